From an optimization exercise on the open Yosys and OpenROAD flow, aimed at small area; shortcuts taken in it are not production practice. RTL that was checked went through simulation tests only; none was proved equivalent to the original. The runs stand in the order in which they began. Some may have run side by side, so a run need not build on the results above it, and the first need not be the original design. Some runs may be left out. An edit can pass the tests and still lose a function that they never use. Only the layout flow was run in runs 2, 5, 10 and 11; the RTL was not checked for function there. Power and IR drop assume default switching activity.

### design.v
`default_nettype none
package tinyrv1_pkg;
  localparam logic [31:0] reset_pc = 32'h0000_0200;
  localparam int unsigned reg_aw  = 5;    
  localparam int unsigned rd_lsb  = 7;
  localparam int unsigned rs1_lsb = 15;
  localparam int unsigned rs2_lsb = 20;
  localparam logic [31:0] op_add  = 32'b0000000_?????_?????_000_?????_0110011;
  localparam logic [31:0] op_addi = 32'b????????????_?????_000_?????_0010011;
  localparam logic [31:0] op_mul  = 32'b0000001_?????_?????_000_?????_0110011;
  localparam logic [31:0] op_lw   = 32'b????????????_?????_010_?????_0000011;
  localparam logic [31:0] op_sw   = 32'b???????_?????_?????_010_?????_0100011;
  localparam logic [31:0] op_jal  = 32'b????????????????????_?????_1101111;
  localparam logic [31:0] op_jr   = 32'b000000000000_?????_000_00000_1100111;  
  localparam logic [31:0] op_bne  = 32'b???????_?????_?????_001_?????_1100011;
  typedef struct packed {
    logic add;
    logic addi;
    logic mul;
    logic lw;
    logic sw;
    logic jal;
    logic jr;
    logic bne;
  } op_class_t;
  typedef enum logic [1:0] {
    imm_i,
    imm_s,
    imm_j,
    imm_b
  } imm_type_e;
  typedef enum logic [1:0] {
    pc_plus4,
    pc_jal,    
    pc_jr,     
    pc_br      
  } pc_sel_e;
  typedef enum logic [1:0] {
    byp_rf,
    byp_x,
    byp_m,
    byp_w
  } byp_sel_e;
  typedef enum logic {wb_result, wb_load} wb_sel_e;
  typedef enum logic {res_alu, res_mul} result_sel_e;
  typedef enum logic {op2_rf, op2_imm} op2_sel_e;
  typedef enum logic {op1_rf, op1_pc} op1_sel_e;    
  typedef enum logic {mem_read, mem_write} mem_type_e;
endpackage
`default_nettype wire
`default_nettype none
import tinyrv1_pkg::*;
module proc_decode (
  input  logic [31:0]            inst,
  output tinyrv1_pkg::op_class_t cls
);
  always_comb begin
    cls = '0;
    casez (inst)
      op_add:  cls.add  = 1'b1;
      op_addi: cls.addi = 1'b1;
      op_mul:  cls.mul  = 1'b1;
      op_lw:   cls.lw   = 1'b1;
      op_sw:   cls.sw   = 1'b1;
      op_jal:  cls.jal  = 1'b1;
      op_jr:   cls.jr   = 1'b1;
      op_bne:  cls.bne  = 1'b1;
      default: ;
    endcase
  end
endmodule
`default_nettype wire
`default_nettype none
module proc_regfile (
  input  logic       clk,
  input  logic [4:0] raddr0,
  output logic       rbit0,
  input  logic [4:0] raddr1,
  output logic       rbit1,
  input  logic       wen,
  input  logic [4:0] waddr,
  input  logic       wbit
);
  logic [31:0] tap;
  assign tap[0] = 1'b0;    
  for (genvar r = 1; r < 32; r++) begin : g_reg
    logic [31:0] q;
    always_ff @(posedge clk) begin
      q <= {(wen && waddr == 5'(r)) ? wbit : q[0], q[31:1]};
    end
    assign tap[r] = q[0];
  end
  assign rbit0 = tap[raddr0];
  assign rbit1 = tap[raddr1];
endmodule
`default_nettype wire
`default_nettype none
import tinyrv1_pkg::*;
module proc (
  input  logic        clk,
  input  logic        rst,
  output logic        imemreq_val,
  output logic [31:0] imemreq_addr,
  input  logic [31:0] imemresp_data,
  output logic        dmemreq_val,
  output logic        dmemreq_type,    
  output logic [31:0] dmemreq_addr,
  output logic [31:0] dmemreq_wdata,
  input  logic [31:0] dmemresp_rdata
);
  logic [4:0]  ph;
  logic [1:0]  pass;
  logic        init;
  logic [31:1] pc;
  logic [31:0] s;
  logic [31:0] w;
  logic [30:0] c;        
  logic        cx;       
  logic        cp;       
  logic        diff;     
  logic [31:0] inst;
  tinyrv1_pkg::op_class_t cls;
  logic        other;
  logic        last_ph;
  logic        first_ph;
  assign inst     = imemresp_data;
  assign last_ph  = (ph == 5'd31);
  assign first_ph = (ph == 5'd0);
  proc_decode decode_i (.inst(inst), .cls(cls));
  assign other = !(cls.add | cls.addi | cls.mul | cls.lw | cls.sw | cls.jal | cls.jr | cls.bne);
  logic a;         
  logic b;         
  logic pcb;       
  logic four;      
  logic imm;       
  logic wbit;
  logic wen;
  proc_regfile rf_i (
    .clk    (clk),
    .raddr0 (inst[19:15]),
    .rbit0  (a),
    .raddr1 (inst[24:20]),
    .rbit1  (b),
    .wen    (wen),
    .waddr  (inst[11:7]),
    .wbit   (wbit)
  );
  assign pcb  = first_ph ? 1'b0 : pc[ph];
  assign four = (ph == 5'd2);
  always_comb begin
    imm = inst[31];
    if (cls.jal) begin
      if (first_ph)        imm = 1'b0;
      else if (ph < 5'd11) imm = inst[5'd20 + ph];
      else if (ph == 5'd11) imm = inst[20];
      else if (ph < 5'd20) imm = inst[ph];
    end else if (cls.bne) begin
      if (first_ph)        imm = 1'b0;
      else if (ph < 5'd5)  imm = inst[5'd7 + ph];
      else if (ph < 5'd11) imm = inst[5'd20 + ph];
      else if (ph == 5'd11) imm = inst[7];
    end else if (cls.sw) begin
      if (ph < 5'd5)       imm = inst[5'd7 + ph];
      else if (ph < 5'd12) imm = inst[5'd20 + ph];
    end else begin
      if (ph < 5'd12)      imm = inst[5'd20 + ph];
    end
  end
  logic xa, xb, xsum, xco;
  logic pb, psum, pco;
  logic xci, pci;
  assign xa  = cls.jal ? pcb : a;
  assign xb  = cls.add ? b : cls.jal ? four : imm;
  assign xci = first_ph ? 1'b0 : cx;
  assign {xco, xsum} = xa + xb + xci;
  assign pb  = (cls.jal || (cls.bne && pass == 2'd0)) ? imm : four;
  assign pci = first_ph ? 1'b0 : cp;
  assign {pco, psum} = pcb + pb + pci;
  always_ff @(posedge clk) begin
    cx <= xco;
    cp <= pco;
  end
  logic taken;
  logic done;      
  logic mul_en;    
  assign taken = (first_ph ? 1'b0 : diff) | (a ^ b);
  always_ff @(posedge clk) diff <= taken;
  always_comb begin
    if (init)
      done = 1'b1;
    else case (pass)
      2'd0:    done = cls.add | cls.addi | cls.jal | cls.jr | other | (cls.bne & taken);
      2'd1:    done = cls.lw | cls.sw | cls.bne;
      default: done = 1'b1;
    endcase
  end
  always_ff @(posedge clk) begin
    if (rst) begin
      ph   <= 5'd0;
      pass <= 2'd0;
      init <= 1'b1;
    end else begin
      ph <= ph + 5'd1;
      if (last_ph) begin
        pass <= done ? 2'd0 : pass + 2'd1;
        init <= 1'b0;
      end
    end
  end
  assign mul_en = !init && cls.mul && pass == 2'd1;
  logic mul_out;
  always_comb begin
    wen  = 1'b0;
    wbit = xsum;
    if (!init) begin
      if (pass == 2'd0 && (cls.add | cls.addi | cls.jal)) wen = 1'b1;
      if (pass == 2'd1 && cls.lw)  begin wen = 1'b1; wbit = w[0]; end
      if (pass == 2'd1 && cls.mul) begin wen = 1'b1; wbit = mul_out; end
    end
  end
  logic s_in;
  always_comb begin
    if (init)                                   s_in = (ph == 5'd9);    
    else if (cls.mul && pass != 2'd2)           s_in = 1'b0;
    else if ((cls.lw | cls.sw) && pass == 2'd0) s_in = xsum;
    else if (cls.jr)                            s_in = a & !first_ph;
    else                                        s_in = psum;
  end
  logic [31:0] pp;
  logic [31:0] cc;
  logic [31:0] sum;
  assign pp = (mul_en && a) ? w : 32'd0;
  assign cc = {1'b0, c};
  for (genvar i = 0; i < 32; i++) begin : g_mul
    assign sum[i] = s[i] ^ cc[i] ^ pp[i];
  end
  always_ff @(posedge clk) begin
    for (int i = 0; i < 31; i++)
      c[i] <= mul_en & ((s[i] & cc[i]) | (s[i] & pp[i]) | (cc[i] & pp[i]));
  end
  assign mul_out = sum[0];
  always_ff @(posedge clk) begin
    s <= {s_in, sum[31:1]};
  end
  logic w_ld;
  logic w_hold;
  assign w_ld   = !init && cls.lw && pass == 2'd0 && last_ph;
  assign w_hold = mul_en;
  always_ff @(posedge clk) begin
    if (w_ld)        w <= dmemresp_rdata;
    else if (!w_hold) w <= {b, w[31:1]};
  end
  always_ff @(posedge clk) begin
    if (last_ph && done) pc <= {s_in, s[31:2]};
  end
  assign imemreq_val  = 1'b1;
  assign imemreq_addr = {pc, 1'b0};
  assign dmemreq_val   = !init && pass == 2'd0 && last_ph && (cls.lw | cls.sw);
  assign dmemreq_type  = cls.sw;
  assign dmemreq_addr  = {s_in, s[31:1]};
  assign dmemreq_wdata = {b, w[31:1]};
endmodule
`default_nettype wire
### run.sh
#!/bin/bash
# synth_recipe.tcl (not shown) runs the flow's synth.tcl, then flattens the netlist and writes it again
# the make line also repeats each setting of config.mk as NAME=value (left out here)
make -C /OpenROAD-flow-scripts/flow DESIGN_CONFIG=/design/flow/config.mk WORK_HOME=/design/flow/orfs CLKGATE_MAP_FILE= SYNTH_SCRIPT=/design/flow/synth_recipe.tcl finish
### config.mk
export PLATFORM = sky130hd
export DESIGN_NAME = proc
export DESIGN_NICKNAME = proc
export VERILOG_FILES = /design/flow/design.v
export SDC_FILE = /design/flow/constraint.sdc
export NUM_CORES = 4
export LEC_CHECK = 0
export CAP_MARGIN = 20
export CORE_MARGIN = 2
export CORE_UTILIZATION = 40
export SLEW_MARGIN = 20
### constraint.sdc
create_clock -name core_clock -period 10.0 [get_ports {clk}]
set_input_delay 2.0000 -clock core_clock [delete_from_list [all_inputs] [get_ports {clk}]]
set_output_delay 2.0000 -clock core_clock [all_outputs]
set_load 0.01 [all_outputs]
==> out/results.tsv, run 1 <==
stage	metric	value	unit
layout	fillcell total	5988	
synthesis	mux cell area share after synthesis	0.0527	
grt	antenna violations before repair	6	
floorplanning	Placement Rows	97	
cts	PostCTS Resize Cnt	0	
floorplanning	die width	270	microns
cts	Hold-fix buffers, CTS	0	
grt	GRT Resource Usage Total	0.131	
synthesis	area of the mapped netlist	28400	sq um
sta	Slew @ Worst Pin	0.899	ns
worst_setup_path	Worst Reg2Reg Path Length in Cells	12	
layout	layout overhead on the synthesized area	20.0	%
sta	max frequency	121	MHz
sta	crit path time final	8.25	ns
synthesis	post-synthesis adder-cell area fraction	0.0286	
worst_setup_path	startpoint types	register	
worst_setup_path	worst endpoint required time	8.00	ns
status	outcome	complete, no violations	
worst_setup_path	Crit. Startpoint	ph[1]	
grt	largest net degree at the start of global routing	35	
grt	total gr overflow	0	
route	drt pass-1 iters	5	
route	via count of the routed design	12556	
layout	net count reported at finish	2003	
pwr	VDD IR-drop max	157	uV
floorplanning	Die Height	270	microns
synthesis	distinct cell type count after synthesis	68	
grt	first-pass GRT wire length	74500	microns
sta	TNS Setup	0	ns
cts	Clock Sink Count	1129	
placement	post-DP HPWL	30600	microns
pwr	pwr/cell area	254	nW/um^2
synthesis	xor/xnor share of the synthesized area	0.00340	
sta	Slew Limit Fails	0	
worst_setup_path	reg2reg start	ph[1]	
placement	# port buffers	162	
cts	clk slew on worst S/H paths	0.06	ns
cts	Root Driver	clkbuf_16	
sta	RSZ-0062 raised after global routing	false	
grt	number of global-route vias before repair	13071	
synthesis	sequential share of the synthesized area	0.819	
synthesis	post-synthesis compound-gate area fraction	0.0240	
cts	CTS tree	built	
floorplanning	initial core utilization	0.404	
layout	footprint of the multi-input gates	4350	sq um
route	DR iter-0 viols	618	
route	DRC Markers	0	
layout	ant diodes	0	
cts	clock buffer depth	3	
sta	Slew Limit Headroom	0.400	
placement	RePlAce Congestion	0.858	
floorplanning	# IOs	165	
synthesis	Post-synth EDFFs	63	
hold_path	Hold WC Path Type	register to register	
synthesis	Synth area leaders	dfxtp_1 (75%), edfxtp_1 (6.7%), mux4_2 (2.9%), fa_1 (2.3%), buf_4 (1.9%)	
pwr	total power	8650	uW
route	via density per instance	4.30	
synthesis	most common cell in the netlist	dfxtp_1	
route	WL per Instance	16.1	microns
worst_setup_path	CP endpoint kind	output pin	
sta	crit share post-route	0.825	
synthesis	area leader, netlist	dfxtp_1	
synthesis	Yosys top cell area share	0.753	
synthesis	Synth Warn #	11	
cts	TritonCTS Buffers	103	
worst_setup_path	Arr. time, crit path	6.25	ns
sta	Fin Clk Skew	0.0408	ns
cts	clk latency of the worst-skew pair	0.65	ns
sta	Final Hold Fails	0	
layout	Register Area	23200	sq um
worst_setup_path	WS Path Type	register to output pin	
synthesis	FFs w/ async S/R, synth	0	
worst_setup_path	Max Fanout on Critical Path	17	
synthesis	Mapped Avg Cell Area	16.5	sq um
synthesis	Simple-Gate Fraction of Synth Area	0.0445	
route	drt total wl	47000	microns
synthesis	Synth Flop Type	dfxtp_1	
run	max cap viols	0	
worst_setup_path	RR Endpoint	rf_i.g_reg[28].q[31]	
floorplanning	area of the die	73000	sq um
synthesis	Seq cells post-synth	1129	
worst_setup_path	Critical Path Sink	dmemreq_addr[31]	
worst_setup_path	flop2flop setup slack	4.66	ns
layout	layout cell share with drive strength beyond 1	0.137	
synthesis	Post-Syn Instances	1723	
pwr	static leakage	0.0133	uW
cts	setup bufs post-CTS	0	
synthesis	most frequent cells after synthesis	dfxtp_1 (1,066), buf_4 (71), and2_1 (69), edfxtp_1 (63), mux2_2 (42)	
synthesis	largest family of logic cells by synthesized area	multiplexers	
route	Routed Antenna Nets	0	
floorplanning	Core Area	70100	sq um
sta	# setup viols final	0	
cts	H-tree Lvls	3	
==> cell families (layout without fill, tap and decap cells) <==
group / Yosys count / after routing
AO/OA/AOI/OAI: 97 / 97
multiplexers: 97 / 97
AND/OR/NAND/NOR: 218 / 218
other: 2 / 2
buffers and inverters: 124 / 379
adder cells (fa/ha/maj): 45 / 45
flip-flops: 1129 / 1129
XOR/XNOR: 11 / 11
==> report_power, final <==
part	switching, uW	internal [uW]	leakage, uW	total [uW]
clock network	1600	2280	0.00172	3880
registers	12.3	4550	0.00923	4560
logic	106	102	0.00233	208
==> cell type report <==
type,instances,share of cell area
sequential,1129,0.683
multi-input combinational,470,0.128
clock buffer,144,0.0874
timing repair buffer,172,0.0499
tap,940,0.0346
clock inverter,47,0.0156
inverter,16,0.00177
==> flip-flops by register name, indices dropped and copies added, names as in the netlist <==
signal / count
w: 32
cp: 1
diff: 1
init: 1
pc: 31
c: 31
pass: 2
rf_i.g.q: 992
cx: 1
s: 32
ph: 5
==> layer usage <==
| layer | up-vias | share of wire | global-route usage |
|---|---|---|---|
| met1 | 6109 | 0.46 | 0.175 |
| met2 | 337 | 0.44 | 0.197 |
| met3 | 106 | 0.067 | 0.0435 |
| li1 | 6002 | - | - |
| met5 | - | 0.00028 | 0 |
| met4 | 2 | 0.031 | 0.0532 |
==> critical path, cell delays in order, from the launching register on <==
cell and delay (ns):
dfxtp_1 0.91, inv_1 0.32, ha_1 0.77, buf_4 0.33, mux4_2 0.61, mux4_2 0.50
o21ai_0 0.10, o211a_1 0.22, o22ai_1 0.10, fa_1 0.59, nor2_1 0.06, o41ai_1 0.34
buf_4 0.20, clkdlybuf4s50_1 0.54
==> layout by cell type (no fill, tap or decap), types with 7 or more instances in the layout <==
cell             count
dfxtp_1           1065
clkdlybuf4s50_1    162
clkbuf_16          105
and2_1              69
edfxtp_1            63
mux2_2              42
mux4_2              36
nand2_1             33
fa_1                33
o21ai_0             29
nor2_1              28
clkinv_2            22
nand3_1             21
o31ai_1             21
clkbuf_8            20
clkbuf_1            19
inv_1               15
mux2i_1             14
ha_1                12
buf_4               10
nand3b_1             9
xnor2_1              8
a21oi_1              7
nand4_1              7
nand2b_1             7
bufinv_16            7
==> worst min path at each step <==
stage	startpoint	to	slack, ns	cells past startpoint
floorplan	rf_i.g_reg[10].q[1]	rf_i.g_reg[10].q[0]	0.31	0
global placement	rf_i.g_reg[8].q[26]	rf_i.g_reg[8].q[25]	0.31	0
detailed placement	rf_i.g_reg[26].q[21]	rf_i.g_reg[26].q[20]	0.31	0
CTS	rf_i.g_reg[14].q[15]	rf_i.g_reg[14].q[14]	0.30	0
global route	rf_i.g_reg[7].q[30]	rf_i.g_reg[7].q[29]	0.30	0
finish	rf_i.g_reg[27].q[6]	rf_i.g_reg[27].q[5]	0.30	0
==> metrics by stage <==
stage	hold slack (ns)	setup slack (ns)	std cells	cell area (sq um)	utilization
global route	0.302	1.43	2918	34000	0.485
floorplan	0.310	3.26	1723	28400	-
finish	0.302	1.75	2918	34000	0.485
CTS	0.296	1.60	2918	34000	0.485
detailed placement	0.312	1.85	2727	30500	0.435
global placement	0.310	1.79	2727	30500	0.435
==> inputs of run 2 (changes only) <==
--- a/design.v
+++ b/design.v
@@ -214,17 +214,17 @@
     wbit = xsum;
     if (!init) begin
       if (pass == 2'd0 && (cls.add | cls.addi | cls.jal)) wen = 1'b1;
-      if (pass == 2'd1 && cls.lw)  begin wen = 1'b1; wbit = w[0]; end
+      if (pass == 2'd1 && cls.lw)  begin wen = 1'b1; wbit = dmemresp_rdata[ph]; end
       if (pass == 2'd1 && cls.mul) begin wen = 1'b1; wbit = mul_out; end
     end
   end
   logic s_in;
   always_comb begin
-    if (init)                                   s_in = (ph == 5'd9);    
-    else if (cls.mul && pass != 2'd2)           s_in = 1'b0;
-    else if ((cls.lw | cls.sw) && pass == 2'd0) s_in = xsum;
-    else if (cls.jr)                            s_in = a & !first_ph;
-    else                                        s_in = psum;
+    if (init)                         s_in = (ph == 5'd9);    
+    else if (cls.mul && pass != 2'd2) s_in = 1'b0;
+    else if (cls.sw && pass == 2'd0)  s_in = b;
+    else if (cls.jr)                  s_in = a & !first_ph;
+    else                              s_in = psum;
   end
   logic [31:0] pp;
   logic [31:0] cc;
@@ -242,22 +242,21 @@
   always_ff @(posedge clk) begin
     s <= {s_in, sum[31:1]};
   end
-  logic w_ld;
   logic w_hold;
-  assign w_ld   = !init && cls.lw && pass == 2'd0 && last_ph;
-  assign w_hold = mul_en;
-  always_ff @(posedge clk) begin
-    if (w_ld)        w <= dmemresp_rdata;
-    else if (!w_hold) w <= {b, w[31:1]};
+  logic w_in;
+  assign w_hold = mul_en || (!init && cls.lw && (pass == 2'd1 || last_ph));
+  assign w_in   = cls.mul ? b : xsum;
+  always_ff @(posedge clk) begin
+    if (!w_hold) w <= {w_in, w[31:1]};
   end
   always_ff @(posedge clk) begin
     if (last_ph && done) pc <= {s_in, s[31:2]};
   end
   assign imemreq_val  = 1'b1;
   assign imemreq_addr = {pc, 1'b0};
-  assign dmemreq_val   = !init && pass == 2'd0 && last_ph && (cls.lw | cls.sw);
+  assign dmemreq_val   = !init && ((cls.sw && pass == 2'd0 && last_ph) || (cls.lw && pass == 2'd1));
   assign dmemreq_type  = cls.sw;
-  assign dmemreq_addr  = {s_in, s[31:1]};
-  assign dmemreq_wdata = {b, w[31:1]};
+  assign dmemreq_addr  = {w_in, w[31:1]};
+  assign dmemreq_wdata = {s_in, s[31:1]};
 endmodule
 `default_nettype wire
--- a/config.mk
+++ b/config.mk
@@ -7,5 +7,8 @@
 export LEC_CHECK = 0
 export CAP_MARGIN = 20
 export CORE_MARGIN = 2
-export CORE_UTILIZATION = 40
+export CORE_UTILIZATION = 60
+export CTS_BUF_LIST = sky130_fd_sc_hd__clkbuf_8
+export CTS_CLUSTER_DIAMETER = 80
+export CTS_CLUSTER_SIZE = 20
 export SLEW_MARGIN = 20
==> run 2 against run 1 <==
  * Power down 20%
  * Area after synthesis down 0.24%
  * Clock skew down 0.0088 ns
  * Critical path type is now input pin to output pin
  * Global-route usage up 5.3 points
  * Highest routed layer unchanged
  * Setup slack better by 0.23 ns
  * Critical endpoint unchanged
==> out/results.tsv, run 2 <==
stage	metric	value	unit	change
sta	# setup viols final	0		unchanged
grt	number of global-route vias before repair	12655		-3.2%
floorplanning	# IOs	165		unchanged
sta	TNS Setup	0	ns	unchanged
synthesis	Yosys top cell area share	0.754		+0.00180
synthesis	most frequent cells after synthesis	dfxtp_1 (1,066), buf_4 (69), edfxtp_1 (63), mux2i_1 (52), and2_1 (41)		
placement	post-DP HPWL	29000	microns	-5.4%
sta	crit share post-route	0.802		-0.0228
worst_setup_path	flop2flop setup slack	4.12	ns	-0.54 ns
sta	RSZ-0062 raised after global routing	false		
cts	Clock Sink Count	1129		unchanged
cts	CTS tree	built		
layout	ant diodes	0		unchanged
sta	Slew Limit Headroom	0.351		-0.0486
cts	clk slew on worst S/H paths	0.11	ns	+0.05 ns
floorplanning	Placement Rows	79		-19%
route	DRC Markers	0		unchanged
pwr	Sw Pwr	1450	uW	-16%
pwr	sequential share of power	0.677		+0.150
sta	Final Hold Fails	0		unchanged
hold_path	Hold WC Path Type	register to register		
worst_setup_path	RR Endpoint	rf_i.g_reg[5].q[31]		
worst_setup_path	WS Path Type	input pin to output pin		
route	WL per Instance	17.5	microns	+8.6%
synthesis	Post-Syn Instances	1761		+2.2%
layout	Final Util	0.669		+0.184
grt	GRT Resource Usage Total	0.185		+0.0533
pwr	Clock power frac	0.272		-0.177
grt	total gr overflow	0		unchanged
floorplanning	initial core utilization	0.608		+0.203
cts	TritonCTS Buffers	67		-35%
pwr	static leakage	0.0123	uW	-7.6%
worst_setup_path	reg2reg start	ph[1]		
synthesis	area of the mapped netlist	28300	sq um	-0.24%
cts	H-tree Lvls	3		unchanged
layout	Top Registers	rf_i.g.q x992, s x32, w x32		
route	drt total wl	44000	microns	-6.4%
layout	fillcell total	3305		-45%
worst_setup_path	Crit. Startpoint	imemresp_data[21]		
pwr	internal power	5440	uW	-21%
worst_setup_path	critical-path cell list	clkdlybuf4s50_1 > mux4_2 > nand2b_1 > o211ai_1 > nand4_1 > o22ai_1 > a21oi_1 > fa_1 > inv_1 > o21ai_0 > clkdlybuf4s50_1		
grt	largest net degree at the start of global routing	63		+80%
layout	footprint of the multi-input gates	4330	sq um	-0.43%
floorplanning	Core Area	46600	sq um	-34%
layout	most common cell after layout, fill and taps aside	dfxtp_1		
synthesis	Post-synth EDFFs	63		unchanged
cts	setup bufs post-CTS	0		unchanged
synthesis	Mapped Avg Cell Area	16.1	sq um	-2.4%
synthesis	Synth area leaders	dfxtp_1 (75%), edfxtp_1 (6.7%), fa_1 (2.3%), mux4_2 (2.2%), mux2i_1 (1.8%)		
floorplanning	area of the die	48900	sq um	-33%
sta	crit path time final	8.02	ns	-0.228 ns
synthesis	Seq cells post-synth	1129		unchanged
layout	most frequent cells in the layout	dfxtp_1 (1,065), clkdlybuf4s50_1 (162), clkbuf_8 (68)		
grt	first-pass GRT wire length	70100	microns	-5.9%
synthesis	distinct cell type count after synthesis	60		-12%
cts	Hold-fix buffers, CTS	0		unchanged
cts	clk latency of the worst-skew pair	0.67	ns	+0.02 ns
route	via density per instance	4.92		+14%
layout	Largest register FFs	992		unchanged
sta	Hold Slack	0.317	ns	+0.0144 ns
status	outcome	complete, no violations		
cts	clock buffer depth	3		unchanged
worst_setup_path	most used cell, CP	clkdlybuf4s50_1		
floorplanning	Die Height	221	microns	-18%
pwr	VDD IR-drop max	201	uV	+28%
route	DR iter-0 viols	674		+9.1%
cts	PostCTS Resize Cnt	0		unchanged
sta	Fin Clk Skew	0.0319	ns	-0.00885 ns
floorplanning	die width	221	microns	-18%
sta	max frequency	125	MHz	+2.8%
placement	RePlAce Congestion	0.846		-1.4%
layout	net count reported at finish	2004		+0.050%
pwr	combinational power share	0.052		+0.028
synthesis	Synth Flop Type	dfxtp_1		
synthesis	most common cell in the netlist	dfxtp_1		
layout	Register Area	23200	sq um	unchanged
route	Routed Antenna Nets	0		unchanged
pwr	switch share	0.211		+0.0116
layout	most flop-heavy register	rf_i.g.q		
worst_setup_path	critical path's slowest cell	clkdlybuf4s50_1		
worst_setup_path	CP endpoint kind	output pin		
layout	layout overhead on the synthesized area	10.0	%	
worst_setup_path	worst endpoint required time	8.00	ns	about the same
synthesis	area leader, netlist	dfxtp_1		
synthesis	Synth Warn #	11		unchanged
pwr	total power	6890	uW	-20%
pwr	pwr/cell area	221	nW/um^2	-13%
cts	Root Driver	clkbuf_8		
synthesis	sequential share of the synthesized area	0.821		+0.00196
worst_setup_path	Arr. time, crit path	6.02	ns	-0.23 ns
synthesis	FFs w/ async S/R, synth	0		unchanged
sta	Slew @ Worst Pin	0.970	ns	+0.0711 ns
route	via count of the routed design	12376		-1.4%
run	max cap viols	0		unchanged
worst_setup_path	Max stage delay on crit path	1.11	ns	+0.20 ns
sta	Slew Limit Fails	0		unchanged
worst_setup_path	Worst Reg2Reg Path Length in Cells	14		+2
grt	antenna violations before repair	4		-2
worst_setup_path	startpoint types	input pin		
worst_setup_path	Critical Path Sink	dmemreq_addr[31]		
route	drt pass-1 iters	5		unchanged
layout	layout cell share with drive strength beyond 1	0.0692		-0.0678
worst_setup_path	Max Fanout on Critical Path	18		+1
placement	# port buffers	162		unchanged
[run 2: power groups by stage]
stage                     Clock (uW)  Sequential [uW]  Combinational [uW]
after CTS                       1950             4660                 360
after global placement             0             4760                 358
final                           1870             4660                 357
after floorplan                    0             4740                 249
after detailed placement           0             4770                 357
after global routing            2110             4670                 381
[run 2: cell families after synthesis]
family / Yosys count / synth area share
other: 2 / 0.000265
buffers and inverters: 124 / 0.0260
AND/OR/NAND/NOR: 244 / 0.0483
XOR/XNOR: 8 / 0.00248
adder cells (fa/ha/maj): 45 / 0.0287
flip-flops: 1129 / 0.821
AO/OA/AOI/OAI: 120 / 0.0288
multiplexers: 89 / 0.0443
[run 2: worst min path at each step]
stage	end	startpoint	cells past startpoint	slack, ns
after floorplan	rf_i.g_reg[10].q[0]	rf_i.g_reg[10].q[1]	0	0.31
after global placement	rf_i.g_reg[31].q[30]	rf_i.g_reg[31].q[31]	0	0.31
after detailed placement	rf_i.g_reg[17].q[21]	rf_i.g_reg[17].q[22]	0	0.31
after CTS	rf_i.g_reg[6].q[26]	rf_i.g_reg[6].q[27]	0	0.31
after global routing	rf_i.g_reg[6].q[26]	rf_i.g_reg[6].q[27]	0	0.32
final	rf_i.g_reg[14].q[25]	rf_i.g_reg[14].q[26]	0	0.32
[run 2: routing by layer]
| layer | vias to the layer above | track usage | routed length [microns] |
|---|---|---|---|
| met3 | 79 | 0.0603 | 2940 |
| met5 | - | 0 | 30 |
| li1 | 6016 | - | - |
| met1 | 5992 | 0.256 | 20800 |
| met4 | 4 | 0.0554 | 954 |
| met2 | 285 | 0.280 | 19400 |
[run 2: cell type report]
| class | count | area share |
|---|---|---|
| Tap cell | 607 | 0.0244 |
| Multi-Input combinational cell | 508 | 0.139 |
| Sequential cell | 1129 | 0.746 |
| Timing Repair Buffer | 173 | 0.0547 |
| Inverter | 14 | 0.00169 |
| Clock buffer | 68 | 0.0301 |
| Clock inverter | 16 | 0.00354 |
[run 2: critical path, delay by kind of cell]
| family | cells | cell delay, ns |
|---|---|---|
| AO/OA/AOI/OAI | 4 | 0.82 |
| adder cells (fa/ha/maj) | 1 | 0.49 |
| buffers and inverters | 3 | 1.81 |
| multiplexers | 1 | 0.42 |
| AND/OR/NAND/NOR | 2 | 0.47 |
[run 2: through the flow]
step / area [sq um] / setup slack [ns] / std cells
after floorplan: 28300 / 3.26 / 1761
after global placement: 30100 / 2.07 / 2431
after detailed placement: 30100 / 2.05 / 2431
after CTS: 31100 / 1.92 / 2515
after global routing: 31100 / 1.67 / 2515
final: 31100 / 1.98 / 2515
==> inputs of run 3 (changes only) <==
--- a/design.v
+++ b/design.v
@@ -114,7 +114,6 @@
   logic [31:1] pc;
   logic [31:0] s;
   logic [31:0] w;
-  logic [30:0] c;        
   logic        cx;       
   logic        cp;       
   logic        diff;     
@@ -226,21 +225,37 @@
     else if (cls.jr)                  s_in = a & !first_ph;
     else                              s_in = psum;
   end
+  localparam int G = 8;
   logic [31:0] pp;
-  logic [31:0] cc;
-  logic [31:0] sum;
+  logic [31:0] sig;
+  logic [31:0] s_nx;
+  logic [3:0]  ci;
+  logic [3:0]  co;
   assign pp = (mul_en && a) ? w : 32'd0;
-  assign cc = {1'b0, c};
-  for (genvar i = 0; i < 32; i++) begin : g_mul
-    assign sum[i] = s[i] ^ cc[i] ^ pp[i];
-  end
-  always_ff @(posedge clk) begin
-    for (int i = 0; i < 31; i++)
-      c[i] <= mul_en & ((s[i] & cc[i]) | (s[i] & pp[i]) | (cc[i] & pp[i]));
-  end
-  assign mul_out = sum[0];
-  always_ff @(posedge clk) begin
-    s <= {s_in, sum[31:1]};
+  always_comb begin
+    logic cy;
+    for (int g = 0; g < 32 / G; g++) begin
+      cy = (g == 0) ? 1'b0 : ci[g];
+      for (int i = g * G; i < g * G + G; i++) begin
+        sig[i] = s[i] ^ pp[i] ^ cy;
+        cy     = (s[i] & pp[i]) | (s[i] & cy) | (pp[i] & cy);
+      end
+      co[g] = cy;
+    end
+  end
+  always_comb begin
+    s_nx = {s_in, sig[31:1]};
+    for (int g = 0; g < 32 / G - 1; g++)
+      s_nx[g * G + G - 1] = sig[g * G + G] ^ co[g];
+  end
+  always_ff @(posedge clk) begin
+    ci[0] <= 1'b0;
+    for (int g = 1; g < 32 / G; g++)
+      ci[g] <= mul_en & sig[g * G] & co[g - 1];
+  end
+  assign mul_out = sig[0];
+  always_ff @(posedge clk) begin
+    s <= s_nx;
   end
   logic w_hold;
   logic w_in;
==> run 3 against run 2 <==
  * Still clean
  * Via count is 7.1% lower
  * Largest cell class unchanged
  * Design area is 2.9% lower
  * Clock skew is 0.0024 ns lower
  * Highest routed layer is now met4
  * First-iteration DRC count is 22% lower
  * Cell count is 5.1% lower
  * Register-to-register slack better by 0.22 ns
==> out/results.tsv, run 3 <==
stage	metric	value	unit	change
status	outcome	complete, no violations		
layout	layout cell share with drive strength beyond 1	0.0924		+0.0233
sta	crit path time final	8.17	ns	+0.152 ns
route	Routed Antenna Nets	0		unchanged
pwr	Sw Pwr	1370	uW	-5.8%
synthesis	Post-synth EDFFs	63		unchanged
layout	fin cells	2387		-5.1%
hold_path	Hold WC Path Type	register to register		
grt	number of global-route vias before repair	11796		-6.8%
sta	TNS Setup	0	ns	unchanged
synthesis	most frequent cells after synthesis	dfxtp_1 (1,038), buf_4 (68), edfxtp_1 (63), nand2_1 (54), mux4_2 (44)		
route	DR iter-0 viols	523		-22%
hold_path	hold path start	rf_i.g_reg[6].q[1]		
worst_setup_path	reg2reg start	rf_i.g_reg[28].q[0]		
cts	H-tree Lvls	2		-1
layout	Largest register FFs	992		unchanged
placement	post-DP HPWL	28600	microns	-1.2%
synthesis	Synth area leaders	dfxtp_1 (76%), edfxtp_1 (6.9%), mux4_2 (3.6%), fa_1 (2.3%), buf_4 (1.9%)		
cts	setup bufs post-CTS	0		unchanged
route	WL per Instance	17.6	microns	+0.78%
sta	Fin Clk Skew	0.0295	ns	-0.00237 ns
worst_setup_path	CP endpoint kind	output pin		
grt	antenna violations before repair	2		-2
route	drt total wl	42100	microns	-4.4%
synthesis	area of the mapped netlist	27500	sq um	-2.8%
cts	PostCTS Resize Cnt	0		unchanged
floorplanning	Placement Rows	78		-1.3%
layout	most frequent cells in the layout	dfxtp_1 (1,037), clkdlybuf4s50_1 (162), edfxtp_1 (63)		
pwr	static leakage	0.0118	uW	-4.1%
worst_setup_path	flop2flop setup slack	4.34	ns	+0.22 ns
layout	most common cell after layout, fill and taps aside	dfxtp_1		
route	DRC Markers	0		unchanged
synthesis	Yosys top cell area share	0.756		+0.00141
grt	first-pass GRT wire length	65100	microns	-7.1%
sta	# setup viols final	0		unchanged
layout	most flop-heavy register	rf_i.g.q		
worst_setup_path	worst endpoint required time	8.00	ns	about the same
floorplanning	Die Height	218	microns	-1.4%
synthesis	Synth Flop Type	dfxtp_1		
floorplanning	initial core utilization	0.607		about the same
worst_setup_path	startpoint types	input pin		
floorplanning	die width	218	microns	-1.4%
floorplanning	area of the die	47600	sq um	-2.8%
cts	clk slew on worst S/H paths	0.12	ns	about the same
floorplanning	# IOs	165		unchanged
synthesis	FFs w/ async S/R, synth	0		unchanged
grt	total gr overflow	0		unchanged
cts	clock buffer depth	3		unchanged
placement	# port buffers	162		unchanged
hold_path	Hold Path Sink	rf_i.g_reg[6].q[0]		
worst_setup_path	Max Fanout on Critical Path	11		-7
synthesis	most common cell in the netlist	dfxtp_1		
route	via density per instance	4.82		-2.1%
sta	Slew Limit Headroom	0.317		-0.0345
grt	GRT Resource Usage Total	0.180		-0.00506
sta	Final Hold Fails	0		unchanged
pwr	internal power	5260	uW	-3.2%
route	drt pass-1 iters	4		-1
synthesis	Synth Warn #	11		unchanged
cts	CTS tree	built		
cts	clk latency of the worst-skew pair	0.68	ns	about the same
worst_setup_path	RR Endpoint	ci[1]		
sta	max frequency	122	MHz	-1.9%
worst_setup_path	WS Path Type	input pin to output pin		
synthesis	area leader, netlist	dfxtp_1		
synthesis	sequential share of the synthesized area	0.825		+0.00335
layout	fillcell total	3125		-5.4%
synthesis	distinct cell type count after synthesis	61		+1.7%
synthesis	Post-Syn Instances	1643		-6.7%
pwr	switch share	0.206		-0.00451
layout	Final Util	0.668		-0.00102
hold_path	hold depth	0		unchanged
sta	RSZ-0062 raised after global routing	false		
sta	Slew @ Worst Pin	1.01	ns	+0.0411 ns
worst_setup_path	Arr. time, crit path	6.17	ns	+0.15 ns
placement	Cells after DPL	2312		-4.9%
cts	Root Driver	clkbuf_8		
layout	layout overhead on the synthesized area	9.97	%	about the same
pwr	pwr/cell area	219	nW/um^2	-0.89%
pwr	Clock power frac	0.266		-0.006
sta	Slew Limit Fails	0		unchanged
route	via count of the routed design	11495		-7.1%
layout	net count reported at finish	1887		-5.8%
pwr	sequential share of power	0.684		+0.007
layout	Top Registers	rf_i.g.q x992, s x32, w x32		
placement	RePlAce Congestion	0.846		about the same
pwr	total power	6630	uW	-3.7%
synthesis	Mapped Avg Cell Area	16.7	sq um	+4.2%
sta	crit share post-route	0.817		+0.0152
synthesis	Seq cells post-synth	1101		-2.5%
run	max cap viols	0		unchanged
cts	TritonCTS Buffers	61		-9.0%
floorplanning	Core Area	45300	sq um	-2.7%
cts	Clock Sink Count	1101		-2.5%
pwr	combinational power share	0.050		-0.002
worst_setup_path	Worst Reg2Reg Path Length in Cells	15		+1
cts	Hold-fix buffers, CTS	0		unchanged
pwr	VDD IR-drop max	168	uV	-16%
grt	largest net degree at the start of global routing	38		-40%
## run 3: cell count changes in the layout (fill, tap and decap cells not counted), moves of 11 or more
cell	delta
mux4_2	+16
mux2i_1	-23
dfxtp_1	-28
inv_1	+15
o31ai_1	-27
o21ai_0	-31
nand4_1	-11
mux2_2	+32
nand2_1	+19
and3_1	-30
## run 3: worst max path at each step
stage | endpoint | cells past startpoint | start
CTS | dmemreq_wdata[31] | 15 | ph[1]
detailed placement | ci[1] | 16 | imemresp_data[15]
global placement | ci[1] | 16 | imemresp_data[15]
global route | dmemreq_wdata[31] | 14 | imemresp_data[15]
finish | dmemreq_wdata[31] | 14 | imemresp_data[15]
floorplan | ci[1] | 17 | imemresp_data[15]
## run 3: metal layers
metal / up-vias / track usage / part of all wire
li1: 5555 / - / -
met4: 0 / 0.0687 / 0.029
met5: - / 0 / 0
met2: 209 / 0.280 / 0.46
met1: 5654 / 0.246 / 0.47
met3: 77 / 0.0425 / 0.047
## run 3: final cells by class
cell class	count	area [sq um]	area share
flip-flops and latches	1101	22700	0.750
multi-input cells	414	4090	0.135
repair buffers	166	1650	0.0546
clock buffers	62	853	0.0282
well taps	600	751	0.0248
inverters	31	116	0.00385
clock inverters	11	97.6	0.00323
diodes	2	5.00	0.000166
## run 3: power groups by stage
| stage | sequential (uW) | combinational [uW] | clock (uW) |
|---|---|---|---|
| 2_1_floorplan | 4620 | 225 | 0 |
| 3_3_place_gp | 4640 | 334 | 0 |
| 3_5_place_dp | 4640 | 334 | 0 |
| 4_1_cts | 4540 | 336 | 1830 |
| 6_report | 4540 | 332 | 1760 |
| 5_1_grt | 4550 | 350 | 2000 |
## run 3: cell families after synthesis
group / count (synthesis) / share of synthesized area
DFF: 1101 / 0.825
and+or+nand+nor: 181 / 0.0355
buffers and inverters: 128 / 0.0273
muxes: 114 / 0.0634
AOI/OAI and AO/OA: 58 / 0.0149
adders and majority gates: 46 / 0.0297
xor gates and xnor gates: 13 / 0.00441
other: 2 / 0.000273
## run 3: through the flow
stage / setup WS [ns] / instance area [sq um] / hold WS, ns
floorplan: 3.03 / 27500 / 0.310
global placement: 1.79 / 29300 / 0.310
detailed placement: 1.61 / 29300 / 0.312
CTS: 1.80 / 30200 / 0.321
global route: 1.55 / 30200 / 0.330
finish: 1.83 / 30200 / 0.324
## run 3: worst max-delay path: stages
cell and delay, ns:
clkdlybuf4s50_1 0.91, mux2i_1 0.23, a22oi_1 0.23, nand3_1 0.09, and4_1 0.27, a211oi_1 0.31
nor2_1 0.07, a211o_1 0.31, fa_1 0.43, nor2_1 0.14, a31o_2 0.12, mux2i_1 0.06
o32ai_1 0.34, clkdlybuf4s50_1 0.67
==> inputs of run 4 (changes only) <==
==> flow/run.sh (new file) <==
#!/bin/bash
# The standard layout (standard.sh), with two changes: the ports are
# buffered with the smallest buffer, and the clock tree uses clkbuf_8 leaf
# clusters of up to 20 flip-flops without dummy loads.
set -e
export BUFFER_PORTS_ARGS="-buffer_cell sky130_fd_sc_hd__buf_1"
export CTS_ARGS="-sink_clustering_enable -repair_clock_nets -dont_use_dummy_load -buf_list sky130_fd_sc_hd__clkbuf_8 -sink_clustering_size 20 -sink_clustering_max_diameter 80"
bash standard.sh > standard.log 2>&1
==> standard.sh (new file) <==
#!/bin/bash
# synth_recipe.tcl (not shown) runs the flow's synth.tcl, then flattens the netlist and writes it again
# the make line also repeats each setting of config.mk as NAME=value (left out here)
make -C /OpenROAD-flow-scripts/flow DESIGN_CONFIG=/design/flow/config.mk WORK_HOME=/design/flow/orfs CLKGATE_MAP_FILE= SYNTH_SCRIPT=/design/flow/synth_recipe.tcl "${@:-finish}"
removed: run.sh
==> run 4 against run 3 <==
  * Synthesized cell count did not move
  * Combinational power down 25%
  * Power decreased by 1.2%
  * Clock-buffer cell count up 4
  * Utilization fell by 2.3 points
  * Via count barely moved
  * Global-route usage down 0.20 points
  * Clock power about the same
  * Critical path type unchanged
  * Largest cell class unchanged
  * Largest power group unchanged
  * Highest routed layer unchanged
==> out/results.tsv, run 4 <==
stage	metric	value	unit	change
pwr	pwr/cell area	224	nW/um^2	+2.3%
cts	CTS tree	built		
synthesis	most common cell in the netlist	dfxtp_1		
synthesis	distinct cell type count after synthesis	61		unchanged
synthesis	sequential share of the synthesized area	0.825		unchanged
layout	most common cell after layout, fill and taps aside	dfxtp_1		
hold_path	Hold WC Path Type	register to register		
layout	Largest register FFs	992		unchanged
route	DR iter-0 viols	575		+9.9%
run	max cap viols	0		unchanged
placement	post-DP HPWL	27400	microns	-4.3%
worst_setup_path	CP delay by family, top	compound AO/OA/AOI/OAI gates		
synthesis	Synth area leaders	dfxtp_1 (76%), edfxtp_1 (6.9%), mux4_2 (3.6%), fa_1 (2.3%), buf_4 (1.9%)		
floorplanning	Die Height	218	microns	unchanged
layout	layout overhead on the synthesized area	6.18	%	
placement	# port buffers	162		unchanged
worst_setup_path	worst endpoint required time	8.00	ns	about the same
synthesis	FFs w/ async S/R, synth	0		unchanged
synthesis	Post-Syn Instances	1643		unchanged
layout	most frequent cells in the layout	dfxtp_1 (1,037), buf_1 (162), clkbuf_8 (66)		
route	metal1 wirelength	19400	microns	-1.6%
cts	clk slew on worst S/H paths	0.11	ns	about the same
synthesis	post-synthesis compound-gate area fraction	0.0149		unchanged
worst_setup_path	CP endpoint kind	output pin		
placement	Cells after DPL	2314		+0.087%
sta	crit share post-route	0.738		-0.0789
layout	layout cell share with drive strength beyond 1	0.0927		+0.000260
floorplanning	die width	218	microns	unchanged
floorplanning	Placement Rows	78		unchanged
route	WL per Instance	17.2	microns	-2.3%
sta	crit path time final	7.38	ns	-0.789 ns
route	drt total wl	41100	microns	-2.4%
grt	first-pass GRT wire length	63800	microns	-2.0%
cts	Clock Sink Count	1101		unchanged
worst_setup_path	critical path's slowest cell	buf_1		
sta	Slew @ Worst Pin	1.04	ns	+0.0279 ns
synthesis	most frequent cells after synthesis	dfxtp_1 (1,038), buf_4 (68), edfxtp_1 (63), nand2_1 (54), mux4_2 (44)		
grt	total gr overflow	0		unchanged
worst_setup_path	Worst Reg2Reg Path Length in Cells	15		unchanged
cts	Root Driver	clkbuf_8		
synthesis	post-synthesis adder-cell area fraction	0.0297		unchanged
grt	largest net degree at the start of global routing	38		unchanged
floorplanning	area of the die	47600	sq um	unchanged
cts	setup bufs post-CTS	0		unchanged
synthesis	Simple-Gate Fraction of Synth Area	0.0355		unchanged
grt	GRT Resource Usage Total	0.178		-0.00196
sta	Hold Slack	0.249	ns	-0.0754 ns
grt	number of global-route vias before repair	11615		-1.5%
synthesis	Post-synth EDFFs	63		unchanged
layout	most flop-heavy register	rf_i.g.q		
cts	H-tree Lvls	3		+1
layout	Final Util	0.645		-0.0230
route	drt pass-1 iters	5		+1
layout	Top Registers	rf_i.g.q x992, s x32, w x32		
synthesis	largest family of logic cells by synthesized area	multiplexers		
cts	Hold-fix buffers, CTS	0		unchanged
sta	RSZ-0062 raised after global routing	false		
pwr	static leakage	0.0113	uW	-3.8%
worst_setup_path	Max Fanout on Critical Path	11		unchanged
grt	antenna violations before repair	2		unchanged
sta	Slew Limit Headroom	0.301		-0.0158
layout	design area	29200	sq um	-3.4%
worst_setup_path	Crit. path cell count	14		unchanged
sta	Slew Limit Fails	0		unchanged
route	Routed Antenna Nets	0		unchanged
route	DRC Markers	0		unchanged
synthesis	Synth Warn #	11		unchanged
placement	RePlAce Congestion	0.829		-2.0%
route	via density per instance	4.83		+0.25%
cts	PostCTS Resize Cnt	0		unchanged
route	met3 WL	1980	microns	-0.50%
synthesis	mux cell area share after synthesis	0.0634		unchanged
sta	# setup viols final	0		unchanged
synthesis	area leader, netlist	dfxtp_1		
sta	TNS Setup	0	ns	unchanged
layout	fillcell total	3279		+4.9%
worst_setup_path	WS Path Type	input pin to output pin		
sta	Final Hold Fails	0		unchanged
worst_setup_path	critical-path cell list	buf_1 > mux2i_1 > a22oi_1 > nand3_1 > and4_1 > a211oi_1 > nor2_1 > a211o_1 > fa_1 > nor2_1 > a31o_2 > mux2i_1 > o32ai_1 > buf_1		
worst_setup_path	Arr. time, crit path	5.38	ns	-0.79 ns
cts	clk latency of the worst-skew pair	0.66	ns	-0.02 ns
layout	net count reported at finish	1894		+0.37%
sta	max frequency	135	MHz	+11%
pwr	VDD IR-drop max	183	uV	+9.0%
hold_path	hold depth	0		unchanged
layout	fin cells	2383		-0.17%
cts	TritonCTS Buffers	66		+8.2%
sta	Fin Clk Skew	0.0644	ns	+0.0348 ns
worst_setup_path	Max stage delay on crit path	0.54	ns	-0.37 ns
synthesis	Mapped Avg Cell Area	16.7	sq um	unchanged
cts	clock buffer depth	3		unchanged
worst_setup_path	startpoint types	input pin		
floorplanning	# IOs	165		unchanged
synthesis	Synth Flop Type	dfxtp_1		
route	max layer used	met4		
route	via count of the routed design	11505		+0.087%
synthesis	area of the mapped netlist	27500	sq um	unchanged
placement	Cell Area, Placed	28300	sq um	-3.4%
route	wire length on met2	18200	microns	-5.3%
floorplanning	initial core utilization	0.607		unchanged
floorplanning	Core Area	45300	sq um	unchanged
worst_setup_path	Buf/Inv on CP	2		unchanged
synthesis	xor/xnor share of the synthesized area	0.00441		unchanged
synthesis	Yosys top cell area share	0.756		unchanged
synthesis	Seq cells post-synth	1101		unchanged
status	outcome	complete, no violations		
[run 4: changes by cell type in the layout (fill, tap and decap cells not counted), sizes merged, moves of 3 or more]
cell,before,now
clkdlybuf4s50,162,0
clkinv,4,1
clkbuf,62,66
buf,4,168
inv,36,30
[run 4: cells by family after synthesis]
group                    Yosys count
AO/OA/AOI/OAI                     58
XOR/XNOR                          13
adder cells (fa/ha/maj)           46
buffers and inverters            128
flip-flops                      1101
multiplexers                     114
other                              2
AND/OR/NAND/NOR                  181
[run 4: final timing paths]
path	startpoint	end	slack (ns)
hold reg to reg	rf_i.g_reg[26].q[21]	rf_i.g_reg[26].q[20]	0.25
setup reg to reg	rf_i.g_reg[12].q[0]	ci[1]	4.35
setup / recovery	imemresp_data[15]	dmemreq_wdata[31]	2.62
hold / removal	rf_i.g_reg[26].q[21]	rf_i.g_reg[26].q[20]	0.25
[run 4: worst register-to-register path, stage by stage (launching register included)]
cell and delay (ns):
dfxtp_1 0.39, mux4_2 0.47, mux4_2 0.48, nor2_1 0.10
a31oi_1 0.12, and2b_1 0.56, and2_1 0.34, ha_1 0.19
fa_1 0.38, fa_1 0.38, fa_1 0.38, fa_1 0.38
fa_1 0.39, fa_1 0.39, fa_1 0.41, nor3b_1 0.15
[run 4: layout make-up]
class                   count  area, sq um  share of cell area
well taps                 600          751              0.0257
multi-input cells         414         4080               0.140
repair buffers            168          653              0.0224
clock buffers              66          908              0.0311
diodes                      3         7.51            0.000257
flip-flops and latches   1101        22700               0.777
inverters                  31          116             0.00399
[run 4: report_power, final]
group / switching [uW] / internal [uW]
Clock: 1160 / 600
Combinational: 153 / 95.4
Sequential: 44.0 / 4490
[run 4: metal layers]
layer,vias up,GRT usage
met2,230,0.266
met3,105,0.0439
li1,5567,-
met4,0,0.0834
met1,5603,0.246
met5,-,0
[run 4: metrics by stage]
| step | worst slack, ns | power (uW) |
|---|---|---|
| final | 2.62 | 6550 |
| after CTS | 2.57 | 6640 |
| after global routing | 2.33 | 6810 |
| after global placement | 2.09 | 4890 |
| after detailed placement | 1.93 | 4890 |
| after floorplan | 3.03 | 4840 |
==> inputs of run 5 (changes only) <==
--- a/design.v
+++ b/design.v
@@ -109,9 +109,10 @@
   input  logic [31:0] dmemresp_rdata
 );
   logic [4:0]  ph;
-  logic [1:0]  pass;
+  logic        pass;
   logic        init;
-  logic [31:1] pc;
+  logic [31:0] r;
+  logic [11:2] f;
   logic [31:0] s;
   logic [31:0] w;
   logic        cx;       
@@ -119,14 +120,12 @@
   logic        diff;     
   logic [31:0] inst;
   tinyrv1_pkg::op_class_t cls;
-  logic        other;
   logic        last_ph;
   logic        first_ph;
   assign inst     = imemresp_data;
   assign last_ph  = (ph == 5'd31);
   assign first_ph = (ph == 5'd0);
   proc_decode decode_i (.inst(inst), .cls(cls));
-  assign other = !(cls.add | cls.addi | cls.mul | cls.lw | cls.sw | cls.jal | cls.jr | cls.bne);
   logic a;         
   logic b;         
   logic pcb;       
@@ -144,35 +143,34 @@
     .waddr  (inst[11:7]),
     .wbit   (wbit)
   );
-  assign pcb  = first_ph ? 1'b0 : pc[ph];
+  assign pcb  = r[0];
   assign four = (ph == 5'd2);
   always_comb begin
     imm = inst[31];
     if (cls.jal) begin
-      if (first_ph)        imm = 1'b0;
-      else if (ph < 5'd11) imm = inst[5'd20 + ph];
+      if (first_ph)         imm = 1'b0;
+      else if (ph < 5'd11)  imm = inst[5'd20 + ph];
       else if (ph == 5'd11) imm = inst[20];
-      else if (ph < 5'd20) imm = inst[ph];
+      else if (ph < 5'd20)  imm = inst[ph];
     end else if (cls.bne) begin
-      if (first_ph)        imm = 1'b0;
-      else if (ph < 5'd5)  imm = inst[5'd7 + ph];
-      else if (ph < 5'd11) imm = inst[5'd20 + ph];
+      if (first_ph)         imm = 1'b0;
+      else if (ph < 5'd5)   imm = inst[5'd7 + ph];
+      else if (ph < 5'd11)  imm = inst[5'd20 + ph];
       else if (ph == 5'd11) imm = inst[7];
     end else if (cls.sw) begin
-      if (ph < 5'd5)       imm = inst[5'd7 + ph];
-      else if (ph < 5'd12) imm = inst[5'd20 + ph];
+      if (ph < 5'd5)        imm = inst[5'd7 + ph];
+      else if (ph < 5'd12)  imm = inst[5'd20 + ph];
     end else begin
-      if (ph < 5'd12)      imm = inst[5'd20 + ph];
-    end
-  end
-  logic xa, xb, xsum, xco;
-  logic pb, psum, pco;
-  logic xci, pci;
-  assign xa  = cls.jal ? pcb : a;
-  assign xb  = cls.add ? b : cls.jal ? four : imm;
+      if (ph < 5'd12)       imm = inst[5'd20 + ph];
+    end
+  end
+  logic xa, xb, xsum, xco, xci;
+  logic pb, psum, pco, pci;
+  assign xa  = (cls.jal | cls.bne) ? pcb : a;
+  assign xb  = cls.add ? b : (cls.jal | cls.bne) ? four : imm;
   assign xci = first_ph ? 1'b0 : cx;
   assign {xco, xsum} = xa + xb + xci;
-  assign pb  = (cls.jal || (cls.bne && pass == 2'd0)) ? imm : four;
+  assign pb  = (cls.jal | cls.bne) ? imm : four;
   assign pci = first_ph ? 1'b0 : cp;
   assign {pco, psum} = pcb + pb + pci;
   always_ff @(posedge clk) begin
@@ -184,47 +182,46 @@
   logic mul_en;    
   assign taken = (first_ph ? 1'b0 : diff) | (a ^ b);
   always_ff @(posedge clk) diff <= taken;
-  always_comb begin
-    if (init)
-      done = 1'b1;
-    else case (pass)
-      2'd0:    done = cls.add | cls.addi | cls.jal | cls.jr | other | (cls.bne & taken);
-      2'd1:    done = cls.lw | cls.sw | cls.bne;
-      default: done = 1'b1;
-    endcase
-  end
+  assign done = init | pass | !(cls.lw | cls.mul | (cls.bne & !taken));
   always_ff @(posedge clk) begin
     if (rst) begin
       ph   <= 5'd0;
-      pass <= 2'd0;
+      pass <= 1'b0;
       init <= 1'b1;
     end else begin
       ph <= ph + 5'd1;
       if (last_ph) begin
-        pass <= done ? 2'd0 : pass + 2'd1;
+        pass <= !done;
         init <= 1'b0;
       end
     end
   end
-  assign mul_en = !init && cls.mul && pass == 2'd1;
+  assign mul_en = !init && cls.mul && pass;
   logic mul_out;
   always_comb begin
     wen  = 1'b0;
     wbit = xsum;
     if (!init) begin
-      if (pass == 2'd0 && (cls.add | cls.addi | cls.jal)) wen = 1'b1;
-      if (pass == 2'd1 && cls.lw)  begin wen = 1'b1; wbit = dmemresp_rdata[ph]; end
-      if (pass == 2'd1 && cls.mul) begin wen = 1'b1; wbit = mul_out; end
-    end
+      if (!pass && (cls.add | cls.addi | cls.jal)) wen = 1'b1;
+      if (pass && cls.lw)  begin wen = 1'b1; wbit = dmemresp_rdata[ph]; end
+      if (pass && cls.mul) begin wen = 1'b1; wbit = mul_out; end
+    end
+  end
+  logic r_in;
+  always_comb begin
+    if (init)      r_in = (ph == 5'd9);    
+    else if (pass) r_in = cls.bne ? s[0] : r[0];
+    else if (cls.jr) r_in = a & !first_ph;
+    else           r_in = psum;
+  end
+  always_ff @(posedge clk) begin
+    r <= {r_in, r[31:1]};
+  end
+  always_ff @(posedge clk) begin
+    if (last_ph && done) f <= r[12:3];
   end
   logic s_in;
-  always_comb begin
-    if (init)                         s_in = (ph == 5'd9);    
-    else if (cls.mul && pass != 2'd2) s_in = 1'b0;
-    else if (cls.sw && pass == 2'd0)  s_in = b;
-    else if (cls.jr)                  s_in = a & !first_ph;
-    else                              s_in = psum;
-  end
+  assign s_in = cls.sw ? b : cls.bne ? xsum : 1'b0;
   localparam int G = 8;
   logic [31:0] pp;
   logic [31:0] sig;
@@ -259,17 +256,14 @@
   end
   logic w_hold;
   logic w_in;
-  assign w_hold = mul_en || (!init && cls.lw && (pass == 2'd1 || last_ph));
+  assign w_hold = mul_en || (!init && cls.lw && (pass || last_ph));
   assign w_in   = cls.mul ? b : xsum;
   always_ff @(posedge clk) begin
     if (!w_hold) w <= {w_in, w[31:1]};
   end
-  always_ff @(posedge clk) begin
-    if (last_ph && done) pc <= {s_in, s[31:2]};
-  end
   assign imemreq_val  = 1'b1;
-  assign imemreq_addr = {pc, 1'b0};
-  assign dmemreq_val   = !init && ((cls.sw && pass == 2'd0 && last_ph) || (cls.lw && pass == 2'd1));
+  assign imemreq_addr = {20'd0, f, 2'b00};
+  assign dmemreq_val   = !init && ((cls.sw && !pass && last_ph) || (cls.lw && pass));
   assign dmemreq_type  = cls.sw;
   assign dmemreq_addr  = {w_in, w[31:1]};
   assign dmemreq_wdata = {s_in, s[31:1]};
==> run 5 against run 4 <==
  * Still clean
  * Via count down 5.1%
  * Worst hold slack better by 0.021 ns
  * Critical path depth decreased by 4
  * Fmax grew 0.59%
  * Clock power barely moved
  * Sequential power increased by 1%
  * Synthesized cell count down 0.67%
  * Non-clock buffer count down 19
  * Setup slack gained 0.043 ns
  * Power grew 0.71%
  * Area after synthesis decreased by 0.67%
==> out/results.tsv, run 5 <==
stage	metric	value	unit	change
route	drt pass-1 iters	4		-1
route	via count of the routed design	10923		-5.1%
pwr	static leakage	0.0113	uW	about the same
cts	clk latency of the worst-skew pair	0.65	ns	about the same
route	met3 WL	1830	microns	-7.4%
placement	post-DP HPWL	25800	microns	-5.7%
floorplanning	die width	217	microns	-0.33%
route	DRC Markers	0		unchanged
synthesis	area leader, netlist	dfxtp_1		
sta	max frequency	136	MHz	+0.59%
sta	Final Hold Fails	0		unchanged
synthesis	Post-Syn Instances	1632		-0.67%
sta	RSZ-0062 raised after global routing	false		
sta	crit path time final	7.34	ns	-0.0433 ns
cts	Hold-fix buffers, CTS	0		unchanged
layout	most common cell after layout, fill and taps aside	dfxtp_1		
synthesis	Synth area leaders	dfxtp_1 (78%), edfxtp_1 (4.6%), mux4_2 (3.6%), buf_4 (2.4%), fa_1 (2.3%)		
synthesis	Mapped Avg Cell Area	16.7	sq um	about the same
pwr	total power	6600	uW	+0.71%
layout	footprint of the multi-input gates	3870	sq um	-5.3%
pwr	Sw Pwr	1360	uW	+0.24%
layout	net count reported at finish	1855		-2.1%
worst_setup_path	startpoint types	input pin		
cts	Clock Sink Count	1111		+0.91%
sta	TNS Setup	0	ns	unchanged
layout	Final Util	0.639		-0.00584
floorplanning	area of the die	47200	sq um	-0.66%
route	WL per Instance	16.6	microns	-3.6%
grt	number of global-route vias before repair	10889		-6.3%
synthesis	distinct cell type count after synthesis	62		+1.6%
layout	layout overhead on the synthesized area	5.70	%	
layout	layout cell share with drive strength beyond 1	0.0923		-0.000433
status	outcome	complete, no violations		
sta	final setup margin	2.66	ns	+0.0433 ns
sta	Slew Limit Fails	0		unchanged
synthesis	most common cell in the netlist	dfxtp_1		
sta	# setup viols final	0		unchanged
run	max cap viols	0		unchanged
cts	setup bufs post-CTS	0		unchanged
cts	H-tree Lvls	3		unchanged
route	DR iter-0 viols	483		-16%
synthesis	sequential share of the synthesized area	0.830		+0.00519
cts	TritonCTS Buffers	67		+1.5%
pwr	combinational power share	0.036		-0.002
route	max layer used	met4		
worst_setup_path	Max Fanout on Critical Path	9		-2
route	metal1 wirelength	19600	microns	+1.2%
cts	CTS tree	built		
layout	fillcell total	3259		-0.61%
floorplanning	initial core utilization	0.604		-0.00276
sta	crit share post-route	0.734		-0.00433
grt	total gr overflow	0		unchanged
pwr	switch share	0.207		-0.000974
synthesis	Seq cells post-synth	1111		+0.91%
route	Routed Antenna Nets	0		unchanged
route	via density per instance	4.65		-3.6%
layout	most frequent cells in the layout	dfxtp_1 (1,069), buf_1 (141), clkbuf_8 (67)		
cts	clk slew on worst S/H paths	0.10	ns	about the same
floorplanning	Core Area	45200	sq um	-0.22%
synthesis	Post-synth EDFFs	42		-33%
pwr	sequential share of power	0.695		+0.002
worst_setup_path	Arr. time, crit path	5.34	ns	-0.04 ns
grt	first-pass GRT wire length	60600	microns	-5.1%
grt	largest net degree at the start of global routing	33		-13%
route	drt total wl	39000	microns	-5.0%
sta	Slew @ Worst Pin	0.830	ns	-0.209 ns
pwr	Clock power frac	0.269		about the same
layout	most flop-heavy register	rf_i.g.q		
synthesis	FFs w/ async S/R, synth	0		unchanged
placement	RePlAce Congestion	0.810		-2.3%
layout	Register Area	22700	sq um	about the same
placement	pre-CTS setup slack	2.35	ns	+0.415 ns
pwr	pwr/cell area	229	nW/um^2	+1.8%
worst_setup_path	WS Path Type	input pin to output pin		
hold_path	Hold WC Path Type	register to register		
synthesis	Synth Warn #	11		unchanged
synthesis	area of the mapped netlist	27300	sq um	-0.67%
synthesis	Yosys top cell area share	0.784		+0.0278
floorplanning	# IOs	165		unchanged
cts	PostCTS Resize Cnt	0		unchanged
sta	Hold Slack	0.270	ns	+0.0206 ns
worst_setup_path	worst endpoint required time	8.00	ns	about the same
sta	Fin Clk Skew	0.0868	ns	+0.0224 ns
placement	# port buffers	141		-13%
pwr	internal power	5230	uW	+0.83%
cts	clock buffer depth	3		unchanged
floorplanning	Placement Rows	78		unchanged
floorplanning	Die Height	217	microns	-0.33%
layout	Largest register FFs	992		unchanged
cts	Root Driver	clkbuf_8		
sta	Slew Limit Headroom	0.446		+0.145
worst_setup_path	CP endpoint kind	output pin		
grt	GRT Resource Usage Total	0.169		-0.00861
route	wire length on met2	16700	microns	-8.5%
grt	antenna violations before repair	0		-2
synthesis	Synth Flop Type	dfxtp_1		
synthesis	most frequent cells after synthesis	dfxtp_1 (1,069), buf_4 (88), mux4_2 (44), edfxtp_1 (42), nand2_1 (42)		
pwr	VDD IR-drop max	187	uV	+2.3%
run 5: power by group through the flow:
stage	Combinational (uW)	Clock, uW	Sequential, uW
final	239	1770	4590
after detailed placement	240	0	4690
after CTS	241	1860	4590
after global placement	240	0	4690
after floorplan	235	0	4660
after global routing	261	2010	4600
run 5: final cells by class:
class                           instances  area share
Sequential cell                      1111       0.785
Multi-Input combinational cell        400       0.134
Clock buffer                           67      0.0319
Tap cell                              600      0.0260
Timing Repair Buffer                  149      0.0204
Inverter                               18     0.00234
Antenna cell                            3    0.000260
run 5: worst paths after layout:
kind	start	endpoint	slack, ns	cells past startpoint
setup / recovery	imemresp_data[25]	dmemreq_addr[31]	2.66	10
hold / removal	rf_i.g_reg[24].q[20]	rf_i.g_reg[24].q[19]	0.27	0
setup reg to reg	rf_i.g_reg[24].q[0]	ci[1]	4.86	15
hold reg to reg	rf_i.g_reg[24].q[20]	rf_i.g_reg[24].q[19]	0.27	0
run 5: per-layer routing:
layer | vias to the layer above | track usage
met5 | - | 0
met4 | 0 | 0.0664
met3 | 58 | 0.0330
met2 | 233 | 0.252
met1 | 5261 | 0.246
li1 | 5371 | -
run 5: logic make-up after synthesis:
logic type / count (synthesis) / share of synthesized area
flops: 1111 / 0.830
simple gates: 193 / 0.0394
buf+inv: 142 / 0.0324
mux: 91 / 0.0551
fa+ha+maj: 42 / 0.0280
compound gates: 39 / 0.0111
xor+xnor: 12 / 0.00385
other cells: 2 / 0.000275
run 5: metrics by stage:
step	instances	cell area, sq um
2_1_floorplan	1653	27400
3_3_place_gp	2277	27900
3_5_place_dp	2277	27900
4_1_cts	2344	28800
5_1_grt	2345	28900
6_report	2348	28900
run 5: worst max-delay path: stages:
cell	delay (ns)
buf_1	0.27
mux4_2	0.53
mux2i_1	0.25
mux2i_1	0.14
a2111oi_2	0.57
a2111oi_0	0.25
nor3_1	0.33
fa_1	0.54
mux2i_1	0.27
buf_1	0.19
==> inputs of run 6 (changes only) <==
--- a/design.v
+++ b/design.v
@@ -73,10 +73,8 @@
 `default_nettype none
 module proc_regfile (
   input  logic       clk,
-  input  logic [4:0] raddr0,
-  output logic       rbit0,
-  input  logic [4:0] raddr1,
-  output logic       rbit1,
+  input  logic [4:0] raddr,
+  output logic       rbit,
   input  logic       wen,
   input  logic [4:0] waddr,
   input  logic       wbit
@@ -90,8 +88,7 @@
     end
     assign tap[r] = q[0];
   end
-  assign rbit0 = tap[raddr0];
-  assign rbit1 = tap[raddr1];
+  assign rbit = tap[raddr];
 endmodule
 `default_nettype wire
 `default_nettype none
@@ -109,7 +106,7 @@
   input  logic [31:0] dmemresp_rdata
 );
   logic [4:0]  ph;
-  logic        pass;
+  logic [1:0]  pass;
   logic        init;
   logic [31:0] r;
   logic [11:2] f;
@@ -127,18 +124,17 @@
   assign first_ph = (ph == 5'd0);
   proc_decode decode_i (.inst(inst), .cls(cls));
   logic a;         
-  logic b;         
+  logic rs2_sel;
   logic pcb;       
   logic four;      
   logic imm;       
   logic wbit;
   logic wen;
+  assign rs2_sel = pass == 2'd0 && (cls.add | cls.sw | cls.mul | cls.bne);
   proc_regfile rf_i (
     .clk    (clk),
-    .raddr0 (inst[19:15]),
-    .rbit0  (a),
-    .raddr1 (inst[24:20]),
-    .rbit1  (b),
+    .raddr  (rs2_sel ? inst[24:20] : inst[19:15]),
+    .rbit   (a),
     .wen    (wen),
     .waddr  (inst[11:7]),
     .wbit   (wbit)
@@ -167,7 +163,7 @@
   logic xa, xb, xsum, xco, xci;
   logic pb, psum, pco, pci;
   assign xa  = (cls.jal | cls.bne) ? pcb : a;
-  assign xb  = cls.add ? b : (cls.jal | cls.bne) ? four : imm;
+  assign xb  = cls.add ? w[0] : (cls.jal | cls.bne) ? four : imm;
   assign xci = first_ph ? 1'b0 : cx;
   assign {xco, xsum} = xa + xb + xci;
   assign pb  = (cls.jal | cls.bne) ? imm : four;
@@ -180,39 +176,49 @@
   logic taken;
   logic done;      
   logic mul_en;    
-  assign taken = (first_ph ? 1'b0 : diff) | (a ^ b);
+  assign taken = (first_ph ? 1'b0 : diff) | (a ^ w[0]);
   always_ff @(posedge clk) diff <= taken;
-  assign done = init | pass | !(cls.lw | cls.mul | (cls.bne & !taken));
+  always_comb begin
+    if (init)
+      done = 1'b1;
+    else case (pass)
+      2'd0:    done = !(cls.add | cls.sw | cls.lw | cls.mul | cls.bne);
+      2'd1:    done = !cls.bne | taken;
+      default: done = 1'b1;
+    endcase
+  end
   always_ff @(posedge clk) begin
     if (rst) begin
       ph   <= 5'd0;
-      pass <= 1'b0;
+      pass <= 2'd0;
       init <= 1'b1;
     end else begin
       ph <= ph + 5'd1;
       if (last_ph) begin
-        pass <= !done;
+        pass <= done ? 2'd0 : pass + 2'd1;
         init <= 1'b0;
       end
     end
   end
-  assign mul_en = !init && cls.mul && pass;
+  assign mul_en = !init && cls.mul && pass == 2'd1;
   logic mul_out;
   always_comb begin
     wen  = 1'b0;
     wbit = xsum;
     if (!init) begin
-      if (!pass && (cls.add | cls.addi | cls.jal)) wen = 1'b1;
-      if (pass && cls.lw)  begin wen = 1'b1; wbit = dmemresp_rdata[ph]; end
-      if (pass && cls.mul) begin wen = 1'b1; wbit = mul_out; end
+      if (pass == 2'd0 && (cls.addi | cls.jal)) wen = 1'b1;
+      if (pass == 2'd1 && cls.add) wen = 1'b1;
+      if (pass == 2'd1 && cls.lw)  begin wen = 1'b1; wbit = dmemresp_rdata[ph]; end
+      if (pass == 2'd1 && cls.mul) begin wen = 1'b1; wbit = mul_out; end
     end
   end
   logic r_in;
   always_comb begin
-    if (init)      r_in = (ph == 5'd9);    
-    else if (pass) r_in = cls.bne ? s[0] : r[0];
-    else if (cls.jr) r_in = a & !first_ph;
-    else           r_in = psum;
+    if (init)             r_in = (ph == 5'd9);    
+    else if (cls.jr)      r_in = a & !first_ph;
+    else if (cls.bne)     r_in = (pass == 2'd0) ? r[0] : (pass == 2'd1) ? psum : s[0];
+    else if (pass == 2'd0) r_in = psum;
+    else                  r_in = r[0];
   end
   always_ff @(posedge clk) begin
     r <= {r_in, r[31:1]};
@@ -221,7 +227,7 @@
     if (last_ph && done) f <= r[12:3];
   end
   logic s_in;
-  assign s_in = cls.sw ? b : cls.bne ? xsum : 1'b0;
+  assign s_in = cls.sw ? ((pass == 2'd0) ? a : s[0]) : cls.bne ? xsum : 1'b0;
   localparam int G = 8;
   logic [31:0] pp;
   logic [31:0] sig;
@@ -256,14 +262,14 @@
   end
   logic w_hold;
   logic w_in;
-  assign w_hold = mul_en || (!init && cls.lw && (pass || last_ph));
-  assign w_in   = cls.mul ? b : xsum;
+  assign w_hold = mul_en || (!init && cls.lw && (pass == 2'd1 || last_ph));
+  assign w_in   = rs2_sel ? a : xsum;
   always_ff @(posedge clk) begin
     if (!w_hold) w <= {w_in, w[31:1]};
   end
   assign imemreq_val  = 1'b1;
   assign imemreq_addr = {20'd0, f, 2'b00};
-  assign dmemreq_val   = !init && ((cls.sw && !pass && last_ph) || (cls.lw && pass));
+  assign dmemreq_val   = !init && pass == 2'd1 && ((cls.sw && last_ph) || cls.lw);
   assign dmemreq_type  = cls.sw;
   assign dmemreq_addr  = {w_in, w[31:1]};
   assign dmemreq_wdata = {s_in, s[31:1]};
==> run 6 against run 5 <==
  * Synthesized cell count rose by 2.6%
  * Setup slack worse by 0.88 ns
  * Utilization rose by 0.091 points
  * Largest cell class unchanged
  * Flip-flop and latch count grew 1
  * Sequential share of layout area is 0.13 points higher
  * Design area about the same
  * Global-route usage rose by 0.29 points
  * Die area barely moved
==> out/results.tsv, run 6 <==
stage	metric	value	unit	change
status	outcome	complete, no violations		
sta	crit path time final	8.22	ns	+0.881 ns
cts	TritonCTS Buffers	66		-1.5%
route	DR iter-0 viols	559		+16%
run	max cap viols	0		unchanged
cts	clock buffer depth	3		unchanged
worst_setup_path	WS Path Type	input pin to output pin		
layout	most frequent cells in the layout	dfxtp_1 (1,069), buf_1 (141), clkbuf_8 (66)		
worst_setup_path	Max Fanout on Critical Path	13		+4
placement	post-DP HPWL	26400	microns	+2.3%
synthesis	Synth area leaders	dfxtp_1 (78%), edfxtp_1 (4.6%), mux4_2 (2.6%), buf_4 (2.4%), fa_1 (2.3%)		
worst_setup_path	Arr. time, crit path	6.22	ns	+0.88 ns
cts	Root Driver	clkbuf_8		
floorplanning	Placement Rows	78		unchanged
route	via count of the routed design	11332		+3.7%
sta	TNS Setup	0	ns	unchanged
placement	# port buffers	141		unchanged
synthesis	sequential share of the synthesized area	0.831		+0.00134
layout	layout overhead on the synthesized area	5.70	%	about the same
floorplanning	area of the die	47200	sq um	about the same
synthesis	Yosys top cell area share	0.785		+0.00131
cts	H-tree Lvls	3		unchanged
cts	Hold-fix buffers, CTS	0		unchanged
grt	largest net degree at the start of global routing	33		unchanged
worst_setup_path	worst endpoint required time	8.00	ns	about the same
worst_setup_path	CP endpoint kind	output pin		
layout	net count reported at finish	1904		+2.6%
cts	clk latency of the worst-skew pair	0.66	ns	about the same
synthesis	area of the mapped netlist	27300	sq um	about the same
cts	setup bufs post-CTS	0		unchanged
sta	Final Hold Fails	0		unchanged
layout	Largest register FFs	992		unchanged
layout	layout cell share with drive strength beyond 1	0.0731		-0.0192
worst_setup_path	startpoint types	input pin		
floorplanning	die width	217	microns	about the same
synthesis	Synth Warn #	11		unchanged
sta	Slew Limit Fails	0		unchanged
route	drt total wl	39400	microns	+0.96%
route	drt pass-1 iters	5		+1
synthesis	FFs w/ async S/R, synth	0		unchanged
sta	Slew @ Worst Pin	0.761	ns	-0.0691 ns
sta	# setup viols final	0		unchanged
synthesis	distinct cell type count after synthesis	70		+13%
route	WL per Instance	16.5	microns	-0.98%
sta	max frequency	122	MHz	-11%
grt	antenna violations before repair	3		+3
layout	most common cell after layout, fill and taps aside	dfxtp_1		
synthesis	Post-Syn Instances	1674		+2.6%
floorplanning	initial core utilization	0.605		+0.000864
hold_path	Hold WC Path Type	register to register		
floorplanning	# IOs	165		unchanged
synthesis	Post-synth EDFFs	42		unchanged
cts	Clock Sink Count	1112		+0.090%
floorplanning	Die Height	217	microns	about the same
cts	CTS tree	built		
placement	RePlAce Congestion	0.842		+4.0%
pwr	static leakage	0.0112	uW	-0.69%
synthesis	most common cell in the netlist	dfxtp_1		
cts	PostCTS Resize Cnt	0		unchanged
pwr	VDD IR-drop max	184	uV	-1.7%
sta	RSZ-0062 raised after global routing	false		
synthesis	Mapped Avg Cell Area	16.3	sq um	-2.6%
synthesis	area leader, netlist	dfxtp_1		
route	Routed Antenna Nets	0		unchanged
sta	crit share post-route	0.822		+0.0881
grt	total gr overflow	0		unchanged
layout	most flop-heavy register	rf_i.g.q		
grt	GRT Resource Usage Total	0.172		+0.00286
grt	first-pass GRT wire length	61600	microns	+1.7%
synthesis	Seq cells post-synth	1112		+0.090%
placement	Cell Area, Placed	27900	sq um	about the same
synthesis	Synth Flop Type	dfxtp_1		
sta	Fin Clk Skew	0.0700	ns	-0.0168 ns
sta	Slew Limit Headroom	0.488		+0.0417
cts	clk slew on worst S/H paths	0.11	ns	about the same
floorplanning	Core Area	45100	sq um	-0.22%
route	DRC Markers	0		unchanged
route	via density per instance	4.73		+1.8%
grt	number of global-route vias before repair	11047		+1.5%
pwr	pwr/cell area	229	nW/um^2	about the same
layout	design area	28800	sq um	about the same
synthesis	most frequent cells after synthesis	dfxtp_1 (1,070), buf_4 (88), o21ai_0 (54), nand2_1 (43), edfxtp_1 (42)		
==> run 6: changes by cell type in the layout (fill, tap and decap cells not counted), sizes merged, moves of 6 or more <==
cell and delta:
inv +6, nand3 +8, o21ai +52, mux4 -13
o31ai +23, nor2 -19, mux2 -27
==> run 6: final timing paths <==
check	cells after the start	slack, ns	endpoint	startpoint
max	14	1.78	dmemreq_addr[31]	imemresp_data[13]
min	0	0.26	rf_i.g_reg[31].q[23]	rf_i.g_reg[31].q[24]
max reg2reg	20	3.72	ci[2]	pass[0]
min reg2reg	0	0.26	rf_i.g_reg[31].q[23]	rf_i.g_reg[31].q[24]
==> run 6: final cells by class <==
| type | instances | area, sq um |
|---|---|---|
| clock buffers | 66 | 908 |
| repair buffers | 148 | 602 |
| multi-input cells | 441 | 3800 |
| flip-flops and latches | 1112 | 22700 |
| fillers | 3316 | 16200 |
| well taps | 600 | 751 |
| inverters | 25 | 93.8 |
| diodes | 2 | 5.00 |
==> run 6: logic make-up (layout without fill, tap and decap cells) <==
kind of cell	after synthesis	after routing	share of synthesized area
mux	55	55	0.0358
xor+xnor	12	12	0.00385
compound gates	125	125	0.0299
buf+inv	142	239	0.0330
other cells	2	25	0.000275
flops	1112	1112	0.831
fa+ha+maj	44	44	0.0290
simple gates	182	182	0.0370
==> run 6: where the power goes <==
part,switching (uW),internal [uW],leakage (uW)
Clock,1160,599,0.000475
Sequential,58.8,4540,0.00906
Combinational,150,90.4,0.00171
==> run 6: worst max-delay path: stages <==
cell and delay, ns:
buf_1 0.23, nor4_1 0.32, nand4_1 0.46, o211ai_2 0.33, nand2_2 0.33, mux2i_4 0.39, mux2i_1 0.24, a31oi_1 0.15
a31oi_2 0.39, nand2_1 0.19, mux2i_1 0.23, fa_1 0.47, a21oi_1 0.27, buf_1 0.19
==> run 6: through the flow <==
stage                     hold WS [ns]  setup WS [ns]  utilization  instances  power (uW)
after global placement           0.310           1.45        0.619       2325        4940
after global routing             0.255           1.35        0.640       2392        6870
after floorplan                  0.310           2.72            -       1695        4900
final                            0.260           1.78        0.640       2394        6600
after CTS                        0.259           1.75        0.639       2391        6690
after detailed placement         0.312           1.37        0.619       2325        4940
==> run 6: per-layer routing <==
| layer | wire length [microns] | GRT usage | up-vias |
|---|---|---|---|
| li1 | - | - | 5556 |
| met1 | 18800 | 0.242 | 5449 |
| met2 | 17400 | 0.257 | 245 |
| met3 | 1870 | 0.0407 | 80 |
| met4 | 1410 | 0.0747 | 2 |
| met5 | 13 | 0 | - |
==> inputs of run 7 (changes only) <==
==> flow/run.sh (replaced) <==
#!/bin/bash
# The standard layout (standard.sh), with two changes: the ports are
# buffered with the smallest buffer, and the clock tree uses clkbuf_8 leaf
# clusters of up to 20 flip-flops without dummy loads.
set -e
export BUFFER_PORTS_ARGS="-buffer_cell sky130_fd_sc_hd__buf_1"
export CTS_ARGS="-sink_clustering_enable -repair_clock_nets -dont_use_dummy_load -buf_list sky130_fd_sc_hd__clkbuf_8 -sink_clustering_size 20 -sink_clustering_max_diameter 60"
bash standard.sh > standard.log 2>&1
==> config.mk (replaced) <==
export PLATFORM = sky130hd
export DESIGN_NAME = proc
export DESIGN_NICKNAME = proc
export VERILOG_FILES = /design/flow/design.v
export SDC_FILE = /design/flow/constraint.sdc
export NUM_CORES = 4
export LEC_CHECK = 0
export CAP_MARGIN = 20
export CORE_MARGIN = 2
export CORE_UTILIZATION = 75
export SLEW_MARGIN = 20
==> run 7 against run 6 <==
  * Still clean
  * Design area fell by 0.76%
  * First-iteration DRC count rose by 26%
  * Fmax fell by 0.41%
  * Power rose by 0.14%
  * Worst hold slack improved by 0.014 ns
  * Critical endpoint is now dmemreq_wdata[31]
  * Largest cell class unchanged
==> out/results.tsv, run 7 <==
stage	metric	value	unit	change
floorplanning	die width	195	microns	-10%
worst_setup_path	startpoint types	input pin		
worst_setup_path	flop2flop setup slack	3.78	ns	+0.06 ns
worst_setup_path	Max Fanout on Critical Path	12		-1
synthesis	most common cell in the netlist	dfxtp_1		
synthesis	largest family of logic cells by synthesized area	simple AND/OR/NAND/NOR gates		
route	DRC Markers	0		unchanged
synthesis	distinct cell type count after synthesis	70		unchanged
layout	layout cell share with drive strength beyond 1	0.0715		-0.00155
placement	# port buffers	141		unchanged
worst_setup_path	CP endpoint kind	output pin		
floorplanning	# IOs	165		unchanged
sta	crit share post-route	0.825		+0.00339
worst_setup_path	Arr. time, crit path	6.25	ns	+0.03 ns
pwr	static leakage	0.0112	uW	-0.20%
worst_setup_path	WS Path Type	input pin to output pin		
cts	TritonCTS Buffers	66		unchanged
layout	most frequent cells in the layout	dfxtp_1 (1,069), buf_1 (141), clkbuf_8 (66)		
synthesis	Simple-Gate Fraction of Synth Area	0.0370		unchanged
route	Routed Antenna Nets	0		unchanged
grt	number of global-route vias before repair	12124		+9.7%
sta	max frequency	121	MHz	-0.41%
synthesis	most frequent cells after synthesis	dfxtp_1 (1,070), buf_4 (88), o21ai_0 (54), nand2_1 (43), edfxtp_1 (42)		
sta	Final Hold Fails	0		unchanged
synthesis	Yosys top cell area share	0.785		unchanged
cts	Hold-fix buffers, CTS	0		unchanged
placement	post-DP HPWL	30600	microns	+16%
floorplanning	Placement Rows	69		-12%
sta	Slew Limit Headroom	0.388		-0.101
cts	clk slew on worst S/H paths	0.11	ns	about the same
synthesis	FFs w/ async S/R, synth	0		unchanged
route	metal1 wirelength	19200	microns	+2.3%
layout	most flop-heavy register	rf_i.g.q		
hold_path	Hold WC Path Type	register to register		
sta	Fin Clk Skew	0.0755	ns	+0.00555 ns
route	via density per instance	5.21		+10%
synthesis	mux cell area share after synthesis	0.0358		unchanged
sta	crit path time final	8.25	ns	+0.0339 ns
floorplanning	initial core utilization	0.763		+0.158
cts	PostCTS Resize Cnt	0		unchanged
route	met3 WL	2200	microns	+18%
placement	RePlAce Congestion	0.869		+3.1%
synthesis	area of the mapped netlist	27300	sq um	unchanged
synthesis	xor/xnor share of the synthesized area	0.00385		unchanged
layout	Largest register FFs	992		unchanged
floorplanning	area of the die	37900	sq um	-20%
floorplanning	Core Area	35700	sq um	-21%
route	wire length on met2	21300	microns	+22%
cts	setup bufs post-CTS	0		unchanged
pwr	total power	6610	uW	+0.14%
cts	Clock Sink Count	1112		unchanged
sta	Slew Limit Fails	0		unchanged
route	drt pass-1 iters	5		unchanged
cts	clk latency of the worst-skew pair	0.66	ns	about the same
grt	GRT Resource Usage Total	0.238		+0.0658
synthesis	Seq cells post-synth	1112		unchanged
layout	net count reported at finish	1901		-0.16%
grt	first-pass GRT wire length	68100	microns	+11%
synthesis	Mapped Avg Cell Area	16.3	sq um	unchanged
floorplanning	Die Height	195	microns	-10%
sta	Slew @ Worst Pin	0.917	ns	+0.155 ns
grt	total gr overflow	0		unchanged
cts	H-tree Lvls	3		unchanged
layout	most common cell after layout, fill and taps aside	dfxtp_1		
sta	TNS Setup	0	ns	unchanged
layout	fin cells	2251		-6.0%
cts	CTS tree	built		
layout	Final Util	0.801		+0.161
synthesis	post-synthesis adder-cell area fraction	0.0290		unchanged
synthesis	Synth area leaders	dfxtp_1 (78%), edfxtp_1 (4.6%), mux4_2 (2.6%), buf_4 (2.4%), fa_1 (2.3%)		
sta	# setup viols final	0		unchanged
sta	Hold Slack	0.274	ns	+0.0140 ns
sta	RSZ-0062 raised after global routing	false		
route	DR iter-0 viols	704		+26%
cts	Root Driver	clkbuf_8		
worst_setup_path	worst endpoint required time	8.00	ns	about the same
grt	largest net degree at the start of global routing	33		unchanged
cts	clock buffer depth	3		unchanged
synthesis	post-synthesis compound-gate area fraction	0.0299		unchanged
status	outcome	complete, no violations		
synthesis	Post-synth EDFFs	42		unchanged
synthesis	Synth Warn #	11		unchanged
synthesis	sequential share of the synthesized area	0.831		unchanged
synthesis	Synth Flop Type	dfxtp_1		
pwr	pwr/cell area	231	nW/um^2	+0.91%
route	max layer used	met5		
route	drt total wl	44300	microns	+12%
run	max cap viols	0		unchanged
synthesis	area leader, netlist	dfxtp_1		
route	via count of the routed design	11719		+3.4%
grt	antenna violations before repair	3		unchanged
route	WL per Instance	19.7	microns	+20%
layout	layout overhead on the synthesized area	4.89	%	
pwr	VDD IR-drop max	195	uV	+5.9%
synthesis	Post-Syn Instances	1674		unchanged
placement	Cells after DPL	2184		-6.1%
[run 7: worst max-delay path: stages]
cell and delay [ns]:
buf_1 0.19, nor4_1 0.35, nand4_1 0.50, o211ai_2 0.35
nand3_1 0.49, a32oi_1 0.42, a32o_1 0.27, nor4b_4 0.07
a31oi_2 0.28, nand2_1 0.18, mux2i_1 0.22, fa_1 0.46
o32ai_1 0.24, buf_1 0.21
[run 7: area by class of cell]
type	instances	area, sq um
antenna	1	2.50
clock buffer	66	908
fill	1698	7120
inverter	25	93.8
multi-input combinational	441	3800
sequential	1112	22700
tap	461	577
timing repair buffer	145	559
[run 7: kinds of logic after synthesis]
kind of cell	Yosys count
buf+inv	142
fa+ha+maj	44
mux	55
simple gates	182
other cells	2
compound gates	125
xor+xnor	12
flops	1112
[run 7: final timing paths]
path / endpoint / cells past startpoint / from
max: dmemreq_wdata[31] / 14 / imemresp_data[14]
min: rf_i.g_reg[20].q[2] / 0 / rf_i.g_reg[20].q[3]
min reg2reg: rf_i.g_reg[20].q[2] / 0 / rf_i.g_reg[20].q[3]
max reg2reg: ci[1] / 19 / pass[0]
[run 7: power breakdown]
part / total [uW] / leakage, uW / internal [uW] / switching [uW]
Clock: 1770 / 0.000475 / 600 / 1170
Combinational: 242 / 0.00169 / 88.7 / 154
Sequential: 4600 / 0.00906 / 4540 / 58.4
Total: 6610 / 0.0112 / 5230 / 1380
[run 7: stage by stage]
stage | instance area [sq um] | worst slack (ns)
floorplan | 27400 | 2.72
global placement | 27700 | 1.27
detailed placement | 27700 | 1.45
CTS | 28600 | 1.80
global route | 28600 | 1.49
finish | 28600 | 1.75
[run 7: routing by layer]
| layer | up-vias | global-route usage |
|---|---|---|
| li1 | 5543 | - |
| met1 | 5683 | 0.312 |
| met2 | 384 | 0.392 |
| met3 | 107 | 0.0446 |
| met4 | 2 | 0.106 |
| met5 | - | 0 |
==> inputs of run 8 (changes only) <==
==> flow/run.sh (replaced) <==
#!/bin/bash
# The standard layout (standard.sh), with two changes: the ports are
# buffered with the smallest buffer, and the clock tree uses clkbuf_8 leaf
# clusters of up to 20 flip-flops without dummy loads.
set -e
export BUFFER_PORTS_ARGS="-buffer_cell sky130_fd_sc_hd__buf_1"
export CTS_ARGS="-sink_clustering_enable -repair_clock_nets -dont_use_dummy_load -buf_list sky130_fd_sc_hd__clkbuf_8 -sink_clustering_size 20 -sink_clustering_max_diameter 80"
bash standard.sh > standard.log 2>&1
--- a/config.mk
+++ b/config.mk
@@ -5,7 +5,8 @@
 export SDC_FILE = /design/flow/constraint.sdc
 export NUM_CORES = 4
 export LEC_CHECK = 0
+export ABC_AREA = 1
 export CAP_MARGIN = 20
 export CORE_MARGIN = 2
-export CORE_UTILIZATION = 75
+export CORE_UTILIZATION = 60
 export SLEW_MARGIN = 20
==> run 8 against run 7 <==
  * Utilization is 16 points lower
  * Still clean
  * Clock power hardly changed
  * Largest cell class unchanged
  * Power is 1.1% higher
  * Cell count is 18% higher
  * Combinational power is 23% higher
==> out/results.tsv, run 8 <==
stage	metric	value	unit	change
route	WL per Instance	17.3	microns	-12%
synthesis	post-synthesis adder-cell area fraction	0.0288		-0.000214
worst_setup_path	Max stage delay on crit path	0.53	ns	+0.03 ns
synthesis	area of the mapped netlist	27500	sq um	+0.74%
sta	# setup viols final	0		unchanged
synthesis	Synth Flop Type	dfxtp_1		
status	outcome	complete, no violations		
synthesis	sequential share of the synthesized area	0.825		-0.00613
worst_setup_path	WS Path Type	input pin to output pin		
synthesis	Post-Syn Instances	1939		+16%
worst_setup_path	startpoint types	input pin		
cts	TritonCTS Buffers	66		unchanged
route	Routed Antenna Nets	0		unchanged
layout	ant diodes	0		-1
cts	Hold-fix buffers, CTS	0		unchanged
cts	clk slew on worst S/H paths	0.11	ns	about the same
placement	Cells after DPL	2594		+19%
synthesis	most common cell in the netlist	dfxtp_1		
floorplanning	# IOs	165		unchanged
run	max cap viols	0		unchanged
sta	Slew Limit Headroom	0.391		+0.00320
sta	crit share post-route	0.754		-0.0714
sta	final setup margin	2.46	ns	+0.714 ns
sta	Final Hold Fails	0		unchanged
synthesis	largest family of logic cells by synthesized area	simple AND/OR/NAND/NOR gates		
synthesis	post-synthesis compound-gate area fraction	0.0337		+0.00374
worst_setup_path	critical-path cell list	buf_1 > nand2_1 > nor2_2 > nand3_2 > nand3_4 > nand3_2 > nand2_2 > nand2_1 > nand3_1 > nand3_1 > nand3_1 > nand3_2 > nand2_4 > o21ai_0 > fa_1 > o21ai_0 > buf_1		
floorplanning	Die Height	218	microns	+12%
layout	most flop-heavy register	rf_i.g.q		
synthesis	xor/xnor share of the synthesized area	0.00350		-0.000347
synthesis	FFs w/ async S/R, synth	0		unchanged
placement	post-DP HPWL	32200	microns	+5.2%
worst_setup_path	critical path's slowest cell	fa_1		
layout	layout cell share with drive strength beyond 1	0.0534		-0.0182
cts	H-tree Lvls	3		unchanged
placement	RePlAce Congestion	0.845		-2.7%
pwr	static leakage	0.0117	uW	+4.5%
layout	footprint of the multi-input gates	3610	sq um	-5.0%
pwr	pwr/cell area	230	nW/um^2	-0.43%
sta	max frequency	133	MHz	+9.5%
worst_setup_path	Buf/Inv on CP	2		unchanged
floorplanning	initial core utilization	0.607		-0.156
grt	first-pass GRT wire length	70700	microns	+3.8%
hold_path	Hold WC Path Type	register to register		
worst_setup_path	Arr. time, crit path	5.54	ns	-0.71 ns
placement	Cell Area, Placed	28100	sq um	+1.6%
layout	fin cells	2661		+18%
synthesis	Synth area leaders	dfxtp_1 (78%), edfxtp_1 (4.6%), buf_4 (2.4%), fa_1 (2.3%), inv_1 (1.8%)		
synthesis	Simple-Gate Fraction of Synth Area	0.0583		+0.0213
pwr	VDD IR-drop max	191	uV	-1.6%
layout	most frequent cells in the layout	dfxtp_1 (1,070), buf_1 (141), inv_1 (130)		
synthesis	distinct cell type count after synthesis	47		-33%
placement	pre-CTS setup slack	2.20	ns	+0.743 ns
cts	setup bufs post-CTS	0		unchanged
layout	most common cell after layout, fill and taps aside	dfxtp_1		
floorplanning	Core Area	45300	sq um	+27%
layout	fillcell total	3255		+92%
layout	net count reported at finish	2173		+14%
route	via count of the routed design	12510		+6.7%
layout	Final Util	0.642		-0.159
grt	largest net degree at the start of global routing	52		+58%
grt	GRT Resource Usage Total	0.199		-0.0384
route	DR iter-0 viols	673		-4.4%
floorplanning	die width	218	microns	+12%
cts	PostCTS Resize Cnt	0		unchanged
grt	number of global-route vias before repair	12679		+4.6%
synthesis	Mapped Avg Cell Area	14.2	sq um	-13%
synthesis	mux cell area share after synthesis	0.00328		-0.0325
synthesis	Yosys top cell area share	0.779		-0.00579
worst_setup_path	CP endpoint kind	output pin		
sta	RSZ-0062 raised after global routing	false		
route	via density per instance	4.70		-9.7%
grt	total gr overflow	0		unchanged
worst_setup_path	worst endpoint required time	8.00	ns	about the same
sta	Slew @ Worst Pin	0.902	ns	-0.0143 ns
placement	# port buffers	141		unchanged
sta	crit path time final	7.54	ns	-0.714 ns
floorplanning	Placement Rows	78		+13%
worst_setup_path	Max Fanout on Critical Path	13		+1
layout	design area	29100	sq um	+1.6%
floorplanning	area of the die	47500	sq um	+25%
synthesis	Post-synth EDFFs	42		unchanged
route	drt pass-1 iters	5		unchanged
sta	Fin Clk Skew	0.0452	ns	-0.0303 ns
synthesis	Seq cells post-synth	1112		unchanged
sta	Slew Limit Fails	0		unchanged
layout	layout overhead on the synthesized area	5.75	%	
grt	antenna violations before repair	2		-1
synthesis	Synth Warn #	11		unchanged
layout	Register Area	22700	sq um	about the same
cts	clk latency of the worst-skew pair	0.67	ns	about the same
cts	Root Driver	clkbuf_8		
sta	TNS Setup	0	ns	unchanged
synthesis	area leader, netlist	dfxtp_1		
cts	Clock Sink Count	1112		unchanged
route	drt total wl	46000	microns	+3.9%
layout	Largest register FFs	992		unchanged
worst_setup_path	CP delay by family, top	simple AND/OR/NAND/NOR gates		
synthesis	most frequent cells after synthesis	dfxtp_1 (1,070), inv_1 (130), nor2_1 (121), nand2_1 (98), buf_4 (87)		
route	DRC Markers	0		unchanged
cts	clock buffer depth	3		unchanged
cts	CTS tree	built		
-- run 8: changes by cell type in the layout (fill, tap and decap cells not counted), sizes merged, moves of 26 or more --
cell | before | now
nor2 | 21 | 126
nand3 | 18 | 85
a21oi | 12 | 38
nand2 | 45 | 112
and2 | 32 | 0
inv | 24 | 139
mux4 | 31 | 0
-- run 8: logic make-up (layout without fill, tap and decap cells) --
logic type	Yosys count	count (layout)
AO/OA/AOI/OAI	156	156
XOR/XNOR	11	11
adder cells (fa/ha/maj)	44	44
buffers and inverters	253	354
flip-flops	1112	1112
multiplexers	9	9
other	2	23
AND/OR/NAND/NOR	352	352
-- run 8: layout make-up --
cell class / count / share of cell area
Tap cell: 600 / 0.0258
Clock buffer: 66 / 0.0312
Inverter: 141 / 0.0182
Timing Repair Buffer: 147 / 0.0204
Sequential cell: 1112 / 0.780
Multi-Input combinational cell: 595 / 0.124
-- run 8: power breakdown --
part           switching [uW]  internal, uW
Clock                    1170           600
Combinational             213          85.2
Sequential               69.2          4550
Total                    1450          5230
-- run 8: routing by layer --
layer | up-vias | GRT usage | wire (microns)
met1 | 5942 | 0.270 | 21400
li1 | 6200 | - | -
met4 | 0 | 0.0823 | 1280
met5 | - | 0 | 0
met2 | 284 | 0.317 | 21100
met3 | 84 | 0.0389 | 2240
-- run 8: through the flow --
stage	hold slack (ns)	total power [uW]
finish	0.308	6680
global route	0.314	6940
CTS	0.308	6750
detailed placement	0.312	5020
global placement	0.310	5020
floorplan	0.310	4960
-- run 8: final timing paths --
kind | startpoint | to | slack [ns] | cells after the start
max | imemresp_data[1] | dmemreq_wdata[31] | 2.46 | 17
min reg2reg | rf_i.g_reg[11].q[12] | rf_i.g_reg[11].q[11] | 0.31 | 0
min | rf_i.g_reg[11].q[12] | rf_i.g_reg[11].q[11] | 0.31 | 0
max reg2reg | pass[1] | s[7] | 4.32 | 19
-- run 8: worst register-to-register path, stage by stage (launching register included) --
cell	delay (ns)
dfxtp_1	0.30
inv_1	0.10
ha_1	0.48
nand3_2	0.40
nand2_2	0.33
nand3_1	0.11
nand2_1	0.08
nand2_1	0.06
nand3_2	0.09
nand2_4	0.13
nand2_2	0.44
nor2_1	0.14
fa_1	0.43
fa_1	0.39
fa_1	0.40
fa_1	0.39
fa_1	0.40
fa_1	0.39
fa_1	0.40
xnor2_1	0.13
==> inputs of run 9 (changes only) <==
==> flow/run.sh (replaced) <==
#!/bin/bash
# The standard layout (standard.sh), with two changes: the ports are
# buffered with the smallest buffer, and the clock tree uses clkbuf_8 leaf
# clusters of up to 20 flip-flops without dummy loads.
set -e
export BUFFER_PORTS_ARGS="-buffer_cell sky130_fd_sc_hd__buf_1"
export CTS_ARGS="-sink_clustering_enable -repair_clock_nets -dont_use_dummy_load -buf_list sky130_fd_sc_hd__clkbuf_8 -sink_clustering_size 20 -sink_clustering_max_diameter 60"
bash standard.sh > standard.log 2>&1
--- a/config.mk
+++ b/config.mk
@@ -5,8 +5,8 @@
 export SDC_FILE = /design/flow/constraint.sdc
 export NUM_CORES = 4
 export LEC_CHECK = 0
-export ABC_AREA = 1
+export ABC_CLOCK_PERIOD_IN_PS = 50000
 export CAP_MARGIN = 20
 export CORE_MARGIN = 2
-export CORE_UTILIZATION = 60
+export CORE_UTILIZATION = 75
 export SLEW_MARGIN = 20
==> run 9 against run 8 <==
  * Still clean
  * Clock power about the same
  * Synthesized cell count is 14% lower
  * Setup slack worse by 0.71 ns
  * Flip-flop and latch count is the same
  * Non-clock buffer count shrank 2
  * Wire length decreased by 3.7%
  * Clock skew is 0.030 ns higher
  * Register-to-register slack lost 0.54 ns
  * Largest cell class unchanged
  * Largest power group unchanged
==> out/results.tsv, run 9 <==
stage	metric	value	unit	change
status	outcome	complete, no violations		
synthesis	Yosys top cell area share	0.785		+0.00579
layout	Largest register FFs	992		unchanged
grt	first-pass GRT wire length	68100	microns	-3.6%
cts	PostCTS Resize Cnt	0		unchanged
pwr	combinational power share	0.037		-0.008
sta	# setup viols final	0		unchanged
synthesis	Post-Syn Instances	1674		-14%
run	max cap viols	0		unchanged
route	WL per Instance	19.7	microns	+14%
layout	Register Area	22700	sq um	about the same
cts	clock buffer depth	3		unchanged
layout	fillcell total	1698		-48%
worst_setup_path	worst endpoint required time	8.00	ns	about the same
synthesis	FFs w/ async S/R, synth	0		unchanged
worst_setup_path	critical-path cell list	buf_1 > nor4_1 > nand4_1 > o211ai_2 > nand3_1 > a32oi_1 > a32o_1 > nor4b_4 > a31oi_2 > nand2_1 > mux2i_1 > fa_1 > o32ai_1 > buf_1		
sta	Final Hold Fails	0		unchanged
placement	Cells after DPL	2184		-16%
worst_setup_path	CP endpoint kind	output pin		
floorplanning	Die Height	195	microns	-11%
cts	Clock Sink Count	1112		unchanged
route	via density per instance	5.21		+11%
cts	Hold-fix buffers, CTS	0		unchanged
grt	GRT Resource Usage Total	0.238		+0.0384
cts	CTS tree	built		
synthesis	area of the mapped netlist	27300	sq um	-0.74%
synthesis	Synth area leaders	dfxtp_1 (78%), edfxtp_1 (4.6%), mux4_2 (2.6%), buf_4 (2.4%), fa_1 (2.3%)		
worst_setup_path	Arr. time, crit path	6.25	ns	+0.71 ns
sta	crit path time final	8.25	ns	+0.714 ns
layout	fin cells	2251		-15%
worst_setup_path	Buf/Inv on CP	2		unchanged
synthesis	sequential share of the synthesized area	0.831		+0.00613
sta	TNS Setup	0	ns	unchanged
synthesis	distinct cell type count after synthesis	70		+49%
placement	pre-CTS setup slack	1.45	ns	-0.743 ns
synthesis	most frequent cells after synthesis	dfxtp_1 (1,070), buf_4 (88), o21ai_0 (54), nand2_1 (43), edfxtp_1 (42)		
pwr	switch share	0.209		-0.00800
placement	# port buffers	141		unchanged
cts	setup bufs post-CTS	0		unchanged
route	DR iter-0 viols	704		+4.6%
sta	max frequency	121	MHz	-8.7%
pwr	sequential share of power	0.696		+0.005
pwr	pwr/cell area	231	nW/um^2	+0.43%
cts	H-tree Lvls	3		unchanged
pwr	internal power	5230	uW	-0.11%
sta	Slew Limit Fails	0		unchanged
pwr	VDD IR-drop max	195	uV	+1.7%
layout	layout overhead on the synthesized area	4.89	%	
layout	most flop-heavy register	rf_i.g.q		
cts	clk slew on worst S/H paths	0.11	ns	about the same
worst_setup_path	startpoint types	input pin		
synthesis	Synth Flop Type	dfxtp_1		
floorplanning	Core Area	35700	sq um	-21%
sta	Slew Limit Headroom	0.388		-0.00320
placement	RePlAce Congestion	0.869		+2.8%
worst_setup_path	Max Fanout on Critical Path	12		-1
sta	RSZ-0062 raised after global routing	false		
placement	post-DP HPWL	30600	microns	-4.9%
floorplanning	Placement Rows	69		-12%
worst_setup_path	CP delay by family, top	simple AND/OR/NAND/NOR gates		
route	Routed Antenna Nets	0		unchanged
worst_setup_path	critical path's slowest cell	nand4_1		
floorplanning	initial core utilization	0.763		+0.156
synthesis	area leader, netlist	dfxtp_1		
route	via count of the routed design	11719		-6.3%
floorplanning	die width	195	microns	-11%
layout	most common cell after layout, fill and taps aside	dfxtp_1		
synthesis	Post-synth EDFFs	42		unchanged
cts	TritonCTS Buffers	66		unchanged
grt	largest net degree at the start of global routing	33		-37%
pwr	Sw Pwr	1380	uW	-4.8%
synthesis	Synth Warn #	11		unchanged
layout	footprint of the multi-input gates	3800	sq um	+5.3%
sta	final setup margin	1.75	ns	-0.714 ns
grt	total gr overflow	0		unchanged
cts	Root Driver	clkbuf_8		
route	drt total wl	44300	microns	-3.7%
sta	Fin Clk Skew	0.0755	ns	+0.0303 ns
floorplanning	# IOs	165		unchanged
worst_setup_path	most used cell, CP	buf_1		
route	DRC Markers	0		unchanged
sta	Slew @ Worst Pin	0.917	ns	+0.0143 ns
layout	layout cell share with drive strength beyond 1	0.0715		+0.0182
synthesis	most common cell in the netlist	dfxtp_1		
pwr	Clock power frac	0.267		+0.003
sta	crit share post-route	0.825		+0.0714
layout	most frequent cells in the layout	dfxtp_1 (1,069), buf_1 (141), clkbuf_8 (66)		
worst_setup_path	WS Path Type	input pin to output pin		
pwr	static leakage	0.0112	uW	-4.3%
layout	net count reported at finish	1901		-13%
sta	Hold Slack	0.274	ns	-0.0342 ns
floorplanning	area of the die	37900	sq um	-20%
hold_path	Hold WC Path Type	register to register		
cts	clk latency of the worst-skew pair	0.66	ns	about the same
synthesis	Seq cells post-synth	1112		unchanged
grt	number of global-route vias before repair	12124		-4.4%
worst_setup_path	Max stage delay on crit path	0.50	ns	-0.03 ns
route	drt pass-1 iters	5		unchanged
grt	antenna violations before repair	3		+1
synthesis	Mapped Avg Cell Area	16.3	sq um	+15%
==> run 9: cell type report <==
class,count,area share
Sequential cell,1112,0.792
Multi-Input combinational cell,441,0.133
Antenna cell,1,0.0000874
Clock buffer,66,0.0317
Tap cell,461,0.0202
Inverter,25,0.00328
Timing Repair Buffer,145,0.0195
==> run 9: layer usage <==
metal,vias to the layer above,wire (microns),global-route usage,share of wire
li1,5543,-,-,-
met1,5683,19200,0.312,0.43
met2,384,21300,0.392,0.48
met3,107,2200,0.0446,0.050
met4,2,1630,0.106,0.037
met5,-,13,0,0.00029
==> run 9: worst paths after layout <==
check / start / to / slack (ns) / depth (start not counted)
max: imemresp_data[14] / dmemreq_wdata[31] / 1.75 / 14
max reg2reg: pass[0] / ci[1] / 3.78 / 19
min: rf_i.g_reg[20].q[3] / rf_i.g_reg[20].q[2] / 0.27 / 0
min reg2reg: rf_i.g_reg[20].q[3] / rf_i.g_reg[20].q[2] / 0.27 / 0
==> run 9: power groups by stage <==
| stage | combinational [uW] | clock, uW | sequential, uW |
|---|---|---|---|
| after floorplan | 234 | 0 | 4670 |
| after global placement | 235 | 0 | 4700 |
| after detailed placement | 240 | 0 | 4700 |
| after CTS | 241 | 1800 | 4600 |
| after global routing | 260 | 1930 | 4610 |
| final | 242 | 1770 | 4600 |
==> run 9: cell families after synthesis <==
kind of cell,count (synthesis),synth area share
xor+xnor,12,0.00385
buf+inv,142,0.0330
mux,55,0.0358
flops,1112,0.831
simple gates,182,0.0370
fa+ha+maj,44,0.0290
other cells,2,0.000275
compound gates,125,0.0299
==> run 9: through the flow <==
step | instance area [sq um] | power [uW] | utilization
after CTS | 28600 | 6640 | 0.801
after floorplan | 27400 | 4900 | -
after global placement | 27700 | 4930 | 0.775
after global routing | 28600 | 6790 | 0.801
final | 28600 | 6610 | 0.801
after detailed placement | 27700 | 4940 | 0.775
==> inputs of run 10 (changes only) <==
--- a/design.v
+++ b/design.v
@@ -123,6 +123,18 @@
   assign last_ph  = (ph == 5'd31);
   assign first_ph = (ph == 5'd0);
   proc_decode decode_i (.inst(inst), .cls(cls));
+  logic op_j;      
+  logic op_b;      
+  logic op_s;      
+  logic op_r;      
+  logic op_mul;    
+  logic op_ld;     
+  assign op_j   = inst[3];
+  assign op_b   = inst[6];
+  assign op_s   = inst[5] & !inst[4] & !inst[6];
+  assign op_r   = inst[5] & inst[4];
+  assign op_mul = op_r & inst[25];
+  assign op_ld  = !inst[5] & !inst[4];
   logic a;         
   logic rs2_sel;
   logic pcb;       
@@ -130,7 +142,7 @@
   logic imm;       
   logic wbit;
   logic wen;
-  assign rs2_sel = pass == 2'd0 && (cls.add | cls.sw | cls.mul | cls.bne);
+  assign rs2_sel = pass == 2'd0 && inst[5] && !inst[2];    
   proc_regfile rf_i (
     .clk    (clk),
     .raddr  (rs2_sel ? inst[24:20] : inst[19:15]),
@@ -141,32 +153,48 @@
   );
   assign pcb  = r[0];
   assign four = (ph == 5'd2);
+  logic [15:0] hiv;
+  logic [7:0]  lov;
+  logic [7:0]  jmv;
+  logic        hi, lo, jm;
+  logic        lt5, lt11, lt12, lt20, eq11;
+  assign hiv = {4'b0, inst[31:20]};
+  assign lov = {3'b0, inst[11:7]};
+  assign jmv = {inst[15:12], inst[19:16]};
+  assign hi  = hiv[ph[3:0]];
+  assign lo  = lov[ph[2:0]];
+  assign jm  = jmv[ph[2:0]];
+  assign lt5  = ph < 5'd5;
+  assign lt11 = ph < 5'd11;
+  assign lt12 = ph < 5'd12;
+  assign lt20 = ph < 5'd20;
+  assign eq11 = ph == 5'd11;
   always_comb begin
     imm = inst[31];
-    if (cls.jal) begin
-      if (first_ph)         imm = 1'b0;
-      else if (ph < 5'd11)  imm = inst[5'd20 + ph];
-      else if (ph == 5'd11) imm = inst[20];
-      else if (ph < 5'd20)  imm = inst[ph];
-    end else if (cls.bne) begin
-      if (first_ph)         imm = 1'b0;
-      else if (ph < 5'd5)   imm = inst[5'd7 + ph];
-      else if (ph < 5'd11)  imm = inst[5'd20 + ph];
-      else if (ph == 5'd11) imm = inst[7];
-    end else if (cls.sw) begin
-      if (ph < 5'd5)        imm = inst[5'd7 + ph];
-      else if (ph < 5'd12)  imm = inst[5'd20 + ph];
+    if (op_j) begin
+      if (first_ph)  imm = 1'b0;
+      else if (lt11) imm = hi;
+      else if (eq11) imm = inst[20];
+      else if (lt20) imm = jm;
+    end else if (op_b) begin
+      if (first_ph)  imm = 1'b0;
+      else if (lt5)  imm = lo;
+      else if (lt11) imm = hi;
+      else if (eq11) imm = inst[7];
+    end else if (op_s) begin
+      if (lt5)       imm = lo;
+      else if (lt12) imm = hi;
     end else begin
-      if (ph < 5'd12)       imm = inst[5'd20 + ph];
+      if (lt12)      imm = hi;
     end
   end
   logic xa, xb, xsum, xco, xci;
   logic pb, psum, pco, pci;
-  assign xa  = (cls.jal | cls.bne) ? pcb : a;
-  assign xb  = cls.add ? w[0] : (cls.jal | cls.bne) ? four : imm;
+  assign xa  = op_b ? pcb : a;
+  assign xb  = op_r ? w[0] : op_b ? four : imm;
   assign xci = first_ph ? 1'b0 : cx;
   assign {xco, xsum} = xa + xb + xci;
-  assign pb  = (cls.jal | cls.bne) ? imm : four;
+  assign pb  = (cls.jal | pass[0]) ? imm : four;    
   assign pci = first_ph ? 1'b0 : cp;
   assign {pco, psum} = pcb + pb + pci;
   always_ff @(posedge clk) begin
@@ -183,7 +211,7 @@
       done = 1'b1;
     else case (pass)
       2'd0:    done = !(cls.add | cls.sw | cls.lw | cls.mul | cls.bne);
-      2'd1:    done = !cls.bne | taken;
+      2'd1:    done = !op_b | taken;
       default: done = 1'b1;
     endcase
   end
@@ -200,24 +228,23 @@
       end
     end
   end
-  assign mul_en = !init && cls.mul && pass == 2'd1;
+  assign mul_en = !init && op_mul && pass == 2'd1;
   logic mul_out;
   always_comb begin
     wen  = 1'b0;
     wbit = xsum;
     if (!init) begin
       if (pass == 2'd0 && (cls.addi | cls.jal)) wen = 1'b1;
-      if (pass == 2'd1 && cls.add) wen = 1'b1;
-      if (pass == 2'd1 && cls.lw)  begin wen = 1'b1; wbit = dmemresp_rdata[ph]; end
-      if (pass == 2'd1 && cls.mul) begin wen = 1'b1; wbit = mul_out; end
+      if (pass == 2'd1 && op_r)    begin wen = 1'b1; wbit = op_mul ? mul_out : xsum; end
+      if (pass == 2'd1 && !inst[5]) begin wen = 1'b1; wbit = dmemresp_rdata[ph]; end
     end
   end
   logic r_in;
   always_comb begin
     if (init)             r_in = (ph == 5'd9);    
     else if (cls.jr)      r_in = a & !first_ph;
-    else if (cls.bne)     r_in = (pass == 2'd0) ? r[0] : (pass == 2'd1) ? psum : s[0];
-    else if (pass == 2'd0) r_in = psum;
+    else if (pass == 2'd0) r_in = cls.bne ? r[0] : psum;
+    else if (op_b)        r_in = pass[0] ? psum : s[0];
     else                  r_in = r[0];
   end
   always_ff @(posedge clk) begin
@@ -227,19 +254,20 @@
     if (last_ph && done) f <= r[12:3];
   end
   logic s_in;
-  assign s_in = cls.sw ? ((pass == 2'd0) ? a : s[0]) : cls.bne ? xsum : 1'b0;
-  localparam int G = 8;
+  assign s_in = op_s ? ((pass == 2'd0) ? a : s[0]) : op_b ? xsum : 1'b0;
+  localparam int NG = 3;
+  localparam logic [23:0] GL = {6'd32, 6'd22, 6'd11, 6'd0};    
   logic [31:0] pp;
   logic [31:0] sig;
   logic [31:0] s_nx;
-  logic [3:0]  ci;
-  logic [3:0]  co;
+  logic [NG-1:0] ci;
+  logic [NG-1:0] co;
   assign pp = (mul_en && a) ? w : 32'd0;
   always_comb begin
     logic cy;
-    for (int g = 0; g < 32 / G; g++) begin
+    for (int g = 0; g < NG; g++) begin
       cy = (g == 0) ? 1'b0 : ci[g];
-      for (int i = g * G; i < g * G + G; i++) begin
+      for (int i = GL[6*g +: 6]; i < GL[6*(g+1) +: 6]; i++) begin
         sig[i] = s[i] ^ pp[i] ^ cy;
         cy     = (s[i] & pp[i]) | (s[i] & cy) | (pp[i] & cy);
       end
@@ -248,13 +276,13 @@
   end
   always_comb begin
     s_nx = {s_in, sig[31:1]};
-    for (int g = 0; g < 32 / G - 1; g++)
-      s_nx[g * G + G - 1] = sig[g * G + G] ^ co[g];
+    for (int g = 0; g < NG - 1; g++)
+      s_nx[GL[6*(g+1) +: 6] - 1] = sig[GL[6*(g+1) +: 6]] ^ co[g];
   end
   always_ff @(posedge clk) begin
     ci[0] <= 1'b0;
-    for (int g = 1; g < 32 / G; g++)
-      ci[g] <= mul_en & sig[g * G] & co[g - 1];
+    for (int g = 1; g < NG; g++)
+      ci[g] <= mul_en & sig[GL[6*g +: 6]] & co[g - 1];
   end
   assign mul_out = sig[0];
   always_ff @(posedge clk) begin
@@ -262,15 +290,15 @@
   end
   logic w_hold;
   logic w_in;
-  assign w_hold = mul_en || (!init && cls.lw && (pass == 2'd1 || last_ph));
+  assign w_hold = mul_en || (!init && op_ld && (pass == 2'd1 || last_ph));
   assign w_in   = rs2_sel ? a : xsum;
   always_ff @(posedge clk) begin
     if (!w_hold) w <= {w_in, w[31:1]};
   end
   assign imemreq_val  = 1'b1;
   assign imemreq_addr = {20'd0, f, 2'b00};
-  assign dmemreq_val   = !init && pass == 2'd1 && ((cls.sw && last_ph) || cls.lw);
-  assign dmemreq_type  = cls.sw;
+  assign dmemreq_val   = !init && pass == 2'd1 && ((op_s && last_ph) || op_ld);
+  assign dmemreq_type  = inst[5];
   assign dmemreq_addr  = {w_in, w[31:1]};
   assign dmemreq_wdata = {s_in, s[31:1]};
 endmodule
==> flow/run.sh (replaced) <==
#!/bin/bash
# The standard layout (standard.sh), with two changes: the ports are
# buffered with the smallest buffer, and the clock tree uses clkbuf_8 leaf
# clusters of up to 20 flip-flops without dummy loads.
set -e
export BUFFER_PORTS_ARGS="-buffer_cell sky130_fd_sc_hd__buf_1"
export CTS_ARGS="-sink_clustering_enable -repair_clock_nets -dont_use_dummy_load -buf_list sky130_fd_sc_hd__clkbuf_8 -sink_clustering_size 16 -sink_clustering_max_diameter 60"
bash standard.sh > standard.log 2>&1
--- a/config.mk
+++ b/config.mk
@@ -5,8 +5,7 @@
 export SDC_FILE = /design/flow/constraint.sdc
 export NUM_CORES = 4
 export LEC_CHECK = 0
-export ABC_CLOCK_PERIOD_IN_PS = 50000
 export CAP_MARGIN = 20
 export CORE_MARGIN = 2
-export CORE_UTILIZATION = 75
+export CORE_UTILIZATION = 60
 export SLEW_MARGIN = 20
==> run 10 against run 9 <==
  * Combinational power decreased by 17%
  * Clock power rose by 8%
  * Fmax is 2.0% higher
  * Register-to-register slack got worse by 1.1 ns
  * Sequential power down 0.9%
  * Global-route usage shrank 6.8 points
  * Non-clock buffer count rose by 1
  * Clock skew decreased by 0.022 ns
==> out/results.tsv, run 10 <==
stage	metric	value	unit	change
pwr	internal power	5300	uW	+1.5%
grt	number of global-route vias before repair	10873		-10%
pwr	pwr/cell area	233	nW/um^2	+1.1%
pwr	Clock power frac	0.286		+0.019
grt	first-pass GRT wire length	60000	microns	-12%
floorplanning	Core Area	44200	sq um	+24%
cts	Hold-fix buffers, CTS	0		unchanged
synthesis	Synth Flop Type	dfxtp_1		
floorplanning	# IOs	165		unchanged
sta	# setup viols final	0		unchanged
synthesis	Post-synth EDFFs	42		unchanged
synthesis	most frequent cells after synthesis	dfxtp_1 (1,069), buf_4 (89), nor2_1 (50), edfxtp_1 (42), mux2_2 (36)		
placement	Cell Area, Placed	27500	sq um	-0.74%
route	DR iter-0 viols	472		-33%
pwr	combinational power share	0.030		-0.007
sta	Slew Limit Headroom	0.379		-0.00877
placement	# port buffers	141		unchanged
cts	Clock Sink Count	1111		-0.090%
grt	GRT Resource Usage Total	0.169		-0.0685
cts	setup bufs post-CTS	0		unchanged
layout	design area	28600	sq um	about the same
route	via count of the routed design	10978		-6.3%
synthesis	area leader, netlist	dfxtp_1		
sta	Final Hold Fails	0		unchanged
route	drt total wl	38100	microns	-14%
synthesis	FFs w/ async S/R, synth	0		unchanged
status	outcome	complete, no violations		
grt	largest net degree at the start of global routing	33		unchanged
route	via density per instance	4.69		-10%
floorplanning	die width	216	microns	+11%
layout	layout overhead on the synthesized area	6.39	%	
pwr	sequential share of power	0.684		-0.012
worst_setup_path	flop2flop setup slack	2.69	ns	-1.09 ns
synthesis	distinct cell type count after synthesis	61		-13%
synthesis	sequential share of the synthesized area	0.843		+0.0115
sta	crit share post-route	0.809		-0.0161
layout	most flop-heavy register	rf_i.g.q		
route	drt pass-1 iters	5		unchanged
synthesis	Synth area leaders	dfxtp_1 (80%), edfxtp_1 (4.7%), buf_4 (2.5%), fa_1 (2.4%), mux4_2 (2.1%)		
route	Routed Antenna Nets	0		unchanged
sta	RSZ-0062 raised after global routing	false		
synthesis	Synth Warn #	11		unchanged
cts	TritonCTS Buffers	80		+21%
layout	most frequent cells in the layout	dfxtp_1 (1,069), buf_1 (141), clkbuf_8 (80)		
cts	clk slew on worst S/H paths	0.10	ns	about the same
sta	Slew @ Worst Pin	0.932	ns	+0.0151 ns
cts	Root Driver	clkbuf_8		
layout	net count reported at finish	1855		-2.4%
floorplanning	Die Height	216	microns	+11%
pwr	VDD IR-drop max	183	uV	-6.2%
cts	clock buffer depth	3		unchanged
cts	PostCTS Resize Cnt	0		unchanged
synthesis	Seq cells post-synth	1111		-0.090%
run	max cap viols	0		unchanged
worst_setup_path	worst endpoint required time	10.53	ns	+2.53 ns
placement	post-DP HPWL	24900	microns	-19%
worst_setup_path	WS Path Type	input pin to register		
layout	Largest register FFs	992		unchanged
sta	max frequency	124	MHz	+2.0%
pwr	static leakage	0.0113	uW	+0.24%
floorplanning	area of the die	46500	sq um	+23%
route	WL per Instance	16.2	microns	-17%
placement	RePlAce Congestion	0.805		-7.4%
worst_setup_path	Max Fanout on Critical Path	30		+18
worst_setup_path	Arr. time, crit path	8.63	ns	+2.38 ns
layout	layout cell share with drive strength beyond 1	0.0870		+0.0155
synthesis	Post-Syn Instances	1616		-3.5%
sta	crit path time final	8.09	ns	-0.161 ns
hold_path	Hold WC Path Type	register to register		
synthesis	most common cell in the netlist	dfxtp_1		
cts	clk latency of the worst-skew pair	0.66	ns	about the same
sta	TNS Setup	0	ns	unchanged
cts	CTS tree	built		
floorplanning	Placement Rows	77		+12%
route	DRC Markers	0		unchanged
pwr	switch share	0.205		-0.00350
synthesis	area of the mapped netlist	26900	sq um	-1.5%
worst_setup_path	startpoint types	input pin		
sta	Fin Clk Skew	0.0539	ns	-0.0216 ns
layout	most common cell after layout, fill and taps aside	dfxtp_1		
cts	H-tree Lvls	3		unchanged
synthesis	Mapped Avg Cell Area	16.6	sq um	+2.1%
sta	Slew Limit Fails	0		unchanged
grt	total gr overflow	0		unchanged
floorplanning	initial core utilization	0.608		-0.155
synthesis	Yosys top cell area share	0.796		+0.0108
grt	antenna violations before repair	1		-2
worst_setup_path	CP endpoint kind	register		
pwr	Sw Pwr	1370	uW	-0.66%
run 10: cell count changes after synthesis, moves of 8 or more:
cell	delta
o21ai_0	-36
mux2_2	+30
nor2_1	+29
o31ai_1	-24
nand2_1	-22
xnor2_1	-8
run 10: per-stage QoR:
step	total power (uW)	std cells	hold WS, ns	setup slack, ns	util
after floorplan	4850	1637	0.310	2.17	-
after global placement	4870	2259	0.310	1.21	0.622
final	6670	2343	0.301	1.91	0.647
after CTS	6770	2339	0.298	1.86	0.647
after detailed placement	4870	2259	0.312	1.12	0.622
after global routing	6950	2340	0.298	1.56	0.647
run 10: routing by layer:
layer / global-route usage / vias to the layer above / part of all wire
li1: - / 5349 / -
met1: 0.248 / 5298 / 0.50
met2: 0.245 / 269 / 0.42
met3: 0.0369 / 62 / 0.053
met4: 0.0706 / 0 / 0.024
met5: 0 / - / 0
run 10: power by group through the flow:
stage | clock (uW) | sequential (uW) | combinational (uW)
2_1_floorplan | 0 | 4650 | 198
3_3_place_gp | 0 | 4670 | 200
3_5_place_dp | 0 | 4670 | 202
4_1_cts | 2000 | 4570 | 203
5_1_grt | 2150 | 4580 | 221
6_report | 1910 | 4560 | 201
run 10: worst paths after layout:
kind | from | endpoint | depth (start not counted)
worst max-delay path | imemresp_data[20] | s[21] | 21
worst min-delay path | rf_i.g_reg[20].q[25] | rf_i.g_reg[20].q[24] | 0
worst max register to register | pass[0] | s[21] | 22
worst min register to register | rf_i.g_reg[20].q[25] | rf_i.g_reg[20].q[24] | 0
run 10: cell type report:
cell class              instances  area (sq um)
multi-input cells             392          3460
inverters                      18          67.6
clock buffers                  80          1100
flip-flops and latches       1111         22700
diodes                          4          10.0
fillers                      3124         15600
repair buffers                146           567
well taps                     592           741
run 10: cell families after synthesis:
group	Yosys count	share of synthesized area
fa+ha+maj	40	0.0275
compound gates	66	0.0171
simple gates	176	0.0351
buf+inv	134	0.0319
xor+xnor	6	0.00195
other cells	2	0.000279
flops	1111	0.843
mux	81	0.0435
run 10: critical path: stages:
cell      delay (ns)
buf_1           0.68
mux4_2          0.59
mux2i_1         0.25
o21bai_1        0.13
a211oi_2        0.27
nor3_2          0.09
buf_4           0.22
nand2_1         0.11
fa_1            0.16
inv_1           0.04
fa_1            0.37
fa_1            0.39
fa_1            0.38
fa_1            0.39
fa_1            0.38
fa_1            0.39
fa_1            0.41
fa_1            0.40
fa_1            0.39
fa_1            0.40
xor2_1          0.17
==> inputs of run 11 (changes only) <==
==> flow/run.sh (replaced) <==
#!/bin/bash
# The standard layout (standard.sh), with two changes: the ports are
# buffered with the smallest buffer, and the clock tree uses clkbuf_8 leaf
# clusters of up to 20 flip-flops without dummy loads.
set -e
export BUFFER_PORTS_ARGS="-buffer_cell sky130_fd_sc_hd__buf_1"
export CTS_ARGS="-sink_clustering_enable -repair_clock_nets -dont_use_dummy_load -buf_list sky130_fd_sc_hd__clkbuf_8 -sink_clustering_size 20 -sink_clustering_max_diameter 80"
bash standard.sh > standard.log 2>&1
==> run 11 against run 10 <==
  * Still clean
  * Power fell by 2.1%
  * Flip-flop and latch count did not move
  * Design area fell by 0.63%
  * Register-to-register slack got worse by 0.06 ns
  * Setup slack got worse by 0.030 ns
  * Sequential power barely moved
==> out/results.tsv, run 11 <==
stage	metric	value	unit	change
synthesis	FFs w/ async S/R, synth	0		unchanged
synthesis	Seq cells post-synth	1111		unchanged
pwr	VDD IR-drop max	171	uV	-6.5%
route	drt pass-1 iters	7		+2
synthesis	area leader, netlist	dfxtp_1		
worst_setup_path	startpoint types	input pin		
worst_setup_path	Max Fanout on Critical Path	30		unchanged
synthesis	Synth Flop Type	dfxtp_1		
status	outcome	complete, no violations		
worst_setup_path	Arr. time, crit path	8.63	ns	about the same
layout	design area	28400	sq um	-0.63%
route	via count of the routed design	10865		-1.0%
placement	post-DP HPWL	24900	microns	unchanged
route	WL per Instance	16.2	microns	-0.16%
synthesis	Synth area leaders	dfxtp_1 (80%), edfxtp_1 (4.7%), buf_4 (2.5%), fa_1 (2.4%), mux4_2 (2.1%)		
grt	largest net degree at the start of global routing	33		unchanged
floorplanning	Die Height	216	microns	unchanged
grt	antenna violations before repair	1		unchanged
route	DR iter-0 viols	533		+13%
layout	most frequent cells in the layout	dfxtp_1 (1,069), buf_1 (141), clkbuf_8 (67)		
synthesis	sequential share of the synthesized area	0.843		unchanged
synthesis	area of the mapped netlist	26900	sq um	unchanged
route	DRC Markers	0		unchanged
placement	RePlAce Congestion	0.805		unchanged
layout	Largest register FFs	992		unchanged
sta	max frequency	123	MHz	-0.37%
cts	H-tree Lvls	3		unchanged
floorplanning	initial core utilization	0.608		unchanged
worst_setup_path	WS Path Type	input pin to register		
grt	GRT Resource Usage Total	0.167		-0.00193
cts	CTS tree	built		
sta	crit path time final	8.12	ns	+0.0301 ns
sta	RSZ-0062 raised after global routing	false		
grt	total gr overflow	0		unchanged
floorplanning	# IOs	165		unchanged
cts	clk slew on worst S/H paths	0.12	ns	+0.02 ns
synthesis	Post-Syn Instances	1616		unchanged
cts	setup bufs post-CTS	0		unchanged
cts	Hold-fix buffers, CTS	0		unchanged
grt	number of global-route vias before repair	10765		-0.99%
pwr	static leakage	0.0112	uW	-0.83%
cts	clock buffer depth	3		unchanged
sta	TNS Setup	0	ns	unchanged
synthesis	Mapped Avg Cell Area	16.6	sq um	unchanged
route	Routed Antenna Nets	0		unchanged
worst_setup_path	flop2flop setup slack	2.63	ns	-0.06 ns
synthesis	most frequent cells after synthesis	dfxtp_1 (1,069), buf_4 (89), nor2_1 (50), edfxtp_1 (42), mux2_2 (36)		
floorplanning	Core Area	44200	sq um	unchanged
route	drt total wl	37800	microns	-0.72%
route	via density per instance	4.66		-0.48%
floorplanning	Placement Rows	77		unchanged
placement	# port buffers	141		unchanged
pwr	pwr/cell area	230	nW/um^2	-1.5%
layout	most common cell after layout, fill and taps aside	dfxtp_1		
run	max cap viols	0		unchanged
cts	Root Driver	clkbuf_8		
synthesis	Post-synth EDFFs	42		unchanged
cts	TritonCTS Buffers	67		-16%
sta	crit share post-route	0.812		+0.00301
floorplanning	area of the die	46500	sq um	unchanged
layout	layout overhead on the synthesized area	5.73	%	
layout	layout cell share with drive strength beyond 1	0.0802		-0.00684
synthesis	Synth Warn #	11		unchanged
sta	# setup viols final	0		unchanged
layout	Final Util	0.643		-0.00405
sta	Fin Clk Skew	0.0914	ns	+0.0374 ns
sta	Slew Limit Headroom	0.388		+0.00906
placement	pre-CTS setup slack	1.12	ns	unchanged
sta	Hold Slack	0.277	ns	-0.0237 ns
sta	final setup margin	1.88	ns	-0.0301 ns
grt	first-pass GRT wire length	59300	microns	-1.2%
layout	most flop-heavy register	rf_i.g.q		
synthesis	distinct cell type count after synthesis	61		unchanged
synthesis	Yosys top cell area share	0.796		unchanged
sta	Slew @ Worst Pin	0.918	ns	-0.0136 ns
hold_path	Hold WC Path Type	register to register		
cts	Clock Sink Count	1111		unchanged
sta	Final Hold Fails	0		unchanged
cts	clk latency of the worst-skew pair	0.65	ns	about the same
worst_setup_path	CP endpoint kind	register		
floorplanning	die width	216	microns	unchanged
synthesis	most common cell in the netlist	dfxtp_1		
sta	Slew Limit Fails	0		unchanged
layout	net count reported at finish	1842		-0.70%
placement	Cell Area, Placed	27500	sq um	unchanged
worst_setup_path	worst endpoint required time	10.51	ns	-0.02 ns
cts	PostCTS Resize Cnt	0		unchanged
[run 11: kinds of logic (layout without fill, tap and decap cells)]
group / Yosys count / count (layout) / share of synthesized area
flip-flops: 1111 / 1111 / 0.843
AND/OR/NAND/NOR: 176 / 176 / 0.0351
buffers and inverters: 134 / 231 / 0.0319
multiplexers: 81 / 81 / 0.0435
AO/OA/AOI/OAI: 66 / 66 / 0.0171
adder cells (fa/ha/maj): 40 / 40 / 0.0275
XOR/XNOR: 6 / 6 / 0.00195
other: 2 / 27 / 0.000279
[run 11: cell type report]
class | instances | area, sq um
diodes | 4 | 10.0
clock buffers | 67 | 922
fillers | 3130 | 15800
inverters | 18 | 67.6
multi-input cells | 392 | 3460
flip-flops and latches | 1111 | 22700
well taps | 592 | 741
repair buffers | 146 | 567
[run 11: metrics by stage]
step	total power, uW	std cells
finish	6530	2330
global route	6800	2327
CTS	6620	2326
detailed placement	4870	2259
global placement	4870	2259
floorplan	4850	1637
[run 11: critical path, stage by stage]
cell and delay [ns]:
buf_1 0.59, mux4_2 0.59, mux2i_1 0.23, o211ai_1 0.17, a211oi_2 0.34, nor3_2 0.09
buf_4 0.23, nand2_1 0.11, fa_1 0.16, inv_1 0.04, fa_1 0.37, fa_1 0.39
fa_1 0.38, fa_1 0.39, fa_1 0.38, fa_1 0.39, fa_1 0.41, fa_1 0.40
fa_1 0.39, fa_1 0.40, xor2_1 0.17
[run 11: layer usage]
metal	global-route usage	share of wire
met1	0.247	0.50
met2	0.245	0.42
met3	0.0399	0.053
met4	0.0554	0.023
met5	0	0
[run 11: path summary, 6_finish.rpt]
| kind | start | end | depth (start not counted) |
|---|---|---|---|
| max | imemresp_data[15] | s[21] | 21 |
| min | r[15] | r[14] | 0 |
| max reg2reg | pass[0] | s[21] | 22 |
| min reg2reg | r[15] | r[14] | 0 |
[run 11: power breakdown]
part / internal (uW) / switching [uW]
Combinational: 72.2 / 128
Clock: 608 / 1160
Sequential: 4510 / 52.2
==> inputs of run 12 (changes only) <==
--- a/design.v
+++ b/design.v
@@ -106,7 +106,7 @@
   input  logic [31:0] dmemresp_rdata
 );
   logic [4:0]  ph;
-  logic [1:0]  pass;
+  logic [1:0]  pass;      
   logic        init;
   logic [31:0] r;
   logic [11:2] f;
@@ -218,16 +218,13 @@
   always_ff @(posedge clk) begin
     if (rst) begin
       ph   <= 5'd0;
-      pass <= 2'd0;
-      init <= 1'b1;
+      pass <= 2'd3;
     end else begin
       ph <= ph + 5'd1;
-      if (last_ph) begin
-        pass <= done ? 2'd0 : pass + 2'd1;
-        init <= 1'b0;
-      end
+      if (last_ph) pass <= done ? 2'd0 : pass + 2'd1;
     end
   end
+  assign init = (pass == 2'd3);
   assign mul_en = !init && op_mul && pass == 2'd1;
   logic mul_out;
   always_comb begin
==> run 12 against run 11 <==
  * Power hardly changed
  * Via count is 1.3% higher
  * Sequential share of layout area is 0.14 points lower
  * First-iteration DRC count is 27% higher
  * Highest routed layer unchanged
  * Clock-buffer cell count is 1 lower
  * Setup slack worse by 0.25 ns
==> out/results.tsv, run 12 <==
stage	metric	value	unit	change
worst_setup_path	Worst Reg2Reg Path Length in Cells	21		-4.5%
synthesis	Seq cells post-synth	1110		-0.090%
hold_path	Hold WC Path Type	register to register		
sta	Slew @ Worst Pin	1.07	ns	+0.154 ns
pwr	pwr/cell area	229	nW/um^2	-0.19%
route	DRC Markers	0		unchanged
floorplanning	area of the die	46600	sq um	about the same
placement	Cells after DPL	2264		+0.22%
route	Routed Antenna Nets	0		unchanged
layout	design area	28500	sq um	about the same
sta	TNS Setup	0	ns	unchanged
route	WL per Instance	16.4	microns	+0.83%
synthesis	Mapped Avg Cell Area	16.6	sq um	-0.23%
sta	RSZ-0062 raised after global routing	false		
layout	most frequent cells in the layout	dfxtp_1 (1,068), buf_1 (141), clkbuf_8 (66)		
sta	crit share post-route	0.837		+0.0249
worst_setup_path	worst endpoint required time	10.44	ns	-0.07 ns
synthesis	Synth Warn #	11		unchanged
grt	total gr overflow	0		unchanged
status	outcome	complete, no violations		
sta	Fin Clk Skew	0.0900	ns	-0.00133 ns
synthesis	distinct cell type count after synthesis	67		+9.8%
placement	RePlAce Congestion	0.855		+6.2%
cts	TritonCTS Buffers	66		-1.5%
layout	Register Area	22600	sq um	about the same
worst_setup_path	RR Endpoint	ci[1]		
placement	post-DP HPWL	25500	microns	+2.4%
sta	crit path time final	8.37	ns	+0.249 ns
cts	PostCTS Resize Cnt	0		unchanged
synthesis	Synth area leaders	dfxtp_1 (79%), edfxtp_1 (4.7%), buf_4 (2.5%), fa_1 (2.4%), mux4_2 (1.7%)		
floorplanning	Die Height	216	microns	about the same
cts	clk latency of the worst-skew pair	0.66	ns	about the same
route	DR iter-0 viols	675		+27%
sta	max frequency	119	MHz	-3.0%
grt	antenna violations before repair	2		+1
floorplanning	die width	216	microns	about the same
worst_setup_path	startpoint types	input pin		
cts	clock buffer depth	3		unchanged
worst_setup_path	CP delay by family, top	adder cells		
synthesis	Yosys top cell area share	0.794		-0.00137
worst_setup_path	critical path's slowest cell	o311ai_1		
synthesis	area of the mapped netlist	26900	sq um	about the same
cts	Clock Sink Count	1110		-0.090%
layout	fin cells	2332		+0.086%
route	via count of the routed design	11002		+1.3%
grt	first-pass GRT wire length	61000	microns	+2.7%
worst_setup_path	WS Path Type	input pin to register		
cts	setup bufs post-CTS	0		unchanged
synthesis	area leader, netlist	dfxtp_1		
cts	CTS tree	built		
route	via density per instance	4.72		+1.2%
worst_setup_path	Max Fanout on Critical Path	17		-43%
worst_setup_path	Arr. time, crit path	8.82	ns	+0.19 ns
layout	footprint of the multi-input gates	3450	sq um	-0.33%
run	max cap viols	0		unchanged
hold_path	hold depth	0		unchanged
route	drt pass-1 iters	5		-2
worst_setup_path	Buf/Inv on CP	3		unchanged
pwr	static leakage	0.0113	uW	+1.4%
synthesis	Post-Syn Instances	1621		+0.31%
worst_setup_path	reg2reg start	pass[0]		
placement	Cell Area, Placed	27500	sq um	+0.16%
sta	Final Hold Fails	0		unchanged
sta	Slew Limit Headroom	0.281		-0.107
cts	Root Driver	clkbuf_8		
layout	most common cell after layout, fill and taps aside	dfxtp_1		
worst_setup_path	CP endpoint kind	register		
cts	clk slew on worst S/H paths	0.10	ns	-0.02 ns
sta	# setup viols final	0		unchanged
worst_setup_path	critical-path cell list	buf_1 > buf_4 > nand3b_1 > buf_4 > a21boi_1 > mux2_2 > o311ai_1 > o211ai_4 > and3_1 > ha_1 > fa_1 > fa_1 > fa_1 > fa_1 > fa_1 > fa_1 > fa_1 > fa_1 > fa_1 > fa_1 > nor4b_1		
synthesis	Synth Flop Type	dfxtp_1		
grt	GRT Resource Usage Total	0.170		+0.00296
synthesis	most frequent cells after synthesis	dfxtp_1 (1,068), buf_4 (90), nand2_1 (44), edfxtp_1 (42)		
layout	layout cell share with drive strength beyond 1	0.0788		-0.00134
hold_path	Hold Path Sink	rf_i.g_reg[7].q[14]		
grt	number of global-route vias before repair	11101		+3.1%
floorplanning	# IOs	165		unchanged
floorplanning	Placement Rows	77		unchanged
synthesis	sequential share of the synthesized area	0.841		-0.00141
layout	most flop-heavy register	rf_i.g.q		
synthesis	most common cell in the netlist	dfxtp_1		
route	drt total wl	38100	microns	+0.92%
layout	fillcell total	3204		+2.4%
pwr	VDD IR-drop max	177	uV	+4.0%
hold_path	hold path start	rf_i.g_reg[7].q[15]		
cts	Hold-fix buffers, CTS	0		unchanged
grt	largest net degree at the start of global routing	34		+3.0%
worst_setup_path	flop2flop setup slack	2.37	ns	-0.26 ns
layout	layout overhead on the synthesized area	5.74	%	about the same
floorplanning	initial core utilization	0.609		about the same
sta	Slew Limit Fails	0		unchanged
synthesis	FFs w/ async S/R, synth	0		unchanged
worst_setup_path	most used cell, CP	fa_1		
placement	# port buffers	141		unchanged
cts	H-tree Lvls	3		unchanged
floorplanning	Core Area	44200	sq um	unchanged
worst_setup_path	Crit. path cell count	21		unchanged
layout	Largest register FFs	992		unchanged
synthesis	Post-synth EDFFs	42		unchanged
layout	net count reported at finish	1847		+0.27%
worst_setup_path	Max stage delay on crit path	0.53	ns	-0.06 ns
[run 12: cell count changes after synthesis, sizes merged, moves of 5 or more]
cell,before,now
nor2,50,16
inv,18,24
o21ai,19,11
and2,32,4
and3,6,33
mux4,25,20
nand2,21,44
a311oi,0,5
[run 12: power breakdown]
| group | internal [uW] | leakage, uW | switching [uW] |
|---|---|---|---|
| Clock | 600 | 0.000475 | 1160 |
| Sequential | 4510 | 0.00905 | 55.5 |
| Combinational | 73.6 | 0.00178 | 126 |
[run 12: final cells by class]
cell class / count / share of cell area
flip-flops and latches: 1110 / 0.796
multi-input cells: 385 / 0.121
clock buffers: 66 / 0.0319
well taps: 592 / 0.0260
repair buffers: 153 / 0.0218
inverters: 24 / 0.00317
diodes: 2 / 0.000176
[run 12: cells by family after synthesis]
kind of cell / after synthesis / synth area share
other: 2 / 0.000279
DFF: 1110 / 0.841
adders and majority gates: 41 / 0.0280
xor gates and xnor gates: 7 / 0.00228
buffers and inverters: 147 / 0.0336
muxes: 75 / 0.0394
and+or+nand+nor: 165 / 0.0333
AOI/OAI and AO/OA: 74 / 0.0219
[run 12: worst register-to-register path, stage by stage (launching register included)]
cell and delay, ns:
dfxtp_1 0.40, inv_1 0.09, ha_1 0.41, nand3b_1 0.12, buf_4 0.21, a21boi_1 0.38
mux2_2 0.39, o311ai_1 0.53, o211ai_4 0.32, and3_1 0.30, ha_1 0.18, fa_1 0.39
fa_1 0.41, fa_1 0.40, fa_1 0.40, fa_1 0.42, fa_1 0.40, fa_1 0.39
fa_1 0.39, fa_1 0.39, fa_1 0.40, nor4b_1 0.16
[run 12: worst max-delay path by stage]
| stage | startpoint | slack [ns] | to |
|---|---|---|---|
| 3_3_place_gp | imemresp_data[5] | 1.21 | ci[1] |
| 6_report | imemresp_data[5] | 1.63 | ci[1] |
| 4_1_cts | imemresp_data[5] | 1.72 | ci[1] |
| 5_1_grt | imemresp_data[5] | 1.43 | ci[1] |
| 2_1_floorplan | imemresp_data[15] | 1.86 | s[21] |
| 3_5_place_dp | imemresp_data[5] | 1.14 | ci[1] |
[run 12: metal layers]
| layer | share of wire | GRT usage |
|---|---|---|
| met2 | 0.43 | 0.252 |
| met4 | 0.031 | 0.0651 |
| met1 | 0.48 | 0.245 |
| met5 | 0 | 0 |
| met3 | 0.057 | 0.0403 |
[run 12: metrics by stage]
step	hold slack [ns]	worst slack [ns]	total power, uW	utilization
3_3_place_gp	0.310	1.21	4870	0.623
5_1_grt	0.267	1.43	6800	0.643
4_1_cts	0.262	1.72	6610	0.643
3_5_place_dp	0.312	1.14	4870	0.623
2_1_floorplan	0.310	1.86	4850	-
6_report	0.264	1.63	6530	0.644
==> inputs of run 13 (changes only) <==
==> flow/run.sh (replaced) <==
#!/bin/bash
# The standard layout (standard.sh), with two changes: the ports are
# buffered with the smallest buffer, and the clock tree uses clkbuf_8 leaf
# clusters of up to 20 flip-flops without dummy loads.
set -e
export BUFFER_PORTS_ARGS="-buffer_cell sky130_fd_sc_hd__buf_1"
export CTS_ARGS="-sink_clustering_enable -repair_clock_nets -dont_use_dummy_load -buf_list sky130_fd_sc_hd__clkbuf_8 -sink_clustering_size 22 -sink_clustering_max_diameter 70"
bash standard.sh > standard.log 2>&1
==> run 13 against run 12 <==
  * Still clean
  * Design area decreased by 0.38%
  * Area after synthesis did not move
  * Largest cell class unchanged
  * Critical endpoint unchanged
  * Cell count is 0.30% lower
==> out/results.tsv, run 13 <==
stage	metric	value	unit	change
status	outcome	complete, no violations		
synthesis	Synth Warn #	11		unchanged
route	drt pass-1 iters	6		+1
synthesis	Mapped Avg Cell Area	16.6	sq um	unchanged
worst_setup_path	worst endpoint required time	10.50	ns	+0.06 ns
cts	clock buffer depth	3		unchanged
layout	most common cell after layout, fill and taps aside	dfxtp_1		
hold_path	hold path start	rf_i.g_reg[3].q[3]		
route	DRC Markers	0		unchanged
floorplanning	Die Height	216	microns	unchanged
grt	total gr overflow	0		unchanged
cts	setup bufs post-CTS	0		unchanged
sta	TNS Setup	0	ns	unchanged
worst_setup_path	Max Fanout on Critical Path	17		unchanged
grt	met3 GRT Util	0.0282		-0.0121
run	max cap viols	0		unchanged
sta	crit path time final	8.29	ns	-0.0757 ns
worst_setup_path	reg2reg start	pass[0]		
grt	largest net degree at the start of global routing	34		unchanged
synthesis	FFs w/ async S/R, synth	0		unchanged
layout	most flop-heavy register	rf_i.g.q		
layout	layout overhead on the synthesized area	5.34	%	
sta	max frequency	121	MHz	+0.91%
sta	Slew @ Worst Pin	1.06	ns	-0.0115 ns
sta	Final Hold Fails	0		unchanged
worst_setup_path	Crit. Startpoint	imemresp_data[5]		
placement	# port buffers	141		unchanged
cts	Hold-fix buffers, CTS	0		unchanged
synthesis	most frequent cells after synthesis	dfxtp_1 (1,068), buf_4 (90), nand2_1 (44), edfxtp_1 (42)		
placement	RePlAce Congestion	0.855		unchanged
layout	net count reported at finish	1839		-0.43%
hold_path	Hold WC Path Type	register to register		
route	Routed Antenna Nets	0		unchanged
layout	layout cell share with drive strength beyond 1	0.0746		-0.00426
floorplanning	area of the die	46600	sq um	unchanged
cts	H-tree Lvls	2		-1
cts	Clock Sink Count	1110		unchanged
pwr	pwr/cell area	227	nW/um^2	-1.2%
synthesis	Post-synth EDFFs	42		unchanged
cts	Root Driver	clkbuf_8		
sta	crit share post-route	0.829		-0.00757
floorplanning	die width	216	microns	unchanged
cts	CTS tree	built		
grt	GRT busiest layer	met2		
synthesis	Seq cells post-synth	1110		unchanged
placement	post-DP HPWL	25500	microns	unchanged
pwr	VDD IR-drop max	194	uV	+9.2%
grt	number of global-route vias before repair	11034		-0.60%
grt	GRT Resource Usage Total	0.167		-0.00295
route	WL per Instance	16.3	microns	-0.59%
route	drt total wl	37800	microns	-0.89%
floorplanning	Core Area	44200	sq um	unchanged
sta	Fin Clk Skew	0.116	ns	+0.0256 ns
layout	most frequent cells in the layout	dfxtp_1 (1,068), buf_1 (141), clkbuf_8 (58)		
worst_setup_path	startpoint types	input pin		
sta	# setup viols final	0		unchanged
synthesis	sequential share of the synthesized area	0.841		unchanged
grt	met1 Use GR	0.244		-0.00152
synthesis	Post-Syn Instances	1621		unchanged
synthesis	Synth area leaders	dfxtp_1 (79%), edfxtp_1 (4.7%), buf_4 (2.5%), fa_1 (2.4%), mux4_2 (1.7%)		
floorplanning	Placement Rows	77		unchanged
grt	met2 Resource Use GR	0.248		-0.00375
cts	TritonCTS Buffers	58		-12%
route	DR iter-0 viols	622		-7.9%
synthesis	Synth Flop Type	dfxtp_1		
synthesis	area leader, netlist	dfxtp_1		
cts	clk slew on worst S/H paths	0.12	ns	+0.02 ns
synthesis	most common cell in the netlist	dfxtp_1		
cts	clk latency of the worst-skew pair	0.68	ns	+0.02 ns
cts	PostCTS Resize Cnt	0		unchanged
grt	first-pass GRT wire length	60200	microns	-1.2%
worst_setup_path	CP endpoint kind	register		
floorplanning	# IOs	165		unchanged
floorplanning	initial core utilization	0.609		unchanged
synthesis	distinct cell type count after synthesis	67		unchanged
sta	Hold Slack	0.257	ns	-0.00720 ns
route	via count of the routed design	10956		-0.42%
synthesis	Yosys top cell area share	0.794		unchanged
synthesis	area of the mapped netlist	26900	sq um	unchanged
layout	Final Util	0.641		-0.00243
pwr	static leakage	0.0113	uW	-0.51%
route	via density per instance	4.71		-0.12%
worst_setup_path	Arr. time, crit path	8.79	ns	-0.03 ns
sta	Slew Limit Headroom	0.289		+0.00768
layout	Largest register FFs	992		unchanged
sta	RSZ-0062 raised after global routing	false		
sta	Slew Limit Fails	0		unchanged
grt	antenna violations before repair	3		+1
worst_setup_path	WS Path Type	input pin to register		
==> run 13: cell type report <==
type | instances | area, sq um
flip-flops and latches | 1110 | 22600
fillers | 3215 | 15900
multi-input cells | 385 | 3450
clock buffers | 58 | 798
well taps | 592 | 741
repair buffers | 153 | 619
inverters | 24 | 90.1
diodes | 3 | 7.51
==> run 13: per-layer routing <==
metal  up-vias  share of wire
met2       253           0.43
met3        91          0.046
met4         0          0.037
met1      5253           0.49
li1       5359              -
met5         -              0
==> run 13: final timing paths <==
check                             to  slack [ns]  depth (start not counted)
setup / recovery               ci[1]        1.71                         21
setup reg to reg               ci[1]        2.42                         21
hold reg to reg   rf_i.g_reg[3].q[2]        0.26                          0
hold / removal    rf_i.g_reg[3].q[2]        0.26                          0
==> run 13: stage by stage <==
| step | area [sq um] | setup WS [ns] | std cells | total power [uW] |
|---|---|---|---|---|
| after floorplan | 27000 | 1.86 | 1642 | 4850 |
| after global placement | 27500 | 1.21 | 2264 | 4870 |
| after detailed placement | 27500 | 1.14 | 2264 | 4870 |
| after CTS | 28300 | 1.82 | 2322 | 6510 |
| after global routing | 28300 | 1.50 | 2323 | 6690 |
| final | 28300 | 1.71 | 2325 | 6420 |
==> run 13: cell families after synthesis <==
kind of cell / count (synthesis) / share of synthesized area
buffers and inverters: 147 / 0.0336
multiplexers: 75 / 0.0394
flip-flops: 1110 / 0.841
AND/OR/NAND/NOR: 165 / 0.0333
XOR/XNOR: 7 / 0.00228
AO/OA/AOI/OAI: 74 / 0.0219
other: 2 / 0.000279
adder cells (fa/ha/maj): 41 / 0.0280
==> run 13: critical path: stages <==
cell,delay [ns]
buf_1,0.07
buf_4,0.21
nand3b_1,0.09
buf_4,0.21
a21boi_1,0.37
mux2_2,0.39
o311ai_1,0.53
o211ai_4,0.32
and3_1,0.29
ha_1,0.18
fa_1,0.39
fa_1,0.41
fa_1,0.40
fa_1,0.40
fa_1,0.40
fa_1,0.39
fa_1,0.39
fa_1,0.39
fa_1,0.39
fa_1,0.40
nor4b_1,0.16
==> run 13: power breakdown <==
group	leakage, uW	switching (uW)	internal [uW]
Combinational	0.00178	126	73.6
Clock	0.000417	1130	524
Sequential	0.00905	55.7	4510
Total	0.0113	1310	5110
==> inputs of run 14 (changes only) <==
--- a/design.v
+++ b/design.v
@@ -80,11 +80,19 @@
   input  logic       wbit
 );
   logic [31:0] tap;
+  logic [3:0] hi;
+  logic [7:0] lo;
+  for (genvar j = 0; j < 4; j++) begin : g_hi
+    assign hi[j] = (waddr[4:3] == 2'(j));
+  end
+  for (genvar k = 0; k < 8; k++) begin : g_lo
+    assign lo[k] = wen && (waddr[2:0] == 3'(k));
+  end
   assign tap[0] = 1'b0;    
   for (genvar r = 1; r < 32; r++) begin : g_reg
     logic [31:0] q;
     always_ff @(posedge clk) begin
-      q <= {(wen && waddr == 5'(r)) ? wbit : q[0], q[31:1]};
+      q <= {(hi[r / 8] && lo[r % 8]) ? wbit : q[0], q[31:1]};
     end
     assign tap[r] = q[0];
   end
==> flow/run.sh (replaced) <==
#!/bin/bash
# The standard layout (standard.sh), with two changes: the ports are
# buffered with the smallest buffer, and the clock tree uses clkbuf_8 leaf
# clusters of up to 20 flip-flops without dummy loads.
set -e
export BUFFER_PORTS_ARGS="-buffer_cell sky130_fd_sc_hd__buf_1"
export CTS_ARGS="-sink_clustering_enable -repair_clock_nets -dont_use_dummy_load -buf_list sky130_fd_sc_hd__clkbuf_8 -sink_clustering_size 20 -sink_clustering_max_diameter 80"
bash standard.sh > standard.log 2>&1
==> run 14 against run 13 <==
  * Still clean on timing, DRC and antenna
  * Register-to-register slack worse by 0.11 ns
  * Via count fell by 1.9%
  * Setup slack lost 0.022 ns
  * Critical path type unchanged
==> out/results.tsv, run 14 <==
stage	metric	value	unit	change
status	outcome	complete, no violations		
worst_setup_path	CP endpoint kind	register		
cts	Clock Sink Count	1110		unchanged
floorplanning	area of the die	46400	sq um	-0.27%
synthesis	Synth Warn #	11		unchanged
sta	Slew @ Worst Pin	0.795	ns	-0.266 ns
cts	Root Driver	clkbuf_8		
hold_path	Hold WC Path Type	register to register		
synthesis	most frequent cells after synthesis	dfxtp_1 (1,068), buf_4 (89), nand2_1 (58), edfxtp_1 (42)		
pwr	VDD IR-drop max	180	uV	-7.0%
layout	net count reported at finish	1838		-0.054%
hold_path	Hold Path Sink	rf_i.g_reg[13].q[4]		
sta	Fin Clk Skew	0.0907	ns	-0.0250 ns
floorplanning	Placement Rows	77		unchanged
sta	RSZ-0062 raised after global routing	false		
worst_setup_path	Arr. time, crit path	8.87	ns	+0.08 ns
route	via density per instance	4.63		-1.8%
sta	final setup margin	1.68	ns	-0.0223 ns
sta	Slew Limit Fails	0		unchanged
hold_path	hold depth	0		unchanged
synthesis	FFs w/ async S/R, synth	0		unchanged
layout	layout overhead on the synthesized area	5.38	%	about the same
floorplanning	Die Height	216	microns	-0.13%
cts	clock buffer depth	3		unchanged
worst_setup_path	reg2reg start	pass[0]		
floorplanning	initial core utilization	0.607		-0.00167
sta	max frequency	120	MHz	-0.27%
layout	most common cell after layout, fill and taps aside	dfxtp_1		
worst_setup_path	flop2flop setup slack	2.31	ns	-0.11 ns
grt	antenna violations before repair	1		-2
layout	fin cells	2323		-0.086%
cts	PostCTS Resize Cnt	0		unchanged
synthesis	Seq cells post-synth	1110		unchanged
synthesis	Yosys top cell area share	0.797		+0.00219
cts	TritonCTS Buffers	61		+5.2%
sta	crit path time final	8.32	ns	+0.0223 ns
synthesis	area leader, netlist	dfxtp_1		
layout	most flop-heavy register	rf_i.g.q		
placement	RePlAce Congestion	0.819		-4.1%
floorplanning	Core Area	44200	sq um	unchanged
route	DR iter-0 viols	541		-13%
sta	TNS Setup	0	ns	unchanged
placement	Cells after DPL	2260		-0.18%
worst_setup_path	RR Endpoint	ci[1]		
cts	setup bufs post-CTS	0		unchanged
synthesis	Mapped Avg Cell Area	16.6	sq um	about the same
cts	Hold-fix buffers, CTS	0		unchanged
synthesis	Post-Syn Instances	1618		-0.19%
worst_setup_path	WS Path Type	input pin to register		
layout	Largest register FFs	992		unchanged
synthesis	most common cell in the netlist	dfxtp_1		
synthesis	sequential share of the synthesized area	0.844		+0.00231
route	drt total wl	36600	microns	-3.1%
placement	post-DP HPWL	24300	microns	-4.6%
sta	Final Hold Fails	0		unchanged
cts	clk slew on worst S/H paths	0.12	ns	about the same
grt	first-pass GRT wire length	58200	microns	-3.4%
layout	layout cell share with drive strength beyond 1	0.0717		-0.00285
run	max cap viols	0		unchanged
route	WL per Instance	15.8	microns	-3.0%
route	drt pass-1 iters	4		-2
cts	H-tree Lvls	2		unchanged
hold_path	hold path start	rf_i.g_reg[13].q[5]		
grt	total gr overflow	0		unchanged
sta	Slew Limit Headroom	0.469		+0.181
pwr	pwr/cell area	227	nW/um^2	+0.25%
cts	CTS tree	built		
floorplanning	die width	216	microns	-0.13%
worst_setup_path	Max Fanout on Critical Path	13		-4
pwr	static leakage	0.0112	uW	-0.36%
synthesis	distinct cell type count after synthesis	64		-4.5%
floorplanning	# IOs	165		unchanged
placement	pre-CTS setup slack	1.04	ns	-0.105 ns
synthesis	area of the mapped netlist	26800	sq um	-0.27%
route	DRC Markers	0		unchanged
synthesis	Post-synth EDFFs	42		unchanged
cts	clk latency of the worst-skew pair	0.70	ns	+0.02 ns
route	Routed Antenna Nets	0		unchanged
grt	number of global-route vias before repair	10584		-4.1%
pwr	total power	6430	uW	about the same
placement	# port buffers	141		unchanged
synthesis	Synth area leaders	dfxtp_1 (80%), edfxtp_1 (4.7%), buf_4 (2.5%), fa_1 (2.4%), mux2_2 (1.4%)		
worst_setup_path	Worst Reg2Reg Path Length in Cells	21		unchanged
sta	crit share post-route	0.832		+0.00223
worst_setup_path	startpoint types	input pin		
sta	# setup viols final	0		unchanged
synthesis	Synth Flop Type	dfxtp_1		
grt	GRT Resource Usage Total	0.162		-0.00554
grt	largest net degree at the start of global routing	33		-2.9%
worst_setup_path	worst endpoint required time	10.55	ns	+0.05 ns
route	via count of the routed design	10750		-1.9%
layout	most frequent cells in the layout	dfxtp_1 (1,068), buf_1 (141), clkbuf_8 (61)		
-- run 14: cell count changes after synthesis, moves of 5 or more --
cell      before  now
nand2_1       44   58
and3_1        33    5
mux4_1         0    5
and2_1         4   34
a31oi_1        2    8
o211ai_1       5    0
mux4_2        20   12
inv_1         24   12
nor2_1        16   22
buf_2         12    6
-- run 14: worst max-delay path, stage by stage --
cell and delay (ns):
buf_1 0.07, buf_4 0.19, and3b_1 0.55, mux2i_1 0.33, a221oi_1 0.29, a221oi_1 0.08, a22oi_1 0.37, a31oi_2 0.37
and2_1 0.28, ha_1 0.18, fa_1 0.38, fa_1 0.40, fa_1 0.39, fa_1 0.38, fa_1 0.40, fa_1 0.41
fa_1 0.40, fa_1 0.41, fa_1 0.39, fa_1 0.41, nor3b_1 0.15
-- run 14: cells by family after synthesis --
kind of cell / after synthesis / synth area share
other: 2 / 0.000280
buffers and inverters: 131 / 0.0324
AO/OA/AOI/OAI: 64 / 0.0170
adder cells (fa/ha/maj): 41 / 0.0281
flip-flops: 1110 / 0.844
AND/OR/NAND/NOR: 188 / 0.0374
multiplexers: 75 / 0.0390
XOR/XNOR: 7 / 0.00228
-- run 14: where the power goes --
| part | switching (uW) | internal [uW] |
|---|---|---|
| Sequential | 46.5 | 4500 |
| Combinational | 110 | 66.5 |
| Clock | 1150 | 549 |
-- run 14: worst max-delay path by stage --
stage,from,to,slack [ns],cells after the start
4_1_cts,imemresp_data[5],ci[1],1.76,21
5_1_grt,imemresp_data[5],s[10],1.29,21
6_report,imemresp_data[5],ci[1],1.68,21
3_3_place_gp,imemresp_data[5],ci[1],1.10,21
3_5_place_dp,imemresp_data[5],ci[1],1.04,21
2_1_floorplan,imemresp_data[5],ci[1],2.00,21
-- run 14: per-stage QoR --
step	utilization	cell area (sq um)	hold slack, ns
final	0.640	28300	0.277
after global routing	0.639	28300	0.291
after CTS	0.639	28300	0.282
after detailed placement	0.620	27400	0.312
after global placement	0.620	27400	0.310
after floorplan	-	26900	0.310
-- run 14: per-layer routing --
| layer | routed length [microns] | vias to the layer above | track usage |
|---|---|---|---|
| li1 | - | 5303 | - |
| met1 | 18600 | 5155 | 0.240 |
| met2 | 15400 | 226 | 0.239 |
| met3 | 1660 | 66 | 0.0309 |
| met4 | 1010 | 0 | 0.0602 |
| met5 | 0 | - | 0 |
-- run 14: cell type report --
type / count / area (sq um)
Timing Repair Buffer: 148 / 582
Sequential cell: 1110 / 22600
Tap cell: 592 / 741
Clock buffer: 61 / 840
Antenna cell: 2 / 5.00
Fill cell: 3206 / 15900
Inverter: 12 / 45.0
Multi-Input combinational cell: 398 / 3430
==> inputs of run 15 (changes only) <==
--- a/design.v
+++ b/design.v
@@ -161,41 +161,27 @@
   );
   assign pcb  = r[0];
   assign four = (ph == 5'd2);
+  logic        fmt_j, fmt_b, fmt_s;
+  logic        b11, z0;
   logic [15:0] hiv;
   logic [7:0]  lov;
   logic [7:0]  jmv;
   logic        hi, lo, jm;
-  logic        lt5, lt11, lt12, lt20, eq11;
-  assign hiv = {4'b0, inst[31:20]};
+  logic        use_lo, use_jm;
+  assign fmt_j = op_j;
+  assign fmt_b = op_b & !op_j;
+  assign fmt_s = op_s & !op_b & !op_j;
+  assign b11 = fmt_j ? inst[20] : fmt_b ? inst[7] : inst[31];
+  assign z0  = inst[20] & !fmt_j & !fmt_b;
+  assign hiv = {{4{inst[31]}}, b11, inst[30:21], z0};
   assign lov = {3'b0, inst[11:7]};
   assign jmv = {inst[15:12], inst[19:16]};
   assign hi  = hiv[ph[3:0]];
   assign lo  = lov[ph[2:0]];
   assign jm  = jmv[ph[2:0]];
-  assign lt5  = ph < 5'd5;
-  assign lt11 = ph < 5'd11;
-  assign lt12 = ph < 5'd12;
-  assign lt20 = ph < 5'd20;
-  assign eq11 = ph == 5'd11;
-  always_comb begin
-    imm = inst[31];
-    if (op_j) begin
-      if (first_ph)  imm = 1'b0;
-      else if (lt11) imm = hi;
-      else if (eq11) imm = inst[20];
-      else if (lt20) imm = jm;
-    end else if (op_b) begin
-      if (first_ph)  imm = 1'b0;
-      else if (lt5)  imm = lo;
-      else if (lt11) imm = hi;
-      else if (eq11) imm = inst[7];
-    end else if (op_s) begin
-      if (lt5)       imm = lo;
-      else if (lt12) imm = hi;
-    end else begin
-      if (lt12)      imm = hi;
-    end
-  end
+  assign use_lo = (fmt_s | fmt_b) && ph < 5'd5 && !(fmt_b && first_ph);
+  assign use_jm = fmt_j && ph >= 5'd12 && ph < 5'd20;
+  assign imm    = use_lo ? lo : use_jm ? jm : ph[4] ? inst[31] : hi;
   logic xa, xb, xsum, xco, xci;
   logic pb, psum, pco, pci;
   assign xa  = op_b ? pcb : a;
==> run 15 against run 14 <==
  * Global-route usage shrank 0.060 points
  * Wire length decreased by 0.88%
  * Combinational power up 18%
  * Area after synthesis decreased by 0.50%
  * Setup slack improved by 0.062 ns
  * Clock skew fell by 0.0094 ns
  * Worst hold slack lost 0.011 ns
  * Sequential share of layout area increased by 0.31 points
  * Power is 1.1% higher
  * Non-clock buffer count decreased by 1
  * Fmax up 0.76%
  * Critical path type unchanged
  * Critical endpoint unchanged
==> out/results.tsv, run 15 <==
stage	metric	value	unit	change
status	outcome	complete, no violations		
worst_setup_path	flop2flop setup slack	2.56	ns	+0.25 ns
pwr	sequential share of power	0.707		about the same
cts	clk slew on worst S/H paths	0.12	ns	about the same
layout	footprint of the multi-input gates	3300	sq um	-3.7%
pwr	Clock power frac	0.260		-0.004
cts	Root Driver	clkbuf_8		
floorplanning	# IOs	165		unchanged
synthesis	distinct cell type count after synthesis	53		-17%
worst_setup_path	Max Fanout on Critical Path	15		+2
layout	most common cell after layout, fill and taps aside	dfxtp_1		
route	drt total wl	36300	microns	-0.88%
layout	fillcell total	3202		-0.12%
route	drt pass-1 iters	5		+1
worst_setup_path	startpoint types	input pin		
grt	antenna violations before repair	1		unchanged
pwr	static leakage	0.0111	uW	-1.2%
floorplanning	initial core utilization	0.607		about the same
floorplanning	Die Height	215	microns	-0.25%
pwr	internal power	5150	uW	+0.64%
route	DRC Markers	0		unchanged
worst_setup_path	CP endpoint kind	register		
synthesis	Post-synth EDFFs	42		unchanged
layout	Register Area	22600	sq um	unchanged
synthesis	FFs w/ async S/R, synth	0		unchanged
layout	layout cell share with drive strength beyond 1	0.0740		+0.00225
layout	fin cells	2312		-0.47%
grt	largest net degree at the start of global routing	32		-3.0%
placement	Cells after DPL	2248		-0.53%
synthesis	most common cell in the netlist	dfxtp_1		
grt	number of global-route vias before repair	10556		-0.26%
run	max cap viols	0		unchanged
pwr	Sw Pwr	1340	uW	+3.0%
synthesis	Synth Flop Type	dfxtp_1		
layout	net count reported at finish	1826		-0.65%
pwr	pwr/cell area	231	nW/um^2	+1.5%
cts	CTS tree	built		
cts	clk latency of the worst-skew pair	0.70	ns	about the same
placement	post-DP HPWL	23900	microns	-1.7%
layout	most frequent cells in the layout	dfxtp_1 (1,068), buf_1 (141), nand2_1 (62)		
layout	layout overhead on the synthesized area	5.50	%	
worst_setup_path	critical-path cell list	buf_1 > mux4_2 > nand4_1 > nand4_1 > a2111oi_4 > nor3_2 > and2_1 > ha_1 > fa_1 > fa_1 > fa_1 > fa_1 > fa_1 > fa_1 > fa_1 > fa_1 > fa_1 > fa_1 > nor4b_1		
route	via count of the routed design	10673		-0.72%
worst_setup_path	CP delay by family, top	adder cells		
synthesis	Synth area leaders	dfxtp_1 (80%), edfxtp_1 (4.7%), buf_4 (2.5%), fa_1 (2.4%), mux4_2 (2.1%)		
synthesis	Seq cells post-synth	1110		unchanged
grt	GRT Resource Usage Total	0.161		-0.000598
synthesis	Mapped Avg Cell Area	16.6	sq um	+0.18%
cts	PostCTS Resize Cnt	0		unchanged
route	DR iter-0 viols	486		-10%
hold_path	Hold WC Path Type	register to register		
synthesis	Post-Syn Instances	1607		-0.68%
worst_setup_path	Arr. time, crit path	8.75	ns	-0.12 ns
cts	Hold-fix buffers, CTS	0		unchanged
layout	Largest register FFs	992		unchanged
route	Routed Antenna Nets	0		unchanged
sta	Slew Limit Fails	0		unchanged
sta	Slew @ Worst Pin	0.861	ns	+0.0663 ns
sta	Slew Limit Headroom	0.425		-0.0447
pwr	combinational power share	0.032		+0.005
sta	TNS Setup	0	ns	unchanged
sta	Fin Clk Skew	0.0813	ns	-0.00937 ns
grt	first-pass GRT wire length	57900	microns	-0.46%
cts	setup bufs post-CTS	0		unchanged
synthesis	sequential share of the synthesized area	0.848		+0.00423
worst_setup_path	most used cell, CP	fa_1		
cts	TritonCTS Buffers	61		unchanged
route	via density per instance	4.62		-0.24%
synthesis	area leader, netlist	dfxtp_1		
floorplanning	Placement Rows	77		unchanged
cts	H-tree Lvls	2		unchanged
synthesis	area of the mapped netlist	26700	sq um	-0.50%
cts	Clock Sink Count	1110		unchanged
synthesis	Synth Warn #	11		unchanged
worst_setup_path	worst endpoint required time	10.50	ns	-0.05 ns
synthesis	Yosys top cell area share	0.801		+0.00399
floorplanning	area of the die	46200	sq um	-0.49%
sta	max frequency	121	MHz	+0.76%
synthesis	most frequent cells after synthesis	dfxtp_1 (1,068), buf_4 (88), nand2_1 (62), edfxtp_1 (42), fa_1 (32)		
floorplanning	Core Area	44000	sq um	-0.44%
route	WL per Instance	15.7	microns	-0.40%
pwr	VDD IR-drop max	189	uV	+4.9%
cts	clock buffer depth	3		unchanged
sta	# setup viols final	0		unchanged
worst_setup_path	WS Path Type	input pin to register		
pwr	switch share	0.207		+0.00374
sta	crit share post-route	0.825		-0.00624
placement	RePlAce Congestion	0.827		+0.95%
worst_setup_path	Max stage delay on crit path	0.59	ns	+0.04 ns
grt	total gr overflow	0		unchanged
layout	most flop-heavy register	rf_i.g.q		
sta	RSZ-0062 raised after global routing	false		
sta	crit path time final	8.25	ns	-0.0624 ns
sta	Final Hold Fails	0		unchanged
placement	# port buffers	141		unchanged
worst_setup_path	critical path's slowest cell	mux4_2		
worst_setup_path	Buf/Inv on CP	1		-1
floorplanning	die width	215	microns	-0.25%
-- run 15: changes by cell type in the layout (fill, tap and decap cells not counted), sizes merged, moves of 4 or more --
cell	delta
a21oi	+5
mux4	+8
nand2	+4
nand3	-7
or3	-4
inv	+6
nand2b	+6
mux2	-5
o31ai	-4
mux2i	-10
nand4	+6
a221oi	-4
-- run 15: layout make-up --
type | count | share of cell area
Sequential cell | 1110 | 0.804
Multi-Input combinational cell | 381 | 0.117
Clock buffer | 61 | 0.0298
Tap cell | 592 | 0.0263
Timing Repair Buffer | 147 | 0.0204
Inverter | 18 | 0.00240
Antenna cell | 3 | 0.000266
-- run 15: through the flow --
step	worst slack (ns)	utilization	hold WS, ns	power, uW	cell area [sq um]
3_3_place_gp	1.15	0.621	0.310	4910	27300
6_report	1.75	0.640	0.267	6500	28200
3_5_place_dp	1.06	0.621	0.312	4910	27300
4_1_cts	1.76	0.640	0.257	6580	28200
2_1_floorplan	1.83	-	0.310	4880	26800
5_1_grt	1.35	0.640	0.246	6770	28200
-- run 15: logic make-up after synthesis --
logic type / share of synthesized area
flip-flops: 0.848
AND/OR/NAND/NOR: 0.0357
buffers and inverters: 0.0320
multiplexers: 0.0387
AO/OA/AOI/OAI: 0.0151
adder cells (fa/ha/maj): 0.0282
XOR/XNOR: 0.00230
other: 0.000281
-- run 15: layer usage --
layer	routed length, microns	up-vias	track usage
li1	-	5243	-
met1	18500	5166	0.241
met2	15400	204	0.238
met3	1750	60	0.0357
met4	692	0	0.0460
met5	0	-	0
-- run 15: power by group through the flow --
| stage | Clock [uW] | Sequential, uW | Combinational, uW |
|---|---|---|---|
| after floorplan | 0 | 4670 | 217 |
| after global placement | 0 | 4700 | 208 |
| after detailed placement | 0 | 4700 | 209 |
| after CTS | 1780 | 4600 | 210 |
| after global routing | 1930 | 4610 | 229 |
| final | 1690 | 4600 | 208 |
-- run 15: final timing paths --
check	startpoint	to	cells past startpoint
worst max-delay path	imemresp_data[15]	ci[1]	19
worst min-delay path	rf_i.g_reg[24].q[2]	rf_i.g_reg[24].q[1]	0
worst min register to register	rf_i.g_reg[24].q[2]	rf_i.g_reg[24].q[1]	0
worst max register to register	pass[0]	ci[1]	22

what the ideal ports hide:
How much do the figures lean on ideal ports? The routed layouts below were timed once more, with nothing changed but the port constraints. Step 1, drivers: a clkbuf_16 drives clk and a buf_2 each remaining input, both assumed. Step 2 moves the port delays by t, midway between the first and last clock arrival at a register: inputs arrive t later, outputs are due t later. That takes back most of the time a late clock gives input paths. a / b / c = no drivers / after step 1 / after step 2; a / b = the first two.
| run | t, ns | setup slack, ns | worst register clock-pin slew, ns |
|---|---|---|---|
| run 1 | 0.691 | 1.754 / 1.691 / 1.727 | 0.06 / 0.06 |
| run 2 | 0.704 | 1.982 / 1.902 / 1.902 | 0.12 / 0.12 |
| run 3 | 0.718 | 1.830 / 1.752 / 1.667 | 0.12 / 0.12 |
| run 4 | 0.672 | 2.620 / 2.511 / 2.020 | 0.12 / 0.12 |
| run 5 | 0.656 | 2.663 / 2.642 / 2.458 | 0.12 / 0.12 |
| run 6 | 0.674 | 1.782 / 1.754 / 1.377 | 0.12 / 0.12 |
| run 7 | 0.658 | 1.748 / 1.724 / 1.344 | 0.11 / 0.11 |
| run 8 | 0.705 | 2.462 / 2.411 / 2.220 | 0.12 / 0.12 |
| run 9 | 0.658 | 1.748 / 1.724 / 1.344 | 0.11 / 0.11 |
| run 10 | 0.679 | 1.909 / 1.888 / 1.208 | 0.10 / 0.10 |
| run 11 | 0.659 | 1.879 / 1.860 / 1.200 | 0.12 / 0.12 |
| run 12 | 0.673 | 1.629 / 1.657 / 0.984 | 0.12 / 0.12 |
| run 13 | 0.674 | 1.705 / 1.731 / 1.057 | 0.12 / 0.12 |
| run 14 | 0.708 | 1.683 / 1.704 / 0.996 | 0.12 / 0.12 |
| run 15 | 0.707 | 1.745 / 1.716 / 1.009 | 0.12 / 0.12 |
After both steps setup and hold are still met in every run listed. The setup slack of run 15, which loses most, moves by -0.029 ns with the drivers and by -0.736 ns with both steps.
